What follows belongs to an exercise in optimizing a design on an open flow for small area; a production flow would make more cautious choices. RTL that was checked went through simulation tests only; none was proved equivalent to the original. The runs stand in the order in which they began. Some may have run side by side, so a run need not build on the results above it, and the first need not be the original design. Some runs may be left out. An edit can pass the tests and still lose a function that they never use. For run 14, only the layout was checked, not whether the RTL still works. No driver is modelled on the clock port, so clocking that relies on it looks cheaper here than on a real chip. Power and IR drop assume default switching activity.

[flow/design.v]
package pct_pkg;
  typedef struct packed {
    logic        valid;
    logic [31:0] pc;
    logic [31:0] r1;
    logic [31:0] r2;
    logic [31:0] r3;
    logic [31:0] r4;
    logic [31:0] r5;
  } retire_t;
  typedef enum logic [2:0] {
    sel_r1 = 3'd0,
    sel_r2 = 3'd1,
    sel_r3 = 3'd2,
    sel_r4 = 3'd3,
    sel_r5 = 3'd4
  } watch_sel_e;
  typedef enum logic [1:0] {
    watch_off    = 2'd0,
    watch_equal  = 2'd1,
    watch_change = 2'd2
  } watch_mode_e;
  typedef struct packed {
    watch_mode_e mode;
    watch_sel_e  sel;
    logic [31:0] value;
    logic [31:0] mask;
  } watch_cfg_t;
  typedef struct packed {
    logic                         valid;
    logic [31:0]                  pc;
    logic [4-1:0] trig_hits;
    logic                         watch_hit;
  } hit_t;
  typedef struct packed {
    logic [31:0]                  pc;
    logic [16-1:0]      stamp;
    logic                         watch_hit;
    logic [4-1:0] trig_hits;
  } trace_rec_t;
  typedef struct packed {
    logic [$clog2(8+1)-1:0] count;
    logic                                 empty;
    logic                                 overflow;
  } fifo_status_t;
endpackage
`timescale 1ns/1ps
module pc_trigger_match (
  input  logic                               clks,
  input  logic                               rst_n,
  input  pct_pkg::retire_t                   retire,
  input  logic [4-1:0]       trig_en,
  input  logic [4-1:0][31:0] trig_addr,
  output logic [4-1:0]       trig_hits,
  output logic [31:0]                        hit_pc,
  output logic                               hit_valid
);
  logic [4-1:0] match;
  always_comb begin
    match = '0;
    for (int i = 0; i < 4; i++) begin
      match[i] = trig_en[i] && (retire.pc == trig_addr[i]);
    end
  end
  always_ff @(posedge clks) begin
    if (!rst_n) begin
      hit_valid <= 1'b0;
      trig_hits <= '0;
    end else begin
      hit_valid <= retire.valid;
      if (retire.valid) begin
        trig_hits <= match;
      end else begin
        trig_hits <= '0;
      end
    end
  end
  always_ff @(posedge clks) begin
    if (retire.valid) begin
      hit_pc <= retire.pc;
    end
  end
endmodule
`timescale 1ns/1ps
module data_watch (
  input  logic                clks,
  input  logic                rst_n,
  input  pct_pkg::retire_t    retire,
  input  pct_pkg::watch_cfg_t watch_cfg,
  output logic                watch_hit
);
  logic [31:0] sel_val;
  logic [31:0] prev_val;
  logic        seen_first;
  logic        equal_hit;
  logic        change_hit;
  always_comb begin
    case (watch_cfg.sel)
      pct_pkg::sel_r1: sel_val = retire.r1;
      pct_pkg::sel_r2: sel_val = retire.r2;
      pct_pkg::sel_r3: sel_val = retire.r3;
      pct_pkg::sel_r4: sel_val = retire.r4;
      pct_pkg::sel_r5: sel_val = retire.r5;
      default:         sel_val = '0;
    endcase
  end
  assign equal_hit  = (watch_cfg.mode == pct_pkg::watch_equal) &&
                      ((sel_val & watch_cfg.mask) == (watch_cfg.value & watch_cfg.mask));
  assign change_hit = (watch_cfg.mode == pct_pkg::watch_change) &&
                      seen_first && (sel_val != prev_val);
  always_ff @(posedge clks) begin
    if (!rst_n) begin
      watch_hit  <= 1'b0;
      seen_first <= 1'b0;
    end else begin
      watch_hit <= retire.valid && (equal_hit || change_hit);
      if (watch_cfg.mode != pct_pkg::watch_change) begin
        seen_first <= 1'b0;
      end else if (retire.valid) begin
        seen_first <= 1'b1;
      end
    end
  end
  always_ff @(posedge clks) begin
    if (retire.valid && (watch_cfg.mode == pct_pkg::watch_change)) begin
      prev_val <= sel_val;
    end
  end
endmodule
`timescale 1ns/1ps
module trace_capture (
  input  logic                         clks,
  input  logic                         rst_n,
  input  logic                         enable,
  input  logic [4-1:0] trig_hits,
  input  logic [31:0]                  hit_pc,
  input  logic                         hit_valid,
  input  logic                         watch_hit,
  input  logic                         pop,
  output pct_pkg::trace_rec_t          head,
  output pct_pkg::fifo_status_t        status,
  input  logic                         overflow_clr
);
  localparam int DEPTH = 8;
  localparam int PTR_W = $clog2(DEPTH);
  localparam int CNT_W = $clog2(DEPTH + 1);
  localparam int REC_W = 32 + 16 + 1 + 4;
  logic [REC_W-1:0]        mem [0:DEPTH-1];
  pct_pkg::trace_rec_t     rec;
  logic [PTR_W-1:0]        wr_ptr;
  logic [PTR_W-1:0]        rd_ptr;
  logic [CNT_W-1:0]        count;
  logic [16-1:0] stamp_cnt;
  logic                    overflow;
  logic                    push_req;
  logic                    full;
  logic                    do_push;
  logic                    do_pop;
  assign push_req = hit_valid && enable && ((|trig_hits) || watch_hit);
  assign full     = (count == CNT_W'(DEPTH));
  assign do_push  = push_req && !full;
  assign do_pop   = pop && (count != '0);
  always_comb begin
    rec.pc        = hit_pc;
    rec.stamp     = stamp_cnt;
    rec.watch_hit = watch_hit;
    rec.trig_hits = trig_hits;
  end
  always_ff @(posedge clks) begin
    if (!rst_n) begin
      stamp_cnt <= '0;
    end else if (hit_valid && enable) begin
      stamp_cnt <= stamp_cnt + 1'b1;
    end
  end
  always_ff @(posedge clks) begin
    if (!rst_n) begin
      wr_ptr   <= '0;
      rd_ptr   <= '0;
      count    <= '0;
      overflow <= 1'b0;
    end else begin
      if (do_push) begin
        wr_ptr <= (wr_ptr == PTR_W'(DEPTH - 1)) ? '0 : wr_ptr + 1'b1;
      end
      if (do_pop) begin
        rd_ptr <= (rd_ptr == PTR_W'(DEPTH - 1)) ? '0 : rd_ptr + 1'b1;
      end
      if (do_push && !do_pop) begin
        count <= count + 1'b1;
      end else if (do_pop && !do_push) begin
        count <= count - 1'b1;
      end
      if (overflow_clr) begin
        overflow <= 1'b0;
      end
      if (push_req && full) begin
        overflow <= 1'b1;
      end
    end
  end
  always_ff @(posedge clks) begin
    if (do_push) begin
      mem[wr_ptr] <= rec;
    end
  end
  assign head = mem[rd_ptr];
  always_comb begin
    status.count    = count;
    status.empty    = (count == '0);
    status.overflow = overflow;
  end
endmodule
`timescale 1ns/1ps
module pct_apb_regs (
  input  logic                               clks,
  input  logic                               rst_n,
  input  logic [8-1:0]             paddr,
  input  logic                               psel,
  input  logic                               penable,
  input  logic                               pwrite,
  input  logic [31:0]                        pwdata,
  output logic [31:0]                        prdata,
  output logic                               pready,
  output logic                               pslverr,
  output logic                               enable,
  output logic                               overflow_clr,
  output logic [4-1:0]       trig_en,
  output logic [4-1:0][31:0] trig_addr,
  output pct_pkg::watch_cfg_t                watch_cfg,
  output logic                               pop,
  input  pct_pkg::trace_rec_t                head,
  input  pct_pkg::fifo_status_t              status
);
  localparam int IDX_W = $clog2(4);
  logic             wr_access;
  logic             rd_access;
  logic             trig_sel;
  logic [IDX_W-1:0] trig_idx;
  logic [31:0]      rdata;
  assign pready  = 1'b1;
  assign pslverr = 1'b0;
  assign wr_access = psel && penable && pwrite;
  assign rd_access = psel && penable && !pwrite;
  assign trig_sel = (paddr >= 8'h10) &&
                    (paddr < (8'h10 + 4 * 4));
  assign trig_idx = paddr[2 +: IDX_W];
  always_ff @(posedge clks) begin
    if (!rst_n) begin
      enable         <= 1'b0;
      trig_en        <= '0;
      watch_cfg.mode <= pct_pkg::watch_off;
      watch_cfg.sel  <= pct_pkg::sel_r1;
    end else if (wr_access) begin
      if (paddr == 8'h00) begin
        enable <= pwdata[0];
      end
      if (paddr == 8'h04) begin
        trig_en <= pwdata[4-1:0];
      end
      if (paddr == 8'h20) begin
        if (pwdata[1:0] != 2'd3) begin
          watch_cfg.mode <= pct_pkg::watch_mode_e'(pwdata[1:0]);
        end
        if (pwdata[6:4] <= 3'd4) begin
          watch_cfg.sel <= pct_pkg::watch_sel_e'(pwdata[6:4]);
        end
      end
      if (paddr == 8'h24) begin
        watch_cfg.value <= pwdata;
      end
      if (paddr == 8'h28) begin
        watch_cfg.mask <= pwdata;
      end
    end
  end
  always_ff @(posedge clks) begin
    if (wr_access) begin
      if (trig_sel) begin
        trig_addr[trig_idx] <= pwdata;
      end
    end
  end
  assign overflow_clr = wr_access && (paddr == 8'h00) && pwdata[1];
  assign pop = rd_access && (paddr == 8'h38) && !status.empty;
  always_comb begin
    rdata = '0;
    if (trig_sel) begin
      rdata = trig_addr[trig_idx];
    end else begin
      case (paddr)
        8'h00:        rdata[0] = enable;
        8'h04:     rdata[4-1:0] = trig_en;
        8'h24: rdata = watch_cfg.value;
        8'h28:  rdata = watch_cfg.mask;
        8'h20: begin
          rdata[1:0] = watch_cfg.mode;
          rdata[6:4] = watch_cfg.sel;
        end
        8'h30: begin
          rdata    = 32'(status.count);
          rdata[8] = status.empty;
          rdata[9] = status.overflow;
        end
        8'h34: begin
          if (!status.empty) begin
            rdata = head.pc;
          end
        end
        8'h38: begin
          if (!status.empty) begin
            rdata[31 -: 16]       = head.stamp;
            rdata[4]                        = head.watch_hit;
            rdata[4-1:0]    = head.trig_hits;
          end
        end
        default: rdata = '0;
      endcase
    end
  end
  assign prdata = rdata;
endmodule
`timescale 1ns/1ps
module pc_trace_top (
  input  logic                   clks,
  input  logic                   rst_n,
  input  logic                   retire_valid,
  input  logic [31:0]            retire_pc,
  input  logic [31:0]            retire_r1,
  input  logic [31:0]            retire_r2,
  input  logic [31:0]            retire_r3,
  input  logic [31:0]            retire_r4,
  input  logic [31:0]            retire_r5,
  input  logic [8-1:0] paddr,
  input  logic                   psel,
  input  logic                   penable,
  input  logic                   pwrite,
  input  logic [31:0]            pwdata,
  output logic [31:0]            prdata,
  output logic                   pready,
  output logic                   pslverr
);
  pct_pkg::retire_t                   retire;
  assign retire.valid = retire_valid;
  assign retire.pc    = retire_pc;
  assign retire.r1    = retire_r1;
  assign retire.r2    = retire_r2;
  assign retire.r3    = retire_r3;
  assign retire.r4    = retire_r4;
  assign retire.r5    = retire_r5;
  logic                               enable;
  logic                               overflow_clr;
  logic [4-1:0]       trig_en;
  logic [4-1:0][31:0] trig_addr;
  pct_pkg::watch_cfg_t                watch_cfg;
  logic                               pop;
  pct_pkg::trace_rec_t                head;
  pct_pkg::fifo_status_t              status;
  wire pct_pkg::hit_t                 hits;
  pc_trigger_match trig_i (
    .clks      (clks),
    .rst_n     (rst_n),
    .retire    (retire),
    .trig_en   (trig_en),
    .trig_addr (trig_addr),
    .trig_hits (hits.trig_hits),
    .hit_pc    (hits.pc),
    .hit_valid (hits.valid)
  );
  data_watch watch_i (
    .clks      (clks),
    .rst_n     (rst_n),
    .retire    (retire),
    .watch_cfg (watch_cfg),
    .watch_hit (hits.watch_hit)
  );
  trace_capture capture_i (
    .clks         (clks),
    .rst_n        (rst_n),
    .enable       (enable),
    .trig_hits    (hits.trig_hits),
    .hit_pc       (hits.pc),
    .hit_valid    (hits.valid),
    .watch_hit    (hits.watch_hit),
    .pop          (pop),
    .head         (head),
    .status       (status),
    .overflow_clr (overflow_clr)
  );
  pct_apb_regs regs_i (
    .clks         (clks),
    .rst_n        (rst_n),
    .paddr        (paddr),
    .psel         (psel),
    .penable      (penable),
    .pwrite       (pwrite),
    .pwdata       (pwdata),
    .prdata       (prdata),
    .pready       (pready),
    .pslverr      (pslverr),
    .enable       (enable),
    .overflow_clr (overflow_clr),
    .trig_en      (trig_en),
    .trig_addr    (trig_addr),
    .watch_cfg    (watch_cfg),
    .pop          (pop),
    .head         (head),
    .status       (status)
  );
endmodule
[flow/run.sh]
#!/bin/bash
# synth_recipe.tcl (not shown) runs the flow's synth.tcl, then flattens the netlist and writes it again
# the make line also repeats each setting of config.mk as NAME=value (left out here)
make -C /OpenROAD-flow-scripts/flow DESIGN_CONFIG=/design/flow/config.mk WORK_HOME=/design/flow/orfs CLKGATE_MAP_FILE= SYNTH_SCRIPT=/design/flow/synth_recipe.tcl finish
[flow/config.mk]
export PLATFORM = sky130hd
export DESIGN_NAME = pc_trace_top
export DESIGN_NICKNAME = pc_trace_top
export VERILOG_FILES = /design/flow/design.v
export SDC_FILE = /design/flow/constraint.sdc
export NUM_CORES = 4
export LEC_CHECK = 0
export CAP_MARGIN = 20
export CORE_MARGIN = 2
export CORE_UTILIZATION = 40
export SLEW_MARGIN = 20
[flow/constraint.sdc]
create_clock -name core_clock -period 5.0 [get_ports {clks}]
set_input_delay 1.0000 -clock core_clock [delete_from_list [all_inputs] [get_ports {clks}]]
set_output_delay 1.0000 -clock core_clock [all_outputs]
set_load 0.01 [all_outputs]
==> metrics.md, run 1 <==
| Metric | Value |
|---|---|
| TritonCTS buffer count | 77 |
| Worst VDD drop | 0.228 mV |
| # IOs | 272 |
| Min cycle time layout | 4.69 ns |
| Worst hold-check path type | reg -> reg |
| Root Buffer | clkbuf_16 |
| Cell Pwr Density | 331 nW/µm² |
| Most frequent cells in the layout | edfxtp_1, clkdlybuf4s50_1, nand2_1 |
| Max-cap check violation count | 0 |
| Remaining antenna violation count | 0 |
| Net Switching | 0.00285 W |
| CTS hold repair buffers | 0 |
| Crit path required time | 4.00 ns |
| Crit-path max FO | 20 |
| P_int | 0.0104 W |
| Worst setup margin | 0.306 ns |
| Die area | 84700 µm² |
| Overall Global Routing Usage | 0.243 |
| CTS max path bufs | 3 |
| 1st-pass router iterations | 9 |
| Slew Limit Fails | 0 |
| Via/cell ratio | 5.72 |
| Avg Cell Area, Syn | 14.9 µm² |
| Final Core Density | 0.488 |
| Die H | 291 µm |
| Hold Violations, Final | 0 |
| GP Congestion | 0.946 |
| Final Setup Violations | 0 |
| Share of power burned in registers | 0.507 |
| Total Negative Setup Slacks | 0 ns |
| Wire per inst | 28.5 µm |
| Clock-pin slew on the worst setup and hold paths | 0.05 ns |
| FF+latch area | 21400 µm² |
| TritonCTS clock tree | done |
| Syn Inst Count | 2204 |
| Initial antenna violation count | 4 |
| Clock sink count | 727 |
| Part of the power in combinational logic | 0.053 |
| Final Routed Wirelength | 104000 µm |
| Synthesis-to-finish area growth | 21.3% |
| Post-CTS setup buffer count | 0 |
| Share of the synthesized area in the top cell type | 0.620 |
| Vias in the first global route | 20492 |
| Worst-Margin Slew | 1.11 ns |
| Sequential area share after synthesis | 0.649 |
| Ys Warns | 4 |
| Post-synth EDFFs | 680 |
| GR Util met2 | 0.383 |
| Final Cycle Share | 0.939 |
| Hold path depth | 2 |
| Startpoint class of the critical path | primary input |
| WHS | 0.504 ns |
| RSZ-0062 raised after global routing | false |
| Core area | 81800 µm² |
| H-Tree Depth | 3 |
| Clock Latency Late Sink | 0.64 ns |
| DIE WIDTH | 291 µm |
| Power Total | 0.0132 W |
| DP Worst Slack | 0.387 ns |
| Initial Util | 0.402 |
| Mapped Area | 32900 µm² |
| Core Rows | 105 |
| Share of post-route cells with drive strength above 1 | 0.157 |
| Met1 capacity usage during global routing | 0.340 |
| Commonest non-fill, non-tap cell in the layout | edfxtp_1 |
| Remaining Overflow, GRT | 0 |
| Nets | 2776 |
| First-pass GRT wire length | 148000 µm |
| Net count after synthesis | 2457 |
| Worst Clk Skew | 0.0255 ns |
| Via count | 20934 |
| GR peak layer | met2 |
| Post-DP HPWL | 74800 µm |
| Clock share of power | 0.440 |
| Filler cells | 7000 |
| Reg2reg path depth | 8 |
| Post-synthesis async set-or-reset flop share | 0 |
| Rel. slew slack | 0.257 |
| Critical path arrival | 3.69 ns |
| Net Sw Frac | 0.215 |
| Port Buffer Count | 269 |
| Crit. End Element | output pin |
| Multi-input gate area | 10500 µm² |
| DRC viols | 0 |
| WS Path Type | in -> out |
| Top post-synthesis cells by area | edfxtp_1, mux4_2, xor2_1 |
| Max Fclk | 0.213 GHz |
| Pin count of the biggest net entering global routing | 59 |
| Resized cells post-CTS | 0 |
| Cell taking the most area after synthesis | edfxtp_1 |
| Leak pwr | 13.2 nW |
| FF+latch count, synth | 727 |
| Most used flip-flop cell after synthesis | edfxtp_1 |
| 1st-iter DRT viols | 2531 |
| Met3 Usage GRT | 0.0459 |
| Ant diodes | 0 |
| Status | complete, no violations |
| Yosys cell types | 74 |
per-stage QoR:
step                area, µm²  instances
floorplan               33000       2204
global placement        37400       3514
detailed placement      37400       3514
CTS                     39900       3657
global route            39900       3657
finish                  39900       3657
cell usage after synthesis (all sizes together), types with 6 or more instances:
cell,instances
inv,154
a22o,6
or3,8
nor3b,9
dfxtp,47
clkbuf,66
nand2,207
o22ai,39
xor2,130
a222oi,28
buf,51
a21oi,21
nor2b,11
edfxtp,680
nand4,26
nand3,18
a21boi,12
a22oi,25
a31oi,7
xnor2,69
nor2,26
mux2i,98
and3,11
nor4,31
mux4,138
and2,22
o21ai,148
ha,14
mux2,23
a221oi,8
nor3,11
power groups by stage:
stage                     Clock [W]  Sequential, W  Combinational [W]
after global routing        0.00616        0.00672           0.000728
after global placement            0        0.00684           0.000681
after detailed placement          0        0.00684           0.000687
final                       0.00583        0.00671           0.000698
after floorplan                   0        0.00682           0.000243
after CTS                   0.00593        0.00671           0.000690
per-layer routing:
| layer | up-vias | part of all wire | wire (µm) |
|---|---|---|---|
| li1 | 9087 | - | - |
| met1 | 10779 | 0.42 | 43500 |
| met2 | 909 | 0.47 | 49000 |
| met3 | 159 | 0.079 | 8270 |
| met4 | 0 | 0.032 | 3310 |
| met5 | - | 0 | 0 |
critical path, stage by stage:
cell             delay (ns)
clkdlybuf4s50_1        0.52
nor2_1                 0.18
nand2_1                0.09
nor2_1                 0.15
and3_1                 0.25
buf_4                  0.28
a222oi_1               0.15
a21oi_1                0.43
clkdlybuf4s50_1        0.63
cell families after synthesis:
group / share of synthesized area
other: 0.000228
XOR/XNOR: 0.0529
adder cells (fa/ha/maj): 0.00593
AO/OA/AOI/OAI: 0.0655
multiplexers: 0.132
buffers and inverters: 0.0346
flip-flops: 0.649
AND/OR/NAND/NOR: 0.0599
registers in the layout, summed over array words and instances, names as in the netlist, named ones only:
name / flops
trig_i.trig_hits: 4
capture_i.stamp_cnt: 16
regs_i.trig_en: 4
capture_i.count: 4
watch_i.seen_first: 1
watch_i.watch_hit: 1
trig_i.hit_pc: 32
trig_i.hit_valid: 1
capture_i.overflow: 1
capture_i.mem: 424
regs_i.trig_addr: 128
regs_i.enable: 1
capture_i.wr_ptr: 3
regs_i.watch_cfg: 69
watch_i.prev_val: 32
capture_i.rd_ptr: 3
cell type report:
| type | instances | area share |
|---|---|---|
| clock buffer | 100 | 0.0516 |
| clock inverter | 43 | 0.0127 |
| inverter | 154 | 0.0145 |
| multi-input combinational | 1206 | 0.264 |
| sequential | 727 | 0.535 |
| tap | 1070 | 0.0335 |
| timing repair buffer | 357 | 0.0889 |
worst paths after layout:
path	slack, ns	startpoint	to
worst max-delay path	0.31	paddr[7]	prdata[13]
worst min-delay path	0.50	capture_i.rd_ptr[2]$_SDFFE_PN0P_	flip-flop
worst max register to register	1.25	regs_i.watch_cfg[64]$_SDFFE_PN0P_	watch_i.watch_hit$_SDFF_PN0_
worst min register to register	0.50	capture_i.rd_ptr[2]$_SDFFE_PN0P_	flip-flop
==> inputs of run 2 (changes only) <==
==> flow/design.v (replaced) <==
package pct_pkg;
  typedef struct packed {
    logic        valid;
    logic [31:0] pc;
    logic [31:0] r1;
    logic [31:0] r2;
    logic [31:0] r3;
    logic [31:0] r4;
    logic [31:0] r5;
  } retire_t;
  typedef enum logic [2:0] {
    sel_r1 = 3'd0,
    sel_r2 = 3'd1,
    sel_r3 = 3'd2,
    sel_r4 = 3'd3,
    sel_r5 = 3'd4
  } watch_sel_e;
  typedef enum logic [1:0] {
    watch_off    = 2'd0,
    watch_equal  = 2'd1,
    watch_change = 2'd2
  } watch_mode_e;
  typedef struct packed {
    watch_mode_e mode;
    watch_sel_e  sel;
    logic [31:0] value;
    logic [31:0] mask;
  } watch_cfg_t;
  typedef struct packed {
    logic                         valid;
    logic [31:0]                  pc;
    logic [4-1:0] trig_hits;
    logic                         watch_hit;
  } hit_t;
  typedef struct packed {
    logic [31:0]                  pc;
    logic [16-1:0]      stamp;
    logic                         watch_hit;
    logic [4-1:0] trig_hits;
  } trace_rec_t;
  typedef struct packed {
    logic [$clog2(8+1)-1:0] count;
    logic                                 empty;
    logic                                 overflow;
  } fifo_status_t;
endpackage
`timescale 1ns/1ps
module pc_trace_top (
  input  logic                   clks,
  input  logic                   rst_n,
  input  logic                   retire_valid,
  input  logic [31:0]            retire_pc,
  input  logic [31:0]            retire_r1,
  input  logic [31:0]            retire_r2,
  input  logic [31:0]            retire_r3,
  input  logic [31:0]            retire_r4,
  input  logic [31:0]            retire_r5,
  input  logic [8-1:0] paddr,
  input  logic                   psel,
  input  logic                   penable,
  input  logic                   pwrite,
  input  logic [31:0]            pwdata,
  output logic [31:0]            prdata,
  output logic                   pready,
  output logic                   pslverr
);
  logic             enable;
  logic [3:0]       trig_en;
  logic [31:0]      trig_addr [0:3];
  logic [1:0]       mode;       
  logic [2:0]       sel;        
  logic [31:0]      wvalue;
  logic [31:0]      wmask;
  logic             wr_access;
  logic             rd_access;
  logic             trig_sel;
  assign pready  = 1'b1;
  assign pslverr = 1'b0;
  assign wr_access = psel && penable && pwrite;
  assign rd_access = psel && penable && !pwrite;
  assign trig_sel  = (paddr[7:4] == 4'h1);
  always_ff @(posedge clks) begin
    if (!rst_n) begin
      enable  <= 1'b0;
      trig_en <= '0;
      mode    <= 2'd0;
      sel     <= 3'd0;
    end else if (wr_access) begin
      if (paddr == 8'h00) enable <= pwdata[0];
      if (paddr == 8'h04) trig_en <= pwdata[3:0];
      if (paddr == 8'h20) begin
        if (pwdata[1:0] != 2'd3) mode <= pwdata[1:0];
        if (pwdata[6:4] <= 3'd4) sel <= pwdata[6:4];
      end
    end
  end
  always_ff @(posedge clks) begin
    if (wr_access) begin
      if (trig_sel) trig_addr[paddr[3:2]] <= pwdata;
      if (paddr == 8'h24) wvalue <= pwdata;
      if (paddr == 8'h28) wmask <= pwdata;
    end
  end
  logic [3:0]  match;
  logic [31:0] sel_val;
  logic [31:0] prev_val;
  logic        seen_first;
  logic        watch_hit;
  always_comb begin
    for (int i = 0; i < 4; i++) begin
      match[i] = trig_en[i] && (retire_pc == trig_addr[i]);
    end
  end
  always_comb begin
    sel_val = ({32{sel == 3'd0}} & retire_r1) | ({32{sel == 3'd1}} & retire_r2) |
              ({32{sel == 3'd2}} & retire_r3) | ({32{sel == 3'd3}} & retire_r4) |
              ({32{sel[2]}} & retire_r5);
  end
  assign watch_hit = (mode[0] && (((sel_val ^ wvalue) & wmask) == 32'd0)) ||
                     (mode[1] && seen_first && (sel_val != prev_val));
  always_ff @(posedge clks) begin
    if (!rst_n) begin
      seen_first <= 1'b0;
    end else if (!mode[1]) begin
      seen_first <= 1'b0;
    end else if (retire_valid) begin
      seen_first <= 1'b1;
    end
  end
  always_ff @(posedge clks) begin
    if (retire_valid && mode[1]) prev_val <= sel_val;
  end
  logic [31:0] mem_pc    [0:7];
  logic [15:0] mem_stamp [0:7];
  logic [4:0]  mem_hits  [0:7];
  logic [2:0]  wr_ptr, rd_ptr, wr_ptr_d;
  logic [3:0]  count, count_d;
  logic [15:0] stamp, stamp_d;
  logic        overflow;
  logic        hv;       
  logic        pend;     
  logic        empty, full, push_req, do_push, pop, overflow_clr;
  assign empty    = (count == 4'd0);
  assign full     = count[3];
  assign push_req = pend && enable;
  assign do_push  = push_req && !full;
  assign pop      = rd_access && (paddr == 8'h38) && !empty;
  assign overflow_clr = wr_access && (paddr == 8'h00) && pwdata[1];
  always_comb begin
    if (!rst_n) begin
      wr_ptr_d = 3'd0;
      count_d  = 4'd0;
      stamp_d  = 16'd0;
    end else begin
      wr_ptr_d = wr_ptr + 3'(do_push);
      count_d  = count + 4'(do_push) - 4'(pop);
      stamp_d  = stamp + 16'(hv && enable);
    end
  end
  always_ff @(posedge clks) begin
    wr_ptr <= wr_ptr_d;
    count  <= count_d;
    stamp  <= stamp_d;
    if (!rst_n) begin
      rd_ptr   <= 3'd0;
      overflow <= 1'b0;
      hv       <= 1'b0;
      pend     <= 1'b0;
    end else begin
      if (pop) rd_ptr <= rd_ptr + 3'd1;
      if (overflow_clr) overflow <= 1'b0;
      if (push_req && full) overflow <= 1'b1;
      hv   <= retire_valid;
      pend <= retire_valid && ((|match) || watch_hit);
    end
  end
  always_ff @(posedge clks) begin
    if (!count_d[3]) begin
      mem_pc[wr_ptr_d]    <= retire_pc;
      mem_stamp[wr_ptr_d] <= stamp_d;
      mem_hits[wr_ptr_d]  <= {watch_hit, match};
    end
  end
  logic [3:0]  s_ta;
  logic [7:0]  s_hpc, s_hinfo;
  logic        s_val, s_mask, s_ctrl, s_ten, s_cfg, s_stat;
  logic [31:0] rd_or;
  always_comb begin
    for (int k = 0; k < 4; k++) s_ta[k] = trig_sel && (paddr[3:2] == 2'(k));
    for (int i = 0; i < 8; i++) begin
      s_hpc[i]   = (paddr == 8'h34)   && !empty && (rd_ptr == 3'(i));
      s_hinfo[i] = (paddr == 8'h38) && !empty && (rd_ptr == 3'(i));
    end
    s_val  = (paddr == 8'h24);
    s_mask = (paddr == 8'h28);
    s_ctrl = (paddr == 8'h00);
    s_ten  = (paddr == 8'h04);
    s_cfg  = (paddr == 8'h20);
    s_stat = (paddr == 8'h30);
    rd_or = ({32{s_val}} & wvalue) | ({32{s_mask}} & wmask);
    for (int k = 0; k < 4; k++) rd_or = rd_or | ({32{s_ta[k]}} & trig_addr[k]);
    for (int i = 0; i < 8; i++) begin
      rd_or = rd_or | ({32{s_hpc[i]}} & mem_pc[i]);
      rd_or[31:16] = rd_or[31:16] | ({16{s_hinfo[i]}} & mem_stamp[i]);
      rd_or[4:0]   = rd_or[4:0]   | ({5{s_hinfo[i]}} & mem_hits[i]);
    end
    rd_or[0]   = rd_or[0] | (s_ctrl & enable);
    rd_or[3:0] = rd_or[3:0] | ({4{s_ten}} & trig_en) | ({4{s_stat}} & count);
    rd_or[1:0] = rd_or[1:0] | ({2{s_cfg}} & mode);
    rd_or[6:4] = rd_or[6:4] | ({3{s_cfg}} & sel);
    rd_or[8]   = rd_or[8] | (s_stat & empty);
    rd_or[9]   = rd_or[9] | (s_stat & overflow);
    prdata = rd_or;
  end
endmodule
==> metrics.md, run 2 <==
| Metric | Value |
|---|---|
| Status | complete, no violations |
| Worst Clk Skew | 0.0158 ns |
| # IOs | 272 |
| Avg Cell Area, Syn | 15.7 µm² |
| H-Tree Depth | 3 |
| Critical-path cell list | clkdlybuf4s50_1, buf_4, nand2b_4, nor3_4, and3_1, buf_12, buf_4, a222oi_1, nand3_1, a21oi_1, nand4_1, clkdlybuf4s50_1 |
| Post-synthesis adder-cell area fraction | 0.00719 |
| Share of the synthesized area in the top cell type | 0.674 |
| Crit-path max FO | 13 |
| Pin count of the biggest net entering global routing | 42 |
| Post-synthesis async set-or-reset flop share | 0 |
| Simple-gate share of the synthesized area | 0.0648 |
| Max-cap check violation count | 0 |
| Synthesis-to-finish area growth | 27.2% |
| Crit. End Element | output pin |
| Worst path max stage delay | 0.55 ns |
| Worst-Margin Slew | 1.20 ns |
| CTS max path bufs | 3 |
| Largest register by flop count | mem_pc |
| TritonCTS buffer count | 72 |
| Syn Inst Count | 1839 |
| Post-DP HPWL | 68800 µm |
| Sequential area share after synthesis | 0.702 |
| Initial Util | 0.404 |
| Overall Global Routing Usage | 0.254 |
| TritonCTS clock tree | done |
| Complex-gate fraction of the synthesized area | 0.105 |
| Wire per inst | 28.9 µm |
| Cell Pwr Density | 325 nW/µm² |
| Cell family with most CP delay | buffers and inverters |
| FF+latch count, synth | 688 |
| Worst hold-check path type | reg -> reg |
| Remaining Overflow, GRT | 0 |
| CTS hold repair buffers | 0 |
| First-pass GRT wire length | 136000 µm |
| DRC viols | 0 |
| Clock Latency Late Sink | 0.62 ns |
| Max Fclk | 0.203 GHz |
| Worst VDD drop | 0.288 mV |
| Largest family of logic cells by synthesized area | compound AO/OA/AOI/OAI gates |
| Count leader, synth | edfxtp_1 |
| Via count | 18997 |
| WHS | 0.495 ns |
| Most frequent cells in the layout | edfxtp_1, clkdlybuf4s50_1, buf_4 |
| Core Rows | 98 |
| Critical path arrival | 3.93 ns |
| Initial antenna violation count | 1 |
| Cell taking the most area after synthesis | edfxtp_1 |
| Crit path required time | 4.00 ns |
| Final Routed Wirelength | 94700 µm |
| Xor-xnor portion of the synthesized cell area | 0.0616 |
| Synth top cells by count | edfxtp_1, xnor2_1, a22oi_1, a222oi_1, nand2_1 |
| Leak pwr | 12.3 nW |
| Startpoint class of the critical path | primary input |
| GP Congestion | 0.996 |
| Mux contribution to synthesized area | 0.0336 |
| Net count after synthesis | 2093 |
| Port Buffer Count | 269 |
| Die area | 74400 µm² |
| Max reg flops | 256 |
| Mapped Area | 28900 µm² |
| Core area | 71500 µm² |
| Root Buffer | clkbuf_16 |
| Clock-pin slew on the worst setup and hold paths | 0.06 ns |
| Slew Limit Fails | 0 |
| Final Cycle Share | 0.987 |
| Setup slack, reg-to-reg | 1.03 ns |
| Min cycle time layout | 4.93 ns |
| Hold Violations, Final | 0 |
| Nets | 2525 |
| Clock sink count | 688 |
| Post-synth EDFFs | 648 |
| Remaining antenna violation count | 0 |
| WS Path Type | in -> out |
| DIE WIDTH | 273 µm |
| Yosys cell types | 73 |
| Commonest non-fill, non-tap cell in the layout | edfxtp_1 |
| Via/cell ratio | 5.79 |
| Worst setup margin | 0.0665 ns |
| 1st-pass router iterations | 10 |
| Share of post-route cells with drive strength above 1 | 0.178 |
| Slowest-stage cell, CP | clkdlybuf4s50_1 |
| Final Setup Violations | 0 |
| Most used flip-flop cell after synthesis | edfxtp_1 |
| Rel. slew slack | 0.191 |
| Bufs and invs on worst path | 5 |
| Die H | 273 µm |
| DP Worst Slack | -0.113 ns |
| Ys Warns | 1 |
| RSZ-0062 raised after global routing | false |
| Final Core Density | 0.514 |
| 1st-iter DRT viols | 2542 |
| Top post-synthesis cells by area | edfxtp_1, xnor2_1, a22oi_1 |
| Vias in the first global route | 19301 |
-- run 2: what timing repair did --
item / in CTS / in global routing
setup endpoints to repair: 29 / 19
setup buffers: 0 / 0
cloned: 0 / 0
resized for setup: 21 / 17
pin swaps: 10 / 9
-- run 2: tightest hold or removal path, cell delays in order (launching register included) --
cell	delay (ns)
dfxtp_1	0.33
nand2_1	0.05
a21boi_0	0.07
-- run 2: layout make-up --
| type | instances | area [µm²] |
|---|---|---|
| diodes | 3 | 7.51 |
| fillers | 5946 | 34700 |
| multi-input cells | 987 | 8140 |
| repair buffers | 477 | 4760 |
| well taps | 950 | 1190 |
| inverters | 45 | 169 |
| clock buffers | 92 | 1970 |
| clock inverters | 38 | 241 |
| flip-flops and latches | 688 | 20300 |
-- run 2: metal layers --
layer	share of wire	GRT usage
met1	0.42	0.349
met2	0.47	0.410
met3	0.084	0.0515
met4	0.026	0.0701
met5	0	0
-- run 2: worst paths after layout --
path,from,to,cells past startpoint
max reg2reg,sel[0]$_SDFFE_PN0P_,mem_hits[6][4]$_DFFE_PP_,11
max,paddr[2],prdata[2],12
min,trig_en[0]$_SDFFE_PN0P_,trig_en[0]$_SDFFE_PN0P_,2
min reg2reg,trig_en[0]$_SDFFE_PN0P_,trig_en[0]$_SDFFE_PN0P_,2
-- run 2: cell families after synthesis --
logic type | Yosys count
AO/OA/AOI/OAI | 372
XOR/XNOR | 203
adder cells (fa/ha/maj) | 16
buffers and inverters | 164
flip-flops | 688
multiplexers | 56
other | 2
AND/OR/NAND/NOR | 338
-- run 2: power by group --
| part | total [W] | internal (W) | switching (W) |
|---|---|---|---|
| Combinational | 0.000597 | 0.000296 | 0.000301 |
| Clock | 0.00507 | 0.00289 | 0.00218 |
| Sequential | 0.00629 | 0.00629 | 0.00000608 |
-- run 2: metrics by stage --
step | std cells | TNS, ns | power [W] | cell area (µm²)
after floorplan | 1839 | -15.71 | 0.00660 | 29000
after global placement | 3146 | -5.72 | 0.00699 | 34400
after detailed placement | 3147 | -2.76 | 0.00700 | 34400
after CTS | 3277 | 0 | 0.0120 | 36700
after global routing | 3278 | 0 | 0.0123 | 36700
final | 3280 | 0 | 0.0120 | 36700
==> inputs of run 3 (changes only) <==
==> flow/flow/run.sh (new file) <==
#!/bin/bash
# Standard ORFS layout with smaller port buffers and no CTS dummy loads.
set -uo pipefail
export BUFFER_PORTS_ARGS="-buffer_cell sky130_fd_sc_hd__buf_1"
export CTS_ARGS="-sink_clustering_enable -repair_clock_nets -dont_use_dummy_load"
bash standard.sh > standard.log 2>&1
==> flow/standard.sh (new file) <==
#!/bin/bash
# synth_recipe.tcl (not shown) runs the flow's synth.tcl, then flattens the netlist and writes it again
# the make line also repeats each setting of config.mk as NAME=value (left out here)
make -C /OpenROAD-flow-scripts/flow DESIGN_CONFIG=/design/flow/config.mk WORK_HOME=/design/flow/orfs CLKGATE_MAP_FILE= SYNTH_SCRIPT=/design/flow/synth_recipe.tcl "${@:-finish}"
removed: flow/run.sh
==> metrics.md, run 3 <==
| Metric | Value |
|---|---|
| Status | complete, no violations |
| Met1 capacity usage during global routing | 0.334 |
| Initial antenna violation count | 9 |
| Remaining antenna violation count | 0 |
| Synth top cells by count | edfxtp_1, xnor2_1, a22oi_1, a222oi_1, nand2_1 |
| Hold EP | seen_first$_SDFFE_PN0P_ |
| Max reg flops | 256 |
| Vias in the first global route | 18399 |
| Core Rows | 98 |
| Pin count of the biggest net entering global routing | 54 |
| H-Tree Depth | 3 |
| Max-cap check violation count | 0 |
| Filler cells | 6107 |
| Core area | 71500 µm² |
| Clock sink count | 688 |
| Cell family with most CP delay | simple AND/OR/NAND/NOR gates |
| Most frequent cells in the layout | edfxtp_1, buf_1, xnor2_1 |
| Net Switching | 0.00229 W |
| Worst path max stage delay | 0.79 ns |
| Wire per inst | 29.3 µm |
| Total Negative Setup Slacks | 0 ns |
| Bufs and invs on worst path | 3 |
| Hold path startpoint | seen_first$_SDFFE_PN0P_ |
| Syn Inst Count | 1839 |
| Cell taking the most area after synthesis | edfxtp_1 |
| DP Worst Slack | 0.211 ns |
| Setup slack, reg-to-reg | 0.89 ns |
| Worst reg2reg path endpoint | mem_hits[5][4]$_DFFE_PP_ |
| Worst Clk Skew | 0.0645 ns |
| TritonCTS buffer count | 73 |
| Die area | 74400 µm² |
| 1st-iter DRT viols | 2454 |
| Part of the power in combinational logic | 0.040 |
| Share of the synthesized area in the top cell type | 0.674 |
| Share of power burned in registers | 0.557 |
| Port Buffer Count | 269 |
| Post-synth EDFFs | 648 |
| Clock Latency Late Sink | 0.63 ns |
| Cell Pwr Density | 337 nW/µm² |
| Slowest-stage cell, CP | or4b_2 |
| Reg2reg path depth | 9 |
| Share of post-route cells with drive strength above 1 | 0.121 |
| Crit path required time | 4.00 ns |
| Clock share of power | 0.403 |
| Root Buffer | clkbuf_16 |
| Avg Cell Area, Syn | 15.7 µm² |
| FF+latch area | 20300 µm² |
| TritonCTS clock tree | done |
| CTS max path bufs | 3 |
| P_int | 0.00900 W |
| Largest register by flop count | mem_pc |
| Initial Util | 0.404 |
| Crit-path max FO | 16 |
| Min cycle time layout | 4.79 ns |
| Met3 Usage GRT | 0.0582 |
| GP Congestion | 0.962 |
| Critical path's most frequent cell | buf_1 |
| Sequential area share after synthesis | 0.702 |
| Count leader, synth | edfxtp_1 |
| CTS hold repair buffers | 0 |
| Worst VDD drop | 0.212 mV |
| DRC viols | 0 |
| Crit. End Element | output pin |
| Power Total | 0.0113 W |
| Commonest non-fill, non-tap cell in the layout | edfxtp_1 |
| Multi-input gate area | 8030 µm² |
| # IOs | 272 |
| Ys Warns | 1 |
| Post-CTS setup buffer count | 0 |
| Worst setup margin | 0.213 ns |
| Yosys cell types | 73 |
| Critical-path cell list | buf_1, or4b_2, nor3_2, and3_1, buf_4, a22o_1, a221o_1, nor2_1, nand4_1, buf_1 |
| Post-synthesis async set-or-reset flop share | 0 |
| RSZ-0062 raised after global routing | false |
| Max Fclk | 0.209 GHz |
| Mapped Area | 28900 µm² |
| Slew Limit Fails | 0 |
| Worst hold-check path type | reg -> reg |
| First-pass GRT wire length | 131000 µm |
| Via count | 18666 |
| Post-DP HPWL | 64300 µm |
| Resized cells post-CTS | 0 |
| Top post-synthesis cells by area | edfxtp_1, xnor2_1, a22oi_1 |
| Startpoint class of the critical path | primary input |
| Final Cycle Share | 0.957 |
| Remaining Overflow, GRT | 0 |
| Leak pwr | 10.6 nW |
| 1st-pass router iterations | 7 |
| Hold path depth | 1 |
| Hold Violations, Final | 0 |
| Die H | 273 µm |
| Overall Global Routing Usage | 0.244 |
| GR Util met2 | 0.372 |
| Critical path arrival | 3.79 ns |
| Final Setup Violations | 0 |
| GR peak layer | met2 |
| Rel. slew slack | 0.307 |
| Synthesis-to-finish area growth | 15.9% |
| Net count after synthesis | 2093 |
| FF+latch count, synth | 688 |
| DIE WIDTH | 273 µm |
| Worst-Margin Slew | 1.04 ns |
| WS Path Type | in -> out |
| Reg2reg start | sel[1]$_SDFFE_PN0P_ |
| Most used flip-flop cell after synthesis | edfxtp_1 |
| Clock-pin slew on the worst setup and hold paths | 0.06 ns |
| Net Sw Frac | 0.203 |
| Nets | 2422 |
| Final Routed Wirelength | 91500 µm |
| Via/cell ratio | 5.99 |
## run 3: area by class of cell
cell class	instances	share of cell area
Antenna cell	2	0.000149
Clock buffer	73	0.0546
Tap cell	950	0.0355
Multi-Input combinational cell	987	0.240
Sequential cell	688	0.605
Inverter	45	0.00504
Timing Repair Buffer	373	0.0599
## run 3: worst reg2reg max path, cell delays in order (launching register included)
cell and delay (ns):
dfxtp_2 0.86, mux2i_1 0.34, nand2_1 0.10, a221oi_2 0.70, o221ai_1 0.23, a2111oi_0 0.39
nand4_1 0.22, o311ai_1 0.70, nand2_1 0.11, buf_4 0.21
## run 3: logic make-up (layout without fill, tap and decap cells)
family / Yosys count / after routing / share of synthesized area
AO/OA/AOI/OAI: 372 / 372 / 0.105
XOR/XNOR: 203 / 203 / 0.0616
adder cells (fa/ha/maj): 16 / 16 / 0.00719
buffers and inverters: 164 / 491 / 0.0260
flip-flops: 688 / 688 / 0.702
multiplexers: 56 / 56 / 0.0336
other: 2 / 4 / 0.000260
AND/OR/NAND/NOR: 338 / 338 / 0.0648
## run 3: power groups by stage
stage          Clock, W  Sequential [W]  Combinational [W]
2_1_floorplan         0         0.00641           0.000186
3_3_place_gp          0         0.00641           0.000434
3_5_place_dp          0         0.00641           0.000439
4_1_cts         0.00461         0.00629           0.000441
5_1_grt         0.00483         0.00629           0.000472
6_report        0.00456         0.00630           0.000447
## run 3: worst max path at each step
stage                   from                  endpoint  slack (ns)  cells past startpoint
finish              paddr[1]                 prdata[1]        0.21                     10
detailed placement  paddr[5]    mem_pc[4][5]$_DFFE_PP_        0.21                     15
global route        paddr[1]                 prdata[1]        0.12                     10
CTS                 paddr[1]                prdata[14]        0.24                      9
global placement    paddr[1]                 prdata[3]        0.24                     10
floorplan           paddr[2]  mem_hits[2][0]$_DFFE_PP_       -0.20                     14
## run 3: per-stage QoR
stage          cells   util  cell area (µm²)  hold WS, ns
2_1_floorplan   1839      -            29000        0.456
3_3_place_gp    3043  0.443            31700        0.482
3_5_place_dp    3043  0.443            31700        0.495
4_1_cts         3116  0.468            33500        0.505
5_1_grt         3118  0.468            33500        0.523
6_report        3118  0.468            33500        0.502
## run 3: per-layer routing
| metal | wire length, µm | vias to the layer above | share of wire |
|---|---|---|---|
| li1 | - | 8006 | - |
| met1 | 36700 | 9457 | 0.40 |
| met2 | 41700 | 1037 | 0.46 |
| met3 | 9330 | 152 | 0.10 |
| met4 | 3700 | 14 | 0.040 |
| met5 | 88 | - | 0.00096 |
==> inputs of run 4 (changes only) <==
==> flow/flow/run.sh (replaced) <==
#!/bin/bash
set -uo pipefail
export BUFFER_PORTS_ARGS="-buffer_cell sky130_fd_sc_hd__buf_1"
export CTS_ARGS="-sink_clustering_enable -repair_clock_nets -dont_use_dummy_load -buf_list sky130_fd_sc_hd__clkbuf_4"
bash standard.sh > standard.log 2>&1
==> metrics.md, run 4 <==
| Metric | Value |
|---|---|
| Vias in the first global route | 19126 |
| Syn Inst Count | 1839 |
| Clock sink count | 688 |
| Share of power burned in registers | 0.613 |
| Max-cap check violation count | 0 |
| Most used flip-flop cell after synthesis | edfxtp_1 |
| Power Total | 0.0103 W |
| Worst path max stage delay | 0.52 ns |
| Synth top cells by count | edfxtp_1, xnor2_1, a22oi_1, a222oi_1, nand2_1 |
| Crit path required time | 4.00 ns |
| Worst VDD drop | 0.162 mV |
| Share of post-route cells with drive strength above 1 | 0.162 |
| # IOs | 272 |
| Critical path's most frequent cell | buf_4 |
| Share of the synthesized area in the top cell type | 0.674 |
| Final Setup Violations | 0 |
| Max reg flops | 256 |
| Slew Limit Fails | 0 |
| Worst setup path start | count[3]$_DFF_P_ |
| Final Routed Wirelength | 92100 µm |
| Post-synthesis async set-or-reset flop share | 0 |
| Filler cells | 6254 |
| Worst Clk Skew | 0.133 ns |
| H-Tree Depth | 4 |
| Core area | 71500 µm² |
| Final non-filler cell total | 3222 |
| 1st-iter DRT viols | 2552 |
| Post-synth EDFFs | 648 |
| Net Sw Frac | 0.219 |
| Remaining Overflow, GRT | 0 |
| Count leader, synth | edfxtp_1 |
| Most frequent cells in the layout | edfxtp_1, buf_1, clkbuf_4 |
| Crit. End Element | output pin |
| Hold Violations, Final | 0 |
| Remaining antenna violation count | 0 |
| Worst hold-check path type | in -> reg |
| Wire per inst | 28.6 µm |
| Net Switching | 0.00224 W |
| DP Worst Slack | 0.211 ns |
| Top post-synthesis cells by area | edfxtp_1, xnor2_1, a22oi_1 |
| Port Buffer Count | 269 |
| Final Cycle Share | 0.964 |
| DP Cell Count | 3043 |
| Clock Latency Late Sink | 1.04 ns |
| Post-CTS setup buffer count | 0 |
| Post-DP HPWL | 64300 µm |
| DIE WIDTH | 273 µm |
| Critical path arrival | 3.82 ns |
| Ys Warns | 1 |
| First-pass GRT wire length | 132000 µm |
| Final Core Density | 0.461 |
| Die area | 74400 µm² |
| Startpoint class of the critical path | flip-flop |
| Hold path startpoint | pwdata[25] |
| WS Path Type | reg -> out |
| CTS hold repair buffers | 0 |
| Cell taking the most area after synthesis | edfxtp_1 |
| Clock share of power | 0.343 |
| Worst setup margin | 0.180 ns |
| Part of the power in combinational logic | 0.043 |
| Die H | 273 µm |
| TritonCTS clock tree | done |
| Mapped Area | 28900 µm² |
| Root Buffer | clkbuf_4 |
| Overall Global Routing Usage | 0.247 |
| Cell Pwr Density | 311 nW/µm² |
| Min cycle time layout | 4.82 ns |
| Core Rows | 98 |
| Yosys cell types | 73 |
| Net count after synthesis | 2093 |
| Clock-pin slew on the worst setup and hold paths | 0.07 ns |
| Largest register by flop count | mem_pc |
| Initial antenna violation count | 10 |
| 1st-pass router iterations | 8 |
| Nets | 2524 |
| Status | complete, no violations |
| Pin count of the biggest net entering global routing | 54 |
| Sequential area share after synthesis | 0.702 |
| Rel. slew slack | 0.350 |
| Via count | 19298 |
| Slowest-stage cell, CP | nor3_2 |
| Critical-path cell list | inv_1, ha_1, nor3b_1, buf_4, nor3_2, and3_1, buf_4, a22o_1, a221o_1, nor2_1, nand4_1, buf_1 |
| Avg Cell Area, Syn | 15.7 µm² |
| WHS | 0.274 ns |
| Crit-path max FO | 16 |
| Max Fclk | 0.207 GHz |
| FF+latch count, synth | 688 |
| Worst-Margin Slew | 0.973 ns |
| DRC viols | 0 |
| Commonest non-fill, non-tap cell in the layout | edfxtp_1 |
| Synthesis-to-finish area growth | 14.2% |
| Reg2reg start | sel[0]$_SDFFE_PN0P_ |
| Initial Util | 0.404 |
| TritonCTS buffer count | 175 |
| GP Congestion | 0.962 |
| Via/cell ratio | 5.99 |
| P_int | 0.00802 W |
| Leak pwr | 10.5 nW |
| CTS max path bufs | 3 |
| RSZ-0062 raised after global routing | false |
-- run 4: cell counts after synthesis --
Identical to the previous run, type by type.
-- run 4: what timing repair did --
item	4_1_cts	5_1_grt
setup endpoints to repair	1	4
pin swaps	0	0
resized for setup	1	1
-- run 4: metrics by stage --
step	setup TNS, ns	instance area, µm²
finish	0	33000
global route	0	33000
CTS	0	33000
detailed placement	0	31700
global placement	0	31700
floorplan	-15.71	29000
-- run 4: layout make-up --
type / count / area, µm² / area share
Sequential cell: 688 / 20300 / 0.614
Multi-Input combinational cell: 987 / 8030 / 0.244
Timing Repair Buffer: 373 / 2000 / 0.0608
Clock buffer: 175 / 1310 / 0.0398
Tap cell: 950 / 1190 / 0.0360
Inverter: 45 / 169 / 0.00512
Antenna cell: 4 / 10.0 / 0.000304
-- run 4: worst max-delay path: cells and delay by family, from the launching register on --
family,cells,cell delay [ns]
buffers and inverters,4,0.81
AOI/OAI and AO/OA,2,0.30
adders and majority gates,1,0.19
and+or+nand+nor,5,1.15
DFF,1,0.38
-- run 4: final timing paths --
path              cells after the start                    endpoint  slack [ns]
setup / recovery                     12                   prdata[1]        0.18
setup reg to reg                     10    mem_hits[5][4]$_DFFE_PP_        0.79
hold reg to reg                       1     seen_first$_SDFFE_PN0P_        0.51
hold / removal                        1  trig_addr[0][25]$_DFFE_PP_        0.27
-- run 4: cells by family (layout without fill, tap and decap cells) --
logic type                 after synthesis  count (layout)  share of synthesized area
xor gates and xnor gates               203             203                     0.0616
and+or+nand+nor                        338             338                     0.0648
buffers and inverters                  164             593                     0.0260
other                                    2               6                   0.000260
AOI/OAI and AO/OA                      372             372                      0.105
adders and majority gates               16              16                    0.00719
DFF                                    688             688                      0.702
muxes                                   56              56                     0.0336
-- run 4: power by group through the flow --
stage / registers [W] / clock network, W / logic, W
after CTS: 0.00629 / 0.00361 / 0.000441
final: 0.00630 / 0.00353 / 0.000446
after detailed placement: 0.00641 / 0 / 0.000439
after global routing: 0.00629 / 0.00386 / 0.000470
after floorplan: 0.00641 / 0 / 0.000186
after global placement: 0.00641 / 0 / 0.000434
-- run 4: per-layer routing --
metal  wire length [µm]  part of all wire  track usage  vias to the layer above
met5                 90           0.00098            0                        -
met4               3420             0.037        0.107                       14
met3               9060             0.098       0.0569                      176
met2              42400              0.46        0.379                     1128
met1              37100              0.40        0.336                     9702
li1                   -                 -            -                     8278
==> inputs of run 5 (changes only) <==
==> flow/flow/run.sh (replaced) <==
#!/bin/bash
set -uo pipefail
export BUFFER_PORTS_ARGS="-buffer_cell sky130_fd_sc_hd__buf_1"
export CTS_ARGS="-sink_clustering_enable -repair_clock_nets -dont_use_dummy_load -buf_list sky130_fd_sc_hd__clkbuf_8 -sink_clustering_size 20 -sink_clustering_max_diameter 60"
bash standard.sh > standard.log 2>&1
--- a/flow/config.mk
+++ b/flow/config.mk
@@ -9,3 +9,3 @@
 export CORE_MARGIN = 2
-export CORE_UTILIZATION = 40
+export CORE_UTILIZATION = 65
 export SLEW_MARGIN = 20
==> metrics.md, run 5 <==
| Metric | Value |
|---|---|
| Core area | 44000 µm² |
| Clock-pin slew on the worst setup and hold paths | 0.09 ns |
| Via/cell ratio | 6.96 |
| FF+latch area | 20300 µm² |
| Final Cycle Share | 0.955 |
| FF+latch count, synth | 688 |
| GP Congestion | 0.988 |
| Setup slack, reg-to-reg | 0.68 ns |
| Nets | 2385 |
| DIE WIDTH | 215 µm |
| Worst VDD drop | 0.399 mV |
| Pin count of the biggest net entering global routing | 54 |
| Worst setup path start | count[2]$_SDFF_PN0_ |
| Worst path max stage delay | 0.53 ns |
| Critical path arrival | 3.77 ns |
| WHS | 0.539 ns |
| CTS hold repair buffers | 0 |
| Final Core Density | 0.723 |
| Total Negative Setup Slacks | 0 ns |
| Critical-path cell list | inv_1, ha_1, nor3b_1, nor2_1, and2_4, and3_1, a22o_1, a221oi_1, and3_1, nand4_1, buf_1 |
| Final Setup Violations | 0 |
| # IOs | 272 |
| Synthesis-to-finish area growth | 10.2% |
| RSZ-0062 raised after global routing | false |
| Core Rows | 77 |
| Vias in the first global route | 18541 |
| Initial Util | 0.656 |
| Reg2reg start | count[2]$_SDFF_PN0_ |
| Worst-Margin Slew | 0.983 ns |
| Min cycle time layout | 4.77 ns |
| WS Path Type | reg -> out |
| Worst Clk Skew | 0.0571 ns |
| Overall Global Routing Usage | 0.375 |
| Simple-gate share of the synthesized area | 0.0648 |
| Slew Limit Fails | 0 |
| Final Routed Wirelength | 85500 µm |
| Clock sink count | 688 |
| Critical path's most frequent cell | and3_1 |
| Remaining antenna violation count | 0 |
| Reg2reg path depth | 16 |
| Commonest non-fill, non-tap cell in the layout | edfxtp_1 |
| Crit path required time | 4.00 ns |
| Resized cells post-CTS | 0 |
| Die H | 215 µm |
| Synth top cells by count | edfxtp_1, xnor2_1, a22oi_1, a222oi_1, nand2_1 |
| Avg Cell Area, Syn | 15.7 µm² |
| Xor-xnor portion of the synthesized cell area | 0.0616 |
| Placed Area | 31200 µm² |
| Die area | 46100 µm² |
| Post-CTS setup buffer count | 0 |
| Complex-gate fraction of the synthesized area | 0.105 |
| Leak pwr | 9.95 nW |
| Mapped Area | 28900 µm² |
| TritonCTS clock tree | done |
| Max-cap check violation count | 0 |
| Post-DP HPWL | 60400 µm |
| Share of the synthesized area in the top cell type | 0.674 |
| Worst hold-check path type | reg -> reg |
| Clock Latency Late Sink | 0.68 ns |
| Via count | 18949 |
| Status | complete, no violations |
| Top post-synthesis cells by area | edfxtp_1, xnor2_1, a22oi_1 |
| Remaining Overflow, GRT | 0 |
| Filler cells | 2958 |
| Post-synth EDFFs | 648 |
| Critical path capture point | prdata[16] |
| Sequential area share after synthesis | 0.702 |
| Port Buffer Count | 269 |
| Root Buffer | clkbuf_8 |
| Startpoint class of the critical path | flip-flop |
| Most frequent cells in the layout | edfxtp_1, buf_1, xnor2_1 |
| TritonCTS buffer count | 44 |
| Share of post-route cells with drive strength above 1 | 0.105 |
| 1st-pass router iterations | 9 |
| Syn Inst Count | 1839 |
| Multi-input gate area | 8020 µm² |
| Ys Warns | 1 |
| H-Tree Depth | 2 |
| Cell taking the most area after synthesis | edfxtp_1 |
| Rel. slew slack | 0.343 |
| Final instance area | 31800 µm² |
| Worst reg2reg path endpoint | mem_pc[6][11]$_DFFE_PP_ |
| Mux contribution to synthesized area | 0.0336 |
| Crit-path max FO | 8 |
| Max reg flops | 256 |
| Worst setup margin | 0.226 ns |
| Slowest-stage cell, CP | nor3b_1 |
| Max Fclk | 0.209 GHz |
| DRC viols | 0 |
| Wire per inst | 31.4 µm |
| Cell Pwr Density | 288 nW/µm² |
| First-pass GRT wire length | 124000 µm |
| Initial antenna violation count | 3 |
| Most used flip-flop cell after synthesis | edfxtp_1 |
| Crit. End Element | output pin |
| DP Worst Slack | 0.238 ns |
| Post-synthesis async set-or-reset flop share | 0 |
| Largest register by flop count | mem_pc |
| Count leader, synth | edfxtp_1 |
| Largest family of logic cells by synthesized area | compound AO/OA/AOI/OAI gates |
| CTS max path bufs | 3 |
| Post-synthesis adder-cell area fraction | 0.00719 |
| Yosys cell types | 73 |
| 1st-iter DRT viols | 3125 |
| Hold Violations, Final | 0 |
| Net count after synthesis | 2093 |
==> run 5: cell counts after synthesis <==
No cell type changed its count.
==> run 5: final cells by class <==
| cell class | count | share of cell area |
|---|---|---|
| well taps | 592 | 0.0233 |
| flip-flops and latches | 688 | 0.637 |
| inverters | 45 | 0.00531 |
| multi-input cells | 987 | 0.252 |
| clock buffers | 44 | 0.0190 |
| diodes | 3 | 0.000236 |
| repair buffers | 365 | 0.0630 |
==> run 5: worst min path at each step <==
stage | from | endpoint | slack, ns | depth (start not counted)
final | enable$_SDFFE_PN0P_ | enable$_SDFFE_PN0P_ | 0.54 | 2
after global routing | seen_first$_SDFFE_PN0P_ | seen_first$_SDFFE_PN0P_ | 0.55 | 1
after CTS | enable$_SDFFE_PN0P_ | enable$_SDFFE_PN0P_ | 0.53 | 2
after detailed placement | seen_first$_SDFFE_PN0P_ | seen_first$_SDFFE_PN0P_ | 0.52 | 1
after global placement | seen_first$_SDFFE_PN0P_ | seen_first$_SDFFE_PN0P_ | 0.48 | 1
after floorplan | trig_en[2]$_SDFFE_PN0P_ | trig_en[2]$_SDFFE_PN0P_ | 0.46 | 2
==> run 5: routing by layer <==
metal / wire (µm) / share of wire / track usage / vias up
li1: - / - / - / 7916
met3: 11200 / 0.13 / 0.0854 / 192
met5: 28 / 0.00033 / 0 / -
met4: 4000 / 0.047 / 0.155 / 4
met1: 31200 / 0.37 / 0.527 / 9458
met2: 39000 / 0.46 / 0.574 / 1379
==> run 5: kinds of logic after synthesis <==
kind of cell,after synthesis
AOI/OAI and AO/OA,372
xor gates and xnor gates,203
adders and majority gates,16
buffers and inverters,164
DFF,688
muxes,56
other,2
and+or+nand+nor,338
==> run 5: per-stage QoR <==
| step | total power (W) | instances |
|---|---|---|
| final | 0.00915 | 2724 |
| after global routing | 0.00935 | 2722 |
| after CTS | 0.00915 | 2721 |
| after detailed placement | 0.00685 | 2677 |
| after global placement | 0.00684 | 2677 |
| after floorplan | 0.00660 | 1839 |
==> run 5: report_power, final <==
group | leakage [nW] | internal [W] | switching [W]
Clock | 0.316 | 0.000795 | 0.00163
Combinational | 3.48 | 0.000160 | 0.000283
Sequential | 6.15 | 0.00628 | 0.00000601
Total | 9.95 | 0.00723 | 0.00192
==> run 5: critical path, delay by kind of cell, from the launching register on <==
| kind | cells | cell delay [ns] |
|---|---|---|
| simple gates | 6 | 1.64 |
| compound gates | 2 | 0.63 |
| flops | 1 | 0.39 |
| buf+inv | 2 | 0.30 |
| fa+ha+maj | 1 | 0.16 |
==> inputs of run 6 (changes only) <==
==> flow/flow/run.sh (replaced) <==
#!/bin/bash
set -uo pipefail
export BUFFER_PORTS_ARGS="-buffer_cell sky130_fd_sc_hd__buf_1"
export CTS_ARGS="-sink_clustering_enable -repair_clock_nets -dont_use_dummy_load -buf_list sky130_fd_sc_hd__clkbuf_8 -sink_clustering_size 16 -sink_clustering_max_diameter 50"
export RECOVER_POWER=100
bash standard.sh > standard.log 2>&1
--- a/flow/config.mk
+++ b/flow/config.mk
@@ -7,5 +7,5 @@
 export LEC_CHECK = 0
-export CAP_MARGIN = 20
+export CAP_MARGIN = 0
 export CORE_MARGIN = 2
 export CORE_UTILIZATION = 65
-export SLEW_MARGIN = 20
+export SLEW_MARGIN = 0
==> metrics.md, run 6 <==
| Metric | Value |
|---|---|
| Rel. slew slack | -0.538 |
| Remaining Overflow, GRT | 0 |
| Final Routed Wirelength | 86100 µm |
| Net Switching | 0.00196 W |
| CTS hold repair buffers | 0 |
| Placed Area | 31200 µm² |
| Mapped Area | 28900 µm² |
| Cell taking the most area after synthesis | edfxtp_1 |
| Clock Latency Late Sink | 0.70 ns |
| Resized cells post-CTS | 0 |
| TritonCTS buffer count | 54 |
| Power Total | 0.00935 W |
| Most frequent cells in the layout | edfxtp_1, buf_1, xnor2_1 |
| Hold Violations, Final | 0 |
| DP Cell Count | 2677 |
| Layout Check Fails | max-capacitance violations, max-slew violations |
| Status | complete, but fails checks |
| Max Fclk | 0.204 GHz |
| 1st-pass router iterations | 9 |
| Syn Inst Count | 1839 |
| Die area | 46100 µm² |
| Worst reg2reg path endpoint | mem_pc[0][7]$_DFFE_PP_ |
| Yosys cell types | 73 |
| Leak pwr | 9.83 nW |
| Core area | 44000 µm² |
| Vias in the first global route | 18595 |
| Final Cycle Share | 0.982 |
| Final non-filler cell total | 2735 |
| Max-cap check violation count | 7 |
| Count leader, synth | edfxtp_1 |
| Setup slack, reg-to-reg | 0.28 ns |
| Cell Pwr Density | 297 nW/µm² |
| Crit-path max FO | 32 |
| Worst setup margin | 0.0885 ns |
| Worst-Margin Slew | 2.31 ns |
| Net count after synthesis | 2093 |
| GP Congestion | 0.988 |
| Avg Cell Area, Syn | 15.7 µm² |
| Commonest non-fill, non-tap cell in the layout | edfxtp_1 |
| Reg2reg start | count[2]$_SDFF_PN0_ |
| Xor-xnor portion of the synthesized cell area | 0.0616 |
| FF+latch count, synth | 688 |
| Mux contribution to synthesized area | 0.0336 |
| Die H | 215 µm |
| Critical path capture point | prdata[3] |
| Core Rows | 77 |
| Worst VDD drop | 0.324 mV |
| DRC viols | 0 |
| Pin count of the biggest net entering global routing | 54 |
| Critical path arrival | 3.91 ns |
| Clock share of power | 0.283 |
| Top post-synthesis cells by area | edfxtp_1, xnor2_1, a22oi_1 |
| Clock-pin slew on the worst setup and hold paths | 0.08 ns |
| Port Buffer Count | 269 |
| Crit path required time | 4.00 ns |
| Share of the synthesized area in the top cell type | 0.674 |
| Nets | 2395 |
| Share of power burned in registers | 0.672 |
| Worst hold-check path type | reg -> reg |
| Sequential area share after synthesis | 0.702 |
| Synth top cells by count | edfxtp_1, xnor2_1, a22oi_1, a222oi_1, nand2_1 |
| Initial Util | 0.656 |
| Crit. End Element | output pin |
| Worst setup path start | paddr[1] |
| RSZ-0062 raised after global routing | false |
| Startpoint class of the critical path | primary input |
| Part of the power in combinational logic | 0.045 |
| P_int | 0.00738 W |
| Most used flip-flop cell after synthesis | edfxtp_1 |
| Overall Global Routing Usage | 0.376 |
| TritonCTS clock tree | done |
| Synthesis-to-finish area growth | 8.99% |
| Largest register by flop count | mem_pc |
| Post-synthesis async set-or-reset flop share | 0 |
| Simple-gate share of the synthesized area | 0.0648 |
| Post-synthesis adder-cell area fraction | 0.00719 |
| Clock sink count | 688 |
| Post-synth EDFFs | 648 |
| Initial antenna violation count | 4 |
| # IOs | 272 |
| CTS max path bufs | 3 |
| WS Path Type | in -> out |
| Via count | 18960 |
| Min cycle time layout | 4.91 ns |
| Complex-gate fraction of the synthesized area | 0.105 |
| Largest family of logic cells by synthesized area | compound AO/OA/AOI/OAI gates |
| Max reg flops | 256 |
| Remaining antenna violation count | 0 |
| H-Tree Depth | 2 |
| WHS | 0.531 ns |
| Final Setup Violations | 0 |
| Root Buffer | clkbuf_8 |
| Worst Clk Skew | 0.0834 ns |
| Slew Limit Fails | 167 |
| Net Sw Frac | 0.210 |
| Ys Warns | 1 |
| Reg2reg path depth | 16 |
| DIE WIDTH | 215 µm |
| Post-CTS setup buffer count | 0 |
| First-pass GRT wire length | 124000 µm |
| DP Worst Slack | 0.238 ns |
| 1st-iter DRT viols | 3179 |
| Final instance area | 31500 µm² |
| Share of post-route cells with drive strength above 1 | 0.0762 |
| Via/cell ratio | 6.93 |
| Post-DP HPWL | 60400 µm |
| Wire per inst | 31.5 µm |
==> run 6: cell counts after synthesis <==
Identical to the previous run, type by type.
==> run 6: per-stage QoR <==
| stage | util | setup TNS, ns |
|---|---|---|
| 2_1_floorplan | - | -15.71 |
| 4_1_cts | 0.725 | 0 |
| 3_5_place_dp | 0.709 | 0 |
| 6_report | 0.715 | 0 |
| 5_1_grt | 0.715 | 0 |
| 3_3_place_gp | 0.709 | 0 |
==> run 6: cells by family (layout without fill, tap and decap cells) <==
group                      count (synthesis)  in the layout
other                                      2              6
adders and majority gates                 16             16
muxes                                     56             56
buffers and inverters                    164            464
AOI/OAI and AO/OA                        372            372
and+or+nand+nor                          338            338
xor gates and xnor gates                 203            203
DFF                                      688            688
==> run 6: per-layer routing <==
layer | vias up | GRT usage | share of wire
met3 | 201 | 0.0998 | 0.12
met5 | - | 0 | 0.00027
li1 | 7936 | - | -
met1 | 9481 | 0.521 | 0.37
met2 | 1338 | 0.567 | 0.46
met4 | 4 | 0.168 | 0.048
==> run 6: worst min-delay path by stage <==
stage,from,endpoint,slack (ns),depth (start not counted)
floorplan,trig_en[2]$_SDFFE_PN0P_,trig_en[2]$_SDFFE_PN0P_,0.46,2
global placement,seen_first$_SDFFE_PN0P_,seen_first$_SDFFE_PN0P_,0.48,1
detailed placement,seen_first$_SDFFE_PN0P_,seen_first$_SDFFE_PN0P_,0.52,1
CTS,enable$_SDFFE_PN0P_,enable$_SDFFE_PN0P_,0.53,2
global route,seen_first$_SDFFE_PN0P_,seen_first$_SDFFE_PN0P_,0.54,1
finish,seen_first$_SDFFE_PN0P_,seen_first$_SDFFE_PN0P_,0.53,1
==> run 6: worst max-delay path, stage by stage <==
cell      delay [ns]
buf_1           0.11
or4b_2          0.79
nor3_1          0.60
and3_1          0.27
buf_6           0.34
a22o_1          0.21
a221oi_1        0.04
and3_1          0.21
nand4_1         0.14
buf_1           0.17
==> run 6: area by class of cell <==
cell class	count	area (µm²)
flip-flops and latches	688	20300
fillers	3021	12600
multi-input cells	987	7850
repair buffers	365	1700
clock buffers	54	743
well taps	592	741
inverters	45	169
diodes	4	10.0
==> run 6: power groups by stage <==
stage	Sequential [W]	Combinational, W	Clock, W
detailed placement	0.00641	0.000434	0
global route	0.00629	0.000445	0.00284
global placement	0.00641	0.000426	0
CTS	0.00628	0.000436	0.00265
floorplan	0.00641	0.000186	0
finish	0.00628	0.000423	0.00264
==> inputs of run 7 (changes only) <==
==> flow/flow/run.sh (replaced) <==
#!/bin/bash
set -uo pipefail
export BUFFER_PORTS_ARGS="-buffer_cell sky130_fd_sc_hd__buf_1"
export CTS_ARGS="-sink_clustering_enable -repair_clock_nets -dont_use_dummy_load -buf_list sky130_fd_sc_hd__clkbuf_16 -sink_clustering_size 28 -sink_clustering_max_diameter 80"
export RECOVER_POWER=100
bash standard.sh > standard.log 2>&1
--- a/flow/config.mk
+++ b/flow/config.mk
@@ -7,5 +7,5 @@
 export LEC_CHECK = 0
-export CAP_MARGIN = 0
+export CAP_MARGIN = 20
 export CORE_MARGIN = 2
 export CORE_UTILIZATION = 65
-export SLEW_MARGIN = 0
+export SLEW_MARGIN = 20
==> metrics.md, run 7 <==
| Metric | Value |
|---|---|
| Share of post-route cells with drive strength above 1 | 0.0662 |
| Hold Violations, Final | 0 |
| Wire per inst | 31.5 µm |
| Max-cap check violation count | 7 |
| Min cycle time layout | 4.84 ns |
| CTS hold repair buffers | 0 |
| Ys Warns | 1 |
| Pin count of the biggest net entering global routing | 54 |
| Worst setup margin | 0.161 ns |
| Rel. slew slack | -0.503 |
| WHS | 0.534 ns |
| Commonest non-fill, non-tap cell in the layout | edfxtp_1 |
| DRC viols | 0 |
| Avg Cell Area, Syn | 15.7 µm² |
| Final Routed Wirelength | 85200 µm |
| Clock Latency Late Sink | 0.62 ns |
| Initial antenna violation count | 2 |
| GP Congestion | 0.988 |
| Clock sink count | 688 |
| Root Buffer | clkbuf_16 |
| Net count after synthesis | 2093 |
| Worst reg2reg path endpoint | mem_hits[0][4]$_DFFE_PP_ |
| WS Path Type | reg -> out |
| DP Cell Count | 2677 |
| Via/cell ratio | 6.95 |
| Largest register by flop count | mem_pc |
| Post-DP HPWL | 60400 µm |
| CTS max path bufs | 3 |
| Critical-path cell list | inv_1, ha_1, nor3b_1, nor3_1, and2_0, buf_4, a22o_1, a221oi_1, nand4_1, nor2_1, nand4_1, buf_1 |
| Total Negative Setup Slacks | 0 ns |
| Via count | 18808 |
| Crit path required time | 4.00 ns |
| Synth top cells by count | edfxtp_1, xnor2_1, a22oi_1, a222oi_1, nand2_1 |
| Worst VDD drop | 0.492 mV |
| # IOs | 272 |
| Core area | 44000 µm² |
| GR peak layer | met2 |
| Top post-synthesis cells by area | edfxtp_1, xnor2_1, a22oi_1 |
| Share of the synthesized area in the top cell type | 0.674 |
| Post-synthesis async set-or-reset flop share | 0 |
| Startpoint class of the critical path | flip-flop |
| Crit. End Element | output pin |
| Max reg flops | 256 |
| Cell Pwr Density | 297 nW/µm² |
| Yosys cell types | 73 |
| Critical path arrival | 3.84 ns |
| 1st-iter DRT viols | 3116 |
| Clock-pin slew on the worst setup and hold paths | 0.11 ns |
| Final non-filler cell total | 2707 |
| Setup slack, reg-to-reg | 0.28 ns |
| Post-CTS setup buffer count | 0 |
| Power Total | 0.00936 W |
| Layout Check Fails | max-capacitance violations, max-slew violations |
| FF+latch count, synth | 688 |
| Filler cells | 2992 |
| Worst hold-check path type | reg -> reg |
| Leak pwr | 9.82 nW |
| Overall Global Routing Usage | 0.371 |
| Mapped Area | 28900 µm² |
| Port Buffer Count | 269 |
| H-Tree Depth | 1 |
| TritonCTS buffer count | 29 |
| Count leader, synth | edfxtp_1 |
| Reg2reg start | count[2]$_SDFF_PN0_ |
| Post-synth EDFFs | 648 |
| Slew Limit Fails | 177 |
| Remaining Overflow, GRT | 0 |
| First-pass GRT wire length | 123000 µm |
| Met3 Usage GRT | 0.0767 |
| Worst setup path start | count[2]$_SDFF_PN0_ |
| Final Cycle Share | 0.968 |
| Critical path's most frequent cell | nand4_1 |
| Crit-path max FO | 8 |
| Slowest-stage cell, CP | nor3b_1 |
| Most frequent cells in the layout | edfxtp_1, buf_1, xnor2_1 |
| Most used flip-flop cell after synthesis | edfxtp_1 |
| Max Fclk | 0.207 GHz |
| Resized cells post-CTS | 0 |
| Cell taking the most area after synthesis | edfxtp_1 |
| Reg2reg path depth | 16 |
| Remaining antenna violation count | 0 |
| Initial Util | 0.656 |
| DIE WIDTH | 215 µm |
| Die area | 46100 µm² |
| GR Util met2 | 0.568 |
| Critical path capture point | prdata[19] |
| Final Setup Violations | 0 |
| Met1 capacity usage during global routing | 0.528 |
| TritonCTS clock tree | done |
| 1st-pass router iterations | 10 |
| Worst path max stage delay | 0.53 ns |
| Synthesis-to-finish area growth | 9.02% |
| Worst Clk Skew | 0.0447 ns |
| Nets | 2370 |
| Die H | 215 µm |
| Sequential area share after synthesis | 0.702 |
| Worst-Margin Slew | 2.25 ns |
| Syn Inst Count | 1839 |
| DP Worst Slack | 0.238 ns |
| Vias in the first global route | 18401 |
| Status | complete, but fails checks |
| RSZ-0062 raised after global routing | false |
| Core Rows | 77 |
-- run 7: cell counts after synthesis --
No cell type changed its count.
-- run 7: area by class of cell --
type / instances / area, µm² / share of cell area
diodes: 1 / 2.50 / 0.0000795
flip-flops and latches: 688 / 20300 / 0.644
inverters: 45 / 169 / 0.00537
multi-input cells: 987 / 7840 / 0.249
clock buffers: 29 / 726 / 0.0230
well taps: 592 / 741 / 0.0235
repair buffers: 365 / 1740 / 0.0553
-- run 7: worst max-delay path: cells and delay by family (launching register included) --
kind,cells,cell delay [ns]
compound gates,2,0.63
fa+ha+maj,1,0.16
buf+inv,3,0.49
flops,1,0.39
simple gates,6,1.55
-- run 7: report_power, final --
part           internal [W]  switching, W
Combinational      0.000144      0.000277
Clock               0.00104       0.00161
Sequential          0.00628    0.00000584
-- run 7: worst min-delay path by stage --
stage | startpoint | to | slack (ns) | cells after the start
2_1_floorplan | trig_en[2]$_SDFFE_PN0P_ | trig_en[2]$_SDFFE_PN0P_ | 0.46 | 2
3_3_place_gp | seen_first$_SDFFE_PN0P_ | seen_first$_SDFFE_PN0P_ | 0.48 | 1
3_5_place_dp | seen_first$_SDFFE_PN0P_ | seen_first$_SDFFE_PN0P_ | 0.52 | 1
4_1_cts | enable$_SDFFE_PN0P_ | enable$_SDFFE_PN0P_ | 0.54 | 2
5_1_grt | seen_first$_SDFFE_PN0P_ | seen_first$_SDFFE_PN0P_ | 0.55 | 1
6_report | seen_first$_SDFFE_PN0P_ | seen_first$_SDFFE_PN0P_ | 0.53 | 1
-- run 7: per-stage QoR --
stage,cell area (µm²),util
final,31500,0.715
after global routing,31500,0.715
after CTS,31900,0.725
after detailed placement,31200,0.709
after global placement,31200,0.709
after floorplan,29000,-
-- run 7: logic make-up (layout without fill, tap and decap cells) --
family / after synthesis / count (layout) / share of synthesized area
mux: 56 / 56 / 0.0336
other cells: 2 / 3 / 0.000260
xor+xnor: 203 / 203 / 0.0616
compound gates: 372 / 372 / 0.105
buf+inv: 164 / 439 / 0.0260
fa+ha+maj: 16 / 16 / 0.00719
simple gates: 338 / 338 / 0.0648
flops: 688 / 688 / 0.702
-- run 7: layer usage --
layer  part of all wire  vias to the layer above
li1                   -                     7899
met5            0.00034                        -
met4              0.047                        4
met2               0.46                     1369
met3               0.13                      174
met1               0.37                     9362
==> inputs of run 8 (changes only) <==
==> flow/flow/run.sh (replaced) <==
#!/bin/bash
set -uo pipefail
export BUFFER_PORTS_ARGS="-buffer_cell sky130_fd_sc_hd__buf_1"
export CTS_ARGS="-sink_clustering_enable -repair_clock_nets -dont_use_dummy_load -buf_list sky130_fd_sc_hd__clkbuf_8 -sink_clustering_size 16 -sink_clustering_max_diameter 50"
bash standard.sh > standard.log 2>&1
==> metrics.md, run 8 <==
| Metric | Value |
|---|---|
| Startpoint class of the critical path | flip-flop |
| Leak pwr | 10.0 nW |
| Min cycle time layout | 4.74 ns |
| Wire per inst | 31.3 µm |
| CTS max path bufs | 3 |
| Core area | 44000 µm² |
| Reg2reg start | count[2]$_SDFF_PN0_ |
| Hold Violations, Final | 0 |
| Nets | 2395 |
| Cell Pwr Density | 293 nW/µm² |
| Ys Warns | 1 |
| Final non-filler cell total | 2735 |
| Worst VDD drop | 0.325 mV |
| Max Fclk | 0.211 GHz |
| Largest register by flop count | mem_pc |
| Top post-synthesis cells by area | edfxtp_1, xnor2_1, a22oi_1 |
| Via/cell ratio | 6.87 |
| Clock sink count | 688 |
| Status | complete, no violations |
| Crit-path max FO | 8 |
| TritonCTS buffer count | 54 |
| Final Cycle Share | 0.947 |
| Reg2reg path depth | 16 |
| # IOs | 272 |
| Clock-pin slew on the worst setup and hold paths | 0.08 ns |
| DRC viols | 0 |
| H-Tree Depth | 2 |
| Resized cells post-CTS | 0 |
| Die area | 46100 µm² |
| Root Buffer | clkbuf_8 |
| Most used flip-flop cell after synthesis | edfxtp_1 |
| Vias in the first global route | 18595 |
| Post-CTS setup buffer count | 0 |
| Max-cap check violation count | 0 |
| Remaining Overflow, GRT | 0 |
| Share of post-route cells with drive strength above 1 | 0.109 |
| Initial antenna violation count | 4 |
| Final Routed Wirelength | 85700 µm |
| Worst hold-check path type | reg -> reg |
| Port Buffer Count | 269 |
| Cell taking the most area after synthesis | edfxtp_1 |
| Post-synth EDFFs | 648 |
| Die H | 215 µm |
| Commonest non-fill, non-tap cell in the layout | edfxtp_1 |
| Synthesis-to-finish area growth | 10.6% |
| 1st-pass router iterations | 7 |
| Crit path required time | 4.00 ns |
| Hold path startpoint | enable$_SDFFE_PN0P_ |
| Syn Inst Count | 1839 |
| First-pass GRT wire length | 124000 µm |
| DIE WIDTH | 215 µm |
| Via count | 18784 |
| TritonCTS clock tree | done |
| Rel. slew slack | 0.340 |
| Worst reg2reg path endpoint | mem_pc[6][15]$_DFFE_PP_ |
| Post-DP HPWL | 60400 µm |
| Overall Global Routing Usage | 0.376 |
| GP Congestion | 0.988 |
| Share of the synthesized area in the top cell type | 0.674 |
| Sequential area share after synthesis | 0.702 |
| Clock Latency Late Sink | 0.70 ns |
| Worst Clk Skew | 0.0858 ns |
| 1st-iter DRT viols | 3144 |
| FF+latch count, synth | 688 |
| Hold path depth | 2 |
| Setup slack, reg-to-reg | 0.69 ns |
| Hold EP | enable$_SDFFE_PN0P_ |
| DP Cell Count | 2677 |
| Core Rows | 77 |
| Remaining antenna violation count | 0 |
| Pin count of the biggest net entering global routing | 54 |
| Count leader, synth | edfxtp_1 |
| Critical path arrival | 3.74 ns |
| CTS hold repair buffers | 0 |
| WS Path Type | reg -> out |
| Max reg flops | 256 |
| Mapped Area | 28900 µm² |
| Post-synthesis async set-or-reset flop share | 0 |
| RSZ-0062 raised after global routing | false |
| Initial Util | 0.656 |
| Worst-Margin Slew | 0.990 ns |
| Yosys cell types | 73 |
| Synth top cells by count | edfxtp_1, xnor2_1, a22oi_1, a222oi_1, nand2_1 |
| Net count after synthesis | 2093 |
| Final Core Density | 0.726 |
| Avg Cell Area, Syn | 15.7 µm² |
| Slew Limit Fails | 0 |
| Most frequent cells in the layout | edfxtp_1, buf_1, xnor2_1 |
| Final Setup Violations | 0 |
| Crit. End Element | output pin |
## run 8: critical path: stages (launching register included)
cell and delay [ns]:
dfxtp_1 0.39, inv_1 0.14, ha_1 0.16, nor3b_1 0.54
nor3_2 0.19, and2_1 0.25, buf_4 0.19, a22o_1 0.23
a221oi_1 0.37, nand4_1 0.23, nor2_1 0.15, nand4_1 0.10
buf_1 0.15
## run 8: kinds of logic (layout without fill, tap and decap cells)
group	after synthesis	in the layout	share of synthesized area
XOR/XNOR	203	203	0.0616
other	2	6	0.000260
buffers and inverters	164	464	0.0260
flip-flops	688	688	0.702
AND/OR/NAND/NOR	338	338	0.0648
adder cells (fa/ha/maj)	16	16	0.00719
AO/OA/AOI/OAI	372	372	0.105
multiplexers	56	56	0.0336
## run 8: worst max path at each step
| stage | from | endpoint | slack, ns | depth (start not counted) |
|---|---|---|---|---|
| final | count[2]$_SDFF_PN0_ | prdata[19] | 0.26 | 12 |
| after global routing | count[2]$_SDFF_PN0_ | prdata[16] | 0.10 | 11 |
| after CTS | count[2]$_SDFF_PN0_ | prdata[19] | 0.33 | 12 |
| after detailed placement | paddr[6] | mem_stamp[6][5]$_DFFE_PP_ | 0.24 | 15 |
| after global placement | paddr[6] | mem_stamp[6][2]$_DFFE_PP_ | 0.33 | 15 |
| after floorplan | paddr[2] | mem_hits[2][0]$_DFFE_PP_ | -0.20 | 14 |
## run 8: layout make-up
class	instances	area (µm²)
inverters	45	169
well taps	592	741
multi-input cells	987	8020
diodes	4	10.0
flip-flops and latches	688	20300
repair buffers	365	2010
clock buffers	54	743
fillers	2943	12100
## run 8: per-stage QoR
stage                     TNS, ns  hold slack [ns]  instance area, µm²  total power [W]  setup slack, ns
after floorplan            -15.71            0.456               29000          0.00660           -0.200
after global placement          0            0.483               31200          0.00684            0.330
after detailed placement        0            0.515               31200          0.00685            0.238
after CTS                       0            0.533               31900          0.00936            0.325
after global routing            0            0.542               31900          0.00959            0.102
final                           0            0.531               32000          0.00937            0.264
## run 8: metal layers
metal / vias up / GRT usage / wire (µm)
li1: 7939 / - / -
met1: 9327 / 0.521 / 31500
met2: 1324 / 0.567 / 38700
met3: 188 / 0.0998 / 11100
met4: 6 / 0.168 / 4320
met5: - / 0 / 36
## run 8: where the power goes
part	switching, W	total [W]	internal [W]
sequential	0.00000588	0.00628	0.00628
combinational	0.000283	0.000442	0.000160
clock	0.00168	0.00264	0.000962
total	0.00197	0.00937	0.00740
==> inputs of run 9 (changes only) <==
--- a/flow/config.mk
+++ b/flow/config.mk
@@ -7,5 +7,5 @@
 export LEC_CHECK = 0
-export CAP_MARGIN = 20
+export CAP_MARGIN = 0
 export CORE_MARGIN = 2
 export CORE_UTILIZATION = 65
-export SLEW_MARGIN = 20
+export SLEW_MARGIN = 0
==> metrics.md, run 9 <==
| Metric | Value |
|---|---|
| Status | complete, no violations |
| Via/cell ratio | 6.86 |
| Worst Clk Skew | 0.0837 ns |
| 1st-pass router iterations | 10 |
| Core Rows | 77 |
| Most frequent cells in the layout | edfxtp_1, buf_1, xnor2_1 |
| Share of the synthesized area in the top cell type | 0.674 |
| Clock-pin slew on the worst setup and hold paths | 0.08 ns |
| Ys Warns | 1 |
| Sequential area share after synthesis | 0.702 |
| Crit path required time | 4.00 ns |
| Mapped Area | 28900 µm² |
| Port Buffer Count | 269 |
| Clock Latency Late Sink | 0.70 ns |
| Largest register by flop count | mem_pc |
| CTS max path bufs | 3 |
| Core area | 44000 µm² |
| Top post-synthesis cells by area | edfxtp_1, xnor2_1, a22oi_1 |
| Max Fclk | 0.210 GHz |
| Hold path startpoint | enable$_SDFFE_PN0P_ |
| Root Buffer | clkbuf_8 |
| Slew Limit Fails | 0 |
| Xor-xnor portion of the synthesized cell area | 0.0616 |
| Clock share of power | 0.282 |
| 1st-iter DRT viols | 3180 |
| Share of power burned in registers | 0.671 |
| Placed Area | 31200 µm² |
| Worst path max stage delay | 0.55 ns |
| Worst VDD drop | 0.325 mV |
| Crit. End Element | output pin |
| Worst-Margin Slew | 1.18 ns |
| Share of post-route cells with drive strength above 1 | 0.109 |
| Yosys cell types | 73 |
| Via count | 18764 |
| Final Setup Violations | 0 |
| DRC viols | 0 |
| Hold Violations, Final | 0 |
| Startpoint class of the critical path | flip-flop |
| Pin count of the biggest net entering global routing | 54 |
| Net Switching | 0.00196 W |
| Avg Cell Area, Syn | 15.7 µm² |
| P_int | 0.00740 W |
| Initial Util | 0.656 |
| Post-synth EDFFs | 648 |
| WS Path Type | reg -> out |
| GP Congestion | 0.988 |
| Net Sw Frac | 0.210 |
| Mux contribution to synthesized area | 0.0336 |
| Final Routed Wirelength | 85700 µm |
| Post-CTS setup buffer count | 0 |
| Cell Pwr Density | 293 nW/µm² |
| Nets | 2395 |
| Syn Inst Count | 1839 |
| Critical path arrival | 3.75 ns |
| Final non-filler cell total | 2737 |
| FF+latch count, synth | 688 |
| Resized cells post-CTS | 0 |
| Reg2reg path depth | 16 |
| Critical-path cell list | inv_1, ha_1, nor3b_1, nor3_2, and2_1, buf_4, a22o_1, a221oi_1, nand4_1, nor2_1, nand4_1, buf_1 |
| Vias in the first global route | 18595 |
| Critical path depth in cells | 12 |
| Overall Global Routing Usage | 0.376 |
| DIE WIDTH | 215 µm |
| Min cycle time layout | 4.75 ns |
| Rel. slew slack | 0.209 |
| Remaining antenna violation count | 0 |
| Synth top cells by count | edfxtp_1, xnor2_1, a22oi_1, a222oi_1, nand2_1 |
| Die H | 215 µm |
| TritonCTS buffer count | 54 |
| Crit-path max FO | 8 |
| Initial antenna violation count | 4 |
| CTS hold repair buffers | 0 |
| Worst reg2reg path endpoint | mem_pc[6][15]$_DFFE_PP_ |
| Setup slack, reg-to-reg | 0.68 ns |
| Final instance area | 32000 µm² |
| Critical path's most frequent cell | nand4_1 |
| Net count after synthesis | 2093 |
| Max-cap check violation count | 0 |
| Wire per inst | 31.3 µm |
| Clock sink count | 688 |
| Die area | 46100 µm² |
| Largest family of logic cells by synthesized area | compound AO/OA/AOI/OAI gates |
| Leak pwr | 10.0 nW |
| Slowest-stage cell, CP | nor3b_1 |
| RSZ-0062 raised after global routing | false |
| Simple-gate share of the synthesized area | 0.0648 |
| Critical path capture point | prdata[19] |
| DP Cell Count | 2677 |
| Complex-gate fraction of the synthesized area | 0.105 |
| Cell family with most CP delay | simple AND/OR/NAND/NOR gates |
| Cell taking the most area after synthesis | edfxtp_1 |
| Post-DP HPWL | 60400 µm |
| Remaining Overflow, GRT | 0 |
| Count leader, synth | edfxtp_1 |
| Max reg flops | 256 |
| Part of the power in combinational logic | 0.047 |
| Post-synthesis async set-or-reset flop share | 0 |
| Worst setup path start | count[2]$_SDFF_PN0_ |
| # IOs | 272 |
| Synthesis-to-finish area growth | 10.7% |
| Final Cycle Share | 0.951 |
| Commonest non-fill, non-tap cell in the layout | edfxtp_1 |
| Worst hold-check path type | reg -> reg |
| Most used flip-flop cell after synthesis | edfxtp_1 |
| First-pass GRT wire length | 124000 µm |
| H-Tree Depth | 2 |
| Reg2reg start | count[2]$_SDFF_PN0_ |
| Final Core Density | 0.726 |
| TritonCTS clock tree | done |
| Bufs and invs on worst path | 3 |
| Post-synthesis adder-cell area fraction | 0.00719 |
## run 9: cell count changes in the layout (fill, tap and decap cells not counted)
cell      previous run  this run
a21boi_0             7         9
diode_2              4         6
a21boi_1             3         1
## run 9: worst min-delay path by stage
stage	depth (start not counted)	slack, ns	to
global route	1	0.54	seen_first$_SDFFE_PN0P_
finish	2	0.53	enable$_SDFFE_PN0P_
floorplan	2	0.46	trig_en[2]$_SDFFE_PN0P_
detailed placement	1	0.52	seen_first$_SDFFE_PN0P_
CTS	2	0.53	enable$_SDFFE_PN0P_
global placement	1	0.48	seen_first$_SDFFE_PN0P_
## run 9: power by group through the flow
stage	combinational, W	sequential (W)	clock [W]
2_1_floorplan	0.000186	0.00641	0
3_3_place_gp	0.000426	0.00641	0
3_5_place_dp	0.000434	0.00641	0
4_1_cts	0.000436	0.00628	0.00265
5_1_grt	0.000466	0.00628	0.00284
6_report	0.000443	0.00628	0.00264
## run 9: kinds of logic (layout without fill, tap and decap cells)
family                     count (synthesis)  after routing
buffers and inverters                    164            464
xor gates and xnor gates                 203            203
muxes                                     56             56
other                                      2              8
and+or+nand+nor                          338            338
DFF                                      688            688
AOI/OAI and AO/OA                        372            372
adders and majority gates                 16             16
## run 9: layout make-up
class | instances | area [µm²]
Sequential cell | 688 | 20300
Timing Repair Buffer | 365 | 2010
Inverter | 45 | 169
Multi-Input combinational cell | 987 | 8020
Fill cell | 2943 | 12100
Clock buffer | 54 | 743
Antenna cell | 6 | 15.0
Tap cell | 592 | 741
## run 9: per-stage QoR
| stage | hold slack, ns | worst slack, ns | setup TNS, ns | total power, W |
|---|---|---|---|---|
| final | 0.531 | 0.246 | 0 | 0.00936 |
| after global placement | 0.483 | 0.330 | 0 | 0.00684 |
| after floorplan | 0.456 | -0.200 | -15.71 | 0.00660 |
| after detailed placement | 0.515 | 0.238 | 0 | 0.00685 |
| after global routing | 0.542 | 0.102 | 0 | 0.00959 |
| after CTS | 0.533 | 0.325 | 0 | 0.00936 |
## run 9: metal layers
| metal | GRT usage | vias up | share of wire |
|---|---|---|---|
| met4 | 0.168 | 6 | 0.050 |
| met3 | 0.0998 | 187 | 0.13 |
| met1 | 0.521 | 9293 | 0.37 |
| met2 | 0.567 | 1336 | 0.45 |
| met5 | 0 | - | 0.00042 |
| li1 | - | 7942 | - |
## run 9: worst min-delay path, cell delays in order, from the launching register on
cell and delay (ns):
dfxtp_1 0.35, nand2_1 0.06, a21boi_0 0.07
==> inputs of run 10 (changes only) <==
==> flow/flow/run.sh (replaced) <==
#!/bin/bash
# Layout flow: the standard ORFS flow (standard.sh) with
#  - an area-oriented ABC script in synthesis (flow/abc.script); the
#    synthesis is otherwise the standard flow's own (same registers and names),
#  - buf_1 cells as the port buffers,
#  - clkbuf_8 clock tree buffers without dummy loads.
set -euo pipefail
W=$(pwd)
# Synthesis script: the standard flow's own, sourcing a copy of ORFS's synth.tcl whose
# only change is the ABC script it maps with.
python3 - "$W" <<'PY'
import sys
w = sys.argv[1]
s = open(sys.argv[0] if False else __import__('os').environ['FLOW_HOME'] + '/scripts/synth.tcl').read()
anchor = 'source $::env(SCRIPTS_DIR)/synth_preamble.tcl\n'
assert anchor in s
s = s.replace(anchor, anchor + 'set abc_script ' + w + '/flow/abc.script\n'
              'set abc_args [lreplace $abc_args 1 1 $abc_script]\n'
              'puts "Custom ABC script $abc_script"\n')
open(w + '/synth_custom.tcl', 'w').write(s)
b = open(w + '/synth_recipe.tcl').read()
old = 'source $::env(SCRIPTS_DIR)/synth.tcl'
assert old in b
open(w + '/synth_recipe_custom.tcl', 'w').write(b.replace(old, 'source ' + w + '/synth_custom.tcl'))
PY
export BUFFER_PORTS_ARGS="-buffer_cell sky130_fd_sc_hd__buf_1"
export CTS_ARGS="-sink_clustering_enable -repair_clock_nets -dont_use_dummy_load -buf_list sky130_fd_sc_hd__clkbuf_8 -sink_clustering_size 16 -sink_clustering_max_diameter 50"
export POST_CTS_TCL="$W/flow/post_cts.tcl"
bash standard.sh SYNTH_SCRIPT="$W/synth_recipe_custom.tcl" finish > standard.log 2>&1
==> flow/flow/abc.script (new file) <==
strash
&get -n
&fraig -x
&put
scorr
dc2
strash
&get -n
&dch -f
&nf -R 1000
&put
==> flow/flow/post_cts.tcl (new file) <==
# Downsize gates off the critical paths; global route's repair_design then
# fixes any slew or capacitance the smaller gates leave.
estimate_parasitics -placement
repair_timing -recover_power 100 -verbose
detailed_placement
estimate_parasitics -placement
--- a/flow/config.mk
+++ b/flow/config.mk
@@ -7,5 +7,5 @@
 export LEC_CHECK = 0
-export CAP_MARGIN = 0
+export CAP_MARGIN = 20
 export CORE_MARGIN = 2
 export CORE_UTILIZATION = 65
-export SLEW_MARGIN = 0
+export SLEW_MARGIN = 20
==> metrics.md, run 10 <==
| Metric | Value |
|---|---|
| Status | complete, no violations |
| GP Congestion | 1.01 |
| Vias in the first global route | 20034 |
| 1st-pass router iterations | 13 |
| Final Setup Violations | 0 |
| Remaining Overflow, GRT | 0 |
| Final non-filler cell total | 2684 |
| DRC viols | 0 |
| Cell Pwr Density | 302 nW/µm² |
| DP Cell Count | 2618 |
| Reg2reg path depth | 9 |
| Worst hold-check path type | reg -> reg |
| Port Buffer Count | 269 |
| Startpoint class of the critical path | flip-flop |
| Share of post-route cells with drive strength above 1 | 0.0768 |
| Final Routed Wirelength | 100000 µm |
| Net count after synthesis | 1973 |
| 1st-iter DRT viols | 4626 |
| Syn Inst Count | 1719 |
| Placed Area | 30100 µm² |
| First-pass GRT wire length | 141000 µm |
| Slew Limit Fails | 0 |
| Post-synth EDFFs | 648 |
| Die H | 209 µm |
| TritonCTS clock tree | done |
| Pin count of the biggest net entering global routing | 54 |
| Initial antenna violation count | 4 |
| Max Fclk | 0.206 GHz |
| Leak pwr | 9.66 nW |
| Hold Violations, Final | 0 |
| Wire per inst | 37.3 µm |
| Largest register by flop count | mem_pc |
| Via/cell ratio | 7.87 |
| Final Cycle Share | 0.969 |
| Hold path depth | 2 |
| Commonest non-fill, non-tap cell in the layout | edfxtp_1 |
| Clock-pin slew on the worst setup and hold paths | 0.11 ns |
| Synth top cells by count | edfxtp_1, a222oi_1, nand2_1, a22oi_1, clkinv_1 |
| Power Total | 0.00931 W |
| Post-DP HPWL | 68700 µm |
| Clock sink count | 688 |
| Worst-Margin Slew | 1.14 ns |
| Synthesis-to-finish area growth | 13.1% |
| Post-synthesis async set-or-reset flop share | 0 |
| Max-cap check violation count | 0 |
| Worst VDD drop | 0.350 mV |
| Nets | 2405 |
| Clock Latency Late Sink | 0.69 ns |
| Overall Global Routing Usage | 0.457 |
| Rel. slew slack | 0.240 |
| Sequential area share after synthesis | 0.744 |
| Critical path arrival | 3.84 ns |
| Crit-path max FO | 9 |
| Most frequent cells in the layout | edfxtp_1, buf_1, a222oi_1 |
| Share of the synthesized area in the top cell type | 0.715 |
| Most used flip-flop cell after synthesis | edfxtp_1 |
| Core area | 41100 µm² |
| Top post-synthesis cells by area | edfxtp_1, a222oi_1, dfxtp_1 |
| WS Path Type | reg -> out |
| Die area | 43500 µm² |
| Avg Cell Area, Syn | 15.8 µm² |
| DP Worst Slack | 0.437 ns |
| Core Rows | 74 |
| Min cycle time layout | 4.84 ns |
| Crit. End Element | output pin |
| Initial Util | 0.662 |
| Final instance area | 30800 µm² |
| Crit path required time | 4.00 ns |
| Worst Clk Skew | 0.0670 ns |
| Max reg flops | 256 |
| Remaining antenna violation count | 0 |
| Worst setup margin | 0.155 ns |
| Count leader, synth | edfxtp_1 |
| RSZ-0062 raised after global routing | false |
| FF+latch count, synth | 688 |
| Mapped Area | 27200 µm² |
| Via count | 21131 |
| Cell taking the most area after synthesis | edfxtp_1 |
| # IOs | 272 |
| Yosys cell types | 47 |
| Ys Warns | 1 |
| DIE WIDTH | 209 µm |
run 10: critical path: stages (launching register included):
cell	delay [ns]
dfxtp_1	0.47
nor2_1	0.22
a21oi_1	0.12
nand3_1	0.13
clkbuf_1	0.45
nor2_1	0.37
buf_4	0.28
a222oi_1	0.43
nand4_1	0.13
or3_1	0.41
buf_1	0.14
run 10: cell families (layout without fill, tap and decap cells):
family / count (synthesis) / in the layout / synth area share
DFF: 688 / 688 / 0.744
adders and majority gates: 16 / 16 / 0.00763
AOI/OAI and AO/OA: 493 / 493 / 0.147
xor gates and xnor gates: 68 / 68 / 0.0219
buffers and inverters: 79 / 509 / 0.0112
other: 2 / 5 / 0.000276
and+or+nand+nor: 373 / 373 / 0.0681
run 10: path summary, 6_finish.rpt:
kind	startpoint	end	slack [ns]
setup reg to reg	sel[1]$_SDFFE_PN0P_	mem_hits[7][4]$_DFFE_PP_	0.45
hold / removal	trig_en[1]$_SDFFE_PN0P_	trig_en[1]$_SDFFE_PN0P_	0.53
setup / recovery	count[1]$_SDFF_PN0_	prdata[0]	0.16
hold reg to reg	trig_en[1]$_SDFFE_PN0P_	trig_en[1]$_SDFFE_PN0P_	0.53
run 10: final cells by class:
type | count | area (µm²)
Fill cell | 2431 | 10300
Timing Repair Buffer | 379 | 1990
Inverter | 77 | 289
Antenna cell | 3 | 7.51
Multi-Input combinational cell | 952 | 6860
Tap cell | 532 | 666
Clock buffer | 53 | 729
Sequential cell | 688 | 20300
run 10: routing by layer:
layer,part of all wire,global-route usage,vias to the layer above
li1,-,-,8182
met1,0.33,0.610,10158
met2,0.45,0.707,2354
met3,0.16,0.127,433
met4,0.062,0.221,4
met5,0.00022,0,-
run 10: per-stage QoR:
step	TNS, ns	hold slack (ns)	utilization
after detailed placement	0	0.513	0.731
after global placement	0	0.482	0.731
after global routing	0	0.561	0.749
final	0	0.531	0.749
after floorplan	-209.57	0.466	-
run 10: power breakdown:
part	internal, W	switching [W]	leakage [nW]	total (W)
Combinational	0.000108	0.000271	3.07	0.000379
Clock	0.000945	0.00170	0.381	0.00265
Sequential	0.00628	0.00000781	6.22	0.00628
Total	0.00733	0.00198	9.66	0.00931
==> inputs of run 11 (changes only) <==
--- a/flow/flow/run.sh
+++ b/flow/flow/run.sh
@@ -27,3 +27,2 @@
 export CTS_ARGS="-sink_clustering_enable -repair_clock_nets -dont_use_dummy_load -buf_list sky130_fd_sc_hd__clkbuf_8 -sink_clustering_size 16 -sink_clustering_max_diameter 50"
-export POST_CTS_TCL="$W/flow/post_cts.tcl"
 bash standard.sh SYNTH_SCRIPT="$W/synth_recipe_custom.tcl" finish > standard.log 2>&1
removed: flow/flow/post_cts.tcl
==> metrics.md, run 11 <==
| Metric | Value |
|---|---|
| Clock Latency Late Sink | 0.68 ns |
| Post-synthesis adder-cell area fraction | 0.00763 |
| Count leader, synth | edfxtp_1 |
| Remaining antenna violation count | 0 |
| Share of power burned in registers | 0.675 |
| # IOs | 272 |
| DP Worst Slack | 0.437 ns |
| Share of the synthesized area in the top cell type | 0.715 |
| GP Congestion | 1.01 |
| Root Buffer | clkbuf_8 |
| WS Path Type | reg -> out |
| Max-cap check violation count | 0 |
| Post-synth EDFFs | 648 |
| Synthesis-to-finish area growth | 13.2% |
| Largest register by flop count | mem_pc |
| CTS hold repair buffers | 0 |
| Net Switching | 0.00197 W |
| H-Tree Depth | 2 |
| FF+latch count, synth | 688 |
| Worst hold-check path type | reg -> reg |
| Leak pwr | 9.72 nW |
| Yosys cell types | 47 |
| DIE WIDTH | 209 µm |
| Final Cycle Share | 0.913 |
| Post-DP HPWL | 68700 µm |
| Crit. End Element | output pin |
| Hold Violations, Final | 0 |
| Final non-filler cell total | 2673 |
| Rel. slew slack | 0.247 |
| Via count | 20877 |
| Cell Pwr Density | 302 nW/µm² |
| Net Sw Frac | 0.212 |
| Xor-xnor portion of the synthesized cell area | 0.0219 |
| Clock sink count | 688 |
| Mapped Area | 27200 µm² |
| Overall Global Routing Usage | 0.457 |
| Min cycle time layout | 4.56 ns |
| Simple-gate share of the synthesized area | 0.0681 |
| Worst setup margin | 0.436 ns |
| Avg Cell Area, Syn | 15.8 µm² |
| P_int | 0.00734 W |
| Final Setup Violations | 0 |
| CTS max path bufs | 3 |
| Nets | 2395 |
| Cell taking the most area after synthesis | edfxtp_1 |
| Crit path required time | 4.00 ns |
| Most frequent cells in the layout | edfxtp_1, buf_1, a222oi_1 |
| Max reg flops | 256 |
| Clock share of power | 0.283 |
| Post-synthesis async set-or-reset flop share | 0 |
| Ys Warns | 1 |
| Complex-gate fraction of the synthesized area | 0.147 |
| Post-CTS setup buffer count | 0 |
| Sequential area share after synthesis | 0.744 |
| DRC viols | 0 |
| Worst VDD drop | 0.343 mV |
| Pin count of the biggest net entering global routing | 54 |
| Die area | 43500 µm² |
| Syn Inst Count | 1719 |
| Largest family of logic cells by synthesized area | compound AO/OA/AOI/OAI gates |
| Remaining Overflow, GRT | 0 |
| Top post-synthesis cells by area | edfxtp_1, a222oi_1, dfxtp_1 |
| TritonCTS clock tree | done |
| Final Core Density | 0.750 |
| Wire per inst | 37.2 µm |
| Max Fclk | 0.219 GHz |
| Critical path arrival | 3.56 ns |
| Vias in the first global route | 19931 |
| First-pass GRT wire length | 141000 µm |
| 1st-pass router iterations | 10 |
| Synth top cells by count | edfxtp_1, a222oi_1, nand2_1, a22oi_1, clkinv_1 |
| Clock-pin slew on the worst setup and hold paths | 0.09 ns |
| Die H | 209 µm |
| Status | complete, no violations |
| Initial antenna violation count | 4 |
| Setup slack, reg-to-reg | 0.51 ns |
| TritonCTS buffer count | 53 |
| 1st-iter DRT viols | 4541 |
| Resized cells post-CTS | 0 |
| Final Routed Wirelength | 99500 µm |
| Power Total | 0.00931 W |
| Initial Util | 0.662 |
| Via/cell ratio | 7.81 |
| RSZ-0062 raised after global routing | false |
| Worst Clk Skew | 0.0585 ns |
| DP Cell Count | 2618 |
| Most used flip-flop cell after synthesis | edfxtp_1 |
| Port Buffer Count | 269 |
| Slew Limit Fails | 0 |
| Worst-Margin Slew | 1.13 ns |
| Mux contribution to synthesized area | 0 |
| Share of post-route cells with drive strength above 1 | 0.0874 |
| Startpoint class of the critical path | flip-flop |
| Commonest non-fill, non-tap cell in the layout | edfxtp_1 |
| Part of the power in combinational logic | 0.041 |
| Core area | 41100 µm² |
| Crit-path max FO | 14 |
| Core Rows | 74 |
| Net count after synthesis | 1973 |
run 11: cell counts after synthesis:
No cell type changed its count.
run 11: per-layer routing:
metal,global-route usage,vias up,wire length [µm],part of all wire
met1,0.611,9992,32500,0.33
met3,0.124,411,16300,0.16
li1,-,8167,-,-
met4,0.220,4,6010,0.060
met5,0,-,25,0.00025
met2,0.708,2303,44700,0.45
run 11: through the flow:
stage	area [µm²]	setup TNS [ns]	hold slack (ns)
finish	30800	0	0.529
global route	30800	0	0.559
CTS	30800	0	0.525
detailed placement	30100	0	0.513
global placement	30100	0	0.482
floorplan	27300	-209.57	0.466
run 11: final timing paths:
check                           from                  endpoint  cells after the start
min          trig_en[1]$_SDFFE_PN0P_   trig_en[1]$_SDFFE_PN0P_                      2
min reg2reg  trig_en[1]$_SDFFE_PN0P_   trig_en[1]$_SDFFE_PN0P_                      2
max                 count[3]$_DFF_P_                prdata[18]                     11
max reg2reg      sel[1]$_SDFFE_PN0P_  mem_hits[7][4]$_DFFE_PP_                      9
run 11: worst max-delay path, cell delays in order, from the launching register on:
cell and delay, ns:
dfxtp_1 0.40, clkinv_1 0.16, ha_1 0.24, a21oi_1 0.20, nand3_1 0.14, buf_4 0.22, nor2_2 0.65, buf_12 0.26
a22o_1 0.17, a221oi_1 0.07, nand4_1 0.15, buf_1 0.23
run 11: kinds of logic (layout without fill, tap and decap cells):
kind of cell,Yosys count,after routing
flops,688,688
fa+ha+maj,16,16
other cells,2,4
xor+xnor,68,68
compound gates,493,493
simple gates,373,373
buf+inv,79,499
run 11: area by class of cell:
cell class	instances	area, µm²
sequential	688	20300
fill	2412	10300
clock buffer	53	729
tap	532	666
multi-input combinational	952	6870
timing repair buffer	369	2000
inverter	77	289
antenna	2	5.00
run 11: power by group through the flow:
stage	combinational (W)	sequential, W	clock, W
finish	0.000385	0.00628	0.00264
global route	0.000398	0.00629	0.00280
CTS	0.000369	0.00628	0.00261
detailed placement	0.000367	0.00642	0
global placement	0.000358	0.00641	0
floorplan	0.000118	0.00641	0
==> inputs of run 12 (changes only) <==
--- a/flow/flow/run.sh
+++ b/flow/flow/run.sh
@@ -27,2 +27,4 @@
 export CTS_ARGS="-sink_clustering_enable -repair_clock_nets -dont_use_dummy_load -buf_list sky130_fd_sc_hd__clkbuf_8 -sink_clustering_size 16 -sink_clustering_max_diameter 50"
+# Platform list is appended to this by the platform config (+=)
+export DONT_USE_CELLS="sky130_fd_sc_hd__buf_8 sky130_fd_sc_hd__buf_12 sky130_fd_sc_hd__buf_16"
 bash standard.sh SYNTH_SCRIPT="$W/synth_recipe_custom.tcl" finish > standard.log 2>&1
==> metrics.md, run 12 <==
| Metric | Value |
|---|---|
| Status | complete, no violations |
| RSZ-0062 raised after global routing | false |
| Post-synth EDFFs | 648 |
| GP Congestion | 1.01 |
| TritonCTS buffer count | 53 |
| Crit. End Element | output pin |
| Core Rows | 74 |
| Cell Pwr Density | 302 nW/µm² |
| Die area | 43500 µm² |
| Sequential area share after synthesis | 0.744 |
| Synthesis-to-finish area growth | 13.2% |
| DIE WIDTH | 209 µm |
| Slowest-stage cell, CP | nor2_2 |
| DP Cell Count | 2618 |
| CTS max path bufs | 3 |
| Critical path arrival | 3.56 ns |
| Clock-pin slew on the worst setup and hold paths | 0.09 ns |
| Final Cycle Share | 0.913 |
| Worst path max stage delay | 0.65 ns |
| Overall Global Routing Usage | 0.457 |
| Final Setup Violations | 0 |
| Clock sink count | 688 |
| Port Buffer Count | 269 |
| H-Tree Depth | 2 |
| Clock Latency Late Sink | 0.68 ns |
| Most frequent cells in the layout | edfxtp_1, buf_1, a222oi_1 |
| TritonCTS clock tree | done |
| Max Fclk | 0.219 GHz |
| DP Worst Slack | 0.437 ns |
| 1st-pass router iterations | 10 |
| Critical-path cell list | clkinv_1, ha_1, a21oi_1, nand3_1, buf_4, nor2_2, buf_12, a22o_1, a221oi_1, nand4_1, buf_1 |
| Nets | 2395 |
| Post-synthesis async set-or-reset flop share | 0 |
| Startpoint class of the critical path | flip-flop |
| Net count after synthesis | 1973 |
| Share of post-route cells with drive strength above 1 | 0.0874 |
| Final Core Density | 0.750 |
| Vias in the first global route | 19931 |
| Post-CTS setup buffer count | 0 |
| Initial antenna violation count | 4 |
| CTS hold repair buffers | 0 |
| Mapped Area | 27200 µm² |
| Max reg flops | 256 |
| 1st-iter DRT viols | 4541 |
| Ys Warns | 1 |
| Most used flip-flop cell after synthesis | edfxtp_1 |
| Crit-path max FO | 14 |
| # IOs | 272 |
| WHS | 0.529 ns |
| Filler cells | 2412 |
| Post-DP HPWL | 68700 µm |
| Cell family with most CP delay | simple AND/OR/NAND/NOR gates |
| Worst setup path start | count[3]$_DFF_P_ |
| Wire per inst | 37.2 µm |
| Final Routed Wirelength | 99500 µm |
| Cell taking the most area after synthesis | edfxtp_1 |
| Largest register by flop count | mem_pc |
| Share of the synthesized area in the top cell type | 0.715 |
| Avg Cell Area, Syn | 15.8 µm² |
| Max-cap check violation count | 0 |
| Crit path required time | 4.00 ns |
| Root Buffer | clkbuf_8 |
| Via/cell ratio | 7.81 |
| Synth top cells by count | edfxtp_1, a222oi_1, nand2_1, a22oi_1, clkinv_1 |
| Hold path startpoint | trig_en[1]$_SDFFE_PN0P_ |
| Rel. slew slack | 0.247 |
| WS Path Type | reg -> out |
| Commonest non-fill, non-tap cell in the layout | edfxtp_1 |
| Die H | 209 µm |
| Initial Util | 0.662 |
| Total Negative Setup Slacks | 0 ns |
| Core area | 41100 µm² |
| Worst VDD drop | 0.343 mV |
| Remaining Overflow, GRT | 0 |
| Via count | 20877 |
| Final non-filler cell total | 2673 |
| Min cycle time layout | 4.56 ns |
| Worst hold-check path type | reg -> reg |
| Remaining antenna violation count | 0 |
| Pin count of the biggest net entering global routing | 54 |
| Worst setup margin | 0.436 ns |
| Yosys cell types | 47 |
| Syn Inst Count | 1719 |
| Bufs and invs on worst path | 4 |
| Worst-Margin Slew | 1.13 ns |
| Top post-synthesis cells by area | edfxtp_1, a222oi_1, dfxtp_1 |
| Worst Clk Skew | 0.0585 ns |
| Hold Violations, Final | 0 |
| Resized cells post-CTS | 0 |
| Count leader, synth | edfxtp_1 |
| Leak pwr | 9.72 nW |
| Reg2reg start | sel[1]$_SDFFE_PN0P_ |
| DRC viols | 0 |
| First-pass GRT wire length | 141000 µm |
| FF+latch count, synth | 688 |
| Slew Limit Fails | 0 |
run 12: final cells by class:
| cell class | instances | area (µm²) | area share |
|---|---|---|---|
| antenna | 2 | 5.00 | 0.000162 |
| sequential | 688 | 20300 | 0.657 |
| timing repair buffer | 369 | 2000 | 0.0648 |
| multi-input combinational | 952 | 6870 | 0.223 |
| tap | 532 | 666 | 0.0216 |
| clock buffer | 53 | 729 | 0.0237 |
| inverter | 77 | 289 | 0.00938 |
run 12: cell families after synthesis:
group / Yosys count / share of synthesized area
DFF: 688 / 0.744
AOI/OAI and AO/OA: 493 / 0.147
and+or+nand+nor: 373 / 0.0681
buffers and inverters: 79 / 0.0112
xor gates and xnor gates: 68 / 0.0219
adders and majority gates: 16 / 0.00763
other: 2 / 0.000276
run 12: worst reg2reg max path, cell delays in order (launching register included):
cell and delay, ns:
dfxtp_1 0.50, and3b_1 0.81, buf_4 0.32, a222oi_1 0.09, nand2_1 0.26, a21oi_1 0.20, nor4_1 0.86, nand4_1 0.27
nor3_1 0.33, a31o_1 0.57
run 12: per-layer routing:
layer  routed length [µm]  track usage  vias to the layer above
met3                16300        0.124                      411
li1                     -            -                     8167
met5                   25            0                        -
met4                 6010        0.220                        4
met2                44700        0.708                     2303
met1                32500        0.611                     9992
run 12: worst paths after layout:
kind / end / slack [ns] / depth (start not counted)
worst max-delay path: prdata[18] / 0.44 / 11
worst max register to register: mem_hits[7][4]$_DFFE_PP_ / 0.51 / 9
worst min-delay path: trig_en[1]$_SDFFE_PN0P_ / 0.53 / 2
worst min register to register: trig_en[1]$_SDFFE_PN0P_ / 0.53 / 2
run 12: metrics by stage:
step	instance area [µm²]	total power, W
after floorplan	27300	0.00653
after global placement	30100	0.00677
after detailed placement	30100	0.00678
after CTS	30800	0.00926
after global routing	30800	0.00948
final	30800	0.00931
run 12: where the power goes:
| part | switching (W) | internal, W |
|---|---|---|
| logic | 0.000271 | 0.000114 |
| clock network | 0.00169 | 0.000945 |
| registers | 0.00000782 | 0.00628 |
==> inputs of run 13 (changes only) <==
--- a/flow/flow/run.sh
+++ b/flow/flow/run.sh
@@ -27,4 +27,6 @@
 export CTS_ARGS="-sink_clustering_enable -repair_clock_nets -dont_use_dummy_load -buf_list sky130_fd_sc_hd__clkbuf_8 -sink_clustering_size 16 -sink_clustering_max_diameter 50"
-# Platform list is appended to this by the platform config (+=)
-export DONT_USE_CELLS="sky130_fd_sc_hd__buf_8 sky130_fd_sc_hd__buf_12 sky130_fd_sc_hd__buf_16"
-bash standard.sh SYNTH_SCRIPT="$W/synth_recipe_custom.tcl" finish > standard.log 2>&1
+# Large buffers off the list the resizer may use (on top of the platform's)
+DU=$(make -s -C "$FLOW_HOME" DESIGN_CONFIG="$W/config.mk" print-DONT_USE_CELLS 2>/dev/null | sed -n 's/^DONT_USE_CELLS: *//p')
+DU="$DU sky130_fd_sc_hd__buf_8 sky130_fd_sc_hd__buf_12 sky130_fd_sc_hd__buf_16"
+echo "$DU" > dont_use.log
+bash standard.sh SYNTH_SCRIPT="$W/synth_recipe_custom.tcl" DONT_USE_CELLS="$DU" finish > standard.log 2>&1
==> metrics.md, run 13 <==
| Metric | Value |
|---|---|
| Post-CTS setup buffer count | 0 |
| Cell taking the most area after synthesis | edfxtp_1 |
| Post-synthesis async set-or-reset flop share | 0 |
| Sequential area share after synthesis | 0.744 |
| Synth top cells by count | edfxtp_1, a222oi_1, nand2_1, a22oi_1, clkinv_1 |
| Overall Global Routing Usage | 0.477 |
| Final non-filler cell total | 2767 |
| Most used flip-flop cell after synthesis | edfxtp_1 |
| Post-DP HPWL | 78000 µm |
| Synthesis-to-finish area growth | 13.2% |
| Remaining antenna violation count | 0 |
| Slew Limit Fails | 0 |
| Hold Violations, Final | 0 |
| Port Buffer Count | 269 |
| Final Cycle Share | 0.960 |
| Status | complete, no violations |
| Wire per inst | 37.5 µm |
| CTS hold repair buffers | 0 |
| Worst path max stage delay | 0.42 ns |
| Crit. End Element | output pin |
| Worst setup margin | 0.199 ns |
| Avg Cell Area, Syn | 15.8 µm² |
| Startpoint class of the critical path | flip-flop |
| Clock-pin slew on the worst setup and hold paths | 0.09 ns |
| Largest register by flop count | mem_pc |
| Remaining Overflow, GRT | 0 |
| FF+latch count, synth | 688 |
| Syn Inst Count | 1719 |
| WS Path Type | reg -> out |
| Final Routed Wirelength | 104000 µm |
| Setup slack, reg-to-reg | 0.68 ns |
| Die H | 209 µm |
| GP Congestion | 1.04 |
| Cell family with most CP delay | buffers and inverters |
| Worst hold-check path type | reg -> reg |
| Top post-synthesis cells by area | edfxtp_1, a222oi_1, dfxtp_1 |
| Commonest non-fill, non-tap cell in the layout | edfxtp_1 |
| Nets | 2490 |
| Multi-input gate area | 6890 µm² |
| Most frequent cells in the layout | edfxtp_1, buf_1, buf_2 |
| Worst Clk Skew | 0.0966 ns |
| Clock sink count | 688 |
| Initial Util | 0.662 |
| Power Total | 0.00933 W |
| Max Fclk | 0.208 GHz |
| RSZ-0062 raised after global routing | false |
| Final instance area | 30800 µm² |
| TritonCTS clock tree | done |
| H-Tree Depth | 2 |
| Worst VDD drop | 0.373 mV |
| # IOs | 272 |
| Crit-path max FO | 11 |
| Leak pwr | 10.1 nW |
| Crit path required time | 4.00 ns |
| Ys Warns | 1 |
| Max-cap check violation count | 0 |
| Die area | 43500 µm² |
| Initial antenna violation count | 7 |
| Root Buffer | clkbuf_8 |
| Pin count of the biggest net entering global routing | 34 |
| Max reg flops | 256 |
| Net count after synthesis | 1973 |
| Final Setup Violations | 0 |
| Worst-Margin Slew | 1.21 ns |
| Critical path arrival | 3.80 ns |
| WHS | 0.516 ns |
| DRC viols | 0 |
| DIE WIDTH | 209 µm |
| Slowest-stage cell, CP | dfxtp_1 |
| Resized cells post-CTS | 0 |
| Bufs and invs on worst path | 5 |
| Core Rows | 74 |
| Mapped Area | 27200 µm² |
| Share of post-route cells with drive strength above 1 | 0.127 |
| Post-synth EDFFs | 648 |
| Core area | 41100 µm² |
| First-pass GRT wire length | 146000 µm |
| Yosys cell types | 47 |
| DP Worst Slack | 0.257 ns |
| 1st-pass router iterations | 9 |
| Via count | 21660 |
| Via/cell ratio | 7.83 |
| CTS max path bufs | 3 |
| Count leader, synth | edfxtp_1 |
| Rel. slew slack | 0.195 |
| Vias in the first global route | 20891 |
| TritonCTS buffer count | 54 |
| Critical-path cell list | clkinv_1, ha_1, a21oi_1, nand3_1, buf_2, nor2_4, buf_2, buf_2, a222oi_1, a21boi_0, nand3_1, buf_1 |
| FF+latch area | 20300 µm² |
| Clock Latency Late Sink | 0.69 ns |
| DP Cell Count | 2712 |
| Placed Area | 30100 µm² |
| Critical path's most frequent cell | buf_2 |
| Share of the synthesized area in the top cell type | 0.715 |
| Cell Pwr Density | 303 nW/µm² |
| Min cycle time layout | 4.80 ns |
| Filler cells | 2459 |
| 1st-iter DRT viols | 5024 |
==> run 13: kinds of logic (layout without fill, tap and decap cells) <==
family | count (synthesis) | count (layout) | synth area share
AND/OR/NAND/NOR | 373 | 373 | 0.0681
other | 2 | 3 | 0.000276
AO/OA/AOI/OAI | 493 | 493 | 0.147
buffers and inverters | 79 | 594 | 0.0112
flip-flops | 688 | 688 | 0.744
XOR/XNOR | 68 | 68 | 0.0219
adder cells (fa/ha/maj) | 16 | 16 | 0.00763
==> run 13: path summary, 6_finish.rpt <==
check | from | endpoint | depth (start not counted)
hold reg to reg | rd_ptr[0]$_SDFFE_PN0P_ | rd_ptr[0]$_SDFFE_PN0P_ | 1
setup / recovery | count[3]$_DFF_P_ | prdata[9] | 12
setup reg to reg | sel[1]$_SDFFE_PN0P_ | mem_hits[2][4]$_DFFE_PP_ | 11
hold / removal | rd_ptr[0]$_SDFFE_PN0P_ | rd_ptr[0]$_SDFFE_PN0P_ | 1
==> run 13: metal layers <==
layer  wire length, µm  vias up  global-route usage
li1                  -     8357                   -
met1             33300    10337               0.633
met2             45400     2503               0.714
met3             17400      457               0.134
met4              7550        6               0.286
met5                36        -                   0
==> run 13: per-stage QoR <==
step | util | setup TNS (ns)
floorplan | - | -209.57
global placement | 0.731 | 0
detailed placement | 0.731 | 0
CTS | 0.749 | 0
global route | 0.750 | 0
finish | 0.750 | 0
==> run 13: layout make-up <==
class                      count  share of cell area
multi-input combinational    952               0.224
tap                          532              0.0216
clock buffer                  54              0.0241
sequential                   688               0.657
timing repair buffer         463              0.0642
inverter                      77             0.00937
antenna                        1           0.0000812
==> run 13: report_power, final <==
part / internal (W) / switching (W)
Combinational: 0.000110 / 0.000280
Sequential: 0.00628 / 0.00000788
Clock: 0.000962 / 0.00170
==> inputs of run 14 (changes only) <==
--- a/flow/design.v
+++ b/flow/design.v
@@ -130,3 +130,3 @@
   always_ff @(posedge clks) begin
-    if (retire_valid && mode[1]) prev_val <= sel_val;
+    if (retire_valid) prev_val <= sel_val;
   end
@@ -135,3 +135,3 @@
   logic [4:0]  mem_hits  [0:7];
-  logic [2:0]  wr_ptr, rd_ptr, wr_ptr_d;
+  logic [2:0]  rd_ptr, rd_ptr_d, wr_ptr_d;
   logic [3:0]  count, count_d;
@@ -150,3 +150,3 @@
     if (!rst_n) begin
-      wr_ptr_d = 3'd0;
+      rd_ptr_d = 3'd0;
       count_d  = 4'd0;
@@ -154,3 +154,3 @@
     end else begin
-      wr_ptr_d = wr_ptr + 3'(do_push);
+      rd_ptr_d = rd_ptr + 3'(pop);
       count_d  = count + 4'(do_push) - 4'(pop);
@@ -159,4 +159,5 @@
   end
-  always_ff @(posedge clks) begin
-    wr_ptr <= wr_ptr_d;
+  assign wr_ptr_d = rd_ptr_d + count_d[2:0];
+  always_ff @(posedge clks) begin
+    rd_ptr <= rd_ptr_d;
     count  <= count_d;
@@ -164,3 +165,2 @@
     if (!rst_n) begin
-      rd_ptr   <= 3'd0;
       overflow <= 1'b0;
@@ -169,3 +169,2 @@
     end else begin
-      if (pop) rd_ptr <= rd_ptr + 3'd1;
       if (overflow_clr) overflow <= 1'b0;
--- a/flow/flow/run.sh
+++ b/flow/flow/run.sh
@@ -27,6 +27,2 @@
 export CTS_ARGS="-sink_clustering_enable -repair_clock_nets -dont_use_dummy_load -buf_list sky130_fd_sc_hd__clkbuf_8 -sink_clustering_size 16 -sink_clustering_max_diameter 50"
-# Large buffers off the list the resizer may use (on top of the platform's)
-DU=$(make -s -C "$FLOW_HOME" DESIGN_CONFIG="$W/config.mk" print-DONT_USE_CELLS 2>/dev/null | sed -n 's/^DONT_USE_CELLS: *//p')
-DU="$DU sky130_fd_sc_hd__buf_8 sky130_fd_sc_hd__buf_12 sky130_fd_sc_hd__buf_16"
-echo "$DU" > dont_use.log
-bash standard.sh SYNTH_SCRIPT="$W/synth_recipe_custom.tcl" DONT_USE_CELLS="$DU" finish > standard.log 2>&1
+bash standard.sh SYNTH_SCRIPT="$W/synth_recipe_custom.tcl" finish > standard.log 2>&1
==> metrics.md, run 14 <==
| Metric | Value |
|---|---|
| 1st-iter DRT viols | 4771 |
| Crit path required time | 4.00 ns |
| Nets | 2389 |
| Share of the synthesized area in the top cell type | 0.717 |
| Placed Area | 30200 µm² |
| Vias in the first global route | 19914 |
| Worst VDD drop | 0.277 mV |
| Initial antenna violation count | 2 |
| Post-DP HPWL | 66000 µm |
| Filler cells | 2480 |
| Via/cell ratio | 7.70 |
| Total Negative Setup Slacks | 0 ns |
| Worst hold-check path type | reg -> reg |
| Ys Warns | 1 |
| Avg Cell Area, Syn | 15.9 µm² |
| Remaining antenna violation count | 0 |
| Hold Violations, Final | 0 |
| Clock-pin slew on the worst setup and hold paths | 0.10 ns |
| Crit. End Element | output pin |
| Critical-path cell list | clkinv_1, ha_1, a21oi_2, nand3_1, nor2_4, buf_4, a22oi_1, and4_1, nand4_1, buf_1 |
| Synth top cells by count | edfxtp_1, a222oi_1, nand2_1, a22oi_1, clkinv_1 |
| Top post-synthesis cells by area | edfxtp_1, a222oi_1, dfxtp_1 |
| Net count after synthesis | 1961 |
| Cell taking the most area after synthesis | edfxtp_1 |
| Post-CTS setup buffer count | 0 |
| Port Buffer Count | 269 |
| 1st-pass router iterations | 12 |
| Pin count of the biggest net entering global routing | 54 |
| Root Buffer | clkbuf_8 |
| Final Cycle Share | 0.945 |
| Leak pwr | 9.88 nW |
| CTS max path bufs | 3 |
| CTS hold repair buffers | 0 |
| TritonCTS clock tree | done |
| Core area | 41000 µm² |
| Worst-Margin Slew | 1.19 ns |
| Via count | 20561 |
| Slowest-stage cell, CP | nor2_4 |
| DIE WIDTH | 208 µm |
| Max-cap check violation count | 0 |
| FF+latch count, synth | 685 |
| Final Routed Wirelength | 94900 µm |
| Crit-path max FO | 16 |
| Slew Limit Fails | 0 |
| Syn Inst Count | 1711 |
| Die H | 208 µm |
| Status | complete, no violations |
| Share of post-route cells with drive strength above 1 | 0.0959 |
| Cell Pwr Density | 302 nW/µm² |
| First-pass GRT wire length | 136000 µm |
| Final instance area | 30900 µm² |
| Post-synthesis async set-or-reset flop share | 0 |
| Mapped Area | 27200 µm² |
| Max Fclk | 0.212 GHz |
| Most used flip-flop cell after synthesis | edfxtp_1 |
| Resized cells post-CTS | 0 |
| TritonCTS buffer count | 54 |
| Min cycle time layout | 4.73 ns |
| Critical path arrival | 3.73 ns |
| Final Setup Violations | 0 |
| Rel. slew slack | 0.202 |
| DRC viols | 0 |
| Commonest non-fill, non-tap cell in the layout | edfxtp_1 |
| DP Cell Count | 2615 |
| Overall Global Routing Usage | 0.440 |
| Clock sink count | 685 |
| Final non-filler cell total | 2670 |
| Most frequent cells in the layout | edfxtp_1, buf_1, a222oi_1 |
| Sequential area share after synthesis | 0.744 |
| Clock Latency Late Sink | 0.71 ns |
| RSZ-0062 raised after global routing | false |
| WS Path Type | reg -> out |
| H-Tree Depth | 2 |
| Wire per inst | 35.6 µm |
| Remaining Overflow, GRT | 0 |
| Largest register by flop count | mem_pc |
| GP Congestion | 1.07 |
| Post-synth EDFFs | 648 |
| Synthesis-to-finish area growth | 13.9% |
| Worst path max stage delay | 0.83 ns |
| Count leader, synth | edfxtp_1 |
| Initial Util | 0.662 |
| Startpoint class of the critical path | flip-flop |
| Core Rows | 74 |
| Max reg flops | 256 |
| Yosys cell types | 50 |
| Worst Clk Skew | 0.102 ns |
| # IOs | 272 |
| Die area | 43400 µm² |
## run 14: cells by family (layout without fill, tap and decap cells)
| family | Yosys count | in the layout | share of synthesized area |
|---|---|---|---|
| flip-flops | 685 | 685 | 0.744 |
| AND/OR/NAND/NOR | 371 | 371 | 0.0693 |
| buffers and inverters | 71 | 497 | 0.0101 |
| adder cells (fa/ha/maj) | 12 | 12 | 0.00608 |
| XOR/XNOR | 69 | 69 | 0.0223 |
| AO/OA/AOI/OAI | 501 | 501 | 0.148 |
| other | 2 | 3 | 0.000277 |
## run 14: stage by stage
stage                     hold WS, ns  power, W  worst slack, ns   util
after global routing            0.527   0.00953            0.107  0.754
final                           0.523   0.00934            0.274  0.754
after floorplan                 0.468   0.00654           -0.371      -
after global placement          0.485   0.00679            0.179  0.735
after CTS                       0.516   0.00928            0.304  0.753
after detailed placement        0.494   0.00680           0.0470  0.735
## run 14: worst paths after layout
| kind | from | endpoint | slack, ns | cells past startpoint |
|---|---|---|---|---|
| hold reg to reg | seen_first$_SDFFE_PN0P_ | seen_first$_SDFFE_PN0P_ | 0.52 | 1 |
| setup / recovery | count[2]$_DFF_P_ | prdata[23] | 0.27 | 10 |
| hold / removal | seen_first$_SDFFE_PN0P_ | seen_first$_SDFFE_PN0P_ | 0.52 | 1 |
| setup reg to reg | sel[1]$_SDFFE_PN0P_ | pend$_SDFF_PN0_ | 0.61 | 10 |
## run 14: cell type report
class | count | area [µm²] | share of cell area
flip-flops and latches | 685 | 20200 | 0.653
inverters | 69 | 260 | 0.00842
well taps | 532 | 666 | 0.0215
multi-input cells | 955 | 7000 | 0.226
diodes | 1 | 2.50 | 0.0000809
clock buffers | 54 | 743 | 0.0240
repair buffers | 374 | 2050 | 0.0663
## run 14: metal layers
layer,part of all wire,wire (µm),GRT usage
met1,0.33,31700,0.598
met4,0.053,5000,0.192
met3,0.16,14900,0.119
met5,0.00013,12,0
met2,0.46,43300,0.677
## run 14: worst max-delay path, delay by kind of cell, from the launching register on
| family | cells | cell delay (ns) |
|---|---|---|
| simple gates | 4 | 1.60 |
| buf+inv | 3 | 0.62 |
| flops | 1 | 0.37 |
| compound gates | 2 | 0.25 |
| fa+ha+maj | 1 | 0.24 |
## run 14: power breakdown
part	switching (W)	total, W	internal, W
clock network	0.00169	0.00265	0.000962
registers	0.0000141	0.00628	0.00627
logic	0.000279	0.000408	0.000129
total	0.00198	0.00934	0.00736
==> inputs of run 15 (changes only) <==
--- a/flow/design.v
+++ b/flow/design.v
@@ -130,3 +130,3 @@
   always_ff @(posedge clks) begin
-    if (retire_valid) prev_val <= sel_val;
+    if (retire_valid && mode[1]) prev_val <= sel_val;
   end
@@ -135,3 +135,3 @@
   logic [4:0]  mem_hits  [0:7];
-  logic [2:0]  rd_ptr, rd_ptr_d, wr_ptr_d;
+  logic [2:0]  wr_ptr, rd_ptr, wr_ptr_d;
   logic [3:0]  count, count_d;
@@ -150,3 +150,3 @@
     if (!rst_n) begin
-      rd_ptr_d = 3'd0;
+      wr_ptr_d = 3'd0;
       count_d  = 4'd0;
@@ -154,3 +154,3 @@
     end else begin
-      rd_ptr_d = rd_ptr + 3'(pop);
+      wr_ptr_d = wr_ptr + 3'(do_push);
       count_d  = count + 4'(do_push) - 4'(pop);
@@ -159,5 +159,4 @@
   end
-  assign wr_ptr_d = rd_ptr_d + count_d[2:0];
-  always_ff @(posedge clks) begin
-    rd_ptr <= rd_ptr_d;
+  always_ff @(posedge clks) begin
+    wr_ptr <= wr_ptr_d;
     count  <= count_d;
@@ -165,2 +164,3 @@
     if (!rst_n) begin
+      rd_ptr   <= 3'd0;
       overflow <= 1'b0;
@@ -169,2 +169,3 @@
     end else begin
+      if (pop) rd_ptr <= rd_ptr + 3'd1;
       if (overflow_clr) overflow <= 1'b0;
--- a/flow/flow/run.sh
+++ b/flow/flow/run.sh
@@ -25,3 +25,3 @@
 PY
-export BUFFER_PORTS_ARGS="-buffer_cell sky130_fd_sc_hd__buf_1"
+export BUFFER_PORTS_ARGS="-buffer_cell sky130_fd_sc_hd__buf_2"
 export CTS_ARGS="-sink_clustering_enable -repair_clock_nets -dont_use_dummy_load -buf_list sky130_fd_sc_hd__clkbuf_8 -sink_clustering_size 16 -sink_clustering_max_diameter 50"
==> metrics.md, run 15 <==
| Metric | Value |
|---|---|
| Cell family with most CP delay | simple AND/OR/NAND/NOR gates |
| Most frequent cells in the layout | edfxtp_1, buf_2, a222oi_1 |
| Syn Inst Count | 1719 |
| Met1 capacity usage during global routing | 0.596 |
| Cell Pwr Density | 300 nW/µm² |
| TritonCTS buffer count | 54 |
| TritonCTS clock tree | done |
| Worst path max stage delay | 0.52 ns |
| Xor-xnor portion of the synthesized cell area | 0.0219 |
| Clock Latency Late Sink | 0.69 ns |
| Worst Clk Skew | 0.0685 ns |
| CTS hold repair buffers | 0 |
| Slowest-stage cell, CP | nor2_4 |
| Critical path's most frequent cell | nand3_1 |
| Share of the synthesized area in the top cell type | 0.715 |
| Max Fclk | 0.211 GHz |
| Complex-gate fraction of the synthesized area | 0.147 |
| Ys Warns | 1 |
| Cell taking the most area after synthesis | edfxtp_1 |
| Avg Cell Area, Syn | 15.8 µm² |
| Synth top cells by count | edfxtp_1, a222oi_1, nand2_1, a22oi_1, clkinv_1 |
| WHS | 0.513 ns |
| # IOs | 272 |
| Net count after synthesis | 1973 |
| Worst VDD drop | 0.360 mV |
| Worst hold-check path type | reg -> reg |
| Count leader, synth | edfxtp_1 |
| Bufs and invs on worst path | 3 |
| H-Tree Depth | 2 |
| Initial antenna violation count | 6 |
| GP Congestion | 1.07 |
| Final non-filler cell total | 2647 |
| Clock sink count | 688 |
| GR Util met2 | 0.681 |
| Post-synthesis async set-or-reset flop share | 0 |
| Remaining antenna violation count | 0 |
| Post-synth EDFFs | 648 |
| Core Rows | 74 |
| Max reg flops | 256 |
| Power Total | 0.00929 W |
| Overall Global Routing Usage | 0.438 |
| Startpoint class of the critical path | flip-flop |
| FF+latch count, synth | 688 |
| GR peak layer | met2 |
| Simple-gate share of the synthesized area | 0.0681 |
| RSZ-0062 raised after global routing | false |
| Final Routed Wirelength | 95500 µm |
| Crit. End Element | output pin |
| Min cycle time layout | 4.75 ns |
| Synthesis-to-finish area growth | 13.6% |
| Via count | 20344 |
| Slew Limit Fails | 0 |
| Remaining Overflow, GRT | 0 |
| DP Cell Count | 2590 |
| Nets | 2368 |
| Die H | 209 µm |
| Hold Violations, Final | 0 |
| Critical path arrival | 3.75 ns |
| Post-synthesis adder-cell area fraction | 0.00763 |
| Crit path required time | 4.00 ns |
| Crit-path max FO | 17 |
| Rel. slew slack | 0.185 |
| Final Core Density | 0.752 |
| Share of post-route cells with drive strength above 1 | 0.202 |
| Port Buffer Count | 269 |
| WS Path Type | reg -> out |
| Core area | 41100 µm² |
| CTS max path bufs | 3 |
| Post-DP HPWL | 66700 µm |
| Commonest non-fill, non-tap cell in the layout | edfxtp_1 |
| Final Setup Violations | 0 |
| Setup slack, reg-to-reg | 0.51 ns |
| Yosys cell types | 47 |
| Mapped Area | 27200 µm² |
| Pin count of the biggest net entering global routing | 54 |
| Status | complete, no violations |
| Max-cap check violation count | 0 |
| Critical-path cell list | clkinv_1, ha_1, a21oi_1, nand3_1, nor2_4, buf_4, a22oi_1, nand3_1, nor2_1, nand4_1, buf_2 |
| Resized cells post-CTS | 0 |
| First-pass GRT wire length | 135000 µm |
| Largest register by flop count | mem_pc |
| DIE WIDTH | 209 µm |
| Leak pwr | 10.4 nW |
| DRC viols | 0 |
| Most used flip-flop cell after synthesis | edfxtp_1 |
| Largest family of logic cells by synthesized area | compound AO/OA/AOI/OAI gates |
| 1st-pass router iterations | 10 |
| Root Buffer | clkbuf_8 |
| Vias in the first global route | 19786 |
| Top post-synthesis cells by area | edfxtp_1, a222oi_1, dfxtp_1 |
| Met3 Usage GRT | 0.111 |
| Worst-Margin Slew | 1.22 ns |
| Initial Util | 0.662 |
| Sequential area share after synthesis | 0.744 |
| Post-CTS setup buffer count | 0 |
| Via/cell ratio | 7.69 |
| 1st-iter DRT viols | 4283 |
| Wire per inst | 36.1 µm |
| Die area | 43500 µm² |
| Clock-pin slew on the worst setup and hold paths | 0.08 ns |
| Mux contribution to synthesized area | 0 |
| Final Cycle Share | 0.949 |
## run 15: worst paths after layout
kind,from,endpoint,cells after the start
min reg2reg,rd_ptr[1]$_SDFFE_PN0P_,rd_ptr[1]$_SDFFE_PN0P_,2
min,rd_ptr[1]$_SDFFE_PN0P_,rd_ptr[1]$_SDFFE_PN0P_,2
max reg2reg,sel[2]$_SDFFE_PN0P_,mem_hits[6][4]$_DFFE_PP_,11
max,count[3]$_DFF_P_,prdata[21],11
## run 15: logic make-up after synthesis
logic type	count (synthesis)
AND/OR/NAND/NOR	373
buffers and inverters	79
adder cells (fa/ha/maj)	16
AO/OA/AOI/OAI	493
other	2
flip-flops	688
XOR/XNOR	68
## run 15: metal layers
layer	routed length, µm	vias to the layer above
met5	67	-
met4	5010	6
met3	15000	340
met2	43500	2059
met1	32000	9829
li1	-	8110
## run 15: area by class of cell
class,count,area (µm²)
Clock buffer,54,743
Timing Repair Buffer,341,2100
Antenna cell,3,7.51
Sequential cell,688,20300
Fill cell,2431,10200
Multi-Input combinational cell,952,6860
Tap cell,532,666
Inverter,77,289
## run 15: power by group
group / leakage (nW) / switching (W) / total (W) / internal [W]
combinational: 3.76 / 0.000261 / 0.000392 / 0.000131
sequential: 6.22 / 0.00000803 / 0.00628 / 0.00628
clock: 0.388 / 0.00165 / 0.00261 / 0.000961
## run 15: worst register-to-register path, cell delays in order (launching register included)
cell and delay (ns):
dfxtp_1 0.50, and3b_1 0.53, buf_4 0.30, a222oi_1 0.27
nand2_1 0.26, o21ai_0 0.25, a21oi_1 0.11, nor4_1 0.94
nand4_1 0.27, nor3_1 0.34, a31o_1 0.40, buf_4 0.23
## run 15: per-stage QoR
stage          TNS (ns)  setup WS (ns)  cell area (µm²)
6_report              0          0.254            30900
4_1_cts               0          0.325            30900
3_5_place_dp          0          0.411            30200
5_1_grt               0          0.181            30900
2_1_floorplan   -209.57         -0.835            27300
3_3_place_gp          0          0.504            30200
==> inputs of run 16 (changes only) <==
--- a/flow/flow/run.sh
+++ b/flow/flow/run.sh
@@ -25,3 +25,3 @@
 PY
-export BUFFER_PORTS_ARGS="-buffer_cell sky130_fd_sc_hd__buf_2"
+export BUFFER_PORTS_ARGS="-buffer_cell sky130_fd_sc_hd__buf_1"
 export CTS_ARGS="-sink_clustering_enable -repair_clock_nets -dont_use_dummy_load -buf_list sky130_fd_sc_hd__clkbuf_8 -sink_clustering_size 16 -sink_clustering_max_diameter 50"
--- a/flow/config.mk
+++ b/flow/config.mk
@@ -10,2 +10,3 @@
 export CORE_UTILIZATION = 65
+export PLACE_DENSITY = 0.8
 export SLEW_MARGIN = 20
==> metrics.md, run 16 <==
| Metric | Value |
|---|---|
| Critical path arrival | 3.73 ns |
| Most frequent cells in the layout | edfxtp_1, buf_1, a222oi_1 |
| DR WL met2 | 44200 µm |
| Vias in the first global route | 20110 |
| Met1 WL | 32100 µm |
| Commonest non-fill, non-tap cell in the layout | edfxtp_1 |
| Crit-path max FO | 12 |
| Placed Area | 30100 µm² |
| Die H | 209 µm |
| Filler cells | 2479 |
| Die area | 43500 µm² |
| Via/cell ratio | 7.65 |
| Final Setup Violations | 0 |
| Clock share of power | 0.280 |
| First-pass GRT wire length | 137000 µm |
| Leak pwr | 9.73 nW |
| Wire per inst | 36.3 µm |
| Part of the power in combinational logic | 0.042 |
| DR top layer | met5 |
| Max Fclk | 0.212 GHz |
| Root Buffer | clkbuf_8 |
| Worst-Margin Slew | 1.01 ns |
| Synth top cells by count | edfxtp_1, a222oi_1, nand2_1, a22oi_1, clkinv_1 |
| Sequential area share after synthesis | 0.744 |
| Post-synth EDFFs | 648 |
| Largest register by flop count | mem_pc |
| Port Buffer Count | 269 |
| Rel. slew slack | 0.325 |
| Net Sw Frac | 0.210 |
| Most used flip-flop cell after synthesis | edfxtp_1 |
| Max-cap check violation count | 0 |
| Final instance area | 30800 µm² |
| Top post-synthesis cells by area | edfxtp_1, a222oi_1, dfxtp_1 |
| Crit path required time | 4.00 ns |
| Slew Limit Fails | 0 |
| 1st-pass router iterations | 10 |
| Status | complete, no violations |
| Net Switching | 0.00195 W |
| Final Cycle Share | 0.945 |
| Cell taking the most area after synthesis | edfxtp_1 |
| Core area | 41100 µm² |
| Clock-pin slew on the worst setup and hold paths | 0.10 ns |
| FF+latch count, synth | 688 |
| Avg Cell Area, Syn | 15.8 µm² |
| DIE WIDTH | 209 µm |
| Final Routed Wirelength | 97100 µm |
| DP Worst Slack | 0.367 ns |
| GP Congestion | 1.05 |
| Nets | 2397 |
| 1st-iter DRT viols | 4094 |
| Worst Clk Skew | 0.0752 ns |
| Count leader, synth | edfxtp_1 |
| Power Total | 0.00927 W |
| Post-DP HPWL | 66800 µm |
| Min cycle time layout | 4.73 ns |
| Synthesis-to-finish area growth | 13.2% |
| CTS max path bufs | 3 |
| H-Tree Depth | 2 |
| Cell Pwr Density | 301 nW/µm² |
| Initial Util | 0.662 |
| Startpoint class of the critical path | flip-flop |
| Mapped Area | 27200 µm² |
| Hold Violations, Final | 0 |
| Worst VDD drop | 0.294 mV |
| Share of post-route cells with drive strength above 1 | 0.0883 |
| Remaining Overflow, GRT | 0 |
| Resized cells post-CTS | 0 |
| Pin count of the biggest net entering global routing | 54 |
| Max reg flops | 256 |
| Overall Global Routing Usage | 0.447 |
| Clock sink count | 688 |
| Post-synthesis async set-or-reset flop share | 0 |
| Net count after synthesis | 1973 |
| Met3 WL post-DR | 15300 µm |
| Yosys cell types | 47 |
| Worst hold-check path type | reg -> reg |
| Share of the synthesized area in the top cell type | 0.715 |
| Post-CTS setup buffer count | 0 |
| WS Path Type | reg -> out |
| TritonCTS buffer count | 52 |
| RSZ-0062 raised after global routing | false |
| Initial antenna violation count | 3 |
| P_int | 0.00732 W |
| # IOs | 272 |
| DRC viols | 0 |
| Core Rows | 74 |
| Via count | 20477 |
| Syn Inst Count | 1719 |
| Clock Latency Late Sink | 0.69 ns |
| Ys Warns | 1 |
| Crit. End Element | output pin |
| Worst setup margin | 0.273 ns |
| Remaining antenna violation count | 0 |
| TritonCTS clock tree | done |
| Share of power burned in registers | 0.678 |
| CTS hold repair buffers | 0 |
## run 16: worst paths after layout
kind | slack [ns] | start | depth (start not counted) | end
worst min register to register | 0.51 | rd_ptr[0]$_SDFFE_PN0P_ | 1 | rd_ptr[0]$_SDFFE_PN0P_
worst max-delay path | 0.27 | count[3]$_DFF_P_ | 11 | prdata[1]
worst max register to register | 0.99 | sel[2]$_SDFFE_PN0P_ | 12 | pend$_SDFF_PN0_
worst min-delay path | 0.51 | rd_ptr[0]$_SDFFE_PN0P_ | 1 | rd_ptr[0]$_SDFFE_PN0P_
## run 16: routing by layer
layer	track usage	vias to the layer above
met5	0	-
met4	0.217	4
met3	0.135	337
met2	0.698	2131
met1	0.581	9841
li1	-	8164
## run 16: power by group through the flow
stage / Combinational (W) / Clock, W / Sequential (W)
finish: 0.000389 / 0.00260 / 0.00628
detailed placement: 0.000372 / 0 / 0.00642
global route: 0.000404 / 0.00274 / 0.00629
floorplan: 0.000118 / 0 / 0.00641
CTS: 0.000374 / 0.00257 / 0.00628
global placement: 0.000365 / 0 / 0.00641
## run 16: logic make-up (layout without fill, tap and decap cells)
group | count (synthesis) | after routing | share of synthesized area
flip-flops | 688 | 688 | 0.744
AO/OA/AOI/OAI | 493 | 493 | 0.147
AND/OR/NAND/NOR | 373 | 373 | 0.0681
buffers and inverters | 79 | 501 | 0.0112
XOR/XNOR | 68 | 68 | 0.0219
adder cells (fa/ha/maj) | 16 | 16 | 0.00763
other | 2 | 6 | 0.000276
## run 16: critical path: stages (launching register included)
cell and delay [ns]:
dfxtp_1 0.40, clkinv_1 0.15, ha_1 0.24, a21oi_1 0.19, nand3_1 0.43, nor2_4 0.78
buf_4 0.33, a222oi_1 0.12, nand2_1 0.09, nor2_1 0.04, nand4_1 0.10, buf_1 0.18
## run 16: layout make-up
type / count / area [µm²] / share of cell area
flip-flops and latches: 688 / 20300 / 0.657
multi-input cells: 952 / 6870 / 0.223
repair buffers: 372 / 2020 / 0.0656
clock buffers: 52 / 716 / 0.0232
well taps: 532 / 666 / 0.0216
inverters: 77 / 289 / 0.00938
diodes: 4 / 10.0 / 0.000325
## run 16: through the flow
stage           util  TNS, ns  hold WS, ns  std cells
6_report       0.750        0        0.513       2677
5_1_grt        0.750        0        0.555       2673
4_1_cts        0.749        0        0.518       2673
3_5_place_dp   0.732        0        0.506       2621
3_3_place_gp   0.732        0        0.480       2621
2_1_floorplan      -  -209.57        0.466       1719
==> inputs of run 17 (changes only) <==
--- a/flow/config.mk
+++ b/flow/config.mk
@@ -9,4 +9,3 @@
 export CORE_MARGIN = 2
-export CORE_UTILIZATION = 65
-export PLACE_DENSITY = 0.8
+export CORE_UTILIZATION = 72
 export SLEW_MARGIN = 20
==> metrics.md, run 17 <==
| Metric | Value |
|---|---|
| Worst Clk Skew | 0.0696 ns |
| Clock sink count | 688 |
| Most frequent cells in the layout | edfxtp_1, buf_1, a222oi_1 |
| Worst VDD drop | 0.329 mV |
| Top post-synthesis cells by area | edfxtp_1, a222oi_1, dfxtp_1 |
| Synth top cells by count | edfxtp_1, a222oi_1, nand2_1, a22oi_1, clkinv_1 |
| FF+latch count, synth | 688 |
| First-pass GRT wire length | 151000 µm |
| Final Routed Wirelength | 108000 µm |
| Leak pwr | 9.68 nW |
| Sequential area share after synthesis | 0.744 |
| Via/cell ratio | 8.33 |
| Remaining antenna violation count | 0 |
| Post-synth EDFFs | 648 |
| Nets | 2389 |
| Cell taking the most area after synthesis | edfxtp_1 |
| Crit-path max FO | 37 |
| # IOs | 272 |
| Max-cap check violation count | 0 |
| Synthesis-to-finish area growth | 12.9% |
| Max reg flops | 256 |
| Clock-pin slew on the worst setup and hold paths | 0.09 ns |
| Root Buffer | clkbuf_8 |
| Cell Pwr Density | 307 nW/µm² |
| Die area | 39400 µm² |
| Avg Cell Area, Syn | 15.8 µm² |
| H-Tree Depth | 2 |
| Syn Inst Count | 1719 |
| Pin count of the biggest net entering global routing | 54 |
| GP Congestion | 1.09 |
| Vias in the first global route | 21345 |
| Critical-path cell list | buf_4, nor3b_2, buf_4, a222oi_1, buf_2, nand2_1, o21ai_0, a21oi_1, a2111oi_0, nand4_1, nor3_1, a31o_1 |
| Startpoint class of the critical path | flip-flop |
| Worst setup margin | 0.170 ns |
| Slowest-stage cell, CP | a222oi_1 |
| Critical path arrival | 5.18 ns |
| Crit path required time | 5.35 ns |
| Share of post-route cells with drive strength above 1 | 0.0858 |
| Core area | 37500 µm² |
| Ys Warns | 1 |
| Initial antenna violation count | 19 |
| TritonCTS clock tree | done |
| Final Core Density | 0.820 |
| Slew Limit Fails | 0 |
| Die H | 198 µm |
| Filler cells | 1769 |
| Initial Util | 0.726 |
| Post-synthesis async set-or-reset flop share | 0 |
| Worst-Margin Slew | 1.16 ns |
| Port Buffer Count | 269 |
| Status | complete, no violations |
| Via count | 22158 |
| Mapped Area | 27200 µm² |
| Worst path max stage delay | 0.80 ns |
| Count leader, synth | edfxtp_1 |
| Clock Latency Late Sink | 0.68 ns |
| Commonest non-fill, non-tap cell in the layout | edfxtp_1 |
| Final Setup Violations | 0 |
| Worst hold-check path type | reg -> reg |
| Overall Global Routing Usage | 0.564 |
| Remaining Overflow, GRT | 0 |
| Final Cycle Share | 0.966 |
| WS Path Type | reg -> reg |
| Core Rows | 71 |
| WHS | 0.539 ns |
| Share of the synthesized area in the top cell type | 0.715 |
| Min cycle time layout | 4.83 ns |
| CTS max path bufs | 3 |
| Post-DP HPWL | 70800 µm |
| Yosys cell types | 47 |
| Largest register by flop count | mem_pc |
| Most used flip-flop cell after synthesis | edfxtp_1 |
| Max Fclk | 0.207 GHz |
| TritonCTS buffer count | 55 |
| 1st-iter DRT viols | 5296 |
| Hold Violations, Final | 0 |
| Net count after synthesis | 1973 |
| DP Worst Slack | 0.541 ns |
| RSZ-0062 raised after global routing | false |
| Rel. slew slack | 0.225 |
| 1st-pass router iterations | 10 |
| DRC viols | 0 |
| Critical path's most frequent cell | buf_4 |
| Wire per inst | 40.6 µm |
| Crit. End Element | flip-flop |
| DIE WIDTH | 198 µm |
## run 17: cell types whose count changed in the layout (fill, tap and decap cells not counted), sizes merged
cell	change
clkbuf	+2
diode	+12
buf	-10
## run 17: layout make-up
| cell class | count | area (µm²) | share of cell area |
|---|---|---|---|
| Inverter | 77 | 289 | 0.00940 |
| Multi-Input combinational cell | 952 | 6880 | 0.224 |
| Antenna cell | 16 | 40.0 | 0.00130 |
| Timing Repair Buffer | 361 | 1870 | 0.0609 |
| Clock buffer | 55 | 757 | 0.0246 |
| Sequential cell | 688 | 20300 | 0.659 |
| Tap cell | 511 | 639 | 0.0208 |
## run 17: timing repair
| item | in CTS | in global routing |
|---|---|---|
| hold buffers | 0 | 0 |
| setup buffers | 0 | 0 |
| endpoints found under the setup margin | 0 | 9 |
| resized for setup | 0 | 1 |
| endpoints found under the hold margin | 0 | 0 |
## run 17: routing by layer
| metal | GRT usage | up-vias | wire (µm) |
|---|---|---|---|
| li1 | - | 8167 | - |
| met3 | 0.296 | 789 | 20700 |
| met4 | 0.397 | 12 | 9960 |
| met5 | 0.0664 | - | 199 |
| met1 | 0.651 | 10224 | 31300 |
| met2 | 0.807 | 2966 | 45900 |
## run 17: path summary, 6_finish.rpt
check | start | endpoint | slack [ns] | depth (start not counted)
setup / recovery | sel[2]$_SDFFE_PN0P_ | mem_hits[7][4]$_DFFE_PP_ | 0.17 | 12
hold / removal | overflow$_SDFFE_PN0P_ | overflow$_SDFFE_PN0P_ | 0.54 | 2
setup reg to reg | sel[2]$_SDFFE_PN0P_ | mem_hits[7][4]$_DFFE_PP_ | 0.17 | 12
hold reg to reg | overflow$_SDFFE_PN0P_ | overflow$_SDFFE_PN0P_ | 0.54 | 2
## run 17: where the power goes
group | leakage, nW | switching, W | total, W | internal (W)
Clock | 0.396 | 0.00175 | 0.00273 | 0.000980
Combinational | 3.07 | 0.000303 | 0.000418 | 0.000115
Sequential | 6.22 | 0.00000946 | 0.00629 | 0.00628
## run 17: kinds of logic after synthesis
group,share of synthesized area
flops,0.744
compound gates,0.147
simple gates,0.0681
buf+inv,0.0112
xor+xnor,0.0219
fa+ha+maj,0.00763
other cells,0.000276
## run 17: critical path: cells and delay by family (launching register included)
family          cells  cell delay, ns
compound gates      5            2.38
buf+inv             3            1.04
simple gates        4            0.70
flops               1            0.34
## run 17: per-stage QoR
stage               power [W]  instances  area [µm²]  setup TNS (ns)
floorplan             0.00653       1719       27300         -209.57
global placement      0.00678       2587       29900               0
detailed placement    0.00679       2587       29900               0
CTS                   0.00932       2642       30700               0
global route          0.00955       2646       30700               0
finish                0.00943       2660       30700               0

==> re-timing with driven ports <==
The results above use ideal ports. As a check the final layouts listed here were re-extracted and re-timed, cells and wires unchanged.
Step 1 (the two cells are an assumption about what drives the block):
set clk [get_ports {clks}]
set_driving_cell -lib_cell sky130_fd_sc_hd__clkbuf_16 $clk
set_driving_cell -lib_cell sky130_fd_sc_hd__buf_2 [delete_from_list [all_inputs] $clk]
Step 2 adds t to the input delays and takes it off the output delays; t is the mean of the earliest and latest rising clock arrival at the registers after step 1. Input paths then give back, and output paths get back, about the clock's delay inside the block.
Slacks: ideal / step 1 / step 2; pairs: ideal / step 1.
run	t (ns)	slack for setup (ns)	slew at the worst register clock pin (ns)	worst slew at a driven data input, ns
run 1	0.696	0.306 / 0.282 / 0.282	0.07 / 0.07	0.10
run 2	0.673	0.066 / 0.040 / 0.040	0.06 / 0.06	0.11
run 3	0.660	0.213 / 0.190 / 0.190	0.06 / 0.06	0.10
run 4	1.043	0.180 / 0.117 / 0.057	0.07 / 0.07	0.10
run 5	0.709	0.226 / 0.166 / 0.202	0.12 / 0.12	0.08
run 6	0.722	0.088 / 0.057 / -0.447	0.10 / 0.10	0.08
run 7	0.659	0.161 / 0.100 / -0.411	0.11 / 0.11	0.08
run 8	0.718	0.264 / 0.206 / 0.208	0.10 / 0.10	0.08
run 9	0.714	0.246 / 0.189 / 0.202	0.10 / 0.10	0.08
run 10	0.711	0.155 / 0.101 / -0.020	0.11 / 0.11	0.09
run 11	0.720	0.436 / 0.379 / 0.420	0.11 / 0.11	0.10
run 12	0.720	0.436 / 0.379 / 0.420	0.11 / 0.11	0.10
run 13	0.702	0.199 / 0.143 / 0.228	0.10 / 0.10	0.08
run 14	0.721	0.274 / 0.217 / 0.063	0.10 / 0.10	0.08
run 15	0.708	0.254 / 0.201 / 0.285	0.10 / 0.10	0.08
run 16	0.710	0.273 / 0.218 / 0.265	0.11 / 0.11	0.11
run 17	0.710	0.170 / 0.170 / 0.170	0.11 / 0.11	0.13
The setup slack of run 7, which loses most, moves by -0.061 ns with the drivers and by -0.572 ns with both steps.
